Context: an optimization exercise on an open-source flow, tuned for small area and few clock cycles. The choices shown serve that exercise and are no tape-out recipe. At most, simulation tests tie the RTL to the original design; equivalence was not proved. Runs are listed by start time; runs that overlapped did not see each other's results, and the first one shown may already differ from the original design. Not every run is shown, and edits may drop behaviour that the tests do not exercise. Only the layout flow was run in runs 10 to 12 and 14; the RTL was not checked for function there. Power figures rest on the tool's default switching activity, not on a simulated workload.

File: flow/constraint.sdc
create_clock -name core_clock -period 8.0 [get_ports {iCLK}]
set_input_delay 1.6000 -clock core_clock [delete_from_list [all_inputs] [get_ports {iCLK}]]
set_output_delay 1.6000 -clock core_clock [all_outputs]
set_load 0.01 [all_outputs]
File: flow/design.v
module multi_color_centroid_tracker #(
  parameter int NUM_COLORS = 2,
  parameter int DATA_W     = 12,
  parameter int COORD_W    = 16,
  parameter int CNT_W      = 24,
  parameter int SUM_W      = 40,
  parameter int MIN_PIXELS = 64,
  localparam int SEL_W     = (NUM_COLORS > 1) ? $clog2(NUM_COLORS) : 1,
  localparam int C_W       = DATA_W / 3
) (
  input  logic                          iCLK,
  input  logic                          iRST,
  input  logic                          iEN,
  input  logic                          iFVAL,
  input  logic                          iDATA_VAL,
  input  logic [DATA_W-1:0]             iDATA,
  input  logic [COORD_W-1:0]            iX_Cont,
  input  logic [COORD_W-1:0]            iY_Cont,
  input  logic                          iCFG_WE,
  input  logic [SEL_W-1:0]              iCFG_SEL,
  input  logic [DATA_W-1:0]             iCFG_MEAN,
  input  logic [C_W-1:0]                iCFG_THRESH,
  output logic [NUM_COLORS-1:0]         oOBJ_VAL,
  output logic [NUM_COLORS*COORD_W-1:0] oX_POS,
  output logic [NUM_COLORS*COORD_W-1:0] oY_POS,
  output logic                          oDONE,
  output logic                          oBUSY,
  output logic                          oOVERRUN
);
  localparam int               RHI_W   = SUM_W - COORD_W;      
  localparam int               STEPS   = 2 * COORD_W;          
  localparam int               STEP_W  = $clog2(STEPS);
  localparam logic [CNT_W-1:0] MIN_CNT = CNT_W'(MIN_PIXELS);
  function automatic logic [C_W-1:0] abs_diff(input logic [C_W-1:0] a, input logic [C_W-1:0] b);
    abs_diff = (a >= b) ? (a - b) : (b - a);
  endfunction
  function automatic logic color_match(input logic [DATA_W-1:0] pix,
                                       input logic [DATA_W-1:0] mean,
                                       input logic [C_W-1:0]    thr);
    logic ok;
    ok = 1'b1;
    for (int c = 0; c < 3; c++) begin
      if (abs_diff(pix[c*C_W +: C_W], mean[c*C_W +: C_W]) > thr) ok = 1'b0;
    end
    color_match = ok;
  endfunction
  logic fval_q, fall_q, frame_rise;
  assign frame_rise = iFVAL & ~fval_q;
  logic [NUM_COLORS-1:0][DATA_W-1:0] stg_mean_q, act_mean_q;
  logic [NUM_COLORS-1:0][C_W-1:0]    stg_thr_q, act_thr_q;
  always_ff @(posedge iCLK) begin
    if (iRST) begin
      stg_mean_q <= '0;
      stg_thr_q  <= '0;
    end else if (iCFG_WE && (int'(iCFG_SEL) < NUM_COLORS)) begin
      stg_mean_q[iCFG_SEL] <= iCFG_MEAN;
      stg_thr_q[iCFG_SEL]  <= iCFG_THRESH;
    end
  end
  always_ff @(posedge iCLK) begin
    if (frame_rise) begin
      act_mean_q <= stg_mean_q;
      act_thr_q  <= stg_thr_q;
    end
  end
  logic [NUM_COLORS-1:0]            match;
  logic [NUM_COLORS-1:0][SUM_W-1:0] acc_x_q, acc_y_q;
  logic [NUM_COLORS-1:0][CNT_W-1:0] acc_cnt_q;
  logic [NUM_COLORS-1:0]            acc_ovf_q;
  always_comb begin
    for (int k = 0; k < NUM_COLORS; k++) begin
      match[k] = iEN & iFVAL & iDATA_VAL &
                 color_match(iDATA,
                             frame_rise ? stg_mean_q[k] : act_mean_q[k],
                             frame_rise ? stg_thr_q[k]  : act_thr_q[k]);
    end
  end
  always_ff @(posedge iCLK) begin
    for (int k = 0; k < NUM_COLORS; k++) begin
      if (frame_rise) begin
        acc_ovf_q[k] <= 1'b0;
        acc_cnt_q[k] <= CNT_W'(match[k]);
        acc_x_q[k]   <= match[k] ? SUM_W'(iX_Cont) : '0;
        acc_y_q[k]   <= match[k] ? SUM_W'(iY_Cont) : '0;
      end else if (match[k] && !acc_ovf_q[k]) begin
        if (&acc_cnt_q[k]) begin
          acc_ovf_q[k] <= 1'b1;
        end else begin
          acc_cnt_q[k] <= acc_cnt_q[k] + 1'b1;
          acc_x_q[k]   <= acc_x_q[k] + SUM_W'(iX_Cont);
          acc_y_q[k]   <= acc_y_q[k] + SUM_W'(iY_Cont);
        end
      end
    end
  end
  logic              busy_q, run_q, done_q, cap;
  logic [STEP_W-1:0] step_q;
  logic [NUM_COLORS-1:0] div_v_q, out_v_q, acc_valid;
  assign cap = fall_q & ~busy_q;
  always_comb begin
    for (int k = 0; k < NUM_COLORS; k++)
      acc_valid[k] = (acc_cnt_q[k] >= MIN_CNT) && !acc_ovf_q[k];
  end
  always_ff @(posedge iCLK) begin
    if (iRST) begin
      fval_q  <= 1'b0;
      fall_q  <= 1'b0;
      busy_q  <= 1'b0;
      run_q   <= 1'b0;
      done_q  <= 1'b0;
      out_v_q <= '0;
    end else begin
      fval_q <= iFVAL;
      fall_q <= fval_q & ~iFVAL;
      done_q <= 1'b0;
      if (cap) begin
        busy_q  <= 1'b1;
        run_q   <= |acc_valid;
        done_q  <= ~|acc_valid;
        out_v_q <= '0;
      end else if (run_q) begin
        if (&step_q) begin
          run_q   <= 1'b0;
          done_q  <= 1'b1;
          out_v_q <= div_v_q;
        end
      end else if (done_q) begin
        busy_q <= 1'b0;
      end
    end
  end
  always_ff @(posedge iCLK) begin
    if (cap) begin
      step_q  <= '0;
      div_v_q <= acc_valid;
    end else begin
      step_q <= step_q + 1'b1;
    end
  end
  logic [NUM_COLORS-1:0][SUM_W-1:0] dx_q, dy_q, step_res;
  logic [NUM_COLORS-1:0][CNT_W-1:0] dc_q;
  always_comb begin
    for (int k = 0; k < NUM_COLORS; k++) begin
      logic [CNT_W:0] rem_sh, diff;
      rem_sh = dx_q[k][SUM_W-1:COORD_W-1];
      diff   = rem_sh - {1'b0, dc_q[k]};
      step_res[k] = {diff[CNT_W] ? rem_sh[CNT_W-1:0] : diff[CNT_W-1:0],
                     dx_q[k][COORD_W-2:0], ~diff[CNT_W]};
    end
  end
  always_ff @(posedge iCLK) begin
    for (int k = 0; k < NUM_COLORS; k++) begin
      if (cap) begin
        dx_q[k] <= acc_x_q[k];
        dy_q[k] <= acc_y_q[k];
        dc_q[k] <= acc_cnt_q[k];
      end else begin
        dx_q[k][SUM_W-1:COORD_W] <= dy_q[k][SUM_W-1:COORD_W];
        dy_q[k][SUM_W-1:COORD_W] <= step_res[k][SUM_W-1:COORD_W];
        if (run_q) begin
          dx_q[k][COORD_W-1:0] <= dy_q[k][COORD_W-1:0];
          dy_q[k][COORD_W-1:0] <= step_res[k][COORD_W-1:0];
        end
      end
    end
  end
  always_comb begin
    oBUSY    = busy_q;
    oDONE    = done_q;
    oOVERRUN = fall_q & busy_q;
    for (int k = 0; k < NUM_COLORS; k++) begin
      oOBJ_VAL[k]                  = out_v_q[k];
      oX_POS[k*COORD_W +: COORD_W] = out_v_q[k] ? dx_q[k][COORD_W-1:0] : '0;
      oY_POS[k*COORD_W +: COORD_W] = out_v_q[k] ? dy_q[k][COORD_W-1:0] : '0;
    end
  end
endmodule
File: flow/config.mk
export PLATFORM = sky130hd
export DESIGN_NAME = multi_color_centroid_tracker
export DESIGN_NICKNAME = multi_color_centroid_tracker
export VERILOG_FILES = /design/flow/design.v
export SDC_FILE = /design/flow/constraint.sdc
export NUM_CORES = 4
export LEC_CHECK = 0
export CAP_MARGIN = 20
export CORE_MARGIN = 2
export CORE_UTILIZATION = 40
export SLEW_MARGIN = 20
File: flow/run.sh
#!/bin/bash
# synth_recipe.tcl (not shown) runs the flow's synth.tcl, then flattens the netlist and writes it again
# the make line also repeats each setting of config.mk as NAME=value (left out here)
make -C /OpenROAD-flow-scripts/flow DESIGN_CONFIG=/design/flow/config.mk WORK_HOME=/design/flow/orfs CLKGATE_MAP_FILE= SYNTH_SCRIPT=/design/flow/synth_recipe.tcl finish
==> impl_summary.txt, run 1 <==
----------------------------------------------------
[Run status]
  Status ... complete, no violations

[Global routing]
  Pin count of the biggest net entering global routing ... roughly 150
  Wire length of the first global-routing pass ... 112 mm
  Via count of the first global-routing pass ... just over 20000
  Total track usage ... 18.8%
  Global-route congestion overflow total ... 0
  Antenna violations before repair ... 1

[Detailed routing]
  DR WL/cell ... between 15 and 20 um
  Antenna-violating nets left ... 0
  Remaining design rule violation count ... 0
  Router iterations before antenna repair ... 5
  Vias ... 21500
  Initial DRC Count ... around 1600
  Average vias per placed instance ... between 5 and 6
  Final Routed Wirelength ... roughly 70 mm

[Hold path]
  Hold/Removal Path Class ... reg -> reg

[Yosys]
  Yosys Warn Count ... 1
  Post-synthesis instance area ... 28500 um^2
  Number of flops mapped to enable cells by yosys ... around 310
  Net Count, Synth ... about 3300
  Most numerous cell in the Yosys netlist ... sky130_fd_sc_hd__nand2_1
  Number of distinct library cells after synthesis ... 74
  Sequential fraction of the synthesis area ... a little under half
  Top area cells in the synthesized netlist ... sky130_fd_sc_hd__edfxtp_1 (32%), sky130_fd_sc_hd__dfxtp_1 (13%), sky130_fd_sc_hd__nand2_1 (8.5%)
  Seq cells post-synth ... 496
  Post-synth top area cell ... sky130_fd_sc_hd__edfxtp_1
  Proportion of netlist area held by the largest area contributor ... between 30% and 40%
  Most frequent cells after synthesis ... sky130_fd_sc_hd__nand2_1 (644), sky130_fd_sc_hd__edfxtp_1 (308), sky130_fd_sc_hd__nor2_1 (207)
  Most instantiated flip-flop cell in the synthesis netlist ... sky130_fd_sc_hd__edfxtp_1
  Cell count after synthesis ... slightly above 3000
  Average cell area after synthesis ... 9.30 um^2
  Fraction of synthesis flops using an asynchronous set or reset pin ... 0%

[Placement]
  Estimated wirelength of the detail-placed design ... 49.7 mm
  Port-buffer cells ... around 140
  RD Place Congestion ... around 0.86

[STA]
  Post-route setup TNS ... 0 ns
  Crit path time final ... 6.33 ns
  Ratio of final minimum period to clock period ... 79.2%
  Normalized max-slew margin ... a little over a quarter
  Post-Route Skew ... roughly 0.029 ns
  Top achievable clock speed ... 0.158 GHz
  Unrepaired setup endpoints after global routing ... no
  Slew Viols, Final ... 0
  Pin slew with the least headroom to its limit ... 1.09 ns
  Hold Worst Slack ... around 0.4 ns
  Setup Viol. Count Final ... 0
  Final hold violation count ... 0

[Finish]
  Fill cell total of the finished layout ... 6614
  Area used by multi-input combinational logic ... between 10000 and 15000 um^2
  Fraction of final layout cells with drive strength greater than 1 ... under 10%
  NumNets Final ... between 3000 and 4000
  Sequential Area ... roughly 13000 um^2
  Area added between synthesis and finish ... 14.7%

[Clock network]
  CTS root buf ... sky130_fd_sc_hd__clkbuf_16
  Count of buffers added by post-CTS timing repair for setup ... 0
  Worst-Skew Late Latency ... approximately 0.62 ns
  PostCTS Resize Cnt ... 0
  CTS Buf Count ... 54
  Number of H-tree levels ... 2
  Sinks on Clock Net ... 496
  Post-CTS Hold Fix Bufs ... 0
  Clock slew seen by the registers of the worst setup and hold paths ... approximately 0.06 ns
  TritonCTS clock tree ... built
  CTS max path bufs ... 3

[Critical path]
  Crit Path Max Fanout ... 34
  Crit path arrival time ... 6.64 ns
  Category of the critical setup timing path ... in -> reg
  Startpoint type of the worst setup path ... input port
  Worst setup EP type ... register
  Data required time at the worst endpoint ... slightly above 8 ns

[Floorplanning]
  Num rows ... 97
  Effective utilization at floorplan ... between 40% and 50%
  Number of top-level pins ... between 100 and 150
  Full die area ... about 73000 um^2
  Core ar. ... 70300 um^2
  Chip Height ... approximately 270 um
  Chip width ... between 200 and 300 um

[Power]
  Switching Share ... about a third
  Cell area power density ... between 200 and 300 nW/um^2
  Sequential share of power ... between 30% and 40%
  Cell internal pwr ... between 6 and 7 mW
  Combinational group share of total power ... about a third
  Switching Power ... about 3 mW
  Clk network pwr share ... 28.0%
  Leakage ... approximately 13 nW
  Peak supply drop ... between 0.15 and 0.2 mV

[Run]
  # Max-Cap Violations ... 0

----------------------------------------------------
final cells by class:
type / instances / share of cell area [%]
Clock buffer: 74 / 4.76
Antenna cell: 1 / 0.00765
Tap cell: 940 / 3.59
Multi-Input combinational cell: 2313 / 44.4
Clock inverter: 28 / 0.902
Timing Repair Buffer: 162 / 4.86
Sequential cell: 496 / 39.8
Inverter: 140 / 1.65
cell families (layout without fill, tap and decap cells):
kind of cell             count (synthesis)  after routing  synth area share (%)
AO/OA/AOI/OAI                          547            547                  11.8
XOR/XNOR                               219            219                  6.82
adder cells (fa/ha/maj)                208            208                  9.60
buffers and inverters                  258            404                  3.52
flip-flops                             496            496                  45.6
multiplexers                            70             70                  2.48
other                                    0              1                     0
AND/OR/NAND/NOR                       1269           1269                  20.1
layout by cell type (no fill, tap or decap), types with 17 or more instances in the layout:
| cell | count |
|---|---|
| sky130_fd_sc_hd__a21o_1 | 57 |
| sky130_fd_sc_hd__a21oi_1 | 172 |
| sky130_fd_sc_hd__and2_1 | 78 |
| sky130_fd_sc_hd__and3_1 | 31 |
| sky130_fd_sc_hd__and4_1 | 17 |
| sky130_fd_sc_hd__buf_4 | 24 |
| sky130_fd_sc_hd__clkbuf_16 | 56 |
| sky130_fd_sc_hd__clkdlybuf4s50_1 | 135 |
| sky130_fd_sc_hd__dfxtp_1 | 186 |
| sky130_fd_sc_hd__edfxtp_1 | 308 |
| sky130_fd_sc_hd__fa_1 | 18 |
| sky130_fd_sc_hd__ha_1 | 190 |
| sky130_fd_sc_hd__inv_1 | 137 |
| sky130_fd_sc_hd__mux2i_1 | 67 |
| sky130_fd_sc_hd__nand2_1 | 644 |
| sky130_fd_sc_hd__nand3_1 | 83 |
| sky130_fd_sc_hd__nand4_1 | 39 |
| sky130_fd_sc_hd__nor2_1 | 207 |
| sky130_fd_sc_hd__nor2b_1 | 35 |
| sky130_fd_sc_hd__nor3_1 | 44 |
| sky130_fd_sc_hd__o21a_1 | 41 |
| sky130_fd_sc_hd__o21ai_0 | 124 |
| sky130_fd_sc_hd__o21ai_1 | 20 |
| sky130_fd_sc_hd__o22ai_1 | 30 |
| sky130_fd_sc_hd__or3_1 | 31 |
| sky130_fd_sc_hd__xnor2_1 | 90 |
| sky130_fd_sc_hd__xor2_1 | 127 |
metal layers:
layer,vias up,track usage [%],wire length [um]
met5,-,0,0
met4,0,4.51,1360
met3,82,2.26,3130
met2,421,29.8,31100
met1,10100,27.1,34200
li1,10900,-,-
flip-flops by register name, summed over array words and instances, names as in the netlist, 8 cells and up, named ones only:
name,flops
acc_x_q,80
acc_y_q,80
dx_q,80
dy_q,80
acc_cnt_q,48
dc_q,48
act_mean_q,24
act_thr_q,8
critical path, stage by stage:
cell                              delay, ns
sky130_fd_sc_hd__clkdlybuf4s50_1       0.49
sky130_fd_sc_hd__nand2b_4              0.29
sky130_fd_sc_hd__buf_4                 0.33
sky130_fd_sc_hd__nand2_1               0.08
sky130_fd_sc_hd__nand2_1               0.12
sky130_fd_sc_hd__ha_1                  0.20
sky130_fd_sc_hd__fa_1                  0.19
sky130_fd_sc_hd__nand2_1               0.05
sky130_fd_sc_hd__a21o_1                0.17
sky130_fd_sc_hd__a21oi_1               0.36
sky130_fd_sc_hd__mux2i_1               0.29
sky130_fd_sc_hd__ha_1                  0.28
sky130_fd_sc_hd__nor2b_1               0.14
sky130_fd_sc_hd__o21a_1                0.16
sky130_fd_sc_hd__o21a_1                0.16
sky130_fd_sc_hd__o21ai_0               0.14
sky130_fd_sc_hd__nand4_1               0.33
sky130_fd_sc_hd__nor3_1                0.39
sky130_fd_sc_hd__or2_4                 0.53
sky130_fd_sc_hd__buf_12                0.27
metrics by stage:
step | util [%] | power (mW) | cell area [um^2] | setup slack (ns) | std cells
detailed placement | 43.9 | 6.65 | 30900 | 1.02 | 4050
floorplan | - | 5.97 | 28500 | 1.33 | 3067
global route | 46.6 | 9.77 | 32700 | 1.26 | 4154
finish | 46.6 | 9.19 | 32700 | 1.67 | 4154
global placement | 43.9 | 6.63 | 30900 | 1.10 | 4050
CTS | 46.5 | 9.25 | 32700 | 1.66 | 4152
final timing paths:
path | start | cells after the start | endpoint | slack, ns
max reg2reg | fval_q | 19 | acc_y_q[78] | 2.80
min | dy_q[21] | 2 | dx_q[21] | 0.40
min reg2reg | dy_q[21] | 2 | dx_q[21] | 0.40
max | iFVAL | 20 | acc_y_q[78] | 1.67
power by group through the flow:
stage | clock network [mW] | registers [mW] | logic, mW
6_report | 2.58 | 3.48 | 3.14
5_1_grt | 2.71 | 3.52 | 3.54
4_1_cts | 2.63 | 3.47 | 3.15
3_5_place_dp | 0 | 3.51 | 3.13
3_3_place_gp | 0 | 3.52 | 3.11
2_1_floorplan | 0 | 3.42 | 2.55
Testbench counts, summed over its fixed seeds: cycles 126,318.
==> run 2, diff against run 1 <==
--- a/flow/design.v
+++ b/flow/design.v
@@ -77,20 +77,13 @@
   end
   always_ff @(posedge iCLK) begin
     for (int k = 0; k < NUM_COLORS; k++) begin
-      if (frame_rise) begin
-        acc_ovf_q[k] <= 1'b0;
-        acc_cnt_q[k] <= CNT_W'(match[k]);
-        acc_x_q[k]   <= match[k] ? SUM_W'(iX_Cont) : '0;
-        acc_y_q[k]   <= match[k] ? SUM_W'(iY_Cont) : '0;
-      end else if (match[k] && !acc_ovf_q[k]) begin
-        if (&acc_cnt_q[k]) begin
-          acc_ovf_q[k] <= 1'b1;
-        end else begin
-          acc_cnt_q[k] <= acc_cnt_q[k] + 1'b1;
-          acc_x_q[k]   <= acc_x_q[k] + SUM_W'(iX_Cont);
-          acc_y_q[k]   <= acc_y_q[k] + SUM_W'(iY_Cont);
-        end
-      end
+      logic add, keep;
+      keep = ~frame_rise;
+      add  = match[k] & ~(keep & (acc_ovf_q[k] | (&acc_cnt_q[k])));
+      acc_ovf_q[k] <= keep & (acc_ovf_q[k] | (match[k] & (&acc_cnt_q[k])));
+      acc_cnt_q[k] <= (keep ? acc_cnt_q[k] : '0) + CNT_W'(add);
+      acc_x_q[k]   <= (keep ? acc_x_q[k] : '0) + (add ? SUM_W'(iX_Cont) : '0);
+      acc_y_q[k]   <= (keep ? acc_y_q[k] : '0) + (add ? SUM_W'(iY_Cont) : '0);
     end
   end
   logic              busy_q, run_q, done_q, cap;
==> run 2 against run 1 <==
Against the previous run: die area down 5.2%; global-route usage grew 0.64 points; combinational power down 15%; via count is 2.0% lower; critical endpoint is now acc_x_q[28]; still clean; largest cell class unchanged; synthesized cell count decreased by 1.0%; fmax fell by 16%; critical path depth is 13 higher; largest power group unchanged; flip-flop and latch count unchanged; clock skew is 0.0055 ns higher.
==> impl_summary.txt, run 2 <==
----------------------------------------------------
[Yosys]
  Top area cells in the synthesized netlist ... sky130_fd_sc_hd__dfxtp_1 (26%), sky130_fd_sc_hd__edfxtp_1 (16%), sky130_fd_sc_hd__ha_1 (8.8%)
  Post-synthesis instance area ... approximately 27000 um^2
  Proportion of netlist area held by the largest area contributor ... around a quarter
  Most instantiated flip-flop cell in the synthesis netlist ... sky130_fd_sc_hd__dfxtp_1
  Average cell area after synthesis ... 8.90 um^2
  Most frequent cells after synthesis ... sky130_fd_sc_hd__nand2_1 (620), sky130_fd_sc_hd__dfxtp_1 (350), sky130_fd_sc_hd__ha_1 (189)
  Sequential fraction of the synthesis area ... 42.2%
  Post-synth top area cell ... sky130_fd_sc_hd__dfxtp_1
  Seq cells post-synth ... 496
  Fraction of synthesis flops using an asynchronous set or reset pin ... 0%
  Number of flops mapped to enable cells by yosys ... about 150
  Number of distinct library cells after synthesis ... between 80 and 90
  Yosys Warn Count ... 1
  Cell count after synthesis ... between 3000 and 4000
  Net Count, Synth ... 3310
  Most numerous cell in the Yosys netlist ... sky130_fd_sc_hd__nand2_1

[Clock network]
  Clock slew seen by the registers of the worst setup and hold paths ... approximately 0.060 ns
  CTS Buf Count ... between 50 and 60
  CTS max path bufs ... 3
  Worst-Skew Late Latency ... about 0.63 ns
  CTS root buf ... sky130_fd_sc_hd__clkbuf_16
  Number of H-tree levels ... 2
  Sinks on Clock Net ... a little under 500
  TritonCTS clock tree ... built
  Post-CTS Hold Fix Bufs ... 0
  Count of buffers added by post-CTS timing repair for setup ... 0
  PostCTS Resize Cnt ... 0

[Global routing]
  Pin count of the biggest net entering global routing ... 94
  Via count of the first global-routing pass ... about 21000
  Global-route congestion overflow total ... 0
  Total track usage ... 19.4%
  Antenna violations before repair ... 0
  Wire length of the first global-routing pass ... around 110 mm

[STA]
  Hold Worst Slack ... approximately 0.42 ns
  Unrepaired setup endpoints after global routing ... no
  Final hold violation count ... 0
  Slew Viols, Final ... 0
  Post-Route Skew ... approximately 0.035 ns
  Post-layout worst setup margin ... ~0.44 ns
  Setup Viol. Count Final ... 0
  Ratio of final minimum period to clock period ... between 90% and 100%
  Post-route setup TNS ... 0 ns
  Normalized max-slew margin ... 26.5%
  Top achievable clock speed ... about 0.13 GHz
  Pin slew with the least headroom to its limit ... 1.10 ns
  Crit path time final ... roughly 7.6 ns

[Run]
  # Max-Cap Violations ... 0

[Floorplanning]
  Full die area ... roughly 70000 um^2
  Number of top-level pins ... between 100 and 150
  Core ar. ... approximately 67000 um^2
  Num rows ... 95
  Chip Height ... between 200 and 300 um
  Effective utilization at floorplan ... between 40% and 50%
  Chip width ... approximately 260 um

[Finish]
  Most common cell after layout, fill and taps aside ... sky130_fd_sc_hd__nand2_1
  NumNets Final ... approximately 3400
  Number of cells in the finished layout apart from fillers ... 4082
  Post-layout util ... around 47%
  Commonest cells after routing, fill and taps aside ... sky130_fd_sc_hd__nand2_1 (620), sky130_fd_sc_hd__dfxtp_1 (349), sky130_fd_sc_hd__ha_1 (189)
  Diodes inserted ... 0
  Fraction of final layout cells with drive strength greater than 1 ... around 5.8%
  Area added between synthesis and finish ... 15.9%
  Finished layout cell area ... around 31000 um^2

[Critical path]
  Cell family contributing the most delay on the critical path ... compound AO/OA/AOI/OAI gates
  Buffer and inverter count on the worst path ... 4
  Crit Reg-Reg Startpoint ... fval_q
  Setup slack, reg-to-reg ... 1.60 ns
  Startpoint type of the worst setup path ... input port
  Worst setup EP type ... register
  Crit Path Max Fanout ... 20
  R2R depth ... 32
  Reg2Reg Capture Point ... acc_x_q[28]
  Category of the critical setup timing path ... in -> reg
  Data required time at the worst endpoint ... 8.51 ns
  Crit path arrival time ... between 8 and 9 ns
  Slowest stage delay, CP ... 0.56 ns
  Critical-path cell with the highest stage delay ... sky130_fd_sc_hd__clkdlybuf4s50_1

[Placement]
  Post-Place Cell Area ... ~29000 um^2
  RD Place Congestion ... 0.875
  # placed instances ... 3978
  Worst slack at placement ... -0.294 ns
  Port-buffer cells ... 135
  Estimated wirelength of the detail-placed design ... between 50 and 60 mm

[Power]
  Clk network pwr share ... 31.0%
  Combinational group share of total power ... roughly a third
  Leakage ... around 13 nW
  Cell internal pwr ... ~5.7 mW
  Total design power ... between 8 and 9 mW
  Switching Share ... 32.2%
  Switching Power ... approximately 2.7 mW
  Sequential share of power ... a little under two fifths
  Peak supply drop ... 0.173 mV
  Cell area power density ... 268 nW/um^2

[Detailed routing]
  Final Routed Wirelength ... 68.0 mm
  Initial DRC Count ... between 1000 and 1500
  Remaining design rule violation count ... 0
  Router iterations before antenna repair ... 5
  DR WL/cell ... 16.7 um
  Antenna-violating nets left ... 0
  Average vias per placed instance ... approximately 5.2
  Vias ... around 21000

[Hold path]
  Hold-critical path depth ... 2
  End point of the most critical hold path ... dx_q[57]
  Hold/Removal Path Class ... reg -> reg
  Min-delay src ... dy_q[57]

[Run status]
  Status ... complete, no violations

----------------------------------------------------
==> run 2: cell count changes after synthesis, sizes merged, moves of 24 or more <==
cell and delta:
dfxtp +162, edfxtp -162, and2 +99, and3 +45, o21ai -35, o22ai -30, xor2 -27, nand2 -24
==> run 2: worst max-delay path by stage <==
stage,slack [ns],endpoint,depth (start not counted),startpoint
4_1_cts,0.35,acc_x_q[28],33,iFVAL
2_1_floorplan,0.35,acc_y_q[36],37,iFVAL
6_report,0.44,acc_x_q[28],33,iFVAL
5_1_grt,0.01,acc_x_q[38],33,iFVAL
3_3_place_gp,0.05,acc_x_q[38],33,iFVAL
3_5_place_dp,-0.29,acc_x_q[28],33,iFVAL
==> run 2: power groups by stage <==
| stage | logic (mW) | registers (mW) | clock network [mW] |
|---|---|---|---|
| detailed placement | 2.67 | 3.16 | 0 |
| finish | 2.67 | 3.11 | 2.60 |
| global placement | 2.59 | 3.16 | 0 |
| global route | 3.01 | 3.15 | 2.74 |
| floorplan | 2.17 | 3.10 | 0 |
| CTS | 2.68 | 3.11 | 2.65 |
==> run 2: kinds of logic after synthesis <==
kind of cell,synth area share (%)
simple gates,23.6
flops,42.2
compound gates,11.0
buf+inv,3.52
xor+xnor,6.97
fa+ha+maj,10.1
mux,2.71
==> run 2: worst register-to-register path, delay by kind of cell, from the launching register on <==
kind	cells	cell delay [ns]
AOI/OAI and AO/OA	13	2.56
xor gates and xnor gates	1	0.18
adders and majority gates	5	1.09
buffers and inverters	3	0.48
DFF	1	0.32
muxes	1	0.29
and+or+nand+nor	9	1.41
==> run 2: layout make-up <==
class / instances / area, um^2
tap: 873 / 1090
fill: 6352 / 35700
multi-input combinational: 2300 / 14700
sequential: 496 / 11400
clock buffer: 76 / 1600
clock inverter: 28 / 274
timing repair buffer: 180 / 1740
inverter: 129 / 497
==> run 2: routing by layer <==
metal / up-vias / GRT usage, % / part of all wire [%]
li1: 10600 / - / -
met1: 9927 / 25.5 / 46
met2: 381 / 33.2 / 47
met3: 116 / 2.40 / 4.0
met4: 0 / 6.04 / 2.8
met5: - / 0 / 0
Testbench counts for the RTL of run 2, summed over its fixed seeds: cycles 126,318.
==> run 3, diff against run 2 <==
--- a/flow/config.mk
+++ b/flow/config.mk
@@ -8,4 +8,5 @@
 export CAP_MARGIN = 20
 export CORE_MARGIN = 2
 export CORE_UTILIZATION = 40
+export CTS_BUF_LIST = sky130_fd_sc_hd__clkbuf_4
 export SLEW_MARGIN = 20
==> run 3 against run 2 <==
Against the previous run: setup slack better by 0.25 ns; fmax is 3.4% higher; worst hold slack worse by 0.026 ns; synthesized cell count stayed put; count of clock-buffer cells in the layout is 126 higher; cell count is 3.4% higher; die area stayed put; flip-flop and latch count stayed put; clock skew is 0.043 ns higher; sequential share of layout area is 0.096 points higher; critical endpoint unchanged; largest cell class unchanged; largest power group unchanged; highest routed layer unchanged.
==> impl_summary.txt, run 3 <==
----------------------------------------------------
[Run status]
  Status ... complete, no violations

[STA]
  Post-route setup TNS ... 0 ns
  Slew Viols, Final ... 0
  Setup Viol. Count Final ... 0
  Normalized max-slew margin ... around 28%
  Top achievable clock speed ... approximately 0.14 GHz
  Post-Route Skew ... slightly below 0.08 ns
  Final hold violation count ... 0
  Crit path time final ... roughly 7.3 ns
  Hold Worst Slack ... 0.393 ns
  Unrepaired setup endpoints after global routing ... no
  Post-layout worst setup margin ... 0.687 ns
  Pin slew with the least headroom to its limit ... 1.08 ns
  Ratio of final minimum period to clock period ... around 91%

[Clock network]
  Post-CTS Hold Fix Bufs ... 0
  Clock slew seen by the registers of the worst setup and hold paths ... approximately 0.06 ns
  Sinks on Clock Net ... 496
  Worst-Skew Late Latency ... just under 1 ns
  CTS Buf Count ... ~140
  Count of buffers added by post-CTS timing repair for setup ... 0
  CTS max path bufs ... 3
  CTS root buf ... sky130_fd_sc_hd__clkbuf_4
  Number of H-tree levels ... 4
  PostCTS Resize Cnt ... 0
  TritonCTS clock tree ... built

[Critical path]
  Crit path arrival time ... approximately 8.2 ns
  Category of the critical setup timing path ... in -> reg
  Data required time at the worst endpoint ... around 9 ns
  Crit Path Max Fanout ... 20
  Slowest stage delay, CP ... approximately 0.56 ns
  Critical-path cell with the highest stage delay ... sky130_fd_sc_hd__clkdlybuf4s50_1
  Startpoint type of the worst setup path ... input port
  Worst setup EP type ... register

[Detailed routing]
  Remaining design rule violation count ... 0
  DR WL/cell ... 16.3 um
  Average vias per placed instance ... 5.11
  Router iterations before antenna repair ... 5
  Initial DRC Count ... approximately 1300
  Final Routed Wirelength ... approximately 69 mm
  Antenna-violating nets left ... 0
  Vias ... approximately 22000

[Hold path]
  Hold/Removal Path Class ... reg -> reg

[Global routing]
  Via count of the first global-routing pass ... between 20000 and 25000
  Pin count of the biggest net entering global routing ... 94
  Global-route congestion overflow total ... 0
  Antenna violations before repair ... 2
  Total track usage ... just under 20%
  Wire length of the first global-routing pass ... ~110 mm

[Placement]
  RD Place Congestion ... 0.875
  Port-buffer cells ... roughly 140
  Estimated wirelength of the detail-placed design ... 51.0 mm
  Worst slack at placement ... -0.294 ns

[Floorplanning]
  Chip Height ... 264 um
  Num rows ... 95
  Chip width ... ~260 um
  Core ar. ... around 67000 um^2
  Effective utilization at floorplan ... 40.3%
  Full die area ... 69700 um^2
  Number of top-level pins ... between 100 and 150

[Yosys]
  Sequential fraction of the synthesis area ... between 40 and 50%
  Yosys Warn Count ... 1
  Net Count, Synth ... ~3300
  Seq cells post-synth ... 496
  Proportion of netlist area held by the largest area contributor ... approximately 26%
  Most instantiated flip-flop cell in the synthesis netlist ... sky130_fd_sc_hd__dfxtp_1
  Fraction of synthesis flops using an asynchronous set or reset pin ... 0%
  Post-synthesis instance area ... around 27000 um^2
  Most frequent cells after synthesis ... sky130_fd_sc_hd__nand2_1 (620), sky130_fd_sc_hd__dfxtp_1 (350), sky130_fd_sc_hd__ha_1 (189)
  Top area cells in the synthesized netlist ... sky130_fd_sc_hd__dfxtp_1 (26%), sky130_fd_sc_hd__edfxtp_1 (16%), sky130_fd_sc_hd__ha_1 (8.8%)
  Post-synth top area cell ... sky130_fd_sc_hd__dfxtp_1
  Most numerous cell in the Yosys netlist ... sky130_fd_sc_hd__nand2_1
  Cell count after synthesis ... ~3000
  Number of distinct library cells after synthesis ... 86
  Number of flops mapped to enable cells by yosys ... about 150
  Average cell area after synthesis ... 8.90 um^2

[Finish]
  Area added between synthesis and finish ... 15.6%
  Most common cell after layout, fill and taps aside ... sky130_fd_sc_hd__nand2_1
  Fraction of final layout cells with drive strength greater than 1 ... a little under a tenth
  NumNets Final ... 3516
  Commonest cells after routing, fill and taps aside ... sky130_fd_sc_hd__nand2_1 (620), sky130_fd_sc_hd__dfxtp_1 (349), sky130_fd_sc_hd__clkbuf_4 (202)
  Fill cell total of the finished layout ... ~6400
  Post-layout util ... a little under half

[Power]
  Peak supply drop ... about 0.18 mV
  Leakage ... ~13 nW
  Cell area power density ... about 260 nW/um^2
  Total design power ... approximately 8.2 mW

[Run]
  # Max-Cap Violations ... 0

----------------------------------------------------
## run 3: cell counts after synthesis
No cell type changed its count.
## run 3: power by group
group	leakage [nW]	total, mW	switching (mW)	internal (mW)
registers	4.33	3.11	0.168	2.94
logic	8.08	2.67	1.46	1.20
clock network	1.08	2.38	1.09	1.29
## run 3: worst paths after layout
path,depth (start not counted),from,to,slack [ns]
max,33,iFVAL,acc_x_q[28],0.69
min,2,dy_q[78],dx_q[78],0.39
max reg2reg,32,fval_q,acc_x_q[28],1.47
min reg2reg,2,dy_q[78],dx_q[78],0.39
## run 3: logic make-up after synthesis
logic type | after synthesis | share of synthesized area, %
simple gates | 1340 | 23.6
buf+inv | 240 | 3.52
compound gates | 466 | 11.0
fa+ha+maj | 207 | 10.1
flops | 496 | 42.2
xor+xnor | 215 | 6.97
mux | 72 | 2.71
## run 3: final cells by class
cell class / instances / area [um^2] / area share, %
diodes: 3 / 7.51 / 0.0240
clock buffers: 202 / 1520 / 4.86
clock inverters: 39 / 278 / 0.889
inverters: 129 / 497 / 1.59
multi-input cells: 2300 / 14700 / 47.1
flip-flops and latches: 496 / 11400 / 36.5
well taps: 873 / 1090 / 3.50
repair buffers: 180 / 1740 / 5.57
## run 3: worst max-delay path: cells and delay by family
family | cells | cell delay [ns]
and+or+nand+nor | 9 | 1.32
adders and majority gates | 5 | 1.08
muxes | 1 | 0.31
AOI/OAI and AO/OA | 13 | 2.67
xor gates and xnor gates | 1 | 0.18
buffers and inverters | 4 | 1.02
## run 3: layer usage
layer / track usage, % / vias to the layer above / part of all wire [%]
met5: 0 / - / 0
met4: 7.23 / 0 / 2.5
met3: 3.89 / 119 / 4.8
met2: 33.5 / 465 / 47
met1: 25.2 / 10100 / 45
li1: - / 10900 / -
## run 3: through the flow
stage	instance area, um^2	instances
after floorplan	27000	3036
after global placement	29400	3978
after detailed placement	29400	3978
after CTS	31200	4219
after global routing	31200	4222
final	31200	4222
==> run 4, diff against run 3 <==
--- a/flow/config.mk
+++ b/flow/config.mk
@@ -8,5 +8,6 @@
 export CAP_MARGIN = 20
 export CORE_MARGIN = 2
 export CORE_UTILIZATION = 40
-export CTS_BUF_LIST = sky130_fd_sc_hd__clkbuf_4
+export CTS_BUF_LIST = sky130_fd_sc_hd__clkbuf_8
+export CTS_CLUSTER_SIZE = 20
 export SLEW_MARGIN = 20
==> run 4 against run 3 <==
Against the previous run: worst hold slack improved by 0.021 ns; largest power group unchanged; first-iteration DRC count rose by 1.7%; synthesized cell count did not move; still clean.
==> impl_summary.txt, run 4 <==
----------------------------------------------------
[Floorplanning]
  Effective utilization at floorplan ... 40.3%
  Chip Height ... about 260 um
  Core ar. ... about 67000 um^2
  Number of top-level pins ... around 140
  Num rows ... 95
  Full die area ... 69700 um^2
  Chip width ... approximately 260 um

[STA]
  Setup Viol. Count Final ... 0
  Unrepaired setup endpoints after global routing ... no
  Top achievable clock speed ... 0.133 GHz
  Pin slew with the least headroom to its limit ... between 1 and 1.5 ns
  Post-route setup TNS ... 0 ns
  Post-Route Skew ... 0.0401 ns
  Ratio of final minimum period to clock period ... a little over nine tenths
  Hold Worst Slack ... a little over 0.4 ns
  Slew Viols, Final ... 0
  Crit path time final ... between 7 and 8 ns
  Normalized max-slew margin ... 27.2%
  Final hold violation count ... 0

[Clock network]
  CTS max path bufs ... 3
  CTS Buf Count ... 86
  CTS root buf ... sky130_fd_sc_hd__clkbuf_8
  Worst-Skew Late Latency ... between 0.6 and 0.7 ns
  Number of H-tree levels ... 3
  TritonCTS clock tree ... built
  Count of buffers added by post-CTS timing repair for setup ... 0
  Clock slew seen by the registers of the worst setup and hold paths ... about 0.060 ns
  Sinks on Clock Net ... just under 500

[Yosys]
  Sequential fraction of the synthesis area ... 42.2%
  Top area cells in the synthesized netlist ... sky130_fd_sc_hd__dfxtp_1 (26%), sky130_fd_sc_hd__edfxtp_1 (16%), sky130_fd_sc_hd__ha_1 (8.8%)
  Post-synth top area cell ... sky130_fd_sc_hd__dfxtp_1
  Cell count after synthesis ... ~3000
  Seq cells post-synth ... a little under 500
  Number of distinct library cells after synthesis ... 86
  Fraction of synthesis flops using an asynchronous set or reset pin ... 0%
  Proportion of netlist area held by the largest area contributor ... 25.9%
  Net Count, Synth ... approximately 3300
  Post-synthesis instance area ... between 20000 and 30000 um^2
  Yosys Warn Count ... 1
  Most instantiated flip-flop cell in the synthesis netlist ... sky130_fd_sc_hd__dfxtp_1
  Number of flops mapped to enable cells by yosys ... ~150
  Most frequent cells after synthesis ... sky130_fd_sc_hd__nand2_1 (620), sky130_fd_sc_hd__dfxtp_1 (350), sky130_fd_sc_hd__ha_1 (189)
  Average cell area after synthesis ... roughly 8.9 um^2
  Most numerous cell in the Yosys netlist ... sky130_fd_sc_hd__nand2_1

[Finish]
  Most common cell after layout, fill and taps aside ... sky130_fd_sc_hd__nand2_1
  Fraction of final layout cells with drive strength greater than 1 ... under 10%
  NumNets Final ... ~3500
  Commonest cells after routing, fill and taps aside ... sky130_fd_sc_hd__nand2_1 (620), sky130_fd_sc_hd__dfxtp_1 (349), sky130_fd_sc_hd__ha_1 (189)
  Fill cell total of the finished layout ... 6403
  Sequential Area ... 11400 um^2
  Area used by multi-input combinational logic ... approximately 15000 um^2
  Finished layout cell area ... 31300 um^2
  Area added between synthesis and finish ... 15.9%
  Post-layout util ... ~47%

[Hold path]
  Hold/Removal Path Class ... reg -> reg
  Min-delay src ... dy_q[17]
  End point of the most critical hold path ... dx_q[17]
  Hold-critical path depth ... 2

[Critical path]
  Buffer and inverter count on the worst path ... 4
  Category of the critical setup timing path ... in -> reg
  R2R depth ... 32
  Startpoint type of the worst setup path ... input port
  Reg2Reg Capture Point ... acc_x_q[28]
  Crit Reg-Reg Startpoint ... fval_q
  Critical-path cell with the highest stage delay ... sky130_fd_sc_hd__clkdlybuf4s50_1
  Crit Path Max Fanout ... 23
  Data required time at the worst endpoint ... around 8.6 ns
  Cell family contributing the most delay on the critical path ... compound AO/OA/AOI/OAI gates
  Most used cell along the critical path ... sky130_fd_sc_hd__nand2_1
  Worst setup EP type ... register
  Setup slack, reg-to-reg ... ~1.6 ns
  Crit path arrival time ... between 8 and 9 ns
  Slowest stage delay, CP ... about 0.56 ns

[Detailed routing]
  Router iterations before antenna repair ... 5
  Average vias per placed instance ... slightly above 5
  DR WL/cell ... about 17 um
  Remaining design rule violation count ... 0
  Final Routed Wirelength ... about 68 mm
  Antenna-violating nets left ... 0
  Initial DRC Count ... about 1300
  Vias ... between 20000 and 25000

[Placement]
  Post-Place Cell Area ... slightly below 30000 um^2
  Port-buffer cells ... about 140
  RD Place Congestion ... 0.875
  Estimated wirelength of the detail-placed design ... roughly 51 mm

[Run]
  # Max-Cap Violations ... 0

[Global routing]
  Via count of the first global-routing pass ... 21400
  Pin count of the biggest net entering global routing ... between 90 and 100
  Most Used Layer, Global Route ... met2
  Met2 Use GR ... approximately 33%
  Antenna violations before repair ... 1
  Met1 track demand over resource in global routing ... approximately a quarter
  Met3 usage ... around 3%
  Global-route congestion overflow total ... 0
  Total track usage ... a little under 20%
  Wire length of the first global-routing pass ... between 100 and 150 mm

[Power]
  Peak supply drop ... 0.207 mV
  Cell area power density ... roughly 260 nW/um^2
  Leakage ... about 13 nW
  Total design power ... 8.28 mW

[Run status]
  Status ... complete, no violations

----------------------------------------------------
-- run 4: cells by family after synthesis --
logic type | after synthesis | share of synthesized area [%]
multiplexers | 72 | 2.71
AO/OA/AOI/OAI | 466 | 11.0
flip-flops | 496 | 42.2
buffers and inverters | 240 | 3.52
adder cells (fa/ha/maj) | 207 | 10.1
XOR/XNOR | 215 | 6.97
AND/OR/NAND/NOR | 1340 | 23.6
-- run 4: metal layers --
metal	part of all wire, %	routed length (um)
met4	2.7	1880
met5	0	0
met2	47	32300
met3	3.9	2680
met1	46	31600
-- run 4: final cells by class --
cell class	count	share of cell area, %
Antenna cell	1	0.00799
Multi-Input combinational cell	2300	47.0
Inverter	129	1.59
Clock buffer	111	4.88
Sequential cell	496	36.4
Timing Repair Buffer	180	5.55
Clock inverter	48	1.15
Tap cell	873	3.49
-- run 4: how the worst max path moves through the flow --
| stage | startpoint | depth (start not counted) | to |
|---|---|---|---|
| 3_3_place_gp | iFVAL | 33 | acc_x_q[38] |
| 4_1_cts | iFVAL | 33 | acc_x_q[28] |
| 5_1_grt | iFVAL | 33 | acc_x_q[38] |
| 3_5_place_dp | iFVAL | 33 | acc_x_q[28] |
| 2_1_floorplan | iFVAL | 37 | acc_y_q[36] |
| 6_report | iFVAL | 33 | acc_x_q[28] |
-- run 4: per-stage QoR --
step                      worst slack (ns)  cells
after global placement              0.0458   3978
final                                0.495   4138
after global routing                0.0336   4138
after detailed placement            -0.294   3978
after CTS                            0.447   4137
after floorplan                      0.355   3036
-- run 4: repair_timing --
| item | in CTS | in global routing |
|---|---|---|
| hold buffers | 0 | 0 |
| setup endpoints to repair | 0 | 2 |
| resized for setup | 0 | 1 |
-- run 4: power breakdown --
group          switching (mW)  internal, mW  leakage [nW]  total (mW)
logic                    1.47          1.20          8.08        2.67
clock network            1.08          1.41          1.07        2.49
registers               0.168          2.94          4.33        3.11
total                    2.72          5.56          13.5        8.28
-- run 4: worst reg2reg max path: cells and delay by family (launching register included) --
family                   cells  cell delay [ns]
buffers and inverters        3             0.48
AND/OR/NAND/NOR              9             1.41
adder cells (fa/ha/maj)      5             1.09
multiplexers                 1             0.29
XOR/XNOR                     1             0.18
flip-flops                   1             0.32
AO/OA/AOI/OAI               13             2.55
==> run 5, diff against run 4 <==
--- a/flow/design.v
+++ b/flow/design.v
@@ -44,8 +44,7 @@
     end
     color_match = ok;
   endfunction
-  logic fval_q, fall_q, frame_rise;
-  assign frame_rise = iFVAL & ~fval_q;
+  logic fval_q, fall_q;
   logic [NUM_COLORS-1:0][DATA_W-1:0] stg_mean_q, act_mean_q;
   logic [NUM_COLORS-1:0][C_W-1:0]    stg_thr_q, act_thr_q;
   always_ff @(posedge iCLK) begin
@@ -58,7 +57,7 @@
     end
   end
   always_ff @(posedge iCLK) begin
-    if (frame_rise) begin
+    if (!fval_q) begin
       act_mean_q <= stg_mean_q;
       act_thr_q  <= stg_thr_q;
     end
@@ -66,24 +65,26 @@
   logic [NUM_COLORS-1:0]            match;
   logic [NUM_COLORS-1:0][SUM_W-1:0] acc_x_q, acc_y_q;
   logic [NUM_COLORS-1:0][CNT_W-1:0] acc_cnt_q;
-  logic [NUM_COLORS-1:0]            acc_ovf_q;
+  logic [NUM_COLORS-1:0]            acc_ovf_q, acc_cx_q, acc_cy_q;
   always_comb begin
     for (int k = 0; k < NUM_COLORS; k++) begin
       match[k] = iEN & iFVAL & iDATA_VAL &
                  color_match(iDATA,
-                             frame_rise ? stg_mean_q[k] : act_mean_q[k],
-                             frame_rise ? stg_thr_q[k]  : act_thr_q[k]);
+                             fval_q ? act_mean_q[k] : stg_mean_q[k],
+                             fval_q ? act_thr_q[k]  : stg_thr_q[k]);
     end
   end
   always_ff @(posedge iCLK) begin
     for (int k = 0; k < NUM_COLORS; k++) begin
       logic add, keep;
-      keep = ~frame_rise;
+      keep = fval_q;
       add  = match[k] & ~(keep & (acc_ovf_q[k] | (&acc_cnt_q[k])));
       acc_ovf_q[k] <= keep & (acc_ovf_q[k] | (match[k] & (&acc_cnt_q[k])));
       acc_cnt_q[k] <= (keep ? acc_cnt_q[k] : '0) + CNT_W'(add);
-      acc_x_q[k]   <= (keep ? acc_x_q[k] : '0) + (add ? SUM_W'(iX_Cont) : '0);
-      acc_y_q[k]   <= (keep ? acc_y_q[k] : '0) + (add ? SUM_W'(iY_Cont) : '0);
+      {acc_cx_q[k], acc_x_q[k][COORD_W-1:0]} <= (keep ? {1'b0, acc_x_q[k][COORD_W-1:0]} : '0) + (add ? {1'b0, iX_Cont} : '0);
+      {acc_cy_q[k], acc_y_q[k][COORD_W-1:0]} <= (keep ? {1'b0, acc_y_q[k][COORD_W-1:0]} : '0) + (add ? {1'b0, iY_Cont} : '0);
+      acc_x_q[k][SUM_W-1:COORD_W] <= keep ? acc_x_q[k][SUM_W-1:COORD_W] + RHI_W'(acc_cx_q[k]) : '0;
+      acc_y_q[k][SUM_W-1:COORD_W] <= keep ? acc_y_q[k][SUM_W-1:COORD_W] + RHI_W'(acc_cy_q[k]) : '0;
     end
   end
   logic              busy_q, run_q, done_q, cap;
--- a/flow/config.mk
+++ b/flow/config.mk
@@ -8,6 +8,4 @@
 export CAP_MARGIN = 20
 export CORE_MARGIN = 2
 export CORE_UTILIZATION = 40
-export CTS_BUF_LIST = sky130_fd_sc_hd__clkbuf_8
-export CTS_CLUSTER_SIZE = 20
 export SLEW_MARGIN = 20
==> run 5 against run 4 <==
Against the previous run: synthesized cell count fell by 4.7%; sequential power barely moved; setup slack improved by 0.031 ns; combinational power fell by 16%; worst hold slack got worse by 0.0099 ns; critical path type unchanged; non-clock buffer count fell by 19; largest cell class unchanged; synthesized area fell by 3.0%; cell area fell by 3.1%.
==> impl_summary.txt, run 5 <==
----------------------------------------------------
[STA]
  Top achievable clock speed ... approximately 0.13 GHz
  Unrepaired setup endpoints after global routing ... no
  Hold Worst Slack ... between 0.4 and 0.5 ns
  Final hold violation count ... 0
  Setup Viol. Count Final ... 0
  Normalized max-slew margin ... a little under a third
  Crit path time final ... 7.47 ns
  Slew Viols, Final ... 0
  Pin slew with the least headroom to its limit ... approximately 1.0 ns
  Post-Route Skew ... approximately 0.036 ns
  Ratio of final minimum period to clock period ... 93.4%

[Floorplanning]
  Effective utilization at floorplan ... roughly two fifths
  Chip Height ... roughly 260 um
  Chip width ... between 200 and 300 um
  Core ar. ... roughly 65000 um^2
  Full die area ... 67600 um^2
  Number of top-level pins ... around 140
  Num rows ... 93

[Critical path]
  Reg2Reg Capture Point ... acc_x_q[55]
  Startpoint type of the worst setup path ... input port
  Cell family contributing the most delay on the critical path ... compound AO/OA/AOI/OAI gates
  Data required time at the worst endpoint ... between 8 and 9 ns
  Setup slack, reg-to-reg ... about 1 ns
  Crit Path Max Fanout ... 25
  Crit path arrival time ... around 8 ns
  Most used cell along the critical path ... sky130_fd_sc_hd__a21oi_1
  Critical-path cell with the highest stage delay ... sky130_fd_sc_hd__or4_1
  Category of the critical setup timing path ... in -> reg
  Slowest stage delay, CP ... between 0.6 and 0.7 ns
  R2R depth ... 28
  Buffer and inverter count on the worst path ... 4
  Crit Reg-Reg Startpoint ... fval_q
  Worst setup EP type ... register

[Hold path]
  Min-delay src ... dy_q[58]
  Hold-critical path depth ... 2
  End point of the most critical hold path ... dx_q[58]
  Hold/Removal Path Class ... reg -> reg

[Yosys]
  Most frequent cells after synthesis ... sky130_fd_sc_hd__nand2_1 (527), sky130_fd_sc_hd__dfxtp_1 (354), sky130_fd_sc_hd__and2_1 (229)
  Sequential fraction of the synthesis area ... 43.7%
  Fraction of synthesis flops using an asynchronous set or reset pin ... 0%
  Number of distinct library cells after synthesis ... just under 60
  Average cell area after synthesis ... a little over 9 um^2
  Cell count after synthesis ... approximately 2900
  Yosys Warn Count ... 1
  Post-synth top area cell ... sky130_fd_sc_hd__dfxtp_1
  Most instantiated flip-flop cell in the synthesis netlist ... sky130_fd_sc_hd__dfxtp_1
  Most numerous cell in the Yosys netlist ... sky130_fd_sc_hd__nand2_1
  Number of flops mapped to enable cells by yosys ... ~150
  Proportion of netlist area held by the largest area contributor ... a little over a quarter
  Net Count, Synth ... between 3000 and 4000
  Post-synthesis instance area ... roughly 26000 um^2
  Top area cells in the synthesized netlist ... sky130_fd_sc_hd__dfxtp_1 (27%), sky130_fd_sc_hd__edfxtp_1 (17%), sky130_fd_sc_hd__ha_1 (9.2%)
  Seq cells post-synth ... 500

[Global routing]
  Total track usage ... 18.0%
  Pin count of the biggest net entering global routing ... ~120
  Global-route congestion overflow total ... 0
  Via count of the first global-routing pass ... 19900
  Antenna violations before repair ... 3
  Wire length of the first global-routing pass ... 99.7 mm

[Power]
  Leakage ... 12.8 nW
  Peak supply drop ... about 0.18 mV
  Cell area power density ... 261 nW/um^2
  Total design power ... just under 8 mW

[Finish]
  Diodes inserted ... 0
  Fraction of final layout cells with drive strength greater than 1 ... under 10%
  Number of cells in the finished layout apart from fillers ... around 3900
  Post-layout util ... 47.0%
  Commonest cells after routing, fill and taps aside ... sky130_fd_sc_hd__nand2_1 (527), sky130_fd_sc_hd__dfxtp_1 (353), sky130_fd_sc_hd__and2_1 (229)
  Most common cell after layout, fill and taps aside ... sky130_fd_sc_hd__nand2_1
  Area added between synthesis and finish ... 15.7%
  NumNets Final ... between 3000 and 4000

[Clock network]
  Clock slew seen by the registers of the worst setup and hold paths ... 0.06 ns
  TritonCTS clock tree ... built
  Number of H-tree levels ... 2
  CTS max path bufs ... 3
  Post-CTS Hold Fix Bufs ... 0
  CTS root buf ... sky130_fd_sc_hd__clkbuf_16
  Worst-Skew Late Latency ... approximately 0.62 ns
  Sinks on Clock Net ... 500
  CTS Buf Count ... 54

[Detailed routing]
  Router iterations before antenna repair ... 5
  Vias ... about 20000
  DR WL/cell ... around 16 um
  Average vias per placed instance ... between 5 and 6
  Initial DRC Count ... roughly 980
  Final Routed Wirelength ... 60.9 mm
  Remaining design rule violation count ... 0
  Antenna-violating nets left ... 0

[Placement]
  Estimated wirelength of the detail-placed design ... between 40 and 50 mm
  RD Place Congestion ... a little under 0.9
  # placed instances ... ~3800
  Port-buffer cells ... about 140

[Run status]
  Status ... complete, no violations

[Run]
  # Max-Cap Violations ... 0

----------------------------------------------------
[run 5: cell families (layout without fill, tap and decap cells)]
logic type / count (synthesis) / in the layout / share of synthesized area (%)
adders and majority gates: 210 / 210 / 10.5
and+or+nand+nor: 1228 / 1228 / 22.0
DFF: 500 / 500 / 43.7
xor gates and xnor gates: 218 / 218 / 7.28
buffers and inverters: 229 / 388 / 3.44
AOI/OAI and AO/OA: 432 / 432 / 10.1
muxes: 75 / 75 / 2.90
[run 5: final cells by class]
type	count	area (um^2)
clock buffer	82	1610
clock inverter	19	239
fill	6098	34200
inverter	126	483
multi-input combinational	2163	13900
sequential	500	11500
tap	855	1070
timing repair buffer	161	1590
[run 5: routing by layer]
layer	routed length (um)	vias up	global-route usage, %
met1	28000	9497	23.5
met2	28800	287	30.5
li1	-	10100	-
met4	1420	6	4.92
met5	41	-	0
met3	2610	98	3.14
[run 5: what timing repair did]
| item | in CTS | in global routing |
|---|---|---|
| gates resized for setup | 0 | 1 |
| hold endpoints to repair | 0 | 0 |
| setup buffers | 0 | 0 |
| setup endpoints to repair | 0 | 1 |
[run 5: how the worst max path moves through the flow]
| stage | slack [ns] | to | cells past startpoint | from |
|---|---|---|---|---|
| final | 0.53 | acc_x_q[55] | 30 | iDATA[8] |
| after CTS | 0.53 | acc_x_q[55] | 28 | iDATA[1] |
| after global placement | 0.07 | acc_x_q[55] | 30 | iDATA[8] |
| after floorplan | 0.91 | acc_x_q[55] | 29 | iDATA[8] |
| after global routing | 0.01 | acc_x_q[55] | 30 | iDATA[0] |
| after detailed placement | -0.11 | acc_x_q[55] | 28 | iDATA[1] |
[run 5: power by group]
group / switching (mW) / internal (mW)
Combinational: 1.23 / 1.01
Clock: 1.04 / 1.55
Sequential: 0.147 / 2.94
Total: 2.42 / 5.50
[run 5: per-stage QoR]
| stage | setup slack, ns | area (um^2) | TNS (ns) |
|---|---|---|---|
| after floorplan | 0.914 | 26200 | 0 |
| after global placement | 0.0741 | 28500 | 0 |
| after detailed placement | -0.113 | 28500 | -0.113 |
| after CTS | 0.525 | 30300 | 0 |
| after global routing | 0.0111 | 30300 | 0 |
| final | 0.527 | 30300 | 0 |
[run 5: tightest hold or removal path, stage by stage, from the launching register on]
cell and delay (ns):
sky130_fd_sc_hd__dfxtp_1 0.30, sky130_fd_sc_hd__nand2_1 0.04, sky130_fd_sc_hd__nand2_1 0.05
Testbench counts for the RTL of run 5, summed over its fixed seeds: cycles 126,318.
==> run 6, diff against run 5 <==
==> flow/flow/run.sh (new file) <==
#!/bin/bash
# Standard layout with smaller port buffers and a leaner clock tree (no dummy loads).
set -euo pipefail
export BUFFER_PORTS_ARGS="-buffer_cell sky130_fd_sc_hd__buf_1"
export CTS_ARGS="-sink_clustering_enable -repair_clock_nets -dont_use_dummy_load -sink_clustering_size 30 -sink_clustering_max_diameter 120"
bash standard.sh > standard.log 2>&1
==> flow/standard.sh (new file) <==
#!/bin/bash
# synth_recipe.tcl (not shown) runs the flow's synth.tcl, then flattens the netlist and writes it again
# the make line also repeats each setting of config.mk as NAME=value (left out here)
make -C /OpenROAD-flow-scripts/flow DESIGN_CONFIG=/design/flow/config.mk WORK_HOME=/design/flow/orfs CLKGATE_MAP_FILE= SYNTH_SCRIPT=/design/flow/synth_recipe.tcl "${@:-finish}"
removed: flow/run.sh
==> run 6 against run 5 <==
Against the previous run: critical endpoint is now acc_y_q[15]; setup slack improved by 0.19 ns; flip-flop and latch count did not move; largest cell class unchanged; total power fell by 18%; largest power group unchanged; still clean on timing, DRC and antenna.
==> impl_summary.txt, run 6 <==
----------------------------------------------------
[Floorplanning]
  Number of top-level pins ... approximately 140
  Effective utilization at floorplan ... 40.6%
  Full die area ... roughly 68000 um^2
  Num rows ... 93
  Chip Height ... between 200 and 300 um
  Chip width ... around 260 um
  Core ar. ... approximately 65000 um^2

[Global routing]
  Antenna violations before repair ... 8
  Via count of the first global-routing pass ... 19300
  Total track usage ... 17.3%
  Pin count of the biggest net entering global routing ... 101
  Wire length of the first global-routing pass ... 96.9 mm
  Global-route congestion overflow total ... 0

[Yosys]
  Net Count, Synth ... 3169
  Most instantiated flip-flop cell in the synthesis netlist ... sky130_fd_sc_hd__dfxtp_1
  Complex-gate fraction of the synthesized area ... roughly a tenth
  Most numerous cell in the Yosys netlist ... sky130_fd_sc_hd__nand2_1
  Fraction of synthesized area in multiplexers ... under 10%
  Seq cells post-synth ... 500
  Number of flops mapped to enable cells by yosys ... about 150
  Cell count after synthesis ... 2892
  Post-synthesis simple-gate area fraction ... between 20 and 25%
  Post-synth top area cell ... sky130_fd_sc_hd__dfxtp_1
  Proportion of netlist area held by the largest area contributor ... a little over a quarter
  Sequential fraction of the synthesis area ... between 40% and 50%
  Main combinational cell family by area after synthesis ... simple AND/OR/NAND/NOR gates
  Top area cells in the synthesized netlist ... sky130_fd_sc_hd__dfxtp_1 (27%), sky130_fd_sc_hd__edfxtp_1 (17%), sky130_fd_sc_hd__ha_1 (9.2%)
  Post-synthesis adder-cell area fraction ... 10.5%
  Number of distinct library cells after synthesis ... 59
  Post-synthesis instance area ... roughly 26000 um^2
  Average cell area after synthesis ... between 9 and 10 um^2
  Area share of xor/xnor cells in the synthesized design ... under 10%
  Fraction of synthesis flops using an asynchronous set or reset pin ... 0%
  Yosys Warn Count ... 1
  Most frequent cells after synthesis ... sky130_fd_sc_hd__nand2_1 (527), sky130_fd_sc_hd__dfxtp_1 (354), sky130_fd_sc_hd__and2_1 (229)

[Finish]
  Fill cell total of the finished layout ... 6406
  Commonest cells after routing, fill and taps aside ... sky130_fd_sc_hd__nand2_1 (527), sky130_fd_sc_hd__dfxtp_1 (353), sky130_fd_sc_hd__and2_1 (229)
  Post-layout util ... a little over two fifths
  NumNets Final ... between 3000 and 4000
  Most common cell after layout, fill and taps aside ... sky130_fd_sc_hd__nand2_1
  Area added between synthesis and finish ... 6.97%
  Fraction of final layout cells with drive strength greater than 1 ... about 2.4%

[Clock network]
  PostCTS Resize Cnt ... 0
  Count of buffers added by post-CTS timing repair for setup ... 0
  Worst-Skew Late Latency ... approximately 0.59 ns
  CTS max path bufs ... 3
  Post-CTS Hold Fix Bufs ... 0
  Number of H-tree levels ... 1
  CTS root buf ... sky130_fd_sc_hd__clkbuf_16
  Sinks on Clock Net ... 500
  CTS Buf Count ... 20
  TritonCTS clock tree ... built
  Clock slew seen by the registers of the worst setup and hold paths ... about 0.12 ns

[Hold path]
  Hold/Removal Path Class ... reg -> reg

[Placement]
  Port-buffer cells ... 135
  RD Place Congestion ... approximately 0.87
  Estimated wirelength of the detail-placed design ... 43.8 mm
  Worst slack at placement ... approximately 0.13 ns

[Detailed routing]
  Vias ... roughly 20000
  Final Routed Wirelength ... 59.0 mm
  Met1 Routed Length ... about 28 mm
  Routed length on met3 ... 2.15 mm
  Top Metal Used ... met5
  Remaining design rule violation count ... 0
  Router iterations before antenna repair ... 5
  DR WL met2 ... between 20 and 30 mm
  Average vias per placed instance ... roughly 5.1
  Initial DRC Count ... between 900 and 1000
  DR WL/cell ... about 15 um
  Antenna-violating nets left ... 0

[Power]
  Total design power ... around 6.5 mW
  Peak supply drop ... 0.189 mV
  Leakage ... 11.7 nW
  Cell area power density ... between 200 and 250 nW/um^2

[Critical path]
  Crit Path Max Fanout ... 10
  Worst setup EP type ... register
  Data required time at the worst endpoint ... 8.51 ns
  Startpoint type of the worst setup path ... input port
  Category of the critical setup timing path ... in -> reg
  Critical-path cell with the highest stage delay ... sky130_fd_sc_hd__or4_1
  Crit path arrival time ... ~8 ns
  Slowest stage delay, CP ... about 0.56 ns
  Cell family contributing the most delay on the critical path ... compound AO/OA/AOI/OAI gates
  Buffer and inverter count on the worst path ... 2

[STA]
  Top achievable clock speed ... approximately 0.14 GHz
  Slew Viols, Final ... 0
  Ratio of final minimum period to clock period ... between 90% and 100%
  Post-route setup TNS ... 0 ns
  Hold Worst Slack ... around 0.43 ns
  Unrepaired setup endpoints after global routing ... no
  Final hold violation count ... 0
  Post-Route Skew ... around 0.056 ns
  Normalized max-slew margin ... between 20 and 30%
  Crit path time final ... approximately 7.3 ns
  Pin slew with the least headroom to its limit ... about 1.1 ns
  Setup Viol. Count Final ... 0
  Post-layout worst setup margin ... 0.715 ns

[Run status]
  Status ... complete, no violations

[Run]
  # Max-Cap Violations ... 0

----------------------------------------------------
==> run 6: cell counts after synthesis <==
No cell type changed its count.
==> run 6: tightest hold or removal path: cells and delay by family, from the launching register on <==
family / cells / cell delay, ns
DFF: 1 / 0.32
and+or+nand+nor: 2 / 0.09
==> run 6: cell type report <==
type / count / area [um^2] / area share (%)
sequential: 500 / 11500 / 40.9
clock buffer: 20 / 500 / 1.78
timing repair buffer: 151 / 641 / 2.28
antenna: 3 / 7.51 / 0.0268
inverter: 126 / 483 / 1.72
tap: 855 / 1070 / 3.81
multi-input combinational: 2163 / 13900 / 49.5
==> run 6: power breakdown <==
| part | leakage [nW] | internal (mW) | total (mW) | switching (mW) |
|---|---|---|---|---|
| Clock | 0.246 | 0.455 | 1.23 | 0.774 |
| Combinational | 7.14 | 0.981 | 2.21 | 1.23 |
| Sequential | 4.35 | 2.94 | 3.09 | 0.150 |
| Total | 11.7 | 4.37 | 6.52 | 2.15 |
==> run 6: worst paths after layout <==
check / from / end / slack, ns / cells past startpoint
hold / removal: dy_q[76] / dx_q[76] / 0.43 / 2
setup / recovery: iDATA[1] / acc_y_q[15] / 0.72 / 27
hold reg to reg: dy_q[76] / dx_q[76] / 0.43 / 2
setup reg to reg: fval_q / acc_x_q[55] / 1.01 / 28
==> run 6: per-layer routing <==
layer,global-route usage [%],vias up
met2,29.5,270
li1,-,9895
met1,23.2,9337
met4,3.80,10
met3,2.30,60
met5,0,-
==> run 6: cells by family after synthesis <==
logic type	count (synthesis)
AND/OR/NAND/NOR	1228
flip-flops	500
buffers and inverters	229
adder cells (fa/ha/maj)	210
XOR/XNOR	218
multiplexers	75
AO/OA/AOI/OAI	432
==> run 6: through the flow <==
stage,cell area [um^2],std cells
final,28100,3818
after global routing,28000,3817
after CTS,28000,3815
after detailed placement,27500,3795
after global placement,27500,3795
after floorplan,26200,2892
==> run 7, diff against run 6 <==
==> flow/flow/run.sh (replaced) <==
#!/bin/bash
# Standard layout with smaller port buffers and a leaner clock tree (no dummy loads).
set -euo pipefail
export BUFFER_PORTS_ARGS="-buffer_cell sky130_fd_sc_hd__buf_1"
export CTS_ARGS="-sink_clustering_enable -repair_clock_nets -dont_use_dummy_load -sink_clustering_size 24 -sink_clustering_max_diameter 80"
bash standard.sh > standard.log 2>&1
==> run 7 against run 6 <==
Against the previous run: fmax up 0.15%; flip-flop and latch count unchanged; still clean on timing, DRC and antenna; clock power up about 20%; critical path depth unchanged; critical path type unchanged; setup slack better by 0.011 ns; largest cell class unchanged; register-to-register slack better by 0.05 ns.
==> impl_summary.txt, run 7 <==
----------------------------------------------------
[Run status]
  Status ... complete, no violations

[Power]
  Cell area power density ... roughly 240 nW/um^2
  Leakage ... between 10 and 15 nW
  Sequential share of power ... a little under half
  Clk network pwr share ... between 20% and 30%
  Cell internal pwr ... ~4.6 mW
  Peak supply drop ... ~0.19 mV
  Combinational group share of total power ... roughly 33%
  Switching Power ... between 2 and 2.5 mW
  Switching Share ... between 30% and 40%

[STA]
  Post-Route Skew ... 0.0736 ns
  Final hold violation count ... 0
  Pin slew with the least headroom to its limit ... ~1 ns
  Normalized max-slew margin ... about a third
  Crit path time final ... about 7.3 ns
  Ratio of final minimum period to clock period ... between 90% and 100%
  Post-route setup TNS ... 0 ns
  Unrepaired setup endpoints after global routing ... no
  Slew Viols, Final ... 0
  Hold Worst Slack ... between 0.4 and 0.5 ns
  Setup Viol. Count Final ... 0
  Top achievable clock speed ... approximately 0.14 GHz

[Run]
  # Max-Cap Violations ... 0

[Critical path]
  Worst setup EP type ... register
  Slowest stage delay, CP ... just under 0.6 ns
  Crit Reg-Reg Startpoint ... fval_q
  Critical-path cell with the highest stage delay ... sky130_fd_sc_hd__or4_1
  Category of the critical setup timing path ... in -> reg
  Startpoint type of the worst setup path ... input port
  Setup slack, reg-to-reg ... around 1.1 ns
  Reg2Reg Capture Point ... acc_y_q[15]
  Capturing element of the worst setup path ... acc_y_q[15]
  Crit path arrival time ... around 8 ns
  R2R depth ... 27
  First element of the critical path ... iDATA[9]
  Data required time at the worst endpoint ... 8.52 ns
  Crit Path Max Fanout ... 10

[Global routing]
  Via count of the first global-routing pass ... about 19000
  Wire length of the first global-routing pass ... approximately 97 mm
  Total track usage ... between 15 and 20%
  Global-route congestion overflow total ... 0
  Antenna violations before repair ... 8
  Pin count of the biggest net entering global routing ... a little over 100

[Floorplanning]
  Full die area ... a little under 70000 um^2
  Chip Height ... between 200 and 300 um
  Num rows ... a little over 90
  Chip width ... between 200 and 300 um
  Number of top-level pins ... around 140
  Core ar. ... roughly 65000 um^2
  Effective utilization at floorplan ... between 40% and 50%

[Detailed routing]
  DR WL/cell ... 15.4 um
  Final Routed Wirelength ... 59.1 mm
  Average vias per placed instance ... 5.11
  Antenna-violating nets left ... 0
  Router iterations before antenna repair ... 5
  Initial DRC Count ... between 1000 and 1500
  Vias ... 19500
  Remaining design rule violation count ... 0

[Yosys]
  Proportion of netlist area held by the largest area contributor ... a little over a quarter
  Yosys Warn Count ... 1
  Post-synth top area cell ... sky130_fd_sc_hd__dfxtp_1
  Fraction of synthesis flops using an asynchronous set or reset pin ... 0%
  Most numerous cell in the Yosys netlist ... sky130_fd_sc_hd__nand2_1
  Post-synthesis instance area ... 26200 um^2
  Sequential fraction of the synthesis area ... roughly 44%
  Net Count, Synth ... around 3200
  Seq cells post-synth ... 500
  Top area cells in the synthesized netlist ... sky130_fd_sc_hd__dfxtp_1 (27%), sky130_fd_sc_hd__edfxtp_1 (17%), sky130_fd_sc_hd__ha_1 (9.2%)
  Number of flops mapped to enable cells by yosys ... approximately 150
  Most instantiated flip-flop cell in the synthesis netlist ... sky130_fd_sc_hd__dfxtp_1
  Number of distinct library cells after synthesis ... 59
  Cell count after synthesis ... approximately 2900
  Most frequent cells after synthesis ... sky130_fd_sc_hd__nand2_1 (527), sky130_fd_sc_hd__dfxtp_1 (354), sky130_fd_sc_hd__and2_1 (229)
  Average cell area after synthesis ... 9.07 um^2

[Finish]
  Commonest cells after routing, fill and taps aside ... sky130_fd_sc_hd__nand2_1 (527), sky130_fd_sc_hd__dfxtp_1 (353), sky130_fd_sc_hd__and2_1 (229)
  Area added between synthesis and finish ... 7.93%
  Fill cell total of the finished layout ... between 6000 and 7000
  Most common cell after layout, fill and taps aside ... sky130_fd_sc_hd__nand2_1
  Fraction of final layout cells with drive strength greater than 1 ... around 2.7%
  NumNets Final ... between 3000 and 4000
  Sequential Area ... 11500 um^2
  Area used by multi-input combinational logic ... about 14000 um^2

[Clock network]
  PostCTS Resize Cnt ... 0
  Post-CTS Hold Fix Bufs ... 0
  Clock slew seen by the registers of the worst setup and hold paths ... around 0.1 ns
  CTS max path bufs ... 3
  Sinks on Clock Net ... 500
  Worst-Skew Late Latency ... around 0.62 ns
  CTS Buf Count ... 30
  TritonCTS clock tree ... built
  CTS root buf ... sky130_fd_sc_hd__clkbuf_16
  Number of H-tree levels ... 1
  Count of buffers added by post-CTS timing repair for setup ... 0

[Placement]
  RD Place Congestion ... 0.867
  Port-buffer cells ... approximately 140
  Estimated wirelength of the detail-placed design ... ~44 mm

[Hold path]
  Hold/Removal Path Class ... reg -> reg

----------------------------------------------------
## run 7: cell counts after synthesis
No cell type changed its count.
## run 7: how the worst min path moves through the flow
stage | end | slack, ns | cells after the start | start
2_1_floorplan | dx_q[16] | 0.40 | 2 | dy_q[16]
3_3_place_gp | dx_q[20] | 0.41 | 2 | dy_q[20]
3_5_place_dp | dx_q[71] | 0.41 | 2 | dy_q[71]
4_1_cts | dx_q[62] | 0.41 | 2 | dy_q[62]
5_1_grt | dx_q[62] | 0.42 | 2 | dy_q[62]
6_report | dx_q[62] | 0.41 | 2 | dy_q[62]
## run 7: final cells by class
class                      instances  share of cell area (%)
antenna                            3                  0.0265
sequential                       500                    40.5
multi-input combinational       2163                    49.0
timing repair buffer             151                    2.26
tap                              855                    3.78
clock buffer                      30                    2.65
inverter                         126                    1.71
## run 7: cell families after synthesis
group | after synthesis | synth area share [%]
AND/OR/NAND/NOR | 1228 | 22.0
XOR/XNOR | 218 | 7.28
AO/OA/AOI/OAI | 432 | 10.1
multiplexers | 75 | 2.90
adder cells (fa/ha/maj) | 210 | 10.5
flip-flops | 500 | 43.7
buffers and inverters | 229 | 3.44
## run 7: stage by stage
stage	setup slack [ns]	std cells	power (mW)	area, um^2	util, %
4_1_cts	0.727	3825	6.85	28300	43.8
3_3_place_gp	0.237	3795	5.30	27500	42.6
3_5_place_dp	0.131	3795	5.36	27500	42.6
6_report	0.726	3828	6.78	28300	43.8
5_1_grt	0.255	3827	7.26	28300	43.8
2_1_floorplan	0.914	2892	4.94	26200	-
## run 7: metal layers
| layer | routed length [um] | up-vias | GRT usage, % |
|---|---|---|---|
| met1 | 27600 | 9294 | 23.1 |
| li1 | - | 9902 | - |
| met2 | 28100 | 271 | 29.5 |
| met5 | 73 | - | 0 |
| met3 | 2450 | 66 | 2.56 |
| met4 | 889 | 10 | 3.61 |
## run 7: critical path, delay by kind of cell
kind / cells / cell delay [ns]
AOI/OAI and AO/OA: 14 / 2.71
muxes: 1 / 0.38
buffers and inverters: 2 / 0.49
adders and majority gates: 3 / 0.90
and+or+nand+nor: 6 / 1.57
xor gates and xnor gates: 1 / 0.12
## run 7: power by group through the flow
stage,registers [mW],logic [mW],clock network [mW]
global route,3.12,2.53,1.60
global placement,3.14,2.16,0
detailed placement,3.14,2.21,0
finish,3.09,2.21,1.48
CTS,3.09,2.23,1.53
floorplan,3.09,1.85,0
==> run 8, diff against run 7 <==
==> flow/flow/run.sh (replaced) <==
#!/bin/bash
# Standard layout with smaller port buffers and a leaner clock tree (no dummy loads).
set -euo pipefail
export BUFFER_PORTS_ARGS="-buffer_cell sky130_fd_sc_hd__buf_1"
export CTS_ARGS="-sink_clustering_enable -repair_clock_nets -dont_use_dummy_load -sink_clustering_size 36 -sink_clustering_max_diameter 70"
bash standard.sh > standard.log 2>&1
==> run 8 against run 7 <==
Against the previous run: utilization rose by 0.23 points; sequential share of layout area fell by 0.21 points; sequential power about the same; critical path depth is the same; combinational power about the same; largest power group unchanged; clock power rose by 11%; first-iteration DRC count down 5.3%; flip-flop and latch count stayed put; via count grew 0.56%; cell count rose by 0.13%; cell area rose by 0.52%.
==> impl_summary.txt, run 8 <==
----------------------------------------------------
[Detailed routing]
  Routed length on met3 ... 2.54 mm
  Final Routed Wirelength ... approximately 59 mm
  Antenna-violating nets left ... 0
  Router iterations before antenna repair ... 5
  DR WL/cell ... ~16 um
  Initial DRC Count ... 979
  DR WL met2 ... 28.3 mm
  Top Metal Used ... met5
  Met1 Routed Length ... roughly 27 mm
  Average vias per placed instance ... 5.13
  Vias ... 19700
  Remaining design rule violation count ... 0

[Floorplanning]
  Chip Height ... around 260 um
  Chip width ... ~260 um
  Core ar. ... between 60000 and 70000 um^2
  Number of top-level pins ... roughly 140
  Full die area ... slightly below 70000 um^2
  Num rows ... 93
  Effective utilization at floorplan ... 40.6%

[Power]
  Sequential share of power ... 44.4%
  Switching Share ... between 30 and 40%
  Cell internal pwr ... 4.72 mW
  Peak supply drop ... 0.159 mV
  Clk network pwr share ... a little under a quarter
  Combinational group share of total power ... 31.8%
  Leakage ... around 12 nW
  Cell area power density ... approximately 240 nW/um^2
  Switching Power ... approximately 2.2 mW

[Global routing]
  Wire length of the first global-routing pass ... 97.3 mm
  Antenna violations before repair ... 7
  Total track usage ... around 17%
  Global-route congestion overflow total ... 0
  Via count of the first global-routing pass ... about 19000
  Pin count of the biggest net entering global routing ... around 100

[Clock network]
  CTS max path bufs ... 3
  Number of H-tree levels ... 2
  Worst-Skew Late Latency ... ~0.58 ns
  CTS Buf Count ... 36
  CTS root buf ... sky130_fd_sc_hd__clkbuf_16
  TritonCTS clock tree ... built
  PostCTS Resize Cnt ... 0
  Post-CTS Hold Fix Bufs ... 0
  Sinks on Clock Net ... 500
  Count of buffers added by post-CTS timing repair for setup ... 0
  Clock slew seen by the registers of the worst setup and hold paths ... ~0.060 ns

[Yosys]
  Fraction of synthesis flops using an asynchronous set or reset pin ... 0%
  Cell count after synthesis ... slightly below 3000
  Most instantiated flip-flop cell in the synthesis netlist ... sky130_fd_sc_hd__dfxtp_1
  Most numerous cell in the Yosys netlist ... sky130_fd_sc_hd__nand2_1
  Number of distinct library cells after synthesis ... 59
  Sequential fraction of the synthesis area ... between 40% and 50%
  Net Count, Synth ... about 3200
  Number of flops mapped to enable cells by yosys ... 146
  Post-synthesis instance area ... between 20000 and 30000 um^2
  Yosys Warn Count ... 1
  Average cell area after synthesis ... a little over 9 um^2
  Post-synth top area cell ... sky130_fd_sc_hd__dfxtp_1
  Top area cells in the synthesized netlist ... sky130_fd_sc_hd__dfxtp_1 (27%), sky130_fd_sc_hd__edfxtp_1 (17%), sky130_fd_sc_hd__ha_1 (9.2%)
  Most frequent cells after synthesis ... sky130_fd_sc_hd__nand2_1 (527), sky130_fd_sc_hd__dfxtp_1 (354), sky130_fd_sc_hd__and2_1 (229)
  Proportion of netlist area held by the largest area contributor ... about 27%
  Seq cells post-synth ... 500

[Critical path]
  Crit path arrival time ... between 7 and 8 ns
  Worst setup EP type ... register
  Critical-path cell with the highest stage delay ... sky130_fd_sc_hd__or4_1
  Data required time at the worst endpoint ... between 8 and 9 ns
  Startpoint type of the worst setup path ... input port
  Slowest stage delay, CP ... 0.56 ns
  Category of the critical setup timing path ... in -> reg
  Crit Path Max Fanout ... 10

[Hold path]
  Hold/Removal Path Class ... reg -> reg

[Placement]
  Post-Place Cell Area ... 27500 um^2
  Estimated wirelength of the detail-placed design ... around 44 mm
  RD Place Congestion ... 0.867
  Port-buffer cells ... around 140

[Finish]
  Post-layout util ... 44.1%
  Commonest cells after routing, fill and taps aside ... sky130_fd_sc_hd__nand2_1 (527), sky130_fd_sc_hd__dfxtp_1 (353), sky130_fd_sc_hd__and2_1 (229)
  Area added between synthesis and finish ... 8.49%
  Fraction of final layout cells with drive strength greater than 1 ... 2.89%
  Finished layout cell area ... approximately 28000 um^2
  Fill cell total of the finished layout ... 6356
  NumNets Final ... between 3000 and 4000
  Most common cell after layout, fill and taps aside ... sky130_fd_sc_hd__nand2_1

[STA]
  Post-route setup TNS ... 0 ns
  Final hold violation count ... 0
  Top achievable clock speed ... approximately 0.14 GHz
  Crit path time final ... 7.33 ns
  Pin slew with the least headroom to its limit ... slightly above 1 ns
  Unrepaired setup endpoints after global routing ... no
  Ratio of final minimum period to clock period ... between 90% and 100%
  Post-Route Skew ... 0.0728 ns
  Setup Viol. Count Final ... 0
  Slew Viols, Final ... 0
  Normalized max-slew margin ... between 30% and 40%

[Run status]
  Status ... complete, no violations

[Run]
  # Max-Cap Violations ... 0

----------------------------------------------------
==> run 8: cell count changes in the layout (fill, tap and decap cells not counted) <==
cell                        change
sky130_fd_sc_hd__clkbuf_16      +6
sky130_fd_sc_hd__diode_2        -1
==> run 8: final timing paths <==
check / cells after the start / startpoint / slack [ns] / end
worst max-delay path: 27 / iDATA[1] / 0.67 / acc_y_q[15]
worst min-delay path: 2 / dy_q[77] / 0.42 / dx_q[77]
worst max register to register: 28 / fval_q / 0.99 / acc_y_q[55]
worst min register to register: 2 / dy_q[77] / 0.42 / dx_q[77]
==> run 8: logic make-up (layout without fill, tap and decap cells) <==
family	count (synthesis)	count (layout)	synth area share, %
AOI/OAI and AO/OA	432	432	10.1
xor gates and xnor gates	218	218	7.28
adders and majority gates	210	210	10.5
buffers and inverters	229	313	3.44
DFF	500	500	43.7
muxes	75	75	2.90
other	0	2	0
and+or+nand+nor	1228	1228	22.0
==> run 8: cell type report <==
| class | count | area, um^2 | area share [%] |
|---|---|---|---|
| Multi-Input combinational cell | 2163 | 13900 | 48.8 |
| Sequential cell | 500 | 11500 | 40.3 |
| Tap cell | 855 | 1070 | 3.76 |
| Clock buffer | 36 | 901 | 3.17 |
| Timing Repair Buffer | 151 | 641 | 2.25 |
| Inverter | 126 | 483 | 1.70 |
| Antenna cell | 2 | 5.00 | 0.0176 |
==> run 8: power by group through the flow <==
| stage | Sequential (mW) | Clock (mW) | Combinational, mW |
|---|---|---|---|
| 2_1_floorplan | 3.09 | 0 | 1.85 |
| 3_3_place_gp | 3.14 | 0 | 2.16 |
| 3_5_place_dp | 3.14 | 0 | 2.21 |
| 4_1_cts | 3.09 | 1.71 | 2.23 |
| 5_1_grt | 3.12 | 1.78 | 2.53 |
| 6_report | 3.09 | 1.65 | 2.21 |
==> run 8: stage by stage <==
stage	instances	setup slack, ns	hold slack, ns	power (mW)
floorplan	2892	0.914	0.399	4.94
global placement	3795	0.237	0.406	5.30
detailed placement	3795	0.131	0.406	5.36
CTS	3831	0.679	0.424	7.03
global route	3832	0.204	0.437	7.44
finish	3833	0.671	0.423	6.95
==> run 8: worst max-delay path, delay by kind of cell <==
family | cells | cell delay [ns]
AOI/OAI and AO/OA | 14 | 2.76
buffers and inverters | 2 | 0.46
adders and majority gates | 3 | 0.89
muxes | 1 | 0.40
and+or+nand+nor | 6 | 1.58
xor gates and xnor gates | 1 | 0.12
==> run 8: layer usage <==
metal	global-route usage (%)	vias to the layer above
li1	-	9921
met2	29.7	296
met3	2.86	79
met5	0	-
met4	4.18	10
met1	23.0	9346
==> run 9, diff against run 8 <==
==> flow/flow/run.sh (replaced) <==
#!/bin/bash
# Standard layout with smaller port buffers and a leaner clock tree (no dummy loads).
set -euo pipefail
export BUFFER_PORTS_ARGS="-buffer_cell sky130_fd_sc_hd__buf_1"
export CTS_ARGS="-sink_clustering_enable -repair_clock_nets -dont_use_dummy_load -sink_clustering_size 30 -sink_clustering_max_diameter 80"
bash standard.sh > standard.log 2>&1
==> run 9 against run 8 <==
Against the previous run: still clean; synthesized cell count unchanged; global-route usage down 0.19 points; via count down 0.45%; register-to-register slack better by 0.08 ns; wire length shrank 0.56%; critical endpoint unchanged; largest power group unchanged; highest routed layer unchanged.
==> impl_summary.txt, run 9 <==
----------------------------------------------------
[Run status]
  Status ... complete, no violations

[Global routing]
  Wire length of the first global-routing pass ... approximately 97 mm
  Pin count of the biggest net entering global routing ... 101
  Global-route congestion overflow total ... 0
  Total track usage ... between 15 and 20%
  Via count of the first global-routing pass ... between 15000 and 20000
  Antenna violations before repair ... 8

[Finish]
  NumNets Final ... 3247
  Most common cell after layout, fill and taps aside ... sky130_fd_sc_hd__nand2_1
  Fraction of final layout cells with drive strength greater than 1 ... 2.63%
  Area added between synthesis and finish ... 7.73%
  Post-layout util ... a little over two fifths
  Number of cells in the finished layout apart from fillers ... about 3800
  Commonest cells after routing, fill and taps aside ... sky130_fd_sc_hd__nand2_1 (527), sky130_fd_sc_hd__dfxtp_1 (353), sky130_fd_sc_hd__and2_1 (229)

[Floorplanning]
  Num rows ... 93
  Number of top-level pins ... ~140
  Chip Height ... between 200 and 300 um
  Chip width ... 260 um
  Full die area ... 67600 um^2
  Effective utilization at floorplan ... about two fifths
  Core ar. ... ~65000 um^2

[Detailed routing]
  Remaining design rule violation count ... 0
  DR WL/cell ... ~15 um
  Initial DRC Count ... around 960
  Final Routed Wirelength ... 59.1 mm
  Average vias per placed instance ... 5.11
  Router iterations before antenna repair ... 5
  Vias ... slightly below 20000
  Antenna-violating nets left ... 0

[STA]
  Crit path time final ... between 7 and 8 ns
  Slew Viols, Final ... 0
  Normalized max-slew margin ... about 29%
  Setup Viol. Count Final ... 0
  Ratio of final minimum period to clock period ... 90.7%
  Post-route setup TNS ... 0 ns
  Post-Route Skew ... between 0.07 and 0.08 ns
  Top achievable clock speed ... roughly 0.14 GHz
  Unrepaired setup endpoints after global routing ... no
  Pin slew with the least headroom to its limit ... roughly 1.1 ns
  Final hold violation count ... 0

[Power]
  Clk network pwr share ... about a fifth
  Combinational group share of total power ... 32.9%
  Switching Power ... between 2 and 2.5 mW
  Leakage ... 11.8 nW
  Switching Share ... approximately a third
  Peak supply drop ... between 0.15 and 0.2 mV
  Cell internal pwr ... between 4 and 5 mW
  Cell area power density ... roughly 240 nW/um^2
  Sequential share of power ... between 40% and 50%

[Yosys]
  Post-synthesis instance area ... approximately 26000 um^2
  Net Count, Synth ... between 3000 and 4000
  Most numerous cell in the Yosys netlist ... sky130_fd_sc_hd__nand2_1
  Number of flops mapped to enable cells by yosys ... 146
  Average cell area after synthesis ... between 9 and 10 um^2
  Most frequent cells after synthesis ... sky130_fd_sc_hd__nand2_1 (527), sky130_fd_sc_hd__dfxtp_1 (354), sky130_fd_sc_hd__and2_1 (229)
  Most instantiated flip-flop cell in the synthesis netlist ... sky130_fd_sc_hd__dfxtp_1
  Cell count after synthesis ... about 2900
  Yosys Warn Count ... 1
  Post-synth top area cell ... sky130_fd_sc_hd__dfxtp_1
  Number of distinct library cells after synthesis ... between 50 and 60
  Complex-gate fraction of the synthesized area ... 10.1%
  Post-synthesis simple-gate area fraction ... approximately 22%
  Seq cells post-synth ... 500
  Proportion of netlist area held by the largest area contributor ... 27.0%
  Main combinational cell family by area after synthesis ... simple AND/OR/NAND/NOR gates
  Post-synthesis adder-cell area fraction ... about a tenth
  Sequential fraction of the synthesis area ... 43.7%
  Area share of xor/xnor cells in the synthesized design ... roughly 7.3%
  Fraction of synthesis flops using an asynchronous set or reset pin ... 0%
  Top area cells in the synthesized netlist ... sky130_fd_sc_hd__dfxtp_1 (27%), sky130_fd_sc_hd__edfxtp_1 (17%), sky130_fd_sc_hd__ha_1 (9.2%)
  Fraction of synthesized area in multiplexers ... 2.90%

[Clock network]
  CTS max path bufs ... 3
  TritonCTS clock tree ... built
  Clock slew seen by the registers of the worst setup and hold paths ... approximately 0.090 ns
  Post-CTS Hold Fix Bufs ... 0
  CTS Buf Count ... 28
  Count of buffers added by post-CTS timing repair for setup ... 0
  Worst-Skew Late Latency ... about 0.62 ns
  Sinks on Clock Net ... 500
  Number of H-tree levels ... 1
  CTS root buf ... sky130_fd_sc_hd__clkbuf_16
  PostCTS Resize Cnt ... 0

[Critical path]
  Category of the critical setup timing path ... in -> reg
  Crit Path Max Fanout ... 10
  Worst setup EP type ... register
  Startpoint type of the worst setup path ... input port
  Crit path arrival time ... roughly 7.8 ns
  Data required time at the worst endpoint ... approximately 8.5 ns

[Placement]
  Estimated wirelength of the detail-placed design ... ~44 mm
  # placed instances ... approximately 3800
  RD Place Congestion ... just under 0.9
  Port-buffer cells ... about 140

[Hold path]
  Hold/Removal Path Class ... reg -> reg

[Run]
  # Max-Cap Violations ... 0

----------------------------------------------------
-- run 9: cell types whose count changed in the layout (fill, tap and decap cells not counted) --
cell and change:
sky130_fd_sc_hd__clkbuf_16 -8, sky130_fd_sc_hd__diode_2 +1
-- run 9: path summary, 6_finish.rpt --
path	from	end	slack (ns)	cells after the start
worst min register to register	dy_q[22]	dx_q[22]	0.42	2
worst max-delay path	iDATA[1]	acc_y_q[15]	0.75	27
worst max register to register	fval_q	acc_x_q[55]	1.07	28
worst min-delay path	dy_q[22]	dx_q[22]	0.42	2
-- run 9: power groups by stage --
stage	logic [mW]	clock network, mW	registers, mW
detailed placement	2.21	0	3.14
global route	2.53	1.55	3.12
floorplan	1.85	0	3.09
global placement	2.16	0	3.14
finish	2.21	1.43	3.09
CTS	2.23	1.48	3.09
-- run 9: kinds of logic (layout without fill, tap and decap cells) --
| logic type | after synthesis | after routing |
|---|---|---|
| adders and majority gates | 210 | 210 |
| AOI/OAI and AO/OA | 432 | 432 |
| other | 0 | 3 |
| muxes | 75 | 75 |
| buffers and inverters | 229 | 305 |
| and+or+nand+nor | 1228 | 1228 |
| DFF | 500 | 500 |
| xor gates and xnor gates | 218 | 218 |
-- run 9: through the flow --
stage | power, mW | hold slack (ns) | worst slack, ns | instance area [um^2]
2_1_floorplan | 4.94 | 0.399 | 0.914 | 26200
3_3_place_gp | 5.30 | 0.406 | 0.237 | 27500
3_5_place_dp | 5.36 | 0.406 | 0.131 | 27500
4_1_cts | 6.79 | 0.427 | 0.737 | 28200
5_1_grt | 7.20 | 0.434 | 0.265 | 28200
6_report | 6.73 | 0.423 | 0.746 | 28300
-- run 9: layer usage --
metal	up-vias	global-route usage, %	wire length (um)
met1	9305	23.0	27500
met4	10	3.74	951
met5	-	0	73
li1	9901	-	-
met2	281	29.6	28200
met3	66	2.50	2390
-- run 9: layout make-up --
class | count | area (um^2)
inverters | 126 | 483
clock buffers | 28 | 701
flip-flops and latches | 500 | 11500
fillers | 6378 | 36300
diodes | 3 | 7.51
multi-input cells | 2163 | 13900
well taps | 855 | 1070
repair buffers | 151 | 641
-- run 9: critical path: stages --
cell and delay (ns):
sky130_fd_sc_hd__buf_1 0.26, sky130_fd_sc_hd__inv_1 0.20, sky130_fd_sc_hd__ha_1 0.37, sky130_fd_sc_hd__a21o_1 0.16
sky130_fd_sc_hd__a21o_1 0.16, sky130_fd_sc_hd__a21oi_1 0.34, sky130_fd_sc_hd__mux2_2 0.40, sky130_fd_sc_hd__ha_1 0.29
sky130_fd_sc_hd__nor2b_1 0.14, sky130_fd_sc_hd__o21ai_0 0.15, sky130_fd_sc_hd__nand2b_1 0.07, sky130_fd_sc_hd__a21oi_1 0.14
sky130_fd_sc_hd__a41oi_1 0.08, sky130_fd_sc_hd__or4_1 0.56, sky130_fd_sc_hd__nor2_2 0.45, sky130_fd_sc_hd__and2_1 0.24
sky130_fd_sc_hd__ha_1 0.23, sky130_fd_sc_hd__a21o_1 0.17, sky130_fd_sc_hd__a21oi_1 0.22, sky130_fd_sc_hd__o21bai_1 0.12
sky130_fd_sc_hd__a211oi_1 0.36, sky130_fd_sc_hd__o31ai_1 0.16, sky130_fd_sc_hd__o211ai_1 0.30, sky130_fd_sc_hd__o21ai_0 0.18
sky130_fd_sc_hd__o21a_1 0.19, sky130_fd_sc_hd__nor2_1 0.11, sky130_fd_sc_hd__xnor2_1 0.12
==> run 10, diff against run 9 <==
--- a/flow/design.v
+++ b/flow/design.v
@@ -74,17 +74,57 @@
                              fval_q ? act_thr_q[k]  : stg_thr_q[k]);
     end
   end
-  always_ff @(posedge iCLK) begin
-    for (int k = 0; k < NUM_COLORS; k++) begin
-      logic add, keep;
-      keep = fval_q;
-      add  = match[k] & ~(keep & (acc_ovf_q[k] | (&acc_cnt_q[k])));
-      acc_ovf_q[k] <= keep & (acc_ovf_q[k] | (match[k] & (&acc_cnt_q[k])));
-      acc_cnt_q[k] <= (keep ? acc_cnt_q[k] : '0) + CNT_W'(add);
-      {acc_cx_q[k], acc_x_q[k][COORD_W-1:0]} <= (keep ? {1'b0, acc_x_q[k][COORD_W-1:0]} : '0) + (add ? {1'b0, iX_Cont} : '0);
-      {acc_cy_q[k], acc_y_q[k][COORD_W-1:0]} <= (keep ? {1'b0, acc_y_q[k][COORD_W-1:0]} : '0) + (add ? {1'b0, iY_Cont} : '0);
-      acc_x_q[k][SUM_W-1:COORD_W] <= keep ? acc_x_q[k][SUM_W-1:COORD_W] + RHI_W'(acc_cx_q[k]) : '0;
-      acc_y_q[k][SUM_W-1:COORD_W] <= keep ? acc_y_q[k][SUM_W-1:COORD_W] + RHI_W'(acc_cy_q[k]) : '0;
+  logic [NUM_COLORS-1:0]           add_en;
+  logic [NUM_COLORS-1:0][COORD_W:0] lo_x_sum, lo_y_sum;
+  always_comb begin
+    for (int k = 0; k < NUM_COLORS; k++)
+      add_en[k] = match[k] & ~(fval_q & (acc_ovf_q[k] | (&acc_cnt_q[k])));
+  end
+  for (genvar k = 0; k < NUM_COLORS; k++) begin : g_acc
+    logic [COORD_W-1:0] ax, bx, ay, by;
+    logic [COORD_W:0]   cx, cy;
+    assign ax = fval_q ? acc_x_q[k][COORD_W-1:0] : '0;
+    assign ay = fval_q ? acc_y_q[k][COORD_W-1:0] : '0;
+    assign bx = add_en[k] ? iX_Cont : '0;
+    assign by = add_en[k] ? iY_Cont : '0;
+    assign cx[0] = 1'b0;
+    assign cy[0] = 1'b0;
+    for (genvar i = 0; i < COORD_W; i++) begin : g_bit
+      assign lo_x_sum[k][i] = ax[i] ^ bx[i] ^ cx[i];
+      assign cx[i + 1]      = (ax[i] & bx[i]) | ((ax[i] ^ bx[i]) & cx[i]);
+      assign lo_y_sum[k][i] = ay[i] ^ by[i] ^ cy[i];
+      assign cy[i + 1]      = (ay[i] & by[i]) | ((ay[i] ^ by[i]) & cy[i]);
+    end
+    assign lo_x_sum[k][COORD_W] = cx[COORD_W];
+    assign lo_y_sum[k][COORD_W] = cy[COORD_W];
+  end
+  logic [NUM_COLORS-1:0][RHI_W-1:0] hi_x_inc, hi_y_inc;
+  logic [NUM_COLORS-1:0][CNT_W-1:0] cnt_inc;
+  for (genvar k = 0; k < NUM_COLORS; k++) begin : g_inc
+    logic [RHI_W:0] hcx, hcy;
+    logic [CNT_W:0] ccn;
+    assign hcx[0] = acc_cx_q[k];
+    assign hcy[0] = acc_cy_q[k];
+    assign ccn[0] = add_en[k];
+    for (genvar i = 0; i < RHI_W; i++) begin : g_hi
+      assign hi_x_inc[k][i] = acc_x_q[k][COORD_W + i] ^ hcx[i];
+      assign hcx[i + 1]     = acc_x_q[k][COORD_W + i] & hcx[i];
+      assign hi_y_inc[k][i] = acc_y_q[k][COORD_W + i] ^ hcy[i];
+      assign hcy[i + 1]     = acc_y_q[k][COORD_W + i] & hcy[i];
+    end
+    for (genvar i = 0; i < CNT_W; i++) begin : g_cnt
+      assign cnt_inc[k][i] = (fval_q & acc_cnt_q[k][i]) ^ ccn[i];
+      assign ccn[i + 1]    = (fval_q & acc_cnt_q[k][i]) & ccn[i];
+    end
+  end
+  always_ff @(posedge iCLK) begin
+    for (int k = 0; k < NUM_COLORS; k++) begin
+      acc_ovf_q[k] <= fval_q & (acc_ovf_q[k] | (match[k] & (&acc_cnt_q[k])));
+      acc_cnt_q[k] <= cnt_inc[k];
+      {acc_cx_q[k], acc_x_q[k][COORD_W-1:0]} <= lo_x_sum[k];
+      {acc_cy_q[k], acc_y_q[k][COORD_W-1:0]} <= lo_y_sum[k];
+      acc_x_q[k][SUM_W-1:COORD_W] <= fval_q ? hi_x_inc[k] : '0;
+      acc_y_q[k][SUM_W-1:COORD_W] <= fval_q ? hi_y_inc[k] : '0;
     end
   end
   logic              busy_q, run_q, done_q, cap;
@@ -133,14 +173,18 @@
   end
   logic [NUM_COLORS-1:0][SUM_W-1:0] dx_q, dy_q, step_res;
   logic [NUM_COLORS-1:0][CNT_W-1:0] dc_q;
-  always_comb begin
-    for (int k = 0; k < NUM_COLORS; k++) begin
-      logic [CNT_W:0] rem_sh, diff;
-      rem_sh = dx_q[k][SUM_W-1:COORD_W-1];
-      diff   = rem_sh - {1'b0, dc_q[k]};
-      step_res[k] = {diff[CNT_W] ? rem_sh[CNT_W-1:0] : diff[CNT_W-1:0],
-                     dx_q[k][COORD_W-2:0], ~diff[CNT_W]};
-    end
+  for (genvar k = 0; k < NUM_COLORS; k++) begin : g_div
+    logic [CNT_W:0]   rem_sh, sub_b, diff;
+    logic [CNT_W+1:0] sub_c;
+    assign rem_sh   = dx_q[k][SUM_W-1:COORD_W-1];
+    assign sub_b    = {1'b1, ~dc_q[k]};
+    assign sub_c[0] = 1'b1;
+    for (genvar i = 0; i <= CNT_W; i++) begin : g_bit
+      assign diff[i]      = rem_sh[i] ^ sub_b[i] ^ sub_c[i];
+      assign sub_c[i + 1] = (rem_sh[i] & sub_b[i]) | ((rem_sh[i] ^ sub_b[i]) & sub_c[i]);
+    end
+    assign step_res[k] = {sub_c[CNT_W+1] ? diff[CNT_W-1:0] : rem_sh[CNT_W-1:0],
+                          dx_q[k][COORD_W-2:0], sub_c[CNT_W+1]};
   end
   always_ff @(posedge iCLK) begin
     for (int k = 0; k < NUM_COLORS; k++) begin
==> run 10 against run 9 <==
Against the previous run: now fails the layout checks on setup timing; setup slack worse by 2.4 ns; total power fell by 6.6%; utilization increased by 5.5 points; flip-flop and latch count unchanged; non-clock buffer count up 147; critical path type unchanged; critical endpoint is now acc_x_q[55]; largest cell class unchanged.
==> impl_summary.txt, run 10 <==
----------------------------------------------------
[Yosys]
  Top area cells in the synthesized netlist ... sky130_fd_sc_hd__dfxtp_1 (30%), sky130_fd_sc_hd__edfxtp_1 (19%), sky130_fd_sc_hd__ha_1 (11%)
  Seq cells post-synth ... 500
  Number of distinct library cells after synthesis ... 39
  Cell count after synthesis ... approximately 2300
  Fraction of synthesis flops using an asynchronous set or reset pin ... 0%
  Post-synth top area cell ... sky130_fd_sc_hd__dfxtp_1
  Proportion of netlist area held by the largest area contributor ... a little under a third
  Net Count, Synth ... 2662
  Most instantiated flip-flop cell in the synthesis netlist ... sky130_fd_sc_hd__dfxtp_1
  Sequential fraction of the synthesis area ... around half
  Most frequent cells after synthesis ... sky130_fd_sc_hd__nand2_1 (504), sky130_fd_sc_hd__dfxtp_1 (354), sky130_fd_sc_hd__and2_1 (216)
  Number of flops mapped to enable cells by yosys ... around 150
  Yosys Warn Count ... 1
  Most numerous cell in the Yosys netlist ... sky130_fd_sc_hd__nand2_1
  Average cell area after synthesis ... 10.4 um^2
  Post-synthesis instance area ... between 20000 and 25000 um^2

[Global routing]
  Met1 track demand over resource in global routing ... a little under a quarter
  Most Used Layer, Global Route ... met2
  Total track usage ... 17.3%
  Met2 Use GR ... 28.9%
  Global-route congestion overflow total ... 0
  Met3 usage ... about 2.8%
  Via count of the first global-routing pass ... around 16000
  Wire length of the first global-routing pass ... ~84 mm
  Pin count of the biggest net entering global routing ... ~160
  Antenna violations before repair ... 2

[Critical path]
  Setup slack, reg-to-reg ... -1.36 ns
  Cell family contributing the most delay on the critical path ... adder cells
  Data required time at the worst endpoint ... approximately 8.5 ns
  Most used cell along the critical path ... sky130_fd_sc_hd__fa_2
  Startpoint type of the worst setup path ... input port
  Crit Path Max Fanout ... 4
  CP Depth ... 34
  Worst setup EP type ... register
  Critical-path cell with the highest stage delay ... sky130_fd_sc_hd__fa_2
  Crit path arrival time ... around 10 ns
  Category of the critical setup timing path ... in -> reg
  Buffer and inverter count on the worst path ... 6
  R2R depth ... 32
  Slowest stage delay, CP ... 0.54 ns

[Placement]
  Estimated wirelength of the detail-placed design ... 35.5 mm
  Port-buffer cells ... about 140
  Post-Place Cell Area ... 26100 um^2
  Worst slack at placement ... -2.44 ns
  RD Place Congestion ... a little under 0.9

[Detailed routing]
  Initial DRC Count ... between 700 and 800
  Antenna-violating nets left ... 0
  Remaining design rule violation count ... 0
  DR WL/cell ... approximately 16 um
  Final Routed Wirelength ... 52.3 mm
  Router iterations before antenna repair ... 5
  Vias ... about 16000
  Average vias per placed instance ... 4.83

[Clock network]
  CTS Buf Count ... 27
  CTS root buf ... sky130_fd_sc_hd__clkbuf_16
  Worst-Skew Late Latency ... ~0.60 ns
  Sinks on Clock Net ... 500
  Number of H-tree levels ... 1
  TritonCTS clock tree ... built
  Clock slew seen by the registers of the worst setup and hold paths ... approximately 0.1 ns
  CTS max path bufs ... 3

[STA]
  Unrepaired setup endpoints after global routing ... yes
  Final hold violation count ... 0
  Top achievable clock speed ... around 0.10 GHz
  Slew Viols, Final ... 0
  Post-layout worst setup margin ... -1.64 ns
  Crit path time final ... between 9 and 10 ns
  Pin slew with the least headroom to its limit ... 1.03 ns
  Setup Viol. Count Final ... between 70 and 80
  Post-Route Skew ... 0.0489 ns
  Ratio of final minimum period to clock period ... 121%
  Normalized max-slew margin ... 31.5%

[Power]
  Clk network pwr share ... around 22%
  Sequential share of power ... between 40 and 50%
  Leakage ... around 13 nW
  Peak supply drop ... approximately 0.18 mV
  Switching Power ... about 1.9 mW
  Cell area power density ... around 220 nW/um^2
  Cell internal pwr ... 4.42 mW
  Combinational group share of total power ... between 20 and 30%
  Switching Share ... between 20 and 30%

[Floorplanning]
  Chip Height ... around 250 um
  Effective utilization at floorplan ... between 40% and 50%
  Num rows ... 88
  Full die area ... ~60000 um^2
  Core ar. ... 57900 um^2
  Chip width ... about 250 um
  Number of top-level pins ... 136

[Finish]
  Area added between synthesis and finish ... 21.2%
  Fraction of final layout cells with drive strength greater than 1 ... between 20% and 30%
  Finished layout cell area ... 28500 um^2
  Commonest cells after routing, fill and taps aside ... sky130_fd_sc_hd__nand2_1 (469), sky130_fd_sc_hd__dfxtp_1 (352), sky130_fd_sc_hd__and2_1 (215)
  NumNets Final ... around 2900
  Most common cell after layout, fill and taps aside ... sky130_fd_sc_hd__nand2_1

[Run status]
  Reasons for failing layout checks ... setup timing
  Status ... finished with violations

[Run]
  # Max-Cap Violations ... 0

[Hold path]
  Hold-critical path depth ... 2
  Hold/Removal Path Class ... reg -> reg

----------------------------------------------------
run 10: cell count changes after synthesis, moves of 24 or more:
cell and delta:
sky130_fd_sc_hd__a21o_1 -31, sky130_fd_sc_hd__or3_1 -27, sky130_fd_sc_hd__and3_1 -26, sky130_fd_sc_hd__xor2_1 -111, sky130_fd_sc_hd__a21oi_1 -59, sky130_fd_sc_hd__inv_1 +31
sky130_fd_sc_hd__o21ai_0 -24, sky130_fd_sc_hd__fa_1 +100, sky130_fd_sc_hd__nor2_1 -138, sky130_fd_sc_hd__xnor2_1 -87, sky130_fd_sc_hd__nor3_1 -26
run 10: cell type report:
cell class	count	area (um^2)
Antenna cell	2	5.00
Tap cell	765	957
Clock buffer	27	676
Timing Repair Buffer	298	2170
Multi-Input combinational cell	1503	12600
Sequential cell	500	11500
Inverter	159	634
Fill cell	5238	29400
run 10: worst register-to-register path: cells and delay by family (launching register included):
family,cells,cell delay [ns]
fa+ha+maj,24,8.04
buf+inv,5,0.50
flops,1,0.38
simple gates,3,0.31
run 10: worst paths after layout:
check                 to   startpoint
min reg2reg     dx_q[16]  acc_x_q[16]
max          acc_x_q[55]     iDATA[4]
min             dx_q[16]  acc_x_q[16]
max reg2reg      dy_q[0]     dx_q[15]
run 10: cell families (layout without fill, tap and decap cells):
kind of cell | count (synthesis) | after routing | share of synthesized area, %
xor gates and xnor gates | 20 | 20 | 0.745
AOI/OAI and AO/OA | 198 | 198 | 4.81
other | 0 | 2 | 0
adders and majority gates | 330 | 330 | 21.3
muxes | 54 | 54 | 2.34
DFF | 500 | 500 | 48.8
buffers and inverters | 262 | 484 | 4.31
and+or+nand+nor | 901 | 901 | 17.7
run 10: layer usage:
metal / wire length (um) / vias up
met5: 0 / -
met1: 23900 / 7599
met3: 2140 / 74
met4: 1280 / 0
li1: - / 7794
met2: 25000 / 240
run 10: power by group through the flow:
stage | logic (mW) | clock network (mW) | registers (mW)
after CTS | 1.65 | 1.44 | 3.05
after detailed placement | 1.18 | 0 | 3.08
after floorplan | 0.891 | 0 | 3.05
after global placement | 1.14 | 0 | 3.07
final | 1.83 | 1.39 | 3.07
after global routing | 2.05 | 1.52 | 3.10
run 10: repair_timing:
| action | in CTS | in global routing |
|---|---|---|
| setup endpoints to repair | 83 | 82 |
| gates cloned | 15 | 0 |
| pin swaps | 40 | 32 |
| hold buffers | 0 | 0 |
| setup buffers | 27 | 3 |
| resized for setup | 216 | 117 |
run 10: stage by stage:
step	utilization (%)	hold WS [ns]	total power [mW]	instances	setup TNS, ns
floorplan	-	0.399	3.94	2265	-66.78
global placement	45.0	0.404	4.21	3189	-105.01
detailed placement	45.0	0.406	4.26	3189	-111.47
CTS	48.5	0.424	6.14	3257	-88.25
global route	49.2	0.443	6.67	3254	-106.22
finish	49.2	0.424	6.28	3254	-88.07
==> run 11, diff against run 10 <==
==> flow/run.sh (new file) <==
#!/bin/bash
# synth_recipe.tcl (not shown) runs the flow's synth.tcl, then flattens the netlist and writes it again
# the make line also repeats each setting of config.mk as NAME=value (left out here)
make -C /OpenROAD-flow-scripts/flow DESIGN_CONFIG=/design/flow/config.mk WORK_HOME=/design/flow/orfs CLKGATE_MAP_FILE= SYNTH_SCRIPT=/design/flow/synth_recipe.tcl finish
removed: flow/flow/run.sh
removed: flow/standard.sh
==> run 11 against run 10 <==
Against the previous run: the layout still fails its checks (setup timing); count of clock-buffer cells in the layout is 54 higher; first-iteration DRC count shrank 16%; setup slack improved by 0.046 ns; largest cell class unchanged; clock skew rose by 0.0024 ns; total power grew 17%; cell area is 6.7% higher; largest power group unchanged; sequential share of layout area shrank 2.5 points; sequential power about the same; flip-flop and latch count stayed put; worst hold slack lost 0.029 ns; combinational power barely moved; synthesized area is the same.
==> impl_summary.txt, run 11 <==
----------------------------------------------------
[Critical path]
  R2R depth ... 33
  Category of the critical setup timing path ... in -> reg
  Crit Reg-Reg Startpoint ... dx_q[55]
  Slowest stage delay, CP ... about 0.53 ns
  Cell family contributing the most delay on the critical path ... adder cells
  Crit Path Max Fanout ... 4
  Setup slack, reg-to-reg ... -1.36 ns
  Buffer and inverter count on the worst path ... 6
  Startpoint type of the worst setup path ... input port
  Worst setup EP type ... register
  Data required time at the worst endpoint ... between 8 and 9 ns
  Critical-path cell with the highest stage delay ... sky130_fd_sc_hd__fa_2
  Reg2Reg Capture Point ... dy_q[73]
  Most used cell along the critical path ... sky130_fd_sc_hd__fa_2
  Crit path arrival time ... a little over 10 ns

[Placement]
  Post-Place Cell Area ... between 20000 and 30000 um^2
  Estimated wirelength of the detail-placed design ... 36.1 mm
  Port-buffer cells ... roughly 140
  RD Place Congestion ... between 0.8 and 0.9
  # placed instances ... 3190

[Power]
  Cell area power density ... around 240 nW/um^2
  Switching Share ... between 20% and 30%
  Leakage ... 13.5 nW
  Total design power ... between 7 and 8 mW
  Clk network pwr share ... roughly 33%
  Peak supply drop ... 0.194 mV
  Cell internal pwr ... 5.26 mW
  Switching Power ... 2.09 mW
  Combinational group share of total power ... 25.2%
  Sequential share of power ... about two fifths

[Hold path]
  Hold-critical path depth ... 2
  End point of the most critical hold path ... dx_q[73]
  Hold/Removal Path Class ... reg -> reg
  Min-delay src ... dy_q[73]

[STA]
  Post-route setup TNS ... -88.48 ns
  Final hold violation count ... 0
  Post-Route Skew ... around 0.05 ns
  Unrepaired setup endpoints after global routing ... yes
  Normalized max-slew margin ... 35.1%
  Pin slew with the least headroom to its limit ... roughly 1 ns
  Post-layout worst setup margin ... -1.60 ns
  Top achievable clock speed ... 0.104 GHz
  Ratio of final minimum period to clock period ... 120%
  Slew Viols, Final ... 0
  Setup Viol. Count Final ... 74
  Crit path time final ... 9.60 ns

[Global routing]
  Met3 usage ... under 10%
  Pin count of the biggest net entering global routing ... 95
  Most Used Layer, Global Route ... met2
  Antenna violations before repair ... 0
  Met1 track demand over resource in global routing ... between 20 and 25%
  Via count of the first global-routing pass ... about 17000
  Global-route congestion overflow total ... 0
  Total track usage ... 18.0%
  Wire length of the first global-routing pass ... 87.1 mm
  Met2 Use GR ... between 30 and 40%

[Detailed routing]
  Remaining design rule violation count ... 0
  Average vias per placed instance ... roughly 4.8
  Initial DRC Count ... roughly 600
  Vias ... 16000
  Final Routed Wirelength ... ~54 mm
  Router iterations before antenna repair ... 5
  DR WL/cell ... about 16 um
  Antenna-violating nets left ... 0

[Finish]
  Area added between synthesis and finish ... 29.3%
  Commonest cells after routing, fill and taps aside ... sky130_fd_sc_hd__nand2_1 (466), sky130_fd_sc_hd__dfxtp_1 (352), sky130_fd_sc_hd__and2_1 (215)
  Most common cell after layout, fill and taps aside ... sky130_fd_sc_hd__nand2_1
  Fraction of final layout cells with drive strength greater than 1 ... approximately 23%
  NumNets Final ... roughly 3000
  Diodes inserted ... 0
  Number of cells in the finished layout apart from fillers ... 3332
  Finished layout cell area ... 30400 um^2
  Post-layout util ... 52.5%

[Run status]
  Reasons for failing layout checks ... setup timing
  Status ... finished with violations

[Run]
  # Max-Cap Violations ... 0

[Yosys]
  Fraction of synthesis flops using an asynchronous set or reset pin ... 0%
  Yosys Warn Count ... 1
  Average cell area after synthesis ... 10.4 um^2
  Sequential fraction of the synthesis area ... between 40% and 50%
  Net Count, Synth ... approximately 2700
  Number of distinct library cells after synthesis ... 39
  Post-synth top area cell ... sky130_fd_sc_hd__dfxtp_1
  Seq cells post-synth ... 500
  Top area cells in the synthesized netlist ... sky130_fd_sc_hd__dfxtp_1 (30%), sky130_fd_sc_hd__edfxtp_1 (19%), sky130_fd_sc_hd__ha_1 (11%)
  Post-synthesis instance area ... approximately 24000 um^2
  Proportion of netlist area held by the largest area contributor ... between 30% and 40%
  Cell count after synthesis ... between 2000 and 2500
  Most instantiated flip-flop cell in the synthesis netlist ... sky130_fd_sc_hd__dfxtp_1
  Number of flops mapped to enable cells by yosys ... 146
  Most numerous cell in the Yosys netlist ... sky130_fd_sc_hd__nand2_1
  Most frequent cells after synthesis ... sky130_fd_sc_hd__nand2_1 (504), sky130_fd_sc_hd__dfxtp_1 (354), sky130_fd_sc_hd__and2_1 (216)

[Clock network]
  CTS max path bufs ... 3
  TritonCTS clock tree ... built
  CTS root buf ... sky130_fd_sc_hd__clkbuf_16
  CTS Buf Count ... 52
  Number of H-tree levels ... 2
  Sinks on Clock Net ... 500
  Worst-Skew Late Latency ... about 0.62 ns
  Clock slew seen by the registers of the worst setup and hold paths ... approximately 0.060 ns
  Post-CTS Hold Fix Bufs ... 0

[Floorplanning]
  Full die area ... 60800 um^2
  Core ar. ... roughly 58000 um^2
  Effective utilization at floorplan ... between 40% and 50%
  Chip Height ... 247 um
  Num rows ... 88
  Chip width ... between 200 and 250 um
  Number of top-level pins ... 136

----------------------------------------------------
## run 11: cell types whose count changed in the layout (fill, tap and decap cells not counted), sizes merged
| cell | change |
|---|---|
| inv | +2 |
| clkdlybuf4s50 | +126 |
| bufinv | +1 |
| clkinvlp | +1 |
| clkinv | +10 |
| dlymetal6s2s | +1 |
| diode | -2 |
| clkbuf | +54 |
| dlygate4sd2 | +2 |
| buf | -117 |
## run 11: power by group through the flow
| stage | Sequential [mW] | Clock, mW | Combinational, mW |
|---|---|---|---|
| 4_1_cts | 3.05 | 2.50 | 1.70 |
| 3_5_place_dp | 3.08 | 0 | 1.20 |
| 3_3_place_gp | 3.07 | 0 | 1.15 |
| 6_report | 3.06 | 2.44 | 1.86 |
| 2_1_floorplan | 3.05 | 0 | 0.891 |
| 5_1_grt | 3.09 | 2.61 | 2.06 |
## run 11: tightest hold or removal path, cell delays in order, from the launching register on
cell	delay (ns)
sky130_fd_sc_hd__dfxtp_1	0.30
sky130_fd_sc_hd__nand2_1	0.05
sky130_fd_sc_hd__nand2_1	0.04
## run 11: logic make-up after synthesis
| group | count (synthesis) | share of synthesized area (%) |
|---|---|---|
| AOI/OAI and AO/OA | 198 | 4.81 |
| xor gates and xnor gates | 20 | 0.745 |
| adders and majority gates | 330 | 21.3 |
| buffers and inverters | 262 | 4.31 |
| DFF | 500 | 48.8 |
| muxes | 54 | 2.34 |
| and+or+nand+nor | 901 | 17.7 |
## run 11: worst max path at each step
| stage | slack [ns] | cells after the start | startpoint | to |
|---|---|---|---|---|
| 6_report | -1.60 | 34 | iDATA[4] | acc_x_q[55] |
| 5_1_grt | -1.88 | 34 | iDATA[4] | acc_y_q[55] |
| 4_1_cts | -1.59 | 34 | iDATA[4] | acc_x_q[55] |
| 3_5_place_dp | -2.73 | 34 | iDATA[4] | acc_y_q[15] |
| 3_3_place_gp | -2.65 | 34 | iDATA[4] | acc_x_q[15] |
| 2_1_floorplan | -1.61 | 32 | iDATA[8] | acc_x_q[15] |
## run 11: timing repair
| action | 4_1_cts | 5_1_grt |
|---|---|---|
| cloned | 15 | 0 |
| hold endpoints to repair | 0 | 0 |
| setup buffers | 31 | 14 |
| pin swaps | 35 | 37 |
| endpoints found under the setup margin | 90 | 84 |
| resized for setup | 209 | 143 |
## run 11: area by class of cell
cell class	instances	area [um^2]
Fill cell	5068	27500
Multi-Input combinational cell	1503	12500
Sequential cell	500	11500
Timing Repair Buffer	310	3100
Clock buffer	81	1590
Tap cell	765	957
Inverter	159	632
Clock inverter	14	145
## run 11: layer usage
metal	vias to the layer above	part of all wire [%]
met5	-	0
met4	0	3.0
met3	110	3.5
met2	231	49
met1	7784	44
li1	7919	-
## run 11: stage by stage
| stage | worst slack, ns | hold slack (ns) |
|---|---|---|
| floorplan | -1.61 | 0.399 |
| global placement | -2.65 | 0.403 |
| detailed placement | -2.73 | 0.405 |
| CTS | -1.59 | 0.391 |
| global route | -1.88 | 0.420 |
| finish | -1.60 | 0.395 |
==> run 12, diff against run 11 <==
==> flow/design.v (replaced) <==
module multi_color_centroid_tracker #(
  parameter int NUM_COLORS = 2,
  parameter int DATA_W     = 12,
  parameter int COORD_W    = 16,
  parameter int CNT_W      = 24,
  parameter int SUM_W      = 40,
  parameter int MIN_PIXELS = 64,
  localparam int SEL_W     = (NUM_COLORS > 1) ? $clog2(NUM_COLORS) : 1,
  localparam int C_W       = DATA_W / 3
) (
  input  logic                          iCLK,
  input  logic                          iRST,
  input  logic                          iEN,
  input  logic                          iFVAL,
  input  logic                          iDATA_VAL,
  input  logic [DATA_W-1:0]             iDATA,
  input  logic [COORD_W-1:0]            iX_Cont,
  input  logic [COORD_W-1:0]            iY_Cont,
  input  logic                          iCFG_WE,
  input  logic [SEL_W-1:0]              iCFG_SEL,
  input  logic [DATA_W-1:0]             iCFG_MEAN,
  input  logic [C_W-1:0]                iCFG_THRESH,
  output logic [NUM_COLORS-1:0]         oOBJ_VAL,
  output logic [NUM_COLORS*COORD_W-1:0] oX_POS,
  output logic [NUM_COLORS*COORD_W-1:0] oY_POS,
  output logic                          oDONE,
  output logic                          oBUSY,
  output logic                          oOVERRUN
);
  localparam int               RHI_W   = SUM_W - COORD_W;      
  localparam int               LO0_W   = COORD_W / 2;          
  localparam int               LO1_W   = COORD_W - LO0_W;      
  localparam int               CLO_W   = 8;                    
  localparam int               STEPS   = 2 * COORD_W;          
  localparam int               STEP_W  = $clog2(STEPS);
  localparam logic [CNT_W-1:0] MIN_CNT = CNT_W'(MIN_PIXELS);
  function automatic logic [C_W-1:0] abs_diff(input logic [C_W-1:0] a, input logic [C_W-1:0] b);
    abs_diff = (a >= b) ? (a - b) : (b - a);
  endfunction
  function automatic logic color_match(input logic [DATA_W-1:0] pix,
                                       input logic [DATA_W-1:0] mean,
                                       input logic [C_W-1:0]    thr);
    logic ok;
    ok = 1'b1;
    for (int c = 0; c < 3; c++) begin
      if (abs_diff(pix[c*C_W +: C_W], mean[c*C_W +: C_W]) > thr) ok = 1'b0;
    end
    color_match = ok;
  endfunction
  logic fval_q, fall_q;
  logic [NUM_COLORS-1:0][DATA_W-1:0] stg_mean_q, act_mean_q;
  logic [NUM_COLORS-1:0][C_W-1:0]    stg_thr_q, act_thr_q;
  always_ff @(posedge iCLK) begin
    if (iRST) begin
      stg_mean_q <= '0;
      stg_thr_q  <= '0;
    end else if (iCFG_WE && (int'(iCFG_SEL) < NUM_COLORS)) begin
      stg_mean_q[iCFG_SEL] <= iCFG_MEAN;
      stg_thr_q[iCFG_SEL]  <= iCFG_THRESH;
    end
  end
  always_ff @(posedge iCLK) begin
    if (!fval_q) begin
      act_mean_q <= stg_mean_q;
      act_thr_q  <= stg_thr_q;
    end
  end
  logic [NUM_COLORS-1:0]            match, add_en;
  logic [NUM_COLORS-1:0][SUM_W-1:0] acc_x_q, acc_y_q;
  logic [NUM_COLORS-1:0][CNT_W-1:0] acc_cnt_q;
  logic [NUM_COLORS-1:0]            acc_ovf_q;
  logic [NUM_COLORS-1:0]            cx0_q, cx1_q, cy0_q, cy1_q, cc_q;
  logic [NUM_COLORS-1:0][RHI_W-1:0] hi_x, hi_y;
  always_comb begin
    for (int k = 0; k < NUM_COLORS; k++) begin
      match[k]  = iEN & iFVAL & iDATA_VAL &
                  color_match(iDATA,
                              fval_q ? act_mean_q[k] : stg_mean_q[k],
                              fval_q ? act_thr_q[k]  : stg_thr_q[k]);
      add_en[k] = match[k] & ~(fval_q & (acc_ovf_q[k] | (&acc_cnt_q[k])));
      hi_x[k]   = acc_x_q[k][SUM_W-1:COORD_W] + RHI_W'(cx1_q[k]);
      hi_y[k]   = acc_y_q[k][SUM_W-1:COORD_W] + RHI_W'(cy1_q[k]);
    end
  end
  always_ff @(posedge iCLK) begin
    for (int k = 0; k < NUM_COLORS; k++) begin
      logic keep;
      keep = fval_q;
      acc_ovf_q[k] <= keep & (acc_ovf_q[k] | (match[k] & (&acc_cnt_q[k])));
      {cc_q[k], acc_cnt_q[k][CLO_W-1:0]} <=
          (keep ? {1'b0, acc_cnt_q[k][CLO_W-1:0]} : '0) + (CLO_W+1)'(add_en[k]);
      acc_cnt_q[k][CNT_W-1:CLO_W] <=
          keep ? acc_cnt_q[k][CNT_W-1:CLO_W] + (CNT_W-CLO_W)'(cc_q[k]) : '0;
      {cx0_q[k], acc_x_q[k][LO0_W-1:0]} <=
          (keep ? {1'b0, acc_x_q[k][LO0_W-1:0]} : '0) + (add_en[k] ? {1'b0, iX_Cont[LO0_W-1:0]} : '0);
      {cy0_q[k], acc_y_q[k][LO0_W-1:0]} <=
          (keep ? {1'b0, acc_y_q[k][LO0_W-1:0]} : '0) + (add_en[k] ? {1'b0, iY_Cont[LO0_W-1:0]} : '0);
      {cx1_q[k], acc_x_q[k][COORD_W-1:LO0_W]} <=
          (keep ? {1'b0, acc_x_q[k][COORD_W-1:LO0_W]} : '0) +
          (add_en[k] ? {1'b0, iX_Cont[COORD_W-1:LO0_W]} : '0) + (LO1_W+1)'(keep & cx0_q[k]);
      {cy1_q[k], acc_y_q[k][COORD_W-1:LO0_W]} <=
          (keep ? {1'b0, acc_y_q[k][COORD_W-1:LO0_W]} : '0) +
          (add_en[k] ? {1'b0, iY_Cont[COORD_W-1:LO0_W]} : '0) + (LO1_W+1)'(keep & cy0_q[k]);
      acc_x_q[k][SUM_W-1:COORD_W] <= keep ? hi_x[k] : '0;
      acc_y_q[k][SUM_W-1:COORD_W] <= keep ? hi_y[k] : '0;
    end
  end
  logic              run_q, done_q, busy, cap;
  logic [STEP_W-1:0] step_q;
  logic [NUM_COLORS-1:0] out_v_q, acc_valid;
  assign busy = run_q | done_q;
  assign cap  = fall_q & ~busy;
  always_comb begin
    for (int k = 0; k < NUM_COLORS; k++)
      acc_valid[k] = (acc_cnt_q[k] >= MIN_CNT) && !acc_ovf_q[k];
  end
  always_ff @(posedge iCLK) begin
    if (iRST) begin
      fval_q  <= 1'b0;
      fall_q  <= 1'b0;
      run_q   <= 1'b0;
      done_q  <= 1'b0;
      out_v_q <= '0;
    end else begin
      fval_q <= iFVAL;
      fall_q <= fval_q & ~iFVAL;
      done_q <= 1'b0;
      if (cap) begin
        run_q   <= |acc_valid;
        done_q  <= ~|acc_valid;
        out_v_q <= acc_valid;
      end else if (run_q && (&step_q)) begin
        run_q  <= 1'b0;
        done_q <= 1'b1;
      end
    end
  end
  always_ff @(posedge iCLK) begin
    if (cap) step_q <= '0;
    else     step_q <= step_q + 1'b1;
  end
  logic [NUM_COLORS-1:0][SUM_W-1:0] dx_q, dy_q, step_res;
  logic [NUM_COLORS-1:0][CNT_W-1:0] dc_q;
  always_comb begin
    for (int k = 0; k < NUM_COLORS; k++) begin
      logic [CNT_W:0] rem_sh, diff;
      rem_sh = dx_q[k][SUM_W-1:COORD_W-1];
      diff   = rem_sh - {1'b0, dc_q[k]};
      step_res[k] = {diff[CNT_W] ? rem_sh[CNT_W-1:0] : diff[CNT_W-1:0],
                     dx_q[k][COORD_W-2:0], ~diff[CNT_W]};
    end
  end
  always_ff @(posedge iCLK) begin
    for (int k = 0; k < NUM_COLORS; k++) begin
      if (cap) begin
        dx_q[k] <= {hi_x[k], acc_x_q[k][COORD_W-1:0]};
        dy_q[k] <= {hi_y[k], acc_y_q[k][COORD_W-1:0]};
        dc_q[k] <= acc_cnt_q[k];
      end else begin
        dx_q[k][SUM_W-1:COORD_W] <= dy_q[k][SUM_W-1:COORD_W];
        dy_q[k][SUM_W-1:COORD_W] <= step_res[k][SUM_W-1:COORD_W];
        if (run_q) begin
          dx_q[k][COORD_W-1:0] <= dy_q[k][COORD_W-1:0];
          dy_q[k][COORD_W-1:0] <= step_res[k][COORD_W-1:0];
        end
      end
    end
  end
  always_comb begin
    oBUSY    = busy;
    oDONE    = done_q;
    oOVERRUN = fall_q & busy;
    for (int k = 0; k < NUM_COLORS; k++) begin
      oOBJ_VAL[k]                  = out_v_q[k] & ~run_q;
      oX_POS[k*COORD_W +: COORD_W] = (out_v_q[k] & ~run_q) ? dx_q[k][COORD_W-1:0] : '0;
      oY_POS[k*COORD_W +: COORD_W] = (out_v_q[k] & ~run_q) ? dy_q[k][COORD_W-1:0] : '0;
    end
  end
endmodule
==> flow/flow/run.sh (new file) <==
#!/bin/bash
# Standard layout with smaller port buffers and a leaner clock tree (no dummy loads).
set -euo pipefail
export BUFFER_PORTS_ARGS="-buffer_cell sky130_fd_sc_hd__buf_1"
export CTS_ARGS="-sink_clustering_enable -repair_clock_nets -dont_use_dummy_load -sink_clustering_size 30 -sink_clustering_max_diameter 80"
bash standard.sh > standard.log 2>&1
==> flow/standard.sh (new file) <==
#!/bin/bash
# synth_recipe.tcl (not shown) runs the flow's synth.tcl, then flattens the netlist and writes it again
# the make line also repeats each setting of config.mk as NAME=value (left out here)
make -C /OpenROAD-flow-scripts/flow DESIGN_CONFIG=/design/flow/config.mk WORK_HOME=/design/flow/orfs CLKGATE_MAP_FILE= SYNTH_SCRIPT=/design/flow/synth_recipe.tcl "${@:-finish}"
removed: flow/run.sh
==> run 12 against run 11 <==
Against the previous run: the run now finishes clean; worst hold slack worse by 0.016 ns; flip-flop and latch count up 3; global-route usage shrank 0.84 points; count of clock-buffer cells in the layout shrank 52; fmax rose by 39%; critical path type is now reg -> reg.
==> impl_summary.txt, run 12 <==
----------------------------------------------------
[Run status]
  Status ... complete, no violations

[STA]
  Slew Viols, Final ... 0
  Top achievable clock speed ... between 0.1 and 0.15 GHz
  Ratio of final minimum period to clock period ... 86.0%
  Setup Viol. Count Final ... 0
  Post-Route Skew ... about 0.1 ns
  Post-route setup TNS ... 0 ns
  Normalized max-slew margin ... between 20 and 30%
  Crit path time final ... about 6.9 ns
  Final hold violation count ... 0
  Unrepaired setup endpoints after global routing ... no
  Pin slew with the least headroom to its limit ... 1.05 ns

[Yosys]
  Sequential fraction of the synthesis area ... between 40% and 50%
  Yosys Warn Count ... 1
  Most instantiated flip-flop cell in the synthesis netlist ... sky130_fd_sc_hd__dfxtp_1
  Top area cells in the synthesized netlist ... sky130_fd_sc_hd__dfxtp_1 (28%), sky130_fd_sc_hd__edfxtp_1 (17%), sky130_fd_sc_hd__ha_1 (9.2%)
  Most numerous cell in the Yosys netlist ... sky130_fd_sc_hd__nand2_1
  Number of distinct library cells after synthesis ... 64
  Net Count, Synth ... 3051
  Post-synth top area cell ... sky130_fd_sc_hd__dfxtp_1
  Average cell area after synthesis ... around 9.4 um^2
  Fraction of synthesis flops using an asynchronous set or reset pin ... 0%
  Proportion of netlist area held by the largest area contributor ... between 20 and 30%
  Post-synthesis instance area ... roughly 26000 um^2
  Most frequent cells after synthesis ... sky130_fd_sc_hd__nand2_1 (423), sky130_fd_sc_hd__dfxtp_1 (359), sky130_fd_sc_hd__and2_1 (227)
  Number of flops mapped to enable cells by yosys ... ~140
  Cell count after synthesis ... around 2800
  Seq cells post-synth ... 503

[Power]
  Peak supply drop ... approximately 0.19 mV
  Switching Share ... about a third
  Switching Power ... ~2.2 mW
  Total design power ... 6.87 mW
  Leakage ... around 12 nW
  Combinational group share of total power ... 34.1%
  Sequential share of power ... between 40 and 50%
  Clk network pwr share ... a little over a fifth
  Cell area power density ... about 240 nW/um^2
  Cell internal pwr ... roughly 4.6 mW

[Detailed routing]
  Remaining design rule violation count ... 0
  Initial DRC Count ... roughly 930
  Router iterations before antenna repair ... 5
  Average vias per placed instance ... 5.03
  Antenna-violating nets left ... 0
  DR WL/cell ... around 16 um
  Vias ... around 19000
  Final Routed Wirelength ... 57.6 mm

[Floorplanning]
  Chip Height ... between 200 and 300 um
  Chip width ... 259 um
  Core ar. ... 64300 um^2
  Full die area ... 67000 um^2
  Number of top-level pins ... roughly 140
  Effective utilization at floorplan ... 40.4%
  Num rows ... 93

[Global routing]
  Total track usage ... between 15 and 20%
  Pin count of the biggest net entering global routing ... 92
  Via count of the first global-routing pass ... about 19000
  Global-route congestion overflow total ... 0
  Wire length of the first global-routing pass ... around 95 mm
  Antenna violations before repair ... 1

[Placement]
  Port-buffer cells ... 135
  RD Place Congestion ... just under 0.9
  Estimated wirelength of the detail-placed design ... between 40 and 50 mm

[Hold path]
  Hold/Removal Path Class ... reg -> reg

[Clock network]
  PostCTS Resize Cnt ... 0
  Post-CTS Hold Fix Bufs ... 0
  Sinks on Clock Net ... 503
  Count of buffers added by post-CTS timing repair for setup ... 0
  CTS Buf Count ... 29
  CTS max path bufs ... 3
  Number of H-tree levels ... 1
  Clock slew seen by the registers of the worst setup and hold paths ... ~0.11 ns
  Worst-Skew Late Latency ... ~0.63 ns
  CTS root buf ... sky130_fd_sc_hd__clkbuf_16
  TritonCTS clock tree ... built

[Finish]
  Area used by multi-input combinational logic ... between 10000 and 15000 um^2
  NumNets Final ... between 3000 and 4000
  Commonest cells after routing, fill and taps aside ... sky130_fd_sc_hd__nand2_1 (422), sky130_fd_sc_hd__dfxtp_1 (358), sky130_fd_sc_hd__and2_1 (227)
  Most common cell after layout, fill and taps aside ... sky130_fd_sc_hd__nand2_1
  Fill cell total of the finished layout ... between 6000 and 7000
  Area added between synthesis and finish ... 8.14%
  Sequential Area ... 11500 um^2
  Fraction of final layout cells with drive strength greater than 1 ... 2.84%

[Run]
  # Max-Cap Violations ... 0

[Critical path]
  Category of the critical setup timing path ... reg -> reg
  Crit path arrival time ... 7.45 ns
  Worst setup EP type ... register
  Crit Path Max Fanout ... 50
  Critical-path cell with the highest stage delay ... sky130_fd_sc_hd__dfxtp_4
  Data required time at the worst endpoint ... between 8 and 9 ns
  Startpoint type of the worst setup path ... register
  Slowest stage delay, CP ... ~0.90 ns

----------------------------------------------------
[run 12: power by group through the flow]
stage | sequential [mW] | clock, mW | combinational, mW
floorplan | 3.09 | 0 | 1.87
global placement | 3.14 | 0 | 2.26
detailed placement | 3.14 | 0 | 2.32
CTS | 3.09 | 1.50 | 2.33
global route | 3.12 | 1.58 | 2.65
finish | 3.08 | 1.45 | 2.34
[run 12: final cells by class]
class | count | area share, %
antenna | 1 | 0.00890
clock buffer | 29 | 2.58
inverter | 141 | 1.91
multi-input combinational | 2029 | 48.5
sequential | 503 | 41.0
tap | 855 | 3.81
timing repair buffer | 150 | 2.27
[run 12: routing by layer]
| metal | part of all wire [%] | global-route usage, % | vias to the layer above |
|---|---|---|---|
| li1 | - | - | 9466 |
| met1 | 47 | 22.5 | 8827 |
| met2 | 48 | 30.1 | 274 |
| met3 | 2.7 | 1.51 | 88 |
| met4 | 2.5 | 4.99 | 0 |
| met5 | 0 | 0 | - |
[run 12: metrics by stage]
stage	hold slack, ns	setup WS, ns	std cells	cell area [um^2]	util (%)
floorplan	0.399	1.40	2766	26000	-
global placement	0.409	0.777	3677	27300	42.5
detailed placement	0.412	0.590	3677	27300	42.5
CTS	0.386	1.12	3706	28100	43.6
global route	0.427	0.679	3708	28100	43.7
finish	0.378	1.12	3708	28100	43.7
[run 12: path summary, 6_finish.rpt]
check	from	to	slack [ns]	cells after the start
max	fval_q	cy1_q[1]	1.12	26
max reg2reg	fval_q	cy1_q[1]	1.12	26
min reg2reg	dy_q[62]	dx_q[62]	0.38	2
min	dy_q[62]	dx_q[62]	0.38	2
[run 12: critical path: cells and delay by family, from the launching register on]
family | cells | cell delay (ns)
mux | 2 | 0.87
fa+ha+maj | 4 | 1.22
flops | 1 | 0.90
buf+inv | 3 | 0.29
simple gates | 5 | 1.57
compound gates | 12 | 1.97
[run 12: cells by family after synthesis]
group / count (synthesis) / share of synthesized area [%]
and+or+nand+nor: 1079 / 19.8
muxes: 110 / 4.30
adders and majority gates: 218 / 11.2
AOI/OAI and AO/OA: 400 / 9.34
xor gates and xnor gates: 222 / 7.54
DFF: 503 / 44.3
buffers and inverters: 234 / 3.49
==> run 13, diff against run 12 <==
--- a/flow/design.v
+++ b/flow/design.v
@@ -78,31 +78,76 @@
                               fval_q ? act_mean_q[k] : stg_mean_q[k],
                               fval_q ? act_thr_q[k]  : stg_thr_q[k]);
       add_en[k] = match[k] & ~(fval_q & (acc_ovf_q[k] | (&acc_cnt_q[k])));
-      hi_x[k]   = acc_x_q[k][SUM_W-1:COORD_W] + RHI_W'(cx1_q[k]);
-      hi_y[k]   = acc_y_q[k][SUM_W-1:COORD_W] + RHI_W'(cy1_q[k]);
-    end
-  end
-  always_ff @(posedge iCLK) begin
-    for (int k = 0; k < NUM_COLORS; k++) begin
-      logic keep;
-      keep = fval_q;
-      acc_ovf_q[k] <= keep & (acc_ovf_q[k] | (match[k] & (&acc_cnt_q[k])));
-      {cc_q[k], acc_cnt_q[k][CLO_W-1:0]} <=
-          (keep ? {1'b0, acc_cnt_q[k][CLO_W-1:0]} : '0) + (CLO_W+1)'(add_en[k]);
-      acc_cnt_q[k][CNT_W-1:CLO_W] <=
-          keep ? acc_cnt_q[k][CNT_W-1:CLO_W] + (CNT_W-CLO_W)'(cc_q[k]) : '0;
-      {cx0_q[k], acc_x_q[k][LO0_W-1:0]} <=
-          (keep ? {1'b0, acc_x_q[k][LO0_W-1:0]} : '0) + (add_en[k] ? {1'b0, iX_Cont[LO0_W-1:0]} : '0);
-      {cy0_q[k], acc_y_q[k][LO0_W-1:0]} <=
-          (keep ? {1'b0, acc_y_q[k][LO0_W-1:0]} : '0) + (add_en[k] ? {1'b0, iY_Cont[LO0_W-1:0]} : '0);
-      {cx1_q[k], acc_x_q[k][COORD_W-1:LO0_W]} <=
-          (keep ? {1'b0, acc_x_q[k][COORD_W-1:LO0_W]} : '0) +
-          (add_en[k] ? {1'b0, iX_Cont[COORD_W-1:LO0_W]} : '0) + (LO1_W+1)'(keep & cx0_q[k]);
-      {cy1_q[k], acc_y_q[k][COORD_W-1:LO0_W]} <=
-          (keep ? {1'b0, acc_y_q[k][COORD_W-1:LO0_W]} : '0) +
-          (add_en[k] ? {1'b0, iY_Cont[COORD_W-1:LO0_W]} : '0) + (LO1_W+1)'(keep & cy0_q[k]);
-      acc_x_q[k][SUM_W-1:COORD_W] <= keep ? hi_x[k] : '0;
-      acc_y_q[k][SUM_W-1:COORD_W] <= keep ? hi_y[k] : '0;
+    end
+  end
+  logic [NUM_COLORS-1:0][COORD_W-1:0] lo_x, lo_y;
+  logic [NUM_COLORS-1:0]              cx0, cx1, cy0, cy1;
+  logic [NUM_COLORS-1:0][CNT_W-1:0]   cnt_nx;
+  logic [NUM_COLORS-1:0]              cc;
+  for (genvar k = 0; k < NUM_COLORS; k++) begin : g_acc
+    logic [COORD_W-1:0] ax, bx, ay, by;
+    logic [COORD_W:0]   kx, ky;
+    logic [RHI_W:0]     hx, hy;
+    logic [CNT_W-1:0]   ac;
+    logic [CNT_W:0]     kc;
+    assign ax = fval_q ? acc_x_q[k][COORD_W-1:0] : '0;
+    assign ay = fval_q ? acc_y_q[k][COORD_W-1:0] : '0;
+    assign bx = add_en[k] ? iX_Cont : '0;
+    assign by = add_en[k] ? iY_Cont : '0;
+    for (genvar i = 0; i <= COORD_W; i++) begin : g_cin
+      if (i == 0) begin : g_c0
+        assign kx[i] = 1'b0;
+        assign ky[i] = 1'b0;
+      end else if (i == LO0_W) begin : g_c1
+        assign kx[i] = fval_q & cx0_q[k];
+        assign ky[i] = fval_q & cy0_q[k];
+      end else begin : g_cn
+        assign kx[i] = (ax[i-1] & bx[i-1]) | ((ax[i-1] ^ bx[i-1]) & kx[i-1]);
+        assign ky[i] = (ay[i-1] & by[i-1]) | ((ay[i-1] ^ by[i-1]) & ky[i-1]);
+      end
+    end
+    for (genvar i = 0; i < COORD_W; i++) begin : g_lo
+      assign lo_x[k][i] = ax[i] ^ bx[i] ^ kx[i];
+      assign lo_y[k][i] = ay[i] ^ by[i] ^ ky[i];
+    end
+    assign cx0[k] = (ax[LO0_W-1] & bx[LO0_W-1]) | ((ax[LO0_W-1] ^ bx[LO0_W-1]) & kx[LO0_W-1]);
+    assign cy0[k] = (ay[LO0_W-1] & by[LO0_W-1]) | ((ay[LO0_W-1] ^ by[LO0_W-1]) & ky[LO0_W-1]);
+    assign cx1[k] = kx[COORD_W];
+    assign cy1[k] = ky[COORD_W];
+    assign hx[0] = cx1_q[k];
+    assign hy[0] = cy1_q[k];
+    for (genvar i = 0; i < RHI_W; i++) begin : g_hi
+      assign hi_x[k][i] = acc_x_q[k][COORD_W + i] ^ hx[i];
+      assign hx[i + 1]  = acc_x_q[k][COORD_W + i] & hx[i];
+      assign hi_y[k][i] = acc_y_q[k][COORD_W + i] ^ hy[i];
+      assign hy[i + 1]  = acc_y_q[k][COORD_W + i] & hy[i];
+    end
+    assign ac = fval_q ? acc_cnt_q[k] : '0;
+    for (genvar i = 0; i <= CNT_W; i++) begin : g_cc
+      if (i == 0) begin : g_c0
+        assign kc[i] = add_en[k];
+      end else if (i == CLO_W) begin : g_c1
+        assign kc[i] = fval_q & cc_q[k];
+      end else begin : g_cn
+        assign kc[i] = ac[i-1] & kc[i-1];
+      end
+    end
+    for (genvar i = 0; i < CNT_W; i++) begin : g_cnt
+      assign cnt_nx[k][i] = ac[i] ^ kc[i];
+    end
+    assign cc[k] = ac[CLO_W-1] & kc[CLO_W-1];
+  end
+  always_ff @(posedge iCLK) begin
+    for (int k = 0; k < NUM_COLORS; k++) begin
+      acc_ovf_q[k] <= fval_q & (acc_ovf_q[k] | (match[k] & (&acc_cnt_q[k])));
+      acc_cnt_q[k] <= cnt_nx[k];
+      cc_q[k]      <= cc[k];
+      cx0_q[k]     <= cx0[k];
+      cy0_q[k]     <= cy0[k];
+      cx1_q[k]     <= cx1[k];
+      cy1_q[k]     <= cy1[k];
+      acc_x_q[k]   <= {fval_q ? hi_x[k] : RHI_W'(0), lo_x[k]};
+      acc_y_q[k]   <= {fval_q ? hi_y[k] : RHI_W'(0), lo_y[k]};
     end
   end
   logic              run_q, done_q, busy, cap;
==> run 13 against run 12 <==
Against the previous run: non-clock buffer count rose by 30; largest cell class unchanged; wire length fell by 8.0%; clock power barely moved; count of clock-buffer cells in the layout did not move; still clean; synthesized cell count fell by 8.0%; combinational power fell by 34%; highest routed layer is now met5; total power fell by 12%; cell area fell by 2.5%; global-route usage fell by 0.68 points; sequential share of layout area rose by 1.0 points; setup slack got worse by 0.81 ns; via count fell by 8.2%.
==> impl_summary.txt, run 13 <==
----------------------------------------------------
[Floorplanning]
  Number of top-level pins ... around 140
  Chip width ... between 200 and 300 um
  Full die area ... roughly 65000 um^2
  Chip Height ... approximately 250 um
  Effective utilization at floorplan ... about 41%
  Num rows ... 91
  Core ar. ... between 60000 and 70000 um^2

[Global routing]
  Via count of the first global-routing pass ... approximately 17000
  Wire length of the first global-routing pass ... between 80 and 90 mm
  Global-route congestion overflow total ... 0
  Total track usage ... 16.5%
  Antenna violations before repair ... 4
  Pin count of the biggest net entering global routing ... approximately 140

[Clock network]
  Number of H-tree levels ... 1
  CTS max path bufs ... 3
  Count of buffers added by post-CTS timing repair for setup ... 0
  Worst-Skew Late Latency ... between 0.6 and 0.7 ns
  CTS Buf Count ... 29
  Sinks on Clock Net ... approximately 500
  Clock slew seen by the registers of the worst setup and hold paths ... around 0.080 ns
  CTS root buf ... sky130_fd_sc_hd__clkbuf_16
  TritonCTS clock tree ... built

[Detailed routing]
  Vias ... 17100
  Remaining design rule violation count ... 0
  DR WL/cell ... around 15 um
  Antenna-violating nets left ... 0
  Average vias per placed instance ... a little under 5
  Initial DRC Count ... 873
  Final Routed Wirelength ... 53.0 mm
  Router iterations before antenna repair ... 4

[STA]
  Top achievable clock speed ... approximately 0.13 GHz
  Post-route setup TNS ... 0 ns
  Crit path time final ... between 7 and 8 ns
  Post-layout worst setup margin ... ~0.3 ns
  Slew Viols, Final ... 0
  Unrepaired setup endpoints after global routing ... no
  Pin slew with the least headroom to its limit ... about 0.96 ns
  Setup Viol. Count Final ... 0
  Normalized max-slew margin ... between 30 and 40%
  Ratio of final minimum period to clock period ... 96.2%
  Post-Route Skew ... between 0.07 and 0.08 ns
  Final hold violation count ... 0

[Yosys]
  Seq cells post-synth ... around 500
  Top area cells in the synthesized netlist ... sky130_fd_sc_hd__dfxtp_1 (29%), sky130_fd_sc_hd__edfxtp_1 (17%), sky130_fd_sc_hd__ha_1 (13%)
  Post-synth top area cell ... sky130_fd_sc_hd__dfxtp_1
  Sequential fraction of the synthesis area ... between 40% and 50%
  Cell count after synthesis ... between 2000 and 3000
  Yosys Warn Count ... 1
  Post-synthesis instance area ... ~25000 um^2
  Number of distinct library cells after synthesis ... 68
  Proportion of netlist area held by the largest area contributor ... 28.7%
  Most frequent cells after synthesis ... sky130_fd_sc_hd__nand2_1 (597), sky130_fd_sc_hd__dfxtp_1 (359), sky130_fd_sc_hd__ha_1 (258)
  Most instantiated flip-flop cell in the synthesis netlist ... sky130_fd_sc_hd__dfxtp_1
  Most numerous cell in the Yosys netlist ... sky130_fd_sc_hd__nand2_1
  Average cell area after synthesis ... about 9.8 um^2
  Fraction of synthesis flops using an asynchronous set or reset pin ... 0%
  Number of flops mapped to enable cells by yosys ... 144
  Net Count, Synth ... around 2900

[Placement]
  Estimated wirelength of the detail-placed design ... between 30 and 40 mm
  Post-Place Cell Area ... about 27000 um^2
  RD Place Congestion ... 0.861
  Worst slack at placement ... -0.455 ns
  Port-buffer cells ... ~140

[Finish]
  NumNets Final ... between 3000 and 4000
  Commonest cells after routing, fill and taps aside ... sky130_fd_sc_hd__nand2_1 (596), sky130_fd_sc_hd__dfxtp_1 (358), sky130_fd_sc_hd__ha_1 (258)
  Most common cell after layout, fill and taps aside ... sky130_fd_sc_hd__nand2_1
  Area added between synthesis and finish ... 9.41%
  Fraction of final layout cells with drive strength greater than 1 ... between 4 and 5%
  Post-layout util ... roughly 44%
  Finished layout cell area ... between 20000 and 30000 um^2

[Hold path]
  End point of the most critical hold path ... dx_q[35]
  Min-delay src ... dy_q[35]
  Hold-critical path depth ... 2
  Hold/Removal Path Class ... reg -> reg

[Power]
  Total design power ... 6.06 mW
  Peak supply drop ... around 0.19 mV
  Leakage ... about 13 nW
  Cell area power density ... approximately 220 nW/um^2

[Critical path]
  Setup slack, reg-to-reg ... roughly 0.50 ns
  Slowest stage delay, CP ... between 0.6 and 0.7 ns
  Crit Reg-Reg Startpoint ... fval_q
  Cell family contributing the most delay on the critical path ... adder cells
  Reg2Reg Capture Point ... acc_y_q[15]
  Category of the critical setup timing path ... in -> reg
  Data required time at the worst endpoint ... between 8 and 9 ns
  Startpoint type of the worst setup path ... input port
  Critical-path cell with the highest stage delay ... sky130_fd_sc_hd__or4_4
  R2R depth ... 25
  Crit Path Max Fanout ... 4
  Worst setup EP type ... register
  Buffer and inverter count on the worst path ... 4
  Crit path arrival time ... roughly 8 ns
  Most used cell along the critical path ... sky130_fd_sc_hd__fa_2

[Run]
  # Max-Cap Violations ... 0

[Run status]
  Status ... complete, no violations

----------------------------------------------------
==> run 13: tightest hold or removal path, delay by kind of cell (launching register included) <==
kind | cells | cell delay, ns
DFF | 1 | 0.31
and+or+nand+nor | 2 | 0.09
==> run 13: logic make-up after synthesis <==
logic type | synth area share, %
AOI/OAI and AO/OA | 7.22
xor gates and xnor gates | 1.96
adders and majority gates | 18.8
buffers and inverters | 4.18
DFF | 46.0
muxes | 2.88
and+or+nand+nor | 19.0
==> run 13: layout make-up <==
cell class,count,area [um^2]
antenna,2,5.00
sequential,503,11500
timing repair buffer,180,848
multi-input combinational,1773,12600
clock buffer,29,726
tap,837,1050
fill,5953,34400
inverter,170,646
==> run 13: per-stage QoR <==
stage	hold WS, ns	std cells
final	0.409	3494
after global routing	0.419	3493
after CTS	0.410	3492
after detailed placement	0.404	3463
after global placement	0.405	3463
after floorplan	0.399	2544
==> run 13: where the power goes <==
group	switching, mW	internal (mW)
clock	0.799	0.640
sequential	0.143	2.93
combinational	0.868	0.681
==> run 13: how the worst max path moves through the flow <==
stage / depth (start not counted) / startpoint / slack, ns / end
4_1_cts: 29 / iDATA[8] / 0.21 / acc_x_q[47]
5_1_grt: 27 / iDATA[0] / 0.006 / acc_y_q[15]
6_report: 27 / iDATA[8] / 0.31 / acc_y_q[55]
2_1_floorplan: 27 / iDATA[4] / 0.01 / acc_y_q[15]
3_5_place_dp: 29 / iDATA[8] / -0.46 / acc_x_q[47]
3_3_place_gp: 29 / iDATA[8] / -0.33 / acc_x_q[47]
==> run 13: repair_timing <==
action,4_1_cts,5_1_grt
hold buffers,0,0
endpoints found under the hold margin,0,0
resized for setup,0,4
endpoints found under the setup margin,0,8
==> run 13: layer usage <==
layer  share of wire [%]  routed length [um]  GRT usage [%]  vias to the layer above
met2                  48               25300           28.5                      262
met5               0.070                  37              0                        -
li1                    -                   -              -                     8637
met3                 4.1                2150           2.82                       86
met4                 2.5                1340           4.37                        6
met1                  46               24200           21.2                     8126
Testbench counts for the RTL of run 13, summed over its fixed seeds: cycles 126,318.
==> run 14, diff against run 13 <==
--- a/flow/design.v
+++ b/flow/design.v
@@ -34,16 +34,17 @@
   localparam int               STEPS   = 2 * COORD_W;          
   localparam int               STEP_W  = $clog2(STEPS);
   localparam logic [CNT_W-1:0] MIN_CNT = CNT_W'(MIN_PIXELS);
-  function automatic logic [C_W-1:0] abs_diff(input logic [C_W-1:0] a, input logic [C_W-1:0] b);
-    abs_diff = (a >= b) ? (a - b) : (b - a);
-  endfunction
   function automatic logic color_match(input logic [DATA_W-1:0] pix,
                                        input logic [DATA_W-1:0] mean,
                                        input logic [C_W-1:0]    thr);
-    logic ok;
+    logic         ok;
+    logic [C_W:0] lo, hi;
     ok = 1'b1;
     for (int c = 0; c < 3; c++) begin
-      if (abs_diff(pix[c*C_W +: C_W], mean[c*C_W +: C_W]) > thr) ok = 1'b0;
+      lo = {1'b0, mean[c*C_W +: C_W]} - {1'b0, thr};
+      hi = {1'b0, mean[c*C_W +: C_W]} + {1'b0, thr};
+      if (({1'b0, pix[c*C_W +: C_W]} > hi) || (!lo[C_W] && (pix[c*C_W +: C_W] < lo[C_W-1:0])))
+        ok = 1'b0;
     end
     color_match = ok;
   endfunction
==> run 14 against run 13 <==
Against the previous run: count of clock-buffer cells in the layout is 1 higher; clock skew is 0.020 ns lower; still clean on timing, DRC and antenna; cell count hardly changed; largest power group unchanged; sequential share of layout area is 0.30 points lower; critical path depth is 2 lower; non-clock buffer count is 28 lower; wire length is 2.4% higher; fmax is 4.2% higher; largest cell class unchanged.
==> impl_summary.txt, run 14 <==
----------------------------------------------------
[STA]
  Final hold violation count ... 0
  Top achievable clock speed ... 0.135 GHz
  Pin slew with the least headroom to its limit ... between 1 and 1.5 ns
  Setup Viol. Count Final ... 0
  Post-Route Skew ... roughly 0.054 ns
  Ratio of final minimum period to clock period ... between 90 and 100%
  Post-route setup TNS ... 0 ns
  Crit path time final ... 7.39 ns
  Post-layout worst setup margin ... about 0.61 ns
  Unrepaired setup endpoints after global routing ... no
  Slew Viols, Final ... 0
  Normalized max-slew margin ... 30.6%

[Power]
  Cell internal pwr ... between 4 and 5 mW
  Sequential share of power ... 51.1%
  Clk network pwr share ... 24.4%
  Switching Share ... 29.1%
  Switching Power ... 1.74 mW
  Cell area power density ... 217 nW/um^2
  Peak supply drop ... between 0.15 and 0.2 mV
  Leakage ... 12.8 nW
  Combinational group share of total power ... between 20 and 25%

[Global routing]
  Met2 Use GR ... 27.6%
  Met1 track demand over resource in global routing ... about 23%
  Global-route congestion overflow total ... 0
  Via count of the first global-routing pass ... ~18000
  Wire length of the first global-routing pass ... 90.5 mm
  Antenna violations before repair ... 5
  Most Used Layer, Global Route ... met2
  Met3 usage ... between 2 and 3%
  Total track usage ... 16.7%
  Pin count of the biggest net entering global routing ... 109

[Yosys]
  Most numerous cell in the Yosys netlist ... sky130_fd_sc_hd__nand2_1
  Net Count, Synth ... roughly 3000
  Average cell area after synthesis ... 9.92 um^2
  Post-synth top area cell ... sky130_fd_sc_hd__dfxtp_1
  Most frequent cells after synthesis ... sky130_fd_sc_hd__nand2_1 (561), sky130_fd_sc_hd__dfxtp_1 (359), sky130_fd_sc_hd__ha_1 (282)
  Fraction of synthesis flops using an asynchronous set or reset pin ... 0%
  Most instantiated flip-flop cell in the synthesis netlist ... sky130_fd_sc_hd__dfxtp_1
  Cell count after synthesis ... around 2600
  Number of distinct library cells after synthesis ... between 60 and 70
  Sequential fraction of the synthesis area ... a little under half
  Proportion of netlist area held by the largest area contributor ... approximately 28%
  Seq cells post-synth ... 503
  Top area cells in the synthesized netlist ... sky130_fd_sc_hd__dfxtp_1 (28%), sky130_fd_sc_hd__edfxtp_1 (17%), sky130_fd_sc_hd__ha_1 (14%)
  Post-synthesis instance area ... ~25000 um^2
  Number of flops mapped to enable cells by yosys ... between 100 and 150
  Yosys Warn Count ... 1

[Detailed routing]
  Antenna-violating nets left ... 0
  DR WL/cell ... around 16 um
  Initial DRC Count ... roughly 790
  Final Routed Wirelength ... ~54 mm
  Average vias per placed instance ... 4.86
  Vias ... between 15000 and 20000
  Router iterations before antenna repair ... 5
  Remaining design rule violation count ... 0

[Finish]
  Area used by multi-input combinational logic ... 12900 um^2
  Sequential Area ... between 10000 and 15000 um^2
  Most common cell after layout, fill and taps aside ... sky130_fd_sc_hd__nand2_1
  NumNets Final ... roughly 3100
  Finished layout cell area ... 27600 um^2
  Number of cells in the finished layout apart from fillers ... between 3000 and 4000
  Post-layout util ... between 40% and 50%
  Area added between synthesis and finish ... 8.29%
  Fraction of final layout cells with drive strength greater than 1 ... 3.66%
  Fill cell total of the finished layout ... a little over 6000
  Commonest cells after routing, fill and taps aside ... sky130_fd_sc_hd__nand2_1 (560), sky130_fd_sc_hd__dfxtp_1 (358), sky130_fd_sc_hd__ha_1 (282)

[Floorplanning]
  Effective utilization at floorplan ... between 40 and 50%
  Number of top-level pins ... ~140
  Chip Height ... approximately 260 um
  Core ar. ... around 63000 um^2
  Num rows ... 92
  Full die area ... ~66000 um^2
  Chip width ... 256 um

[Placement]
  RD Place Congestion ... around 0.87
  Port-buffer cells ... roughly 140
  Worst slack at placement ... between 0.4 and 0.5 ns
  Estimated wirelength of the detail-placed design ... between 40 and 50 mm
  # placed instances ... 3463
  Post-Place Cell Area ... around 27000 um^2

[Clock network]
  Post-CTS Hold Fix Bufs ... 0
  Clock slew seen by the registers of the worst setup and hold paths ... around 0.10 ns
  CTS root buf ... sky130_fd_sc_hd__clkbuf_16
  Worst-Skew Late Latency ... slightly above 0.6 ns
  Sinks on Clock Net ... 503
  CTS max path bufs ... 3
  Count of buffers added by post-CTS timing repair for setup ... 0
  Number of H-tree levels ... 1
  TritonCTS clock tree ... built
  CTS Buf Count ... 30

[Critical path]
  Crit Path Max Fanout ... 27
  Data required time at the worst endpoint ... around 8.5 ns
  Startpoint type of the worst setup path ... register
  Crit path arrival time ... around 8 ns
  Category of the critical setup timing path ... reg -> reg
  Worst setup EP type ... register

[Run status]
  Status ... complete, no violations

[Run]
  # Max-Cap Violations ... 0

[Hold path]
  Hold/Removal Path Class ... reg -> reg

----------------------------------------------------
[run 14: cell types whose count changed after synthesis, sizes merged, moves of 8 or more]
cell,delta
a21o,-12
a31oi,-18
buf,-8
clkbuf,+14
ha,+24
inv,+9
mux2,+14
nand2,-36
nand3,-11
nor2,+22
o21a,+18
xnor2,+10
xor2,+9
[run 14: area by class of cell]
type,count,share of cell area (%)
timing repair buffer,152,2.37
clock buffer,30,2.72
inverter,179,2.45
multi-input combinational,1783,46.9
sequential,503,41.7
antenna,2,0.0181
tap,846,3.84
[run 14: cell families (layout without fill, tap and decap cells)]
kind of cell | count (synthesis) | after routing | synth area share, %
and+or+nand+nor | 994 | 994 | 18.0
DFF | 503 | 503 | 45.2
adders and majority gates | 356 | 356 | 19.7
buffers and inverters | 283 | 361 | 4.27
AOI/OAI and AO/OA | 282 | 282 | 7.10
muxes | 78 | 78 | 3.17
xor gates and xnor gates | 73 | 73 | 2.61
other | 0 | 2 | 0
[run 14: final timing paths]
kind              startpoint           to  slack [ns]  cells past startpoint
setup / recovery      fval_q  acc_y_q[55]        0.61                     25
hold / removal      dy_q[63]     dx_q[63]        0.40                      2
setup reg to reg      fval_q  acc_y_q[55]        0.61                     25
hold reg to reg     dy_q[63]     dx_q[63]        0.40                      2
[run 14: metrics by stage]
| step | hold slack, ns | total power [mW] |
|---|---|---|
| after detailed placement | 0.406 | 4.58 |
| after floorplan | 0.399 | 4.25 |
| after CTS | 0.408 | 6.06 |
| after global placement | 0.405 | 4.53 |
| after global routing | 0.418 | 6.38 |
| final | 0.403 | 5.99 |
[run 14: what timing repair did]
item,in CTS,in global routing
setup endpoints to repair,0,1
hold endpoints to repair,0,0
gates resized for setup,0,1
[run 14: metal layers]
metal,wire (um),share of wire (%)
met1,25900,48
met2,24800,46
met3,2050,3.8
met4,1570,2.9
met5,38,0.070
[run 14: critical path: stages (launching register included)]
cell                        delay (ns)
sky130_fd_sc_hd__dfxtp_4          0.55
sky130_fd_sc_hd__buf_4            0.38
sky130_fd_sc_hd__mux2i_1          0.29
sky130_fd_sc_hd__inv_1            0.07
sky130_fd_sc_hd__ha_1             0.21
sky130_fd_sc_hd__fa_1             0.49
sky130_fd_sc_hd__inv_1            0.04
sky130_fd_sc_hd__ha_1             0.28
sky130_fd_sc_hd__nor2b_1          0.14
sky130_fd_sc_hd__o21ai_0          0.15
sky130_fd_sc_hd__nand2b_1         0.07
sky130_fd_sc_hd__a21oi_1          0.16
sky130_fd_sc_hd__o221ai_1         0.12
sky130_fd_sc_hd__a2111oi_1        0.44
sky130_fd_sc_hd__buf_4            0.20
sky130_fd_sc_hd__nor2b_2          0.25
sky130_fd_sc_hd__nand2_1          0.11
sky130_fd_sc_hd__fa_1             0.42
sky130_fd_sc_hd__fa_1             0.40
sky130_fd_sc_hd__fa_1             0.40
sky130_fd_sc_hd__fa_1             0.41
sky130_fd_sc_hd__fa_1             0.40
sky130_fd_sc_hd__fa_1             0.40
sky130_fd_sc_hd__fa_1             0.39
sky130_fd_sc_hd__fa_1             0.48
sky130_fd_sc_hd__inv_1            0.04
[run 14: power by group through the flow]
stage	registers (mW)	logic, mW	clock network [mW]
floorplan	3.06	1.19	0
global placement	3.11	1.41	0
detailed placement	3.11	1.47	0
CTS	3.06	1.48	1.52
global route	3.09	1.68	1.60
finish	3.06	1.47	1.46
==> run 15, diff against run 14 <==
--- a/flow/design.v
+++ b/flow/design.v
@@ -38,13 +38,13 @@
                                        input logic [DATA_W-1:0] mean,
                                        input logic [C_W-1:0]    thr);
     logic         ok;
-    logic [C_W:0] lo, hi;
+    logic [C_W:0] diff;
+    logic [C_W-1:0] mag;
     ok = 1'b1;
     for (int c = 0; c < 3; c++) begin
-      lo = {1'b0, mean[c*C_W +: C_W]} - {1'b0, thr};
-      hi = {1'b0, mean[c*C_W +: C_W]} + {1'b0, thr};
-      if (({1'b0, pix[c*C_W +: C_W]} > hi) || (!lo[C_W] && (pix[c*C_W +: C_W] < lo[C_W-1:0])))
-        ok = 1'b0;
+      diff = {1'b0, pix[c*C_W +: C_W]} - {1'b0, mean[c*C_W +: C_W]};
+      mag  = diff[C_W] ? -diff[C_W-1:0] : diff[C_W-1:0];
+      if (mag > thr) ok = 1'b0;
     end
     color_match = ok;
   endfunction
==> run 15 against run 14 <==
Against the previous run: setup slack got worse by 0.31 ns; cell count down 3.5%; die area is 3.3% lower; register-to-register slack lost 0.15 ns; synthesized cell count down 3.0%; sequential power fell by 2%; non-clock buffer count is 21 higher.
==> impl_summary.txt, run 15 <==
----------------------------------------------------
[Yosys]
  Number of distinct library cells after synthesis ... between 60 and 70
  Post-synthesis instance area ... approximately 25000 um^2
  Top area cells in the synthesized netlist ... sky130_fd_sc_hd__dfxtp_1 (29%), sky130_fd_sc_hd__edfxtp_1 (18%), sky130_fd_sc_hd__ha_1 (12%)
  Seq cells post-synth ... just over 500
  Post-synth top area cell ... sky130_fd_sc_hd__dfxtp_1
  Most frequent cells after synthesis ... sky130_fd_sc_hd__nand2_1 (592), sky130_fd_sc_hd__dfxtp_1 (359), sky130_fd_sc_hd__ha_1 (246)
  Sequential fraction of the synthesis area ... a little under half
  Most numerous cell in the Yosys netlist ... sky130_fd_sc_hd__nand2_1
  Net Count, Synth ... between 2000 and 3000
  Cell count after synthesis ... approximately 2500
  Proportion of netlist area held by the largest area contributor ... around 29%
  Most instantiated flip-flop cell in the synthesis netlist ... sky130_fd_sc_hd__dfxtp_1
  Fraction of synthesis flops using an asynchronous set or reset pin ... 0%
  Average cell area after synthesis ... between 9 and 10 um^2
  Number of flops mapped to enable cells by yosys ... roughly 140
  Yosys Warn Count ... 1

[Floorplanning]
  Core ar. ... about 61000 um^2
  Full die area ... between 60000 and 70000 um^2
  Chip width ... between 200 and 300 um
  Number of top-level pins ... 136
  Chip Height ... ~250 um
  Num rows ... 90
  Effective utilization at floorplan ... 40.7%

[STA]
  Post-route setup TNS ... 0 ns
  Ratio of final minimum period to clock period ... a little over nine tenths
  Post-Route Skew ... roughly 0.075 ns
  Unrepaired setup endpoints after global routing ... no
  Final hold violation count ... 0
  Setup Viol. Count Final ... 0
  Slew Viols, Final ... 0
  Normalized max-slew margin ... between 20 and 30%
  Post-layout worst setup margin ... 0.309 ns
  Pin slew with the least headroom to its limit ... about 1.1 ns
  Top achievable clock speed ... 0.130 GHz
  Crit path time final ... between 7 and 8 ns

[Power]
  Cell area power density ... 210 nW/um^2
  Leakage ... approximately 12 nW
  Peak supply drop ... roughly 0.16 mV
  Total design power ... 5.63 mW

[Clock network]
  Clock slew seen by the registers of the worst setup and hold paths ... 0.09 ns
  CTS root buf ... sky130_fd_sc_hd__clkbuf_16
  CTS max path bufs ... 3
  Number of H-tree levels ... 1
  Worst-Skew Late Latency ... about 0.62 ns
  TritonCTS clock tree ... built
  Sinks on Clock Net ... 503
  CTS Buf Count ... 28
  Count of buffers added by post-CTS timing repair for setup ... 0

[Hold path]
  Hold-critical path depth ... 2
  Min-delay src ... dy_q[72]
  Hold/Removal Path Class ... reg -> reg
  End point of the most critical hold path ... dx_q[72]

[Placement]
  Estimated wirelength of the detail-placed design ... 37.9 mm
  Port-buffer cells ... ~140
  RD Place Congestion ... between 0.8 and 0.9
  Worst slack at placement ... -0.502 ns

[Finish]
  NumNets Final ... 2973
  Fill cell total of the finished layout ... 5814
  Sequential Area ... roughly 12000 um^2
  Area used by multi-input combinational logic ... ~12000 um^2
  Diodes inserted ... 0
  Commonest cells after routing, fill and taps aside ... sky130_fd_sc_hd__nand2_1 (591), sky130_fd_sc_hd__dfxtp_1 (358), sky130_fd_sc_hd__ha_1 (246)
  Fraction of final layout cells with drive strength greater than 1 ... 4.02%
  Area added between synthesis and finish ... 8.72%
  Most common cell after layout, fill and taps aside ... sky130_fd_sc_hd__nand2_1

[Detailed routing]
  Initial DRC Count ... approximately 850
  DR WL met2 ... roughly 24 mm
  Final Routed Wirelength ... ~51 mm
  Antenna-violating nets left ... 0
  Remaining design rule violation count ... 0
  Top Metal Used ... met5
  DR WL/cell ... ~15 um
  Average vias per placed instance ... 5.00
  Met1 Routed Length ... 24.5 mm
  Routed length on met3 ... slightly below 2 mm
  Router iterations before antenna repair ... 4
  Vias ... approximately 17000

[Global routing]
  Pin count of the biggest net entering global routing ... 164
  Wire length of the first global-routing pass ... ~84 mm
  Total track usage ... 16.1%
  Via count of the first global-routing pass ... between 15000 and 20000
  Antenna violations before repair ... 3
  Global-route congestion overflow total ... 0

[Critical path]
  R2R depth ... 25
  Setup slack, reg-to-reg ... 0.46 ns
  Crit Reg-Reg Startpoint ... fval_q
  Worst setup EP type ... register
  Crit Path Max Fanout ... 7
  Data required time at the worst endpoint ... around 8.5 ns
  Reg2Reg Capture Point ... acc_x_q[55]
  Category of the critical setup timing path ... in -> reg
  Startpoint type of the worst setup path ... input port
  Crit path arrival time ... between 8 and 9 ns

[Run status]
  Status ... complete, no violations

[Run]
  # Max-Cap Violations ... 0

----------------------------------------------------
run 15: critical path, stage by stage:
cell                       delay [ns]
sky130_fd_sc_hd__buf_1           0.08
sky130_fd_sc_hd__inv_1           0.09
sky130_fd_sc_hd__ha_1            0.15
sky130_fd_sc_hd__inv_1           0.06
sky130_fd_sc_hd__fa_1            0.49
sky130_fd_sc_hd__inv_1           0.06
sky130_fd_sc_hd__ha_1            0.26
sky130_fd_sc_hd__mux2_2          0.26
sky130_fd_sc_hd__ha_1            0.29
sky130_fd_sc_hd__nor2b_1         0.14
sky130_fd_sc_hd__o21ai_0         0.14
sky130_fd_sc_hd__nand2b_1        0.07
sky130_fd_sc_hd__a21oi_1         0.15
sky130_fd_sc_hd__a41oi_1         0.08
sky130_fd_sc_hd__or4_4           0.54
sky130_fd_sc_hd__a21oi_2         0.14
sky130_fd_sc_hd__buf_6           0.15
sky130_fd_sc_hd__nand2_1         0.08
sky130_fd_sc_hd__fa_1            0.42
sky130_fd_sc_hd__fa_1            0.40
sky130_fd_sc_hd__fa_1            0.39
sky130_fd_sc_hd__fa_1            0.40
sky130_fd_sc_hd__fa_1            0.39
sky130_fd_sc_hd__fa_1            0.39
sky130_fd_sc_hd__fa_1            0.39
sky130_fd_sc_hd__fa_1            0.50
sky130_fd_sc_hd__inv_1           0.04
run 15: worst max path at each step:
stage | startpoint | end
3_3_place_gp | iDATA[8] | acc_x_q[15]
6_report | iDATA[0] | acc_x_q[55]
5_1_grt | iDATA[0] | acc_x_q[55]
4_1_cts | iDATA[0] | acc_x_q[15]
2_1_floorplan | iDATA[8] | acc_y_q[15]
3_5_place_dp | iDATA[0] | acc_x_q[15]
run 15: cells by family after synthesis:
kind of cell    synth area share, %
simple gates                   19.2
xor+xnor                       2.52
buf+inv                        3.84
flops                          46.7
compound gates                 7.23
mux                            2.43
fa+ha+maj                      18.0
run 15: area by class of cell:
| class | count | share of cell area (%) |
|---|---|---|
| well taps | 782 | 3.65 |
| clock buffers | 28 | 2.62 |
| multi-input cells | 1742 | 45.7 |
| flip-flops and latches | 503 | 43.0 |
| repair buffers | 173 | 3.03 |
| inverters | 144 | 2.04 |
run 15: what timing repair did:
action,CTS,global route
hold endpoints to repair,0,0
gates resized for setup,0,7
hold buffers,0,0
endpoints found under the setup margin,0,5
run 15: through the flow:
stage	hold WS (ns)	utilization, %	instance area, um^2	instances
after CTS	0.406	44.1	26700	3372
after global routing	0.406	44.2	26800	3372
after floorplan	0.399	-	24600	2491
after global placement	0.406	43.0	26000	3344
final	0.402	44.2	26800	3372
after detailed placement	0.408	43.0	26000	3344
run 15: per-layer routing:
metal / GRT usage [%] / up-vias
met5: 0 / -
met4: 3.52 / 6
met3: 2.28 / 70
met2: 27.1 / 246
met1: 22.0 / 8038
li1: - / 8495
run 15: power breakdown:
group	total [mW]	internal, mW	leakage (nW)	switching (mW)
Clock	1.40	0.620	0.345	0.784
Sequential	3.01	2.88	4.25	0.125
Combinational	1.22	0.527	7.66	0.691
Testbench counts for the RTL of run 15, summed over its fixed seeds: cycles 126,318.
==> run 16, diff against run 15 <==
--- a/flow/design.v
+++ b/flow/design.v
@@ -187,14 +187,22 @@
   end
   logic [NUM_COLORS-1:0][SUM_W-1:0] dx_q, dy_q, step_res;
   logic [NUM_COLORS-1:0][CNT_W-1:0] dc_q;
-  always_comb begin
-    for (int k = 0; k < NUM_COLORS; k++) begin
-      logic [CNT_W:0] rem_sh, diff;
-      rem_sh = dx_q[k][SUM_W-1:COORD_W-1];
-      diff   = rem_sh - {1'b0, dc_q[k]};
-      step_res[k] = {diff[CNT_W] ? rem_sh[CNT_W-1:0] : diff[CNT_W-1:0],
-                     dx_q[k][COORD_W-2:0], ~diff[CNT_W]};
-    end
+  localparam int DLO_W = 12;
+  for (genvar k = 0; k < NUM_COLORS; k++) begin : g_div
+    logic [CNT_W:0]       rem_sh, diff, sub_b;
+    logic [DLO_W:0]       sc;
+    logic [CNT_W-DLO_W+1:0] hi;
+    assign rem_sh = dx_q[k][SUM_W-1:COORD_W-1];
+    assign sub_b  = {1'b1, ~dc_q[k]};
+    assign sc[0]  = 1'b1;
+    for (genvar i = 0; i < DLO_W; i++) begin : g_bit
+      assign diff[i]   = rem_sh[i] ^ sub_b[i] ^ sc[i];
+      assign sc[i + 1] = (rem_sh[i] & sub_b[i]) | ((rem_sh[i] ^ sub_b[i]) & sc[i]);
+    end
+    assign hi = {1'b0, rem_sh[CNT_W:DLO_W]} + {1'b0, sub_b[CNT_W:DLO_W]} + (CNT_W-DLO_W+2)'(sc[DLO_W]);
+    assign diff[CNT_W:DLO_W] = hi[CNT_W-DLO_W:0];
+    assign step_res[k] = {hi[CNT_W-DLO_W+1] ? diff[CNT_W-1:0] : rem_sh[CNT_W-1:0],
+                          dx_q[k][COORD_W-2:0], hi[CNT_W-DLO_W+1]};
   end
   always_ff @(posedge iCLK) begin
     for (int k = 0; k < NUM_COLORS; k++) begin
==> run 16 against run 15 <==
Against the previous run: still clean on timing, DRC and antenna; clock power about the same; cell count is 5.6% lower; cell area shrank 3.7%; largest cell class is now sequential cells; largest power group unchanged.
==> impl_summary.txt, run 16 <==
----------------------------------------------------
[Power]
  Combinational group share of total power ... 22.3%
  Peak supply drop ... between 0.15 and 0.2 mV
  Switching Power ... around 1.6 mW
  Clk network pwr share ... 24.3%
  Sequential share of power ... a little over half
  Cell area power density ... 222 nW/um^2
  Switching Share ... ~29%
  Cell internal pwr ... a little over 4 mW
  Total design power ... roughly 5.7 mW
  Leakage ... 11.6 nW

[STA]
  Crit path time final ... 7.54 ns
  Post-Route Skew ... around 0.067 ns
  Top achievable clock speed ... 0.133 GHz
  Normalized max-slew margin ... between 30% and 40%
  Unrepaired setup endpoints after global routing ... no
  Pin slew with the least headroom to its limit ... between 1 and 1.5 ns
  Ratio of final minimum period to clock period ... around 94%
  Post-route setup TNS ... 0 ns
  Final hold violation count ... 0
  Slew Viols, Final ... 0
  Setup Viol. Count Final ... 0

[Yosys]
  Number of distinct library cells after synthesis ... 54
  Sequential fraction of the synthesis area ... between 40% and 50%
  Yosys Warn Count ... 1
  Number of flops mapped to enable cells by yosys ... approximately 140
  Fraction of synthesis flops using an asynchronous set or reset pin ... 0%
  Post-synth top area cell ... sky130_fd_sc_hd__dfxtp_1
  Most numerous cell in the Yosys netlist ... sky130_fd_sc_hd__nand2_1
  Net Count, Synth ... roughly 2700
  Proportion of netlist area held by the largest area contributor ... about 30%
  Top area cells in the synthesized netlist ... sky130_fd_sc_hd__dfxtp_1 (30%), sky130_fd_sc_hd__edfxtp_1 (18%), sky130_fd_sc_hd__ha_1 (12%)
  Seq cells post-synth ... about 500
  Most frequent cells after synthesis ... sky130_fd_sc_hd__nand2_1 (494), sky130_fd_sc_hd__dfxtp_1 (359), sky130_fd_sc_hd__ha_1 (222)
  Post-synthesis instance area ... approximately 24000 um^2
  Average cell area after synthesis ... around 10 um^2
  Cell count after synthesis ... between 2000 and 2500
  Most instantiated flip-flop cell in the synthesis netlist ... sky130_fd_sc_hd__dfxtp_1

[Detailed routing]
  Antenna-violating nets left ... 0
  Final Routed Wirelength ... 51.4 mm
  Router iterations before antenna repair ... 4
  Vias ... roughly 16000
  Initial DRC Count ... around 800
  DR WL/cell ... between 15 and 20 um
  Remaining design rule violation count ... 0
  Average vias per placed instance ... 4.94

[Critical path]
  Reg2Reg Capture Point ... acc_y_q[55]
  Crit path arrival time ... roughly 8.0 ns
  R2R depth ... 24
  Worst setup EP type ... register
  First element of the critical path ... iDATA[8]
  Category of the critical setup timing path ... in -> reg
  Startpoint type of the worst setup path ... input port
  Data required time at the worst endpoint ... approximately 8.5 ns
  Crit Reg-Reg Startpoint ... fval_q
  Setup slack, reg-to-reg ... 0.64 ns
  Crit Path Max Fanout ... 3

[Clock network]
  CTS Buf Count ... 27
  Worst-Skew Late Latency ... slightly below 0.6 ns
  Sinks on Clock Net ... between 500 and 600
  CTS max path bufs ... 3
  Clock slew seen by the registers of the worst setup and hold paths ... around 0.090 ns
  Post-CTS Hold Fix Bufs ... 0
  PostCTS Resize Cnt ... 0
  Count of buffers added by post-CTS timing repair for setup ... 0
  Number of H-tree levels ... 1
  TritonCTS clock tree ... built
  CTS root buf ... sky130_fd_sc_hd__clkbuf_16

[Floorplanning]
  Chip Height ... ~250 um
  Chip width ... 248 um
  Core ar. ... about 59000 um^2
  Num rows ... between 80 and 90
  Effective utilization at floorplan ... between 40% and 50%
  Full die area ... 61600 um^2
  Number of top-level pins ... between 100 and 150

[Finish]
  Post-layout util ... about 44%
  Fraction of final layout cells with drive strength greater than 1 ... roughly 3.7%
  Finished layout cell area ... around 26000 um^2
  Commonest cells after routing, fill and taps aside ... sky130_fd_sc_hd__nand2_1 (493), sky130_fd_sc_hd__dfxtp_1 (358), sky130_fd_sc_hd__ha_1 (222)
  Fill cell total of the finished layout ... between 5000 and 6000
  Diodes inserted ... 0
  NumNets Final ... about 2800
  Most common cell after layout, fill and taps aside ... sky130_fd_sc_hd__nand2_1
  Area added between synthesis and finish ... 8.11%

[Hold path]
  End point of the most critical hold path ... dx_q[34]
  Hold/Removal Path Class ... reg -> reg
  Hold-critical path depth ... 2
  Min-delay src ... dy_q[34]

[Global routing]
  Via count of the first global-routing pass ... ~16000
  Wire length of the first global-routing pass ... slightly above 80 mm
  Total track usage ... around 17%
  Antenna violations before repair ... 1
  Pin count of the biggest net entering global routing ... 110
  Global-route congestion overflow total ... 0

[Placement]
  RD Place Congestion ... 0.889
  Estimated wirelength of the detail-placed design ... 37.6 mm
  Port-buffer cells ... 135
  Post-Place Cell Area ... roughly 25000 um^2

[Run status]
  Status ... complete, no violations

[Run]
  # Max-Cap Violations ... 0

----------------------------------------------------
[run 16: cell count changes in the layout (fill, tap and decap cells not counted), sizes merged, moves of 13 or more]
cell	previous run	this run
fa	68	92
a31oi	30	11
nand3	27	69
buf	173	155
xnor2	45	29
ha	246	222
xor2	25	12
nand2	592	495
o21ai	47	27
a21o	37	24
[run 16: how the worst max path moves through the flow]
stage	endpoint	slack (ns)	cells past startpoint
2_1_floorplan	acc_y_q[55]	0.27	25
6_report	acc_y_q[55]	0.46	25
4_1_cts	acc_y_q[55]	0.47	25
3_5_place_dp	acc_y_q[55]	-0.14	25
5_1_grt	acc_y_q[55]	0.20	25
3_3_place_gp	acc_y_q[55]	-0.007	25
[run 16: kinds of logic (layout without fill, tap and decap cells)]
| family | count (synthesis) | after routing | share of synthesized area [%] |
|---|---|---|---|
| AOI/OAI and AO/OA | 196 | 196 | 5.12 |
| xor gates and xnor gates | 41 | 41 | 1.51 |
| adders and majority gates | 314 | 314 | 19.4 |
| buffers and inverters | 246 | 324 | 3.96 |
| DFF | 503 | 503 | 48.3 |
| muxes | 58 | 58 | 2.57 |
| and+or+nand+nor | 973 | 973 | 19.2 |
[run 16: power groups by stage]
stage	clock, mW	combinational [mW]	sequential, mW
final	1.39	1.28	3.06
after global routing	1.51	1.47	3.09
after CTS	1.44	1.29	3.07
after detailed placement	0	1.28	3.12
after global placement	0	1.23	3.11
after floorplan	0	1.01	3.07
[run 16: critical path: stages]
cell and delay (ns):
sky130_fd_sc_hd__buf_1 0.09, sky130_fd_sc_hd__inv_1 0.09, sky130_fd_sc_hd__ha_1 0.14, sky130_fd_sc_hd__inv_1 0.06
sky130_fd_sc_hd__fa_1 0.49, sky130_fd_sc_hd__inv_1 0.06, sky130_fd_sc_hd__ha_1 0.26, sky130_fd_sc_hd__mux2_2 0.27
sky130_fd_sc_hd__ha_1 0.31, sky130_fd_sc_hd__nor2b_1 0.14, sky130_fd_sc_hd__o21a_1 0.16, sky130_fd_sc_hd__o21a_1 0.15
sky130_fd_sc_hd__o21ai_0 0.28, sky130_fd_sc_hd__and4_1 0.24, sky130_fd_sc_hd__buf_4 0.15, sky130_fd_sc_hd__nand3_1 0.13
sky130_fd_sc_hd__fa_1 0.44, sky130_fd_sc_hd__fa_1 0.43, sky130_fd_sc_hd__fa_1 0.41, sky130_fd_sc_hd__fa_1 0.40
sky130_fd_sc_hd__fa_1 0.39, sky130_fd_sc_hd__fa_1 0.40, sky130_fd_sc_hd__fa_1 0.39, sky130_fd_sc_hd__fa_1 0.48
sky130_fd_sc_hd__inv_1 0.03
[run 16: metrics by stage]
stage	std cells	hold WS, ns	worst slack, ns
2_1_floorplan	2331	0.399	0.274
3_3_place_gp	3155	0.404	-0.00705
3_5_place_dp	3155	0.405	-0.136
4_1_cts	3182	0.419	0.473
5_1_grt	3182	0.441	0.200
6_report	3182	0.422	0.462
[run 16: cell type report]
class,instances,area (um^2),share of cell area [%]
inverter,141,534,2.07
clock buffer,27,676,2.62
sequential,503,11500,44.7
timing repair buffer,156,666,2.58
multi-input combinational,1582,11400,44.3
tap,773,967,3.75
[run 16: per-layer routing]
layer	part of all wire, %	global-route usage, %	vias up
li1	-	-	7867
met1	48	23.2	7547
met2	46	27.6	229
met3	3.4	2.01	73
met4	2.8	4.48	0
met5	0	0	-
Testbench counts for the RTL of run 16, summed over its fixed seeds: cycles 126,318.
==> run 17, diff against run 16 <==
==> flow/flow/run.sh (replaced) <==
#!/bin/bash
# Standard layout with smaller port buffers and a leaner clock tree (no dummy loads).
set -euo pipefail
export BUFFER_PORTS_ARGS="-buffer_cell sky130_fd_sc_hd__buf_1"
export CTS_ARGS="-sink_clustering_enable -repair_clock_nets -dont_use_dummy_load -sink_clustering_size 16 -sink_clustering_max_diameter 60 -buf_list \"sky130_fd_sc_hd__clkbuf_8 sky130_fd_sc_hd__clkbuf_16\" -sink_clustering_buffer sky130_fd_sc_hd__clkbuf_8"
bash standard.sh > standard.log 2>&1
==> run 17 against run 16 <==
Against the previous run: utilization decreased by 0.093 points; setup slack got worse by 0.062 ns; non-clock buffer count did not move; fmax decreased by 0.81%; clock power down 4%; worst hold slack worse by 0.019 ns; count of clock-buffer cells in the layout is 14 higher; sequential share of layout area is 0.095 points higher; die area did not move; via count is 0.69% higher; critical path type unchanged; critical endpoint is now acc_y_q[15]; largest cell class unchanged; largest power group unchanged; highest routed layer unchanged.
==> impl_summary.txt, run 17 <==
----------------------------------------------------
[Run status]
  Status ... complete, no violations

[Detailed routing]
  Remaining design rule violation count ... 0
  Final Routed Wirelength ... approximately 52 mm
  Average vias per placed instance ... roughly 5.0
  Top Metal Used ... met4
  Met1 Routed Length ... between 20 and 25 mm
  DR WL met2 ... 23.9 mm
  Router iterations before antenna repair ... 5
  Routed length on met3 ... 2.22 mm
  Vias ... around 16000
  Initial DRC Count ... 723
  Antenna-violating nets left ... 0
  DR WL/cell ... about 16 um

[Finish]
  Diodes inserted ... 0
  Area added between synthesis and finish ... 7.88%
  Commonest cells after routing, fill and taps aside ... sky130_fd_sc_hd__nand2_1 (493), sky130_fd_sc_hd__dfxtp_1 (358), sky130_fd_sc_hd__ha_1 (222)
  Fill cell total of the finished layout ... ~5700
  Post-layout util ... 43.6%
  Number of cells in the finished layout apart from fillers ... 3196
  Fraction of final layout cells with drive strength greater than 1 ... 4.29%
  NumNets Final ... 2806
  Most common cell after layout, fill and taps aside ... sky130_fd_sc_hd__nand2_1

[Critical path]
  Startpoint type of the worst setup path ... input port
  List of cells traversed by the critical path ... buf_1, inv_1, ha_1, inv_1, fa_1, inv_1, ha_1, mux2_2, ha_1, nor2b_1, o21a_1, o21a_1, o21ai_0, and4_1, nand3_1, fa_1, fa_1, fa_1, fa_1, fa_1, fa_1, fa_1, fa_1, inv_1
  Category of the critical setup timing path ... in -> reg
  Critical-path cell with the highest stage delay ... sky130_fd_sc_hd__fa_1
  Buffer and inverter count on the worst path ... 5
  Slowest stage delay, CP ... approximately 0.50 ns
  Crit path arrival time ... approximately 8 ns
  Data required time at the worst endpoint ... roughly 8.4 ns
  Cell family contributing the most delay on the critical path ... adder cells
  Crit Path Max Fanout ... 5
  Worst setup EP type ... register
  Most used cell along the critical path ... sky130_fd_sc_hd__fa_1

[Floorplanning]
  Number of top-level pins ... 136
  Full die area ... 61600 um^2
  Num rows ... a little under 90
  Effective utilization at floorplan ... 40.4%
  Chip Height ... around 250 um
  Core ar. ... about 59000 um^2
  Chip width ... 248 um

[Global routing]
  Global-route congestion overflow total ... 0
  Wire length of the first global-routing pass ... ~84 mm
  Total track usage ... between 15 and 20%
  Antenna violations before repair ... 1
  Via count of the first global-routing pass ... approximately 16000
  Pin count of the biggest net entering global routing ... 110

[Power]
  Cell internal pwr ... between 4 and 5 mW
  Sequential share of power ... 54.0%
  Combinational group share of total power ... ~23%
  Peak supply drop ... between 0.1 and 0.15 mV
  Leakage ... roughly 12 nW
  Switching Share ... around 30%
  Clk network pwr share ... between 20% and 30%
  Switching Power ... approximately 1.7 mW
  Cell area power density ... 220 nW/um^2

[Clock network]
  CTS root buf ... sky130_fd_sc_hd__clkbuf_16
  Count of buffers added by post-CTS timing repair for setup ... 0
  Sinks on Clock Net ... roughly 500
  Number of H-tree levels ... 2
  CTS max path bufs ... 3
  PostCTS Resize Cnt ... 0
  Clock slew seen by the registers of the worst setup and hold paths ... ~0.10 ns
  Worst-Skew Late Latency ... 0.56 ns
  CTS Buf Count ... 41
  TritonCTS clock tree ... built
  Post-CTS Hold Fix Bufs ... 0

[Yosys]
  Cell count after synthesis ... 2331
  Number of flops mapped to enable cells by yosys ... between 100 and 150
  Top area cells in the synthesized netlist ... sky130_fd_sc_hd__dfxtp_1 (30%), sky130_fd_sc_hd__edfxtp_1 (18%), sky130_fd_sc_hd__ha_1 (12%)
  Net Count, Synth ... about 2700
  Average cell area after synthesis ... slightly above 10 um^2
  Post-synthesis instance area ... between 20000 and 25000 um^2
  Post-synth top area cell ... sky130_fd_sc_hd__dfxtp_1
  Most frequent cells after synthesis ... sky130_fd_sc_hd__nand2_1 (494), sky130_fd_sc_hd__dfxtp_1 (359), sky130_fd_sc_hd__ha_1 (222)
  Number of distinct library cells after synthesis ... 54
  Seq cells post-synth ... roughly 500
  Most numerous cell in the Yosys netlist ... sky130_fd_sc_hd__nand2_1
  Fraction of synthesis flops using an asynchronous set or reset pin ... 0%
  Proportion of netlist area held by the largest area contributor ... 30.1%
  Most instantiated flip-flop cell in the synthesis netlist ... sky130_fd_sc_hd__dfxtp_1
  Sequential fraction of the synthesis area ... between 40 and 50%
  Yosys Warn Count ... 1

[Hold path]
  Hold/Removal Path Class ... reg -> reg

[STA]
  Final hold violation count ... 0
  Crit path time final ... ~7.6 ns
  Hold Worst Slack ... between 0.4 and 0.5 ns
  Post-Route Skew ... between 0.06 and 0.07 ns
  Pin slew with the least headroom to its limit ... between 0.9 and 1 ns
  Top achievable clock speed ... 0.132 GHz
  Normalized max-slew margin ... about 34%
  Unrepaired setup endpoints after global routing ... no
  Setup Viol. Count Final ... 0
  Post-layout worst setup margin ... 0.400 ns
  Ratio of final minimum period to clock period ... between 90% and 100%
  Slew Viols, Final ... 0

[Placement]
  # placed instances ... 3155
  Estimated wirelength of the detail-placed design ... about 38 mm
  RD Place Congestion ... 0.889
  Worst slack at placement ... -0.136 ns
  Port-buffer cells ... around 140

[Run]
  # Max-Cap Violations ... 0

----------------------------------------------------
run 17: cell types whose count changed in the layout (fill, tap and decap cells not counted):
cell / change
sky130_fd_sc_hd__clkbuf_8: +36
sky130_fd_sc_hd__clkbuf_16: -22
run 17: path summary, 6_finish.rpt:
| path | start | to | slack [ns] | cells past startpoint |
|---|---|---|---|---|
| worst min-delay path | dy_q[19] | dx_q[19] | 0.40 | 2 |
| worst min register to register | dy_q[19] | dx_q[19] | 0.40 | 2 |
| worst max register to register | dx_q[55] | dy_q[78] | 0.63 | 21 |
| worst max-delay path | iDATA[8] | acc_y_q[15] | 0.40 | 24 |
run 17: layer usage:
layer / global-route usage, % / up-vias
met5: 0 / -
met4: 6.27 / 0
met3: 2.33 / 85
met2: 27.5 / 259
met1: 23.4 / 7591
li1: - / 7890
run 17: kinds of logic (layout without fill, tap and decap cells):
| logic type | after synthesis | in the layout | share of synthesized area, % |
|---|---|---|---|
| buffers and inverters | 246 | 338 | 3.96 |
| XOR/XNOR | 41 | 41 | 1.51 |
| adder cells (fa/ha/maj) | 314 | 314 | 19.4 |
| AO/OA/AOI/OAI | 196 | 196 | 5.12 |
| multiplexers | 58 | 58 | 2.57 |
| flip-flops | 503 | 503 | 48.3 |
| AND/OR/NAND/NOR | 973 | 973 | 19.2 |
run 17: cell type report:
cell class,instances,area (um^2),share of cell area [%]
inverter,141,534,2.08
clock buffer,41,621,2.41
multi-input combinational,1582,11400,44.4
tap,773,967,3.76
sequential,503,11500,44.8
timing repair buffer,156,666,2.59
run 17: per-stage QoR:
| step | power, mW | cell area (um^2) | setup TNS [ns] |
|---|---|---|---|
| 2_1_floorplan | 4.08 | 23800 | 0 |
| 3_3_place_gp | 4.34 | 25100 | -0.00705 |
| 3_5_place_dp | 4.39 | 25100 | -0.498 |
| 4_1_cts | 5.74 | 25700 | 0 |
| 5_1_grt | 6.03 | 25700 | 0 |
| 6_report | 5.67 | 25700 | 0 |
run 17: power by group through the flow:
stage	clock, mW	sequential, mW	combinational [mW]
final	1.33	3.06	1.28
after global routing	1.46	3.09	1.47
after CTS	1.39	3.07	1.28
after detailed placement	0	3.12	1.28
after global placement	0	3.11	1.23
after floorplan	0	3.07	1.01
run 17: worst reg2reg max path: stages (launching register included):
cell,delay (ns)
sky130_fd_sc_hd__edfxtp_1,0.40
sky130_fd_sc_hd__inv_1,0.06
sky130_fd_sc_hd__ha_1,0.21
sky130_fd_sc_hd__fa_1,0.40
sky130_fd_sc_hd__fa_1,0.40
sky130_fd_sc_hd__fa_1,0.40
sky130_fd_sc_hd__fa_1,0.40
sky130_fd_sc_hd__fa_1,0.40
sky130_fd_sc_hd__fa_1,0.39
sky130_fd_sc_hd__fa_1,0.39
sky130_fd_sc_hd__fa_1,0.39
sky130_fd_sc_hd__fa_1,0.39
sky130_fd_sc_hd__fa_1,0.39
sky130_fd_sc_hd__fa_1,0.40
sky130_fd_sc_hd__fa_1,0.43
sky130_fd_sc_hd__fa_1,0.39
sky130_fd_sc_hd__nand2b_1,0.18
sky130_fd_sc_hd__a21oi_1,0.28
sky130_fd_sc_hd__o221ai_1,0.24
sky130_fd_sc_hd__nor4b_1,0.20
sky130_fd_sc_hd__o32ai_1,0.35
sky130_fd_sc_hd__a21oi_1,0.14
==> run 18, diff against run 17 <==
--- a/flow/config.mk
+++ b/flow/config.mk
@@ -8,4 +8,5 @@
 export CAP_MARGIN = 20
 export CORE_MARGIN = 2
 export CORE_UTILIZATION = 40
+export GPL_TIMING_DRIVEN = 0
 export SLEW_MARGIN = 20
==> run 18 against run 17 <==
Against the previous run: global-route usage increased by 2.3 points; fmax shrank 2.1%; utilization is 0.50 points higher; non-clock buffer count up 83; cell area rose by 1.2%; via count is 3.4% higher; setup slack worse by 0.16 ns; critical endpoint is now acc_y_q[55]; count of clock-buffer cells in the layout down 1; critical path type unchanged; die area did not move.
==> impl_summary.txt, run 18 <==
----------------------------------------------------
[Yosys]
  Post-synth top area cell ... sky130_fd_sc_hd__dfxtp_1
  Net Count, Synth ... about 2700
  Proportion of netlist area held by the largest area contributor ... between 30% and 40%
  Most instantiated flip-flop cell in the synthesis netlist ... sky130_fd_sc_hd__dfxtp_1
  Fraction of synthesis flops using an asynchronous set or reset pin ... 0%
  Sequential fraction of the synthesis area ... 48.3%
  Number of flops mapped to enable cells by yosys ... between 100 and 150
  Cell count after synthesis ... 2331
  Post-synthesis instance area ... 23800 um^2
  Top area cells in the synthesized netlist ... sky130_fd_sc_hd__dfxtp_1 (30%), sky130_fd_sc_hd__edfxtp_1 (18%), sky130_fd_sc_hd__ha_1 (12%)
  Average cell area after synthesis ... 10.2 um^2
  Number of distinct library cells after synthesis ... 54
  Most frequent cells after synthesis ... sky130_fd_sc_hd__nand2_1 (494), sky130_fd_sc_hd__dfxtp_1 (359), sky130_fd_sc_hd__ha_1 (222)
  Seq cells post-synth ... 503
  Most numerous cell in the Yosys netlist ... sky130_fd_sc_hd__nand2_1
  Yosys Warn Count ... 1

[Clock network]
  Count of buffers added by post-CTS timing repair for setup ... 0
  CTS max path bufs ... 3
  PostCTS Resize Cnt ... 24
  Post-CTS Hold Fix Bufs ... 0
  Sinks on Clock Net ... ~500
  TritonCTS clock tree ... built
  Clock slew seen by the registers of the worst setup and hold paths ... approximately 0.10 ns
  CTS Buf Count ... 40
  CTS root buf ... sky130_fd_sc_hd__clkbuf_16
  Worst-Skew Late Latency ... 0.56 ns
  Number of H-tree levels ... 2

[Global routing]
  Total track usage ... 19.4%
  Antenna violations before repair ... 4
  Pin count of the biggest net entering global routing ... between 50 and 60
  Via count of the first global-routing pass ... around 17000
  Wire length of the first global-routing pass ... about 92 mm
  Global-route congestion overflow total ... 0

[Critical path]
  Crit Path Max Fanout ... 10
  Crit Reg-Reg Startpoint ... fval_q
  Category of the critical setup timing path ... in -> reg
  R2R depth ... 26
  Worst setup EP type ... register
  Buffer and inverter count on the worst path ... 6
  Reg2Reg Capture Point ... acc_y_q[55]
  Slowest stage delay, CP ... between 0.5 and 0.6 ns
  Critical-path cell with the highest stage delay ... sky130_fd_sc_hd__fa_1
  Setup slack, reg-to-reg ... between 0.3 and 0.4 ns
  Data required time at the worst endpoint ... around 8.5 ns
  Capturing element of the worst setup path ... acc_y_q[55]
  CP Depth ... 25
  Cell family contributing the most delay on the critical path ... adder cells
  Startpoint type of the worst setup path ... input port
  Most used cell along the critical path ... sky130_fd_sc_hd__fa_1
  First element of the critical path ... iDATA[0]
  Crit path arrival time ... roughly 8.2 ns

[Floorplanning]
  Full die area ... between 60000 and 70000 um^2
  Core ar. ... between 50000 and 60000 um^2
  Chip width ... approximately 250 um
  Num rows ... 89
  Effective utilization at floorplan ... approximately two fifths
  Chip Height ... 248 um
  Number of top-level pins ... approximately 140

[Detailed routing]
  Initial DRC Count ... 965
  DR WL/cell ... around 18 um
  Router iterations before antenna repair ... 6
  Average vias per placed instance ... around 5
  Antenna-violating nets left ... 0
  Final Routed Wirelength ... just under 60 mm
  Remaining design rule violation count ... 0
  Vias ... ~16000

[Finish]
  Area added between synthesis and finish ... 9.12%
  Commonest cells after routing, fill and taps aside ... sky130_fd_sc_hd__nand2_1 (494), sky130_fd_sc_hd__dfxtp_1 (359), sky130_fd_sc_hd__ha_1 (222)
  NumNets Final ... between 2000 and 3000
  Fill cell total of the finished layout ... roughly 5800
  Fraction of final layout cells with drive strength greater than 1 ... roughly 4.1%
  Most common cell after layout, fill and taps aside ... sky130_fd_sc_hd__nand2_1
  Finished layout cell area ... around 26000 um^2
  Number of cells in the finished layout apart from fillers ... roughly 3300

[STA]
  Top achievable clock speed ... roughly 0.13 GHz
  Setup Viol. Count Final ... 0
  Unrepaired setup endpoints after global routing ... no
  Crit path time final ... 7.76 ns
  Ratio of final minimum period to clock period ... between 90% and 100%
  Final hold violation count ... 0
  Pin slew with the least headroom to its limit ... approximately 1.1 ns
  Hold Worst Slack ... 0.385 ns
  Post-Route Skew ... approximately 0.055 ns
  Normalized max-slew margin ... ~28%
  Slew Viols, Final ... 0

[Power]
  Peak supply drop ... between 0.1 and 0.15 mV
  Combinational group share of total power ... 23.4%
  Clk network pwr share ... around 23%
  Switching Power ... 1.71 mW
  Sequential share of power ... approximately 54%
  Leakage ... about 12 nW
  Cell internal pwr ... between 4 and 5 mW
  Cell area power density ... about 220 nW/um^2
  Switching Share ... 29.8%

[Run status]
  Status ... complete, no violations

[Placement]
  Port-buffer cells ... roughly 130
  Estimated wirelength of the detail-placed design ... 45.6 mm
  RD Place Congestion ... approximately 0.9
  # placed instances ... between 3000 and 4000
  Post-Place Cell Area ... ~25000 um^2

[Hold path]
  Hold/Removal Path Class ... reg -> reg

[Run]
  # Max-Cap Violations ... 0

----------------------------------------------------
-- run 18: cell families (layout without fill, tap and decap cells) --
kind of cell	after synthesis	count (layout)	synth area share, %
buffers and inverters	246	420	3.96
and+or+nand+nor	973	973	19.2
xor gates and xnor gates	41	41	1.51
other	0	1	0
adders and majority gates	314	314	19.4
muxes	58	58	2.57
DFF	503	503	48.3
AOI/OAI and AO/OA	196	196	5.12
-- run 18: power by group through the flow --
stage               Clock [mW]  Sequential (mW)  Combinational, mW
global placement             0             3.12               1.27
detailed placement           0             3.12               1.33
global route              1.44             3.10               1.52
CTS                       1.36             3.07               1.34
finish                    1.32             3.07               1.34
floorplan                    0             3.07               1.01
-- run 18: worst min path at each step --
stage                   from  slack (ns)  endpoint  depth (start not counted)
floorplan           dy_q[16]        0.40  dx_q[16]                          2
global placement    dy_q[61]        0.40  dx_q[61]                          2
detailed placement  dy_q[69]        0.41  dx_q[69]                          2
CTS                 dy_q[73]        0.39  dx_q[73]                          2
global route        dy_q[33]        0.42  dx_q[33]                          2
finish              dy_q[73]        0.38  dx_q[73]                          2
-- run 18: area by class of cell --
class / instances / area (um^2) / share of cell area [%]
Buffer: 103 / 440 / 1.69
Tap cell: 773 / 967 / 3.72
Sequential cell: 503 / 11500 / 44.2
Multi-Input combinational cell: 1582 / 11400 / 43.9
Antenna cell: 1 / 2.50 / 0.00962
Inverter: 141 / 529 / 2.03
Clock buffer: 40 / 607 / 2.33
Timing Repair Buffer: 136 / 543 / 2.09
-- run 18: through the flow --
step	power, mW	setup WS, ns	setup TNS, ns	utilization, %
after floorplan	4.08	0.274	0	-
after global placement	4.39	-0.901	-9.82	42.9
after detailed placement	4.44	-1.00	-13.15	43.0
after CTS	5.77	0.0644	0	44.0
after global routing	6.07	0.00101	0	44.1
final	5.73	0.237	0	44.1
-- run 18: worst min-delay path: cells and delay by family (launching register included) --
| kind | cells | cell delay (ns) |
|---|---|---|
| flip-flops | 1 | 0.29 |
| AND/OR/NAND/NOR | 2 | 0.08 |
-- run 18: metal layers --
metal | track usage, % | part of all wire (%) | up-vias
met4 | 5.22 | 2.4 | 2
met5 | 0 | 0.022 | -
met1 | 26.6 | 46 | 7870
li1 | - | - | 8053
met3 | 3.00 | 5.1 | 91
met2 | 31.9 | 46 | 351
==> run 19, diff against run 18 <==
--- a/flow/config.mk
+++ b/flow/config.mk
@@ -7,6 +7,5 @@
 export LEC_CHECK = 0
 export CAP_MARGIN = 20
 export CORE_MARGIN = 2
-export CORE_UTILIZATION = 40
-export GPL_TIMING_DRIVEN = 0
+export CORE_UTILIZATION = 55
 export SLEW_MARGIN = 20
==> run 19 against run 18 <==
Against the previous run: cell count down 8.2%; wire length down 17%; clock skew down 0.020 ns; setup slack better by 0.22 ns; global-route usage up 3.0 points; cell area down 2.0%; synthesized area unchanged; count of clock-buffer cells in the layout up 2; total power down 0.94%; flip-flop and latch count unchanged; die area down 27%.
==> impl_summary.txt, run 19 <==
----------------------------------------------------
[STA]
  Pin slew with the least headroom to its limit ... 0.984 ns
  Top achievable clock speed ... ~0.13 GHz
  Setup Viol. Count Final ... 0
  Unrepaired setup endpoints after global routing ... no
  Slew Viols, Final ... 0
  Ratio of final minimum period to clock period ... about 94%
  Final hold violation count ... 0
  Normalized max-slew margin ... about 34%
  Hold Worst Slack ... approximately 0.42 ns
  Post-Route Skew ... between 0.03 and 0.04 ns
  Post-layout worst setup margin ... between 0.4 and 0.5 ns
  Crit path time final ... ~7.5 ns

[Yosys]
  Average cell area after synthesis ... 10.2 um^2
  Cell count after synthesis ... about 2300
  Most frequent cells after synthesis ... sky130_fd_sc_hd__nand2_1 (494), sky130_fd_sc_hd__dfxtp_1 (359), sky130_fd_sc_hd__ha_1 (222)
  Post-synthesis instance area ... between 20000 and 25000 um^2
  Number of distinct library cells after synthesis ... between 50 and 60
  Top area cells in the synthesized netlist ... sky130_fd_sc_hd__dfxtp_1 (30%), sky130_fd_sc_hd__edfxtp_1 (18%), sky130_fd_sc_hd__ha_1 (12%)
  Fraction of synthesis flops using an asynchronous set or reset pin ... 0%
  Post-synth top area cell ... sky130_fd_sc_hd__dfxtp_1
  Most numerous cell in the Yosys netlist ... sky130_fd_sc_hd__nand2_1
  Most instantiated flip-flop cell in the synthesis netlist ... sky130_fd_sc_hd__dfxtp_1
  Net Count, Synth ... 2712
  Seq cells post-synth ... around 500
  Yosys Warn Count ... 1
  Number of flops mapped to enable cells by yosys ... approximately 140
  Sequential fraction of the synthesis area ... between 40% and 50%
  Proportion of netlist area held by the largest area contributor ... between 30 and 40%

[Critical path]
  Data required time at the worst endpoint ... about 8.4 ns
  Category of the critical setup timing path ... in -> reg
  First element of the critical path ... iDATA[8]
  Startpoint type of the worst setup path ... input port
  Crit Reg-Reg Startpoint ... dx_q[55]
  Worst setup EP type ... register
  Crit Path Max Fanout ... 4
  Crit path arrival time ... 7.99 ns

[Floorplanning]
  Core ar. ... 43000 um^2
  Effective utilization at floorplan ... between 50 and 60%
  Chip Height ... around 210 um
  Number of top-level pins ... ~140
  Full die area ... approximately 45000 um^2
  Chip width ... 212 um
  Num rows ... 76

[Global routing]
  Total track usage ... 22.4%
  Wire length of the first global-routing pass ... approximately 80 mm
  Via count of the first global-routing pass ... about 16000
  Antenna violations before repair ... 1
  Pin count of the biggest net entering global routing ... around 100
  Global-route congestion overflow total ... 0

[Detailed routing]
  Remaining design rule violation count ... 0
  Router iterations before antenna repair ... 5
  Average vias per placed instance ... 5.22
  Vias ... 15700
  Antenna-violating nets left ... 0
  Initial DRC Count ... 824
  DR WL/cell ... roughly 16 um
  Final Routed Wirelength ... 48.5 mm

[Clock network]
  TritonCTS clock tree ... built
  Post-CTS Hold Fix Bufs ... 0
  PostCTS Resize Cnt ... 0
  Count of buffers added by post-CTS timing repair for setup ... 0
  Number of H-tree levels ... 2
  Clock slew seen by the registers of the worst setup and hold paths ... 0.10 ns
  CTS max path bufs ... 3
  Sinks on Clock Net ... 503
  Worst-Skew Late Latency ... 0.55 ns
  CTS Buf Count ... 42
  CTS root buf ... sky130_fd_sc_hd__clkbuf_16

[Power]
  Cell area power density ... 222 nW/um^2
  Leakage ... approximately 12 nW
  Peak supply drop ... about 0.13 mV

[Finish]
  NumNets Final ... 2809
  Most common cell after layout, fill and taps aside ... sky130_fd_sc_hd__nand2_1
  Number of cells in the finished layout apart from fillers ... around 3000
  Fraction of final layout cells with drive strength greater than 1 ... ~4.4%
  Commonest cells after routing, fill and taps aside ... sky130_fd_sc_hd__nand2_1 (493), sky130_fd_sc_hd__dfxtp_1 (358), sky130_fd_sc_hd__ha_1 (222)
  Area used by multi-input combinational logic ... roughly 11000 um^2
  Area added between synthesis and finish ... 6.99%
  Finished layout cell area ... between 20000 and 30000 um^2
  Diodes inserted ... 0
  Post-layout util ... 59.4%
  Sequential Area ... ~12000 um^2
  Fill cell total of the finished layout ... 3870

[Placement]
  # placed instances ... 2969
  Port-buffer cells ... between 100 and 150
  Post-Place Cell Area ... around 25000 um^2
  Estimated wirelength of the detail-placed design ... 34.4 mm
  RD Place Congestion ... just under 0.9
  Worst slack at placement ... -0.0366 ns

[Run]
  # Max-Cap Violations ... 0

[Run status]
  Status ... complete, no violations

[Hold path]
  Hold/Removal Path Class ... reg -> reg
  Min-delay src ... dy_q[19]

----------------------------------------------------
==> run 19: path summary, 6_finish.rpt <==
check | depth (start not counted) | slack [ns] | end
setup / recovery | 24 | 0.45 | acc_x_q[15]
hold / removal | 2 | 0.42 | dx_q[19]
setup reg to reg | 21 | 0.62 | dy_q[78]
hold reg to reg | 2 | 0.42 | dx_q[19]
==> run 19: where the power goes <==
| part | total (mW) | leakage (nW) | internal [mW] | switching, mW |
|---|---|---|---|---|
| sequential | 3.06 | 4.26 | 2.93 | 0.133 |
| clock | 1.34 | 0.328 | 0.530 | 0.806 |
| combinational | 1.27 | 7.03 | 0.579 | 0.696 |
| total | 5.67 | 11.6 | 4.04 | 1.63 |
==> run 19: area by class of cell <==
type	instances	share of cell area, %
flip-flops and latches	503	45.1
inverters	141	2.09
repair buffers	158	2.66
multi-input cells	1582	44.8
well taps	585	2.87
clock buffers	42	2.49
==> run 19: layer usage <==
| metal | up-vias | wire [um] | GRT usage [%] |
|---|---|---|---|
| met5 | - | 16 | 0 |
| met4 | 2 | 913 | 5.09 |
| met3 | 60 | 2300 | 4.06 |
| met2 | 273 | 22300 | 36.7 |
| met1 | 7495 | 23000 | 31.1 |
| li1 | 7896 | - | - |
==> run 19: cell families after synthesis <==
logic type,share of synthesized area [%]
simple gates,19.2
buf+inv,3.96
flops,48.3
fa+ha+maj,19.4
xor+xnor,1.51
compound gates,5.12
mux,2.57
==> run 19: worst max-delay path, stage by stage <==
cell                      delay, ns
sky130_fd_sc_hd__buf_1         0.08
sky130_fd_sc_hd__inv_1         0.07
sky130_fd_sc_hd__ha_1          0.15
sky130_fd_sc_hd__inv_1         0.06
sky130_fd_sc_hd__fa_1          0.51
sky130_fd_sc_hd__inv_1         0.07
sky130_fd_sc_hd__ha_1          0.26
sky130_fd_sc_hd__mux2_2        0.26
sky130_fd_sc_hd__ha_1          0.31
sky130_fd_sc_hd__nor2b_1       0.14
sky130_fd_sc_hd__o21a_1        0.16
sky130_fd_sc_hd__o21a_1        0.15
sky130_fd_sc_hd__o21ai_0       0.21
sky130_fd_sc_hd__and4_1        0.42
sky130_fd_sc_hd__nand3_1       0.16
sky130_fd_sc_hd__fa_1          0.44
sky130_fd_sc_hd__fa_1          0.40
sky130_fd_sc_hd__fa_1          0.41
sky130_fd_sc_hd__fa_1          0.39
sky130_fd_sc_hd__fa_1          0.41
sky130_fd_sc_hd__fa_1          0.41
sky130_fd_sc_hd__fa_1          0.40
sky130_fd_sc_hd__fa_1          0.49
sky130_fd_sc_hd__inv_1         0.04
==> run 19: metrics by stage <==
stage	setup TNS, ns	total power, mW
after global placement	0	4.36
after detailed placement	-0.0972	4.40
final	0	5.67
after global routing	0	6.05
after CTS	0	5.75
after floorplan	0	4.08
==> run 20, diff against run 19 <==
==> flow/flow/run.sh (replaced) <==
#!/bin/bash
# Standard layout with buf_1 port buffers and a clock tree of clkbuf_8 leaf buffers
# (clusters of at most 16 sinks within 60 um) and no dummy loads.
set -euo pipefail
export BUFFER_PORTS_ARGS="-buffer_cell sky130_fd_sc_hd__buf_1"
export CTS_ARGS="-sink_clustering_enable -repair_clock_nets -dont_use_dummy_load -sink_clustering_size 16 -sink_clustering_max_diameter 60 -buf_list \"sky130_fd_sc_hd__clkbuf_8 sky130_fd_sc_hd__clkbuf_16\" -sink_clustering_buffer sky130_fd_sc_hd__clkbuf_8"
bash standard.sh > standard.log 2>&1
--- a/flow/config.mk
+++ b/flow/config.mk
@@ -7,5 +7,5 @@
 export LEC_CHECK = 0
 export CAP_MARGIN = 20
 export CORE_MARGIN = 2
-export CORE_UTILIZATION = 55
+export CORE_UTILIZATION = 40
 export SLEW_MARGIN = 20
==> run 20 against run 19 <==
Against the previous run: clock power barely moved; non-clock buffer count is 2 lower; flip-flop and latch count stayed put; combinational power about the same; setup slack worse by 0.054 ns; via count up 0.63%; wire length grew 6.9%; sequential power is essentially flat; die area rose by 37%; first-iteration DRC count shrank 12%; critical path type unchanged; largest power group unchanged; highest routed layer is now met4.
==> impl_summary.txt, run 20 <==
----------------------------------------------------
[Floorplanning]
  Core ar. ... between 50000 and 60000 um^2
  Chip width ... about 250 um
  Effective utilization at floorplan ... 40.4%
  Number of top-level pins ... approximately 140
  Full die area ... between 60000 and 70000 um^2
  Num rows ... 89
  Chip Height ... between 200 and 250 um

[Critical path]
  Category of the critical setup timing path ... in -> reg
  Most used cell along the critical path ... sky130_fd_sc_hd__fa_1
  Critical-path cell with the highest stage delay ... sky130_fd_sc_hd__fa_1
  Startpoint type of the worst setup path ... input port
  Worst setup EP type ... register
  Crit Path Max Fanout ... 5
  Data required time at the worst endpoint ... roughly 8.4 ns
  Crit path arrival time ... 8.03 ns
  List of cells traversed by the critical path ... buf_1, inv_1, ha_1, inv_1, fa_1, inv_1, ha_1, mux2_2, ha_1, nor2b_1, o21a_1, o21a_1, o21ai_0, and4_1, nand3_1, fa_1, fa_1, fa_1, fa_1, fa_1, fa_1, fa_1, fa_1, inv_1
  Slowest stage delay, CP ... ~0.5 ns

[Global routing]
  Pin count of the biggest net entering global routing ... 110
  Via count of the first global-routing pass ... about 16000
  Total track usage ... 17.1%
  Antenna violations before repair ... 1
  Wire length of the first global-routing pass ... roughly 84 mm
  Global-route congestion overflow total ... 0

[Yosys]
  Post-synthesis instance area ... around 24000 um^2
  Proportion of netlist area held by the largest area contributor ... 30.1%
  Number of flops mapped to enable cells by yosys ... 144
  Average cell area after synthesis ... approximately 10 um^2
  Post-synth top area cell ... sky130_fd_sc_hd__dfxtp_1
  Sequential fraction of the synthesis area ... between 40% and 50%
  Seq cells post-synth ... slightly above 500
  Cell count after synthesis ... ~2300
  Most frequent cells after synthesis ... sky130_fd_sc_hd__nand2_1 (494), sky130_fd_sc_hd__dfxtp_1 (359), sky130_fd_sc_hd__ha_1 (222)
  Yosys Warn Count ... 1
  Most numerous cell in the Yosys netlist ... sky130_fd_sc_hd__nand2_1
  Fraction of synthesis flops using an asynchronous set or reset pin ... 0%
  Top area cells in the synthesized netlist ... sky130_fd_sc_hd__dfxtp_1 (30%), sky130_fd_sc_hd__edfxtp_1 (18%), sky130_fd_sc_hd__ha_1 (12%)
  Net Count, Synth ... roughly 2700
  Most instantiated flip-flop cell in the synthesis netlist ... sky130_fd_sc_hd__dfxtp_1
  Number of distinct library cells after synthesis ... between 50 and 60

[STA]
  Ratio of final minimum period to clock period ... between 90% and 100%
  Final hold violation count ... 0
  Slew Viols, Final ... 0
  Hold Worst Slack ... a little over 0.4 ns
  Post-Route Skew ... 0.0632 ns
  Unrepaired setup endpoints after global routing ... no
  Setup Viol. Count Final ... 0
  Normalized max-slew margin ... between 30% and 40%
  Pin slew with the least headroom to its limit ... 0.988 ns
  Top achievable clock speed ... approximately 0.13 GHz
  Crit path time final ... approximately 7.6 ns

[Run status]
  Status ... complete, no violations

[Clock network]
  Number of H-tree levels ... 2
  Post-CTS Hold Fix Bufs ... 0
  Sinks on Clock Net ... 503
  PostCTS Resize Cnt ... 0
  CTS root buf ... sky130_fd_sc_hd__clkbuf_16
  Clock slew seen by the registers of the worst setup and hold paths ... approximately 0.10 ns
  TritonCTS clock tree ... built
  CTS max path bufs ... 3
  CTS Buf Count ... between 40 and 50
  Count of buffers added by post-CTS timing repair for setup ... 0
  Worst-Skew Late Latency ... 0.56 ns

[Placement]
  # placed instances ... roughly 3200
  Post-Place Cell Area ... approximately 25000 um^2
  RD Place Congestion ... between 0.8 and 0.9
  Estimated wirelength of the detail-placed design ... ~38 mm
  Port-buffer cells ... around 140

[Finish]
  Diodes inserted ... 0
  Post-layout util ... 43.6%
  Number of cells in the finished layout apart from fillers ... about 3200
  Most common cell after layout, fill and taps aside ... sky130_fd_sc_hd__nand2_1
  NumNets Final ... around 2800
  Area added between synthesis and finish ... 7.88%
  Fraction of final layout cells with drive strength greater than 1 ... ~4.3%
  Commonest cells after routing, fill and taps aside ... sky130_fd_sc_hd__nand2_1 (493), sky130_fd_sc_hd__dfxtp_1 (358), sky130_fd_sc_hd__ha_1 (222)
  Finished layout cell area ... between 20000 and 30000 um^2

[Hold path]
  Hold/Removal Path Class ... reg -> reg

[Detailed routing]
  Antenna-violating nets left ... 0
  Average vias per placed instance ... just under 5
  Vias ... 15800
  Initial DRC Count ... 723
  DR WL/cell ... 16.2 um
  Final Routed Wirelength ... between 50 and 60 mm
  Router iterations before antenna repair ... 5
  Remaining design rule violation count ... 0

[Power]
  Peak supply drop ... 0.129 mV
  Leakage ... around 12 nW
  Cell area power density ... 220 nW/um^2

[Run]
  # Max-Cap Violations ... 0

----------------------------------------------------
run 20: cell counts after synthesis:
Identical to the previous run, type by type.
run 20: cells by family (layout without fill, tap and decap cells):
logic type      Yosys count  after routing  synth area share [%]
fa+ha+maj               314            314                  19.4
flops                   503            503                  48.3
compound gates          196            196                  5.12
mux                      58             58                  2.57
simple gates            973            973                  19.2
xor+xnor                 41             41                  1.51
buf+inv                 246            338                  3.96
run 20: layout make-up:
type | count | area, um^2
Timing Repair Buffer | 156 | 666
Multi-Input combinational cell | 1582 | 11400
Clock buffer | 41 | 621
Sequential cell | 503 | 11500
Inverter | 141 | 534
Fill cell | 5705 | 33300
Tap cell | 773 | 967
run 20: routing by layer:
metal	routed length [um]	GRT usage, %	up-vias
li1	-	-	7890
met1	24200	23.4	7591
met2	23900	27.5	259
met3	2220	2.33	85
met4	1560	6.27	0
met5	0	0	-
run 20: path summary, 6_finish.rpt:
| check | start | to | slack [ns] | cells past startpoint |
|---|---|---|---|---|
| min | dy_q[19] | dx_q[19] | 0.40 | 2 |
| max | iDATA[8] | acc_y_q[15] | 0.40 | 24 |
| max reg2reg | dx_q[55] | dy_q[78] | 0.63 | 21 |
| min reg2reg | dy_q[19] | dx_q[19] | 0.40 | 2 |
run 20: metrics by stage:
stage / setup TNS (ns) / total power, mW / setup slack, ns
after floorplan: 0 / 4.08 / 0.274
after global placement: -0.00705 / 4.34 / -0.00705
after detailed placement: -0.498 / 4.39 / -0.136
after CTS: 0 / 5.74 / 0.473
after global routing: 0 / 6.03 / 0.207
final: 0 / 5.67 / 0.400
run 20: where the power goes:
group / switching [mW] / internal, mW / leakage [nW]
Sequential: 0.136 / 2.93 / 4.26
Clock: 0.809 / 0.520 / 0.320
Combinational: 0.706 / 0.570 / 7.02
run 20: critical path: cells and delay by family:
kind	cells	cell delay, ns
AO/OA/AOI/OAI	3	0.57
adder cells (fa/ha/maj)	12	4.50
buffers and inverters	5	0.35
multiplexers	1	0.27
AND/OR/NAND/NOR	3	0.74
==> run 21, diff against run 20 <==
--- a/flow/design.v
+++ b/flow/design.v
@@ -49,21 +49,28 @@
     color_match = ok;
   endfunction
   logic fval_q, fall_q;
-  logic [NUM_COLORS-1:0][DATA_W-1:0] stg_mean_q, act_mean_q;
-  logic [NUM_COLORS-1:0][C_W-1:0]    stg_thr_q, act_thr_q;
-  always_ff @(posedge iCLK) begin
-    if (iRST) begin
-      stg_mean_q <= '0;
-      stg_thr_q  <= '0;
-    end else if (iCFG_WE && (int'(iCFG_SEL) < NUM_COLORS)) begin
-      stg_mean_q[iCFG_SEL] <= iCFG_MEAN;
-      stg_thr_q[iCFG_SEL]  <= iCFG_THRESH;
-    end
-  end
-  always_ff @(posedge iCLK) begin
-    if (!fval_q) begin
-      act_mean_q <= stg_mean_q;
-      act_thr_q  <= stg_thr_q;
+  logic [NUM_COLORS-1:0][DATA_W-1:0] stg_mean_q, act_mean_q, stg_mean_d;
+  logic [NUM_COLORS-1:0][C_W-1:0]    stg_thr_q, act_thr_q, stg_thr_d;
+  always_comb begin
+    for (int k = 0; k < NUM_COLORS; k++) begin
+      if (iRST) begin
+        stg_mean_d[k] = '0;
+        stg_thr_d[k]  = '0;
+      end else if (iCFG_WE && (int'(iCFG_SEL) == k)) begin
+        stg_mean_d[k] = iCFG_MEAN;
+        stg_thr_d[k]  = iCFG_THRESH;
+      end else begin
+        stg_mean_d[k] = stg_mean_q[k];
+        stg_thr_d[k]  = stg_thr_q[k];
+      end
+    end
+  end
+  always_ff @(posedge iCLK) begin
+    stg_mean_q <= stg_mean_d;
+    stg_thr_q  <= stg_thr_d;
+    if (!iFVAL || iRST) begin
+      act_mean_q <= stg_mean_d;
+      act_thr_q  <= stg_thr_d;
     end
   end
   logic [NUM_COLORS-1:0]            match, add_en;
@@ -76,8 +83,7 @@
     for (int k = 0; k < NUM_COLORS; k++) begin
       match[k]  = iEN & iFVAL & iDATA_VAL &
                   color_match(iDATA,
-                              fval_q ? act_mean_q[k] : stg_mean_q[k],
-                              fval_q ? act_thr_q[k]  : stg_thr_q[k]);
+                              act_mean_q[k], act_thr_q[k]);
       add_en[k] = match[k] & ~(fval_q & (acc_ovf_q[k] | (&acc_cnt_q[k])));
     end
   end
==> run 21 against run 20 <==
Against the previous run: sequential power about the same; critical path type unchanged; synthesized area decreased by 1.4%; highest routed layer unchanged; combinational power increased by 37%; global-route usage decreased by 1.2 points.
==> impl_summary.txt, run 21 <==
----------------------------------------------------
[Run status]
  Status ... complete, no violations

[Clock network]
  CTS root buf ... sky130_fd_sc_hd__clkbuf_16
  CTS Buf Count ... 41
  PostCTS Resize Cnt ... 0
  Number of H-tree levels ... 2
  Worst-Skew Late Latency ... roughly 0.55 ns
  Count of buffers added by post-CTS timing repair for setup ... 0
  Clock slew seen by the registers of the worst setup and hold paths ... about 0.09 ns
  Post-CTS Hold Fix Bufs ... 0
  TritonCTS clock tree ... built
  CTS max path bufs ... 3
  Sinks on Clock Net ... 503

[Global routing]
  Met3 usage ... ~2.9%
  Via count of the first global-routing pass ... 15200
  Global-route congestion overflow total ... 0
  Most Used Layer, Global Route ... met2
  Wire length of the first global-routing pass ... between 70 and 80 mm
  Antenna violations before repair ... 3
  Met2 Use GR ... about 25%
  Total track usage ... 15.8%
  Pin count of the biggest net entering global routing ... 97
  Met1 track demand over resource in global routing ... approximately 22%

[Critical path]
  Crit Reg-Reg Startpoint ... dx_q[55]
  Setup slack, reg-to-reg ... 0.72 ns
  R2R depth ... 21
  Crit Path Max Fanout ... 4
  Reg2Reg Capture Point ... dy_q[72]
  Crit path arrival time ... roughly 8 ns
  Startpoint type of the worst setup path ... input port
  Data required time at the worst endpoint ... ~8.5 ns
  Worst setup EP type ... register
  Category of the critical setup timing path ... in -> reg

[Placement]
  Worst slack at placement ... -0.0692 ns
  Estimated wirelength of the detail-placed design ... around 34 mm
  Port-buffer cells ... roughly 140
  RD Place Congestion ... 0.855
  Post-Place Cell Area ... between 20000 and 25000 um^2

[Detailed routing]
  Initial DRC Count ... 730
  Average vias per placed instance ... 4.79
  Final Routed Wirelength ... approximately 47 mm
  Antenna-violating nets left ... 0
  Remaining design rule violation count ... 0
  Router iterations before antenna repair ... 4
  DR WL/cell ... about 15 um
  Vias ... 15200

[Finish]
  Area added between synthesis and finish ... 8.16%
  Commonest cells after routing, fill and taps aside ... sky130_fd_sc_hd__nand2_1 (543), sky130_fd_sc_hd__dfxtp_1 (358), sky130_fd_sc_hd__and2_1 (227)
  Fraction of final layout cells with drive strength greater than 1 ... approximately 4.2%
  Fill cell total of the finished layout ... ~5600
  NumNets Final ... around 2800
  Finished layout cell area ... roughly 25000 um^2
  Most common cell after layout, fill and taps aside ... sky130_fd_sc_hd__nand2_1

[Hold path]
  Min-delay src ... dy_q[71]
  Hold-critical path depth ... 2
  End point of the most critical hold path ... dx_q[71]
  Hold/Removal Path Class ... reg -> reg

[Yosys]
  Cell count after synthesis ... between 2000 and 2500
  Post-synthesis instance area ... between 20000 and 25000 um^2
  Proportion of netlist area held by the largest area contributor ... a little under a third
  Number of distinct library cells after synthesis ... 55
  Post-synth top area cell ... sky130_fd_sc_hd__dfxtp_1
  Net Count, Synth ... between 2000 and 3000
  Most numerous cell in the Yosys netlist ... sky130_fd_sc_hd__nand2_1
  Most frequent cells after synthesis ... sky130_fd_sc_hd__nand2_1 (544), sky130_fd_sc_hd__dfxtp_1 (359), sky130_fd_sc_hd__and2_1 (227)
  Number of flops mapped to enable cells by yosys ... about 140
  Top area cells in the synthesized netlist ... sky130_fd_sc_hd__dfxtp_1 (31%), sky130_fd_sc_hd__edfxtp_1 (18%), sky130_fd_sc_hd__ha_1 (12%)
  Yosys Warn Count ... 1
  Most instantiated flip-flop cell in the synthesis netlist ... sky130_fd_sc_hd__dfxtp_1
  Fraction of synthesis flops using an asynchronous set or reset pin ... 0%
  Average cell area after synthesis ... 10.2 um^2
  Sequential fraction of the synthesis area ... between 40% and 50%
  Seq cells post-synth ... approximately 500

[STA]
  Setup Viol. Count Final ... 0
  Unrepaired setup endpoints after global routing ... no
  Post-Route Skew ... 0.0501 ns
  Post-route setup TNS ... 0 ns
  Normalized max-slew margin ... 42.3%
  Top achievable clock speed ... between 0.1 and 0.15 GHz
  Final hold violation count ... 0
  Crit path time final ... about 7.5 ns
  Slew Viols, Final ... 0
  Ratio of final minimum period to clock period ... 93.8%
  Post-layout worst setup margin ... about 0.5 ns
  Pin slew with the least headroom to its limit ... just under 0.9 ns

[Power]
  Peak supply drop ... between 0.1 and 0.15 mV
  Cell area power density ... between 200 and 250 nW/um^2
  Leakage ... roughly 12 nW

[Floorplanning]
  Chip width ... ~250 um
  Effective utilization at floorplan ... between 40 and 50%
  Core ar. ... ~58000 um^2
  Chip Height ... 246 um
  Full die area ... between 60000 and 70000 um^2
  Number of top-level pins ... 136
  Num rows ... 88

[Run]
  # Max-Cap Violations ... 0

----------------------------------------------------
==> run 21: changes by cell type after synthesis, sizes merged, moves of 8 or more <==
| cell | previous run | this run |
|---|---|---|
| inv | 141 | 166 |
| nand3 | 69 | 9 |
| mux2i | 32 | 14 |
| nor3 | 18 | 35 |
| clkbuf | 88 | 79 |
| nand4 | 26 | 17 |
| and2 | 219 | 227 |
| nor4 | 25 | 12 |
| nand2 | 495 | 544 |
==> run 21: worst max-delay path, cell delays in order <==
cell and delay, ns:
sky130_fd_sc_hd__buf_1 0.08, sky130_fd_sc_hd__inv_1 0.08, sky130_fd_sc_hd__ha_1 0.14, sky130_fd_sc_hd__inv_1 0.06
sky130_fd_sc_hd__fa_1 0.50, sky130_fd_sc_hd__inv_1 0.06, sky130_fd_sc_hd__ha_1 0.26, sky130_fd_sc_hd__mux2_2 0.27
sky130_fd_sc_hd__ha_1 0.29, sky130_fd_sc_hd__nor2b_1 0.13, sky130_fd_sc_hd__o21a_1 0.16, sky130_fd_sc_hd__o21a_1 0.16
sky130_fd_sc_hd__o21a_1 0.23, sky130_fd_sc_hd__a2111oi_4 0.32, sky130_fd_sc_hd__buf_4 0.22, sky130_fd_sc_hd__nand2_1 0.09
sky130_fd_sc_hd__fa_1 0.43, sky130_fd_sc_hd__fa_1 0.39, sky130_fd_sc_hd__fa_1 0.39, sky130_fd_sc_hd__fa_1 0.39
sky130_fd_sc_hd__fa_1 0.40, sky130_fd_sc_hd__fa_1 0.40, sky130_fd_sc_hd__fa_1 0.39, sky130_fd_sc_hd__fa_1 0.49
sky130_fd_sc_hd__inv_1 0.04
==> run 21: worst max path at each step <==
stage	start	endpoint	slack, ns
finish	iDATA[0]	acc_x_q[15]	0.50
global route	iDATA[0]	acc_x_q[15]	0.28
CTS	iDATA[0]	acc_x_q[15]	0.52
detailed placement	iDATA[0]	acc_x_q[15]	-0.07
global placement	iDATA[0]	acc_x_q[15]	-0.004
floorplan	iDATA[0]	acc_x_q[15]	0.11
==> run 21: kinds of logic (layout without fill, tap and decap cells) <==
logic type / count (synthesis) / after routing / synth area share (%)
multiplexers: 33 / 33 / 1.63
buffers and inverters: 257 / 359 / 4.20
XOR/XNOR: 47 / 47 / 1.75
flip-flops: 503 / 503 / 49.0
AND/OR/NAND/NOR: 966 / 966 / 19.0
adder cells (fa/ha/maj): 314 / 314 / 19.6
AO/OA/AOI/OAI: 180 / 180 / 4.83
other: 0 / 3 / 0
==> run 21: metal layers <==
metal | wire length [um] | share of wire [%]
met5 | 0 | 0
met4 | 1160 | 2.5
met3 | 2050 | 4.4
met2 | 21000 | 45
met1 | 22700 | 48
==> run 21: cell type report <==
cell class,count,area [um^2],area share (%)
Multi-Input combinational cell,1540,11100,43.5
Tap cell,765,957,3.76
Timing Repair Buffer,152,651,2.56
Inverter,166,628,2.47
Antenna cell,3,7.51,0.0295
Clock buffer,41,621,2.44
Sequential cell,503,11500,45.3
==> run 21: where the power goes <==
part	switching [mW]	leakage, nW	total [mW]	internal [mW]
Clock	0.798	0.320	1.32	0.519
Combinational	0.916	6.80	1.76	0.842
Sequential	0.131	4.40	3.08	2.95
Total	1.84	11.5	6.16	4.31
==> run 21: stage by stage <==
stage          utilization, %  power, mW  instances  hold slack (ns)
2_1_floorplan               -       4.54       2300            0.399
3_3_place_gp             42.8       4.84       3126            0.402
3_5_place_dp             42.8       4.90       3126            0.406
4_1_cts                  43.9       6.24       3167            0.407
5_1_grt                  43.9       6.62       3170            0.435
6_report                 43.9       6.16       3170            0.413
Testbench counts for the RTL of run 21, summed over its fixed seeds: cycles 126,318.
==> run 22, diff against run 21 <==
--- a/flow/design.v
+++ b/flow/design.v
@@ -193,7 +193,7 @@
   end
   logic [NUM_COLORS-1:0][SUM_W-1:0] dx_q, dy_q, step_res;
   logic [NUM_COLORS-1:0][CNT_W-1:0] dc_q;
-  localparam int DLO_W = 12;
+  localparam int DLO_W = 14;
   for (genvar k = 0; k < NUM_COLORS; k++) begin : g_div
     logic [CNT_W:0]       rem_sh, diff, sub_b;
     logic [DLO_W:0]       sc;
==> run 22 against run 21 <==
Against the previous run: first-iteration DRC count is 4.0% lower; critical path depth is 1 lower; count of clock-buffer cells in the layout is 1 higher; flip-flop and latch count stayed put; non-clock buffer count is 1 lower; clock skew is 0.029 ns higher; synthesized cell count is 0.22% lower; wire length is 0.48% lower; sequential share of layout area is 0.58 points higher; via count is 0.40% lower; die area is 1.0% lower; highest routed layer unchanged.
==> impl_summary.txt, run 22 <==
----------------------------------------------------
[STA]
  Top achievable clock speed ... 0.134 GHz
  Pin slew with the least headroom to its limit ... 0.929 ns
  Post-Route Skew ... roughly 0.080 ns
  Crit path time final ... ~7.5 ns
  Normalized max-slew margin ... 38.1%
  Setup Viol. Count Final ... 0
  Unrepaired setup endpoints after global routing ... no
  Final hold violation count ... 0
  Ratio of final minimum period to clock period ... 93.3%
  Post-layout worst setup margin ... ~0.53 ns
  Slew Viols, Final ... 0

[Run status]
  Status ... complete, no violations

[Finish]
  Diodes inserted ... 0
  Area added between synthesis and finish ... 7.94%
  Post-layout util ... roughly 44%
  NumNets Final ... 2779
  Number of cells in the finished layout apart from fillers ... roughly 3200
  Most common cell after layout, fill and taps aside ... sky130_fd_sc_hd__nand2_1
  Fraction of final layout cells with drive strength greater than 1 ... around 3.5%
  Commonest cells after routing, fill and taps aside ... sky130_fd_sc_hd__nand2_1 (604), sky130_fd_sc_hd__dfxtp_1 (358), sky130_fd_sc_hd__and2_1 (219)

[Yosys]
  Post-synthesis instance area ... ~23000 um^2
  Most instantiated flip-flop cell in the synthesis netlist ... sky130_fd_sc_hd__dfxtp_1
  Sequential fraction of the synthesis area ... a little under 50%
  Top area cells in the synthesized netlist ... sky130_fd_sc_hd__dfxtp_1 (31%), sky130_fd_sc_hd__edfxtp_1 (19%), sky130_fd_sc_hd__ha_1 (12%)
  Post-synth top area cell ... sky130_fd_sc_hd__dfxtp_1
  Cell count after synthesis ... roughly 2300
  Number of distinct library cells after synthesis ... 47
  Yosys Warn Count ... 1
  Most numerous cell in the Yosys netlist ... sky130_fd_sc_hd__nand2_1
  Fraction of synthesis flops using an asynchronous set or reset pin ... 0%
  Number of flops mapped to enable cells by yosys ... between 100 and 150
  Most frequent cells after synthesis ... sky130_fd_sc_hd__nand2_1 (605), sky130_fd_sc_hd__dfxtp_1 (359), sky130_fd_sc_hd__and2_1 (219)
  Proportion of netlist area held by the largest area contributor ... roughly 31%
  Seq cells post-synth ... 503
  Average cell area after synthesis ... roughly 10 um^2
  Net Count, Synth ... roughly 2700

[Power]
  Cell area power density ... between 200 and 250 nW/um^2
  Leakage ... roughly 11 nW
  Total design power ... around 5.9 mW
  Peak supply drop ... ~0.14 mV

[Clock network]
  Clock slew seen by the registers of the worst setup and hold paths ... ~0.09 ns
  TritonCTS clock tree ... built
  CTS Buf Count ... 42
  Post-CTS Hold Fix Bufs ... 0
  Number of H-tree levels ... 2
  PostCTS Resize Cnt ... 0
  Count of buffers added by post-CTS timing repair for setup ... 0
  CTS root buf ... sky130_fd_sc_hd__clkbuf_16
  CTS max path bufs ... 3
  Sinks on Clock Net ... ~500
  Worst-Skew Late Latency ... between 0.5 and 0.6 ns

[Detailed routing]
  Antenna-violating nets left ... 0
  Remaining design rule violation count ... 0
  Average vias per placed instance ... between 4 and 5
  Final Routed Wirelength ... 46.8 mm
  Vias ... ~15000
  DR WL/cell ... approximately 15 um
  Router iterations before antenna repair ... 4
  Initial DRC Count ... ~700

[Global routing]
  Wire length of the first global-routing pass ... ~80 mm
  Total track usage ... 15.9%
  Pin count of the biggest net entering global routing ... between 100 and 150
  Via count of the first global-routing pass ... about 15000
  Antenna violations before repair ... 0
  Global-route congestion overflow total ... 0

[Floorplanning]
  Effective utilization at floorplan ... roughly two fifths
  Full die area ... between 60000 and 70000 um^2
  Chip Height ... ~250 um
  Num rows ... between 80 and 90
  Number of top-level pins ... 136
  Core ar. ... approximately 58000 um^2
  Chip width ... 245 um

[Placement]
  # placed instances ... between 3000 and 4000
  Worst slack at placement ... -0.0275 ns
  Estimated wirelength of the detail-placed design ... ~34 mm
  Port-buffer cells ... ~140
  RD Place Congestion ... ~0.84

[Critical path]
  Most used cell along the critical path ... sky130_fd_sc_hd__fa_1
  Crit Path Max Fanout ... 38
  Category of the critical setup timing path ... reg -> reg
  Worst setup EP type ... register
  Critical-path cell with the highest stage delay ... sky130_fd_sc_hd__fa_1
  Startpoint type of the worst setup path ... register
  Slowest stage delay, CP ... 0.41 ns
  Crit path arrival time ... 7.87 ns
  Data required time at the worst endpoint ... between 8 and 9 ns
  Setup slack, reg-to-reg ... 0.53 ns
  List of cells traversed by the critical path ... inv_1, ha_1, fa_1, fa_1, fa_1, fa_1, fa_1, fa_1, fa_1, fa_1, fa_1, fa_1, fa_1, fa_1, fa_1, inv_1, fa_1, a211oi_1, o21ai_2, a311o_1, buf_4, nand2_1, o21ai_0, o21ai_0

[Run]
  # Max-Cap Violations ... 0

[Hold path]
  Hold/Removal Path Class ... reg -> reg

----------------------------------------------------
[run 22: cell types whose count changed after synthesis, sizes merged, moves of 16 or more]
cell	before	now
nand2	544	605
o21ai	28	75
nor2	72	43
nor3	35	4
buf	12	29
clkbuf	79	63
[run 22: logic make-up (layout without fill, tap and decap cells)]
kind of cell / count (synthesis) / after routing / share of synthesized area (%)
AO/OA/AOI/OAI: 229 / 229 / 5.87
AND/OR/NAND/NOR: 938 / 938 / 18.3
XOR/XNOR: 42 / 42 / 1.58
multiplexers: 6 / 6 / 0.290
adder cells (fa/ha/maj): 314 / 314 / 20.0
buffers and inverters: 263 / 364 / 4.51
flip-flops: 503 / 503 / 49.5
[run 22: layer usage]
metal,routed length (um),GRT usage (%),up-vias,part of all wire [%]
met1,22200,21.7,7222,47
li1,-,-,7589,-
met5,0,0,-,0
met2,21500,25.9,219,46
met4,1290,5.31,0,2.8
met3,1800,2.31,79,3.9
[run 22: path summary, 6_finish.rpt]
path,start,to,depth (start not counted)
worst max-delay path,dx_q[15],dy_q[19],24
worst min register to register,dy_q[74],dx_q[74],2
worst max register to register,dx_q[15],dy_q[19],24
worst min-delay path,dy_q[74],dx_q[74],2
[run 22: critical path: cells and delay by family (launching register included)]
| family | cells | cell delay, ns |
|---|---|---|
| and+or+nand+nor | 1 | 0.09 |
| AOI/OAI and AO/OA | 5 | 0.77 |
| adders and majority gates | 15 | 5.61 |
| DFF | 1 | 0.38 |
| buffers and inverters | 3 | 0.45 |
[run 22: cell type report]
type,instances,area (um^2)
fill,5582,32500
sequential,503,11500
multi-input combinational,1529,10700
tap,765,957
inverter,171,649
clock buffer,42,634
timing repair buffer,151,628
[run 22: per-stage QoR]
| step | instance area, um^2 | TNS [ns] | hold WS (ns) |
|---|---|---|---|
| after floorplan | 23300 | 0 | 0.399 |
| after global placement | 24500 | 0 | 0.404 |
| after detailed placement | 24500 | -0.0614 | 0.408 |
| after CTS | 25100 | 0 | 0.399 |
| after global routing | 25100 | 0 | 0.412 |
| final | 25100 | 0 | 0.395 |
[run 22: power breakdown]
part / leakage [nW] / total (mW) / internal (mW) / switching [mW]
logic: 6.47 / 1.49 / 0.633 / 0.860
registers: 4.40 / 3.09 / 2.95 / 0.139
clock network: 0.328 / 1.33 / 0.530 / 0.800
total: 11.2 / 5.91 / 4.12 / 1.80
Testbench counts for the RTL of run 22, summed over its fixed seeds: cycles 126,318.
==> run 23, diff against run 22 <==
--- a/flow/config.mk
+++ b/flow/config.mk
@@ -5,7 +5,7 @@
 export SDC_FILE = /design/flow/constraint.sdc
 export NUM_CORES = 4
 export LEC_CHECK = 0
-export CAP_MARGIN = 20
+export CAP_MARGIN = 0
 export CORE_MARGIN = 2
 export CORE_UTILIZATION = 40
-export SLEW_MARGIN = 20
+export SLEW_MARGIN = 0
==> run 23 against run 22 <==
Against the previous run: still clean; wire length is 0.22% higher; worst hold slack gained 0.0010 ns; cell count about the same; synthesized cell count did not move; flip-flop and latch count unchanged; critical path depth unchanged; setup slack worse by 0.024 ns; sequential share of layout area is essentially flat; global-route usage is essentially flat; synthesized area is the same; critical endpoint unchanged; largest power group unchanged; highest routed layer unchanged.
==> impl_summary.txt, run 23 <==
----------------------------------------------------
[Global routing]
  Global-route congestion overflow total ... 0
  Wire length of the first global-routing pass ... 77.8 mm
  Met1 track demand over resource in global routing ... between 20% and 30%
  Antenna violations before repair ... 0
  Via count of the first global-routing pass ... 15400
  Pin count of the biggest net entering global routing ... 110
  Met2 Use GR ... between 20% and 30%
  Total track usage ... about 16%
  Most Used Layer, Global Route ... met2
  Met3 usage ... 2.47%

[Floorplanning]
  Number of top-level pins ... about 140
  Chip Height ... ~250 um
  Chip width ... 245 um
  Effective utilization at floorplan ... 40.4%
  Num rows ... ~90
  Full die area ... between 60000 and 70000 um^2
  Core ar. ... between 50000 and 60000 um^2

[Clock network]
  Sinks on Clock Net ... a little over 500
  Count of buffers added by post-CTS timing repair for setup ... 0
  PostCTS Resize Cnt ... 0
  Number of H-tree levels ... 2
  CTS max path bufs ... 3
  CTS Buf Count ... about 40
  Post-CTS Hold Fix Bufs ... 0
  Worst-Skew Late Latency ... around 0.55 ns
  Clock slew seen by the registers of the worst setup and hold paths ... ~0.10 ns
  CTS root buf ... sky130_fd_sc_hd__clkbuf_16
  TritonCTS clock tree ... built

[Power]
  Combinational group share of total power ... about 25%
  Switching Power ... approximately 1.8 mW
  Sequential share of power ... between 50% and 60%
  Peak supply drop ... ~0.15 mV
  Switching Share ... 30.5%
  Clk network pwr share ... roughly 22%
  Cell area power density ... roughly 240 nW/um^2
  Leakage ... between 10 and 15 nW
  Cell internal pwr ... approximately 4.1 mW

[Placement]
  Port-buffer cells ... about 140
  # placed instances ... 3119
  RD Place Congestion ... roughly 0.84
  Estimated wirelength of the detail-placed design ... 34.1 mm
  Post-Place Cell Area ... 24500 um^2

[Yosys]
  Number of flops mapped to enable cells by yosys ... roughly 140
  Sequential fraction of the synthesis area ... between 40% and 50%
  Fraction of synthesis flops using an asynchronous set or reset pin ... 0%
  Post-synthesis simple-gate area fraction ... between 15 and 20%
  Proportion of netlist area held by the largest area contributor ... a little under a third
  Seq cells post-synth ... 503
  Average cell area after synthesis ... 10.1 um^2
  Fraction of synthesized area in multiplexers ... less than 1%
  Most instantiated flip-flop cell in the synthesis netlist ... sky130_fd_sc_hd__dfxtp_1
  Most frequent cells after synthesis ... sky130_fd_sc_hd__nand2_1 (605), sky130_fd_sc_hd__dfxtp_1 (359), sky130_fd_sc_hd__and2_1 (219)
  Cell count after synthesis ... 2295
  Most numerous cell in the Yosys netlist ... sky130_fd_sc_hd__nand2_1
  Yosys Warn Count ... 1
  Main combinational cell family by area after synthesis ... adder cells
  Post-synth top area cell ... sky130_fd_sc_hd__dfxtp_1
  Post-synthesis instance area ... ~23000 um^2
  Area share of xor/xnor cells in the synthesized design ... approximately 1.6%
  Net Count, Synth ... about 2700
  Number of distinct library cells after synthesis ... 47
  Top area cells in the synthesized netlist ... sky130_fd_sc_hd__dfxtp_1 (31%), sky130_fd_sc_hd__edfxtp_1 (19%), sky130_fd_sc_hd__ha_1 (12%)
  Post-synthesis adder-cell area fraction ... between 10% and 20%
  Complex-gate fraction of the synthesized area ... under 10%

[Run]
  # Max-Cap Violations ... 0

[Finish]
  Fill cell total of the finished layout ... 5593
  Finished layout cell area ... about 25000 um^2
  Post-layout util ... 43.6%
  Area added between synthesis and finish ... 7.87%
  Number of cells in the finished layout apart from fillers ... roughly 3200
  NumNets Final ... approximately 2800
  Fraction of final layout cells with drive strength greater than 1 ... 3.38%
  Most common cell after layout, fill and taps aside ... sky130_fd_sc_hd__nand2_1
  Sequential Area ... around 12000 um^2
  Area used by multi-input combinational logic ... roughly 11000 um^2
  Commonest cells after routing, fill and taps aside ... sky130_fd_sc_hd__nand2_1 (604), sky130_fd_sc_hd__dfxtp_1 (358), sky130_fd_sc_hd__and2_1 (219)
  Diodes inserted ... 0

[Critical path]
  Data required time at the worst endpoint ... 8.38 ns
  Crit Path Max Fanout ... 38
  Most used cell along the critical path ... sky130_fd_sc_hd__fa_1
  Category of the critical setup timing path ... reg -> reg
  Crit path arrival time ... approximately 7.9 ns
  Slowest stage delay, CP ... 0.41 ns
  Critical-path cell with the highest stage delay ... sky130_fd_sc_hd__fa_1
  Buffer and inverter count on the worst path ... 3
  Cell family contributing the most delay on the critical path ... adder cells
  Startpoint type of the worst setup path ... register
  List of cells traversed by the critical path ... inv_1, ha_1, fa_1, fa_1, fa_1, fa_1, fa_1, fa_1, fa_1, fa_1, fa_1, fa_1, fa_1, fa_1, fa_1, inv_1, fa_1, a211oi_1, o21ai_2, a311o_1, buf_4, nand2_1, o21ai_0, o21ai_0
  Worst setup EP type ... register

[Hold path]
  Hold/Removal Path Class ... reg -> reg

[Detailed routing]
  Vias ... 15200
  Antenna-violating nets left ... 0
  Average vias per placed instance ... between 4 and 5
  Final Routed Wirelength ... approximately 47 mm
  DR WL/cell ... between 10 and 15 um
  Router iterations before antenna repair ... 6
  Initial DRC Count ... 666
  Remaining design rule violation count ... 0

[STA]
  Normalized max-slew margin ... 16.1%
  Unrepaired setup endpoints after global routing ... no
  Ratio of final minimum period to clock period ... 93.6%
  Top achievable clock speed ... between 0.1 and 0.15 GHz
  Post-route setup TNS ... 0 ns
  Crit path time final ... about 7.5 ns
  Slew Viols, Final ... 0
  Hold Worst Slack ... approximately 0.40 ns
  Final hold violation count ... 0
  Setup Viol. Count Final ... 0
  Pin slew with the least headroom to its limit ... ~1.3 ns
  Post-Route Skew ... 0.0662 ns

[Run status]
  Status ... complete, no violations

----------------------------------------------------
run 23: cell counts after synthesis:
Identical to the previous run, type by type.
run 23: path summary, 6_finish.rpt:
kind / cells after the start / from / endpoint / slack [ns]
worst max register to register: 24 / dx_q[15] / dy_q[19] / 0.51
worst min register to register: 2 / dy_q[59] / dx_q[59] / 0.40
worst min-delay path: 2 / dy_q[59] / dx_q[59] / 0.40
worst max-delay path: 24 / dx_q[15] / dy_q[19] / 0.51
run 23: cells by family (layout without fill, tap and decap cells):
logic type               after synthesis  count (layout)
AND/OR/NAND/NOR                      938             938
flip-flops                           503             503
adder cells (fa/ha/maj)              314             314
buffers and inverters                263             363
AO/OA/AOI/OAI                        229             229
XOR/XNOR                              42              42
multiplexers                           6               6
run 23: cell type report:
class                      instances  share of cell area (%)
timing repair buffer             151                    2.50
multi-input combinational       1529                    42.7
sequential                       503                    45.9
inverter                         171                    2.59
clock buffer                      41                    2.47
tap                              765                    3.81
run 23: power by group through the flow:
stage / registers [mW] / clock network [mW] / logic, mW
3_5_place_dp: 3.15 / 0 / 1.51
5_1_grt: 3.13 / 1.46 / 1.74
2_1_floorplan: 3.10 / 0 / 1.23
3_3_place_gp: 3.15 / 0 / 1.44
4_1_cts: 3.09 / 1.38 / 1.52
6_report: 3.09 / 1.32 / 1.49
run 23: layer usage:
layer  wire [um]  part of all wire, %
met2       21800                   47
met1       22100                   47
met4         988                  2.1
met5           0                    0
met3        1930                  4.1
run 23: tightest hold or removal path, delay by kind of cell (launching register included):
kind             cells  cell delay, ns
and+or+nand+nor      2            0.08
DFF                  1            0.30
run 23: metrics by stage:
step	setup WS, ns	power [mW]
finish	0.510	5.91
global route	0.0609	6.33
CTS	0.513	5.99
detailed placement	-0.0447	4.65
global placement	0.0350	4.58
floorplan	0.349	4.34
==> run 24, diff against run 23 <==
==> flow/flow/run.sh (replaced) <==
#!/bin/bash
# Standard layout with buf_1 port buffers and a clock tree of clkbuf_8 leaf buffers
# (clusters of at most 16 sinks within 60 um) and no dummy loads.
set -euo pipefail
export BUFFER_PORTS_ARGS="-buffer_cell sky130_fd_sc_hd__buf_1"
export CTS_ARGS="-sink_clustering_enable -repair_clock_nets -dont_use_dummy_load -sink_clustering_size 20 -sink_clustering_max_diameter 70 -buf_list \"sky130_fd_sc_hd__clkbuf_8 sky130_fd_sc_hd__clkbuf_16\" -sink_clustering_buffer sky130_fd_sc_hd__clkbuf_8"
bash standard.sh > standard.log 2>&1
--- a/flow/config.mk
+++ b/flow/config.mk
@@ -5,7 +5,7 @@
 export SDC_FILE = /design/flow/constraint.sdc
 export NUM_CORES = 4
 export LEC_CHECK = 0
-export CAP_MARGIN = 0
+export CAP_MARGIN = 20
 export CORE_MARGIN = 2
 export CORE_UTILIZATION = 40
-export SLEW_MARGIN = 0
+export SLEW_MARGIN = 20
==> run 24 against run 23 <==
Against the previous run: still clean on timing, DRC and antenna; clock power down 14%; die area unchanged; global-route usage down 0.29 points; largest power group unchanged.
==> impl_summary.txt, run 24 <==
----------------------------------------------------
[Yosys]
  Cell count after synthesis ... ~2300
  Post-synthesis instance area ... roughly 23000 um^2
  Proportion of netlist area held by the largest area contributor ... a little under a third
  Most instantiated flip-flop cell in the synthesis netlist ... sky130_fd_sc_hd__dfxtp_1
  Most frequent cells after synthesis ... sky130_fd_sc_hd__nand2_1 (605), sky130_fd_sc_hd__dfxtp_1 (359), sky130_fd_sc_hd__and2_1 (219)
  Seq cells post-synth ... 503
  Number of flops mapped to enable cells by yosys ... approximately 140
  Top area cells in the synthesized netlist ... sky130_fd_sc_hd__dfxtp_1 (31%), sky130_fd_sc_hd__edfxtp_1 (19%), sky130_fd_sc_hd__ha_1 (12%)
  Number of distinct library cells after synthesis ... 47
  Most numerous cell in the Yosys netlist ... sky130_fd_sc_hd__nand2_1
  Fraction of synthesized area in multiplexers ... less than 1%
  Fraction of synthesis flops using an asynchronous set or reset pin ... 0%
  Average cell area after synthesis ... just over 10 um^2
  Post-synthesis adder-cell area fraction ... between 10% and 20%
  Post-synthesis simple-gate area fraction ... approximately 18%
  Complex-gate fraction of the synthesized area ... 5.87%
  Post-synth top area cell ... sky130_fd_sc_hd__dfxtp_1
  Yosys Warn Count ... 1
  Sequential fraction of the synthesis area ... between 40 and 50%
  Main combinational cell family by area after synthesis ... adder cells
  Area share of xor/xnor cells in the synthesized design ... 1.58%
  Net Count, Synth ... 2676

[Critical path]
  Data required time at the worst endpoint ... 8.42 ns
  Crit Reg-Reg Startpoint ... dx_q[15]
  Worst setup EP type ... register
  Buffer and inverter count on the worst path ... 3
  Crit Path Max Fanout ... 38
  Category of the critical setup timing path ... reg -> reg
  Setup slack, reg-to-reg ... between 0.5 and 0.6 ns
  First element of the critical path ... dx_q[15]
  Critical-path cell with the highest stage delay ... sky130_fd_sc_hd__fa_1
  Slowest stage delay, CP ... a little over 0.4 ns
  CP Depth ... 24
  Reg2Reg Capture Point ... dy_q[19]
  Startpoint type of the worst setup path ... register
  Capturing element of the worst setup path ... dy_q[19]
  Crit path arrival time ... 7.92 ns
  Cell family contributing the most delay on the critical path ... adder cells
  R2R depth ... 24
  Most used cell along the critical path ... sky130_fd_sc_hd__fa_1
  List of cells traversed by the critical path ... inv_1, ha_1, fa_1, fa_1, fa_1, fa_1, fa_1, fa_1, fa_1, fa_1, fa_1, fa_1, fa_1, fa_1, fa_1, inv_1, fa_1, a211oi_1, o21ai_2, a311o_1, buf_4, nand2_1, o21ai_0, o21ai_0

[Placement]
  Port-buffer cells ... roughly 140
  Estimated wirelength of the detail-placed design ... around 34 mm
  Post-Place Cell Area ... between 20000 and 25000 um^2
  RD Place Congestion ... roughly 0.84

[Hold path]
  Hold/Removal Path Class ... reg -> reg

[Power]
  Leakage ... 11.1 nW
  Total design power ... approximately 5.7 mW
  Peak supply drop ... roughly 0.15 mV
  Cell area power density ... 230 nW/um^2

[Detailed routing]
  Remaining design rule violation count ... 0
  Routed length on met3 ... about 1.5 mm
  DR WL met2 ... between 20 and 25 mm
  Final Routed Wirelength ... ~46 mm
  DR WL/cell ... roughly 15 um
  Vias ... ~15000
  Average vias per placed instance ... 4.76
  Top Metal Used ... met4
  Initial DRC Count ... 751
  Router iterations before antenna repair ... 5
  Met1 Routed Length ... ~22 mm
  Antenna-violating nets left ... 0

[Clock network]
  PostCTS Resize Cnt ... 0
  TritonCTS clock tree ... built
  CTS max path bufs ... 3
  Count of buffers added by post-CTS timing repair for setup ... 0
  Clock slew seen by the registers of the worst setup and hold paths ... between 0.1 and 0.15 ns
  Number of H-tree levels ... 1
  Worst-Skew Late Latency ... about 0.58 ns
  CTS Buf Count ... 31
  Post-CTS Hold Fix Bufs ... 0
  Sinks on Clock Net ... 503
  CTS root buf ... sky130_fd_sc_hd__clkbuf_16

[Run status]
  Status ... complete, no violations

[Floorplanning]
  Core ar. ... ~58000 um^2
  Full die area ... approximately 60000 um^2
  Num rows ... between 80 and 90
  Effective utilization at floorplan ... between 40% and 50%
  Number of top-level pins ... ~140
  Chip width ... approximately 250 um
  Chip Height ... 245 um

[STA]
  Unrepaired setup endpoints after global routing ... no
  Normalized max-slew margin ... 37.6%
  Ratio of final minimum period to clock period ... a little over nine tenths
  Crit path time final ... roughly 7.5 ns
  Final hold violation count ... 0
  Setup Viol. Count Final ... 0
  Hold Worst Slack ... around 0.43 ns
  Top achievable clock speed ... 0.133 GHz
  Post-Route Skew ... about 0.058 ns
  Pin slew with the least headroom to its limit ... between 0.9 and 1 ns
  Slew Viols, Final ... 0

[Global routing]
  Wire length of the first global-routing pass ... just under 80 mm
  Via count of the first global-routing pass ... ~15000
  Pin count of the biggest net entering global routing ... between 100 and 150
  Antenna violations before repair ... 0
  Global-route congestion overflow total ... 0
  Total track usage ... between 10% and 20%

[Finish]
  Fraction of final layout cells with drive strength greater than 1 ... under 10%
  Fill cell total of the finished layout ... ~5600
  Commonest cells after routing, fill and taps aside ... sky130_fd_sc_hd__nand2_1 (604), sky130_fd_sc_hd__dfxtp_1 (358), sky130_fd_sc_hd__and2_1 (219)
  Finished layout cell area ... roughly 25000 um^2
  Diodes inserted ... 0
  NumNets Final ... approximately 2800
  Area used by multi-input combinational logic ... around 11000 um^2
  Sequential Area ... 11500 um^2
  Area added between synthesis and finish ... 7.20%
  Most common cell after layout, fill and taps aside ... sky130_fd_sc_hd__nand2_1

[Run]
  # Max-Cap Violations ... 0

----------------------------------------------------
run 24: how the worst min path moves through the flow:
| stage | start | to | slack, ns | cells past startpoint |
|---|---|---|---|---|
| after floorplan | dy_q[16] | dx_q[16] | 0.40 | 2 |
| after global placement | dy_q[17] | dx_q[17] | 0.40 | 2 |
| after detailed placement | dy_q[59] | dx_q[59] | 0.41 | 2 |
| after CTS | dy_q[61] | dx_q[61] | 0.43 | 2 |
| after global routing | dy_q[30] | dx_q[30] | 0.45 | 2 |
| final | dy_q[31] | dx_q[31] | 0.43 | 2 |
run 24: cells by family after synthesis:
| family | count (synthesis) |
|---|---|
| fa+ha+maj | 314 |
| flops | 503 |
| xor+xnor | 42 |
| mux | 6 |
| buf+inv | 263 |
| simple gates | 938 |
| compound gates | 229 |
run 24: where the power goes:
group	internal [mW]	switching [mW]
registers	2.95	0.139
clock network	0.385	0.757
logic	0.633	0.858
total	3.97	1.75
run 24: layout make-up:
| class | count | area share, % |
|---|---|---|
| clock buffers | 31 | 1.85 |
| flip-flops and latches | 503 | 46.2 |
| repair buffers | 151 | 2.52 |
| multi-input cells | 1529 | 43.0 |
| inverters | 171 | 2.60 |
| well taps | 765 | 3.84 |
run 24: metrics by stage:
step | TNS, ns | util [%] | cells | setup WS (ns)
2_1_floorplan | 0 | - | 2295 | 0.349
3_3_place_gp | 0 | 42.5 | 3119 | 0.0350
3_5_place_dp | -0.0614 | 42.5 | 3119 | -0.0275
4_1_cts | 0 | 43.3 | 3150 | 0.494
5_1_grt | 0 | 43.3 | 3150 | 0.0263
6_report | 0 | 43.3 | 3150 | 0.503
run 24: layer usage:
layer / track usage (%) / up-vias
li1: - / 7570
met1: 21.8 / 7176
met2: 25.7 / 196
met3: 2.00 / 59
met4: 3.87 / 0
met5: 0 / -
run 24: worst register-to-register path, delay by kind of cell (launching register included):
family                     cells  cell delay (ns)
buffers and inverters          3             0.46
DFF                            1             0.40
adders and majority gates     15             5.61
and+or+nand+nor                1             0.12
AOI/OAI and AO/OA              5             0.78
==> run 25, diff against run 24 <==
==> flow/flow/run.sh (replaced) <==
#!/bin/bash
# Standard layout with buf_1 port buffers and a clock tree of clkbuf_8 leaf buffers
# (clusters of at most 16 sinks within 60 um) and no dummy loads.
set -euo pipefail
export BUFFER_PORTS_ARGS="-buffer_cell sky130_fd_sc_hd__buf_1"
export CTS_ARGS="-sink_clustering_enable -repair_clock_nets -dont_use_dummy_load -sink_clustering_size 18 -sink_clustering_max_diameter 55 -buf_list \"sky130_fd_sc_hd__clkbuf_8 sky130_fd_sc_hd__clkbuf_16\" -sink_clustering_buffer sky130_fd_sc_hd__clkbuf_8"
bash standard.sh > standard.log 2>&1
==> run 25 against run 24 <==
Against the previous run: still clean; die area did not move; via count rose by 0.59%; wire length rose by 1.0%; global-route usage rose by 0.29 points; sequential share of layout area fell by 0.29 points; combinational power barely moved; critical path depth did not move; total power rose by 3.2%; largest power group unchanged.
==> impl_summary.txt, run 25 <==
----------------------------------------------------
[STA]
  Post-route setup TNS ... 0 ns
  Top achievable clock speed ... ~0.13 GHz
  Final hold violation count ... 0
  Unrepaired setup endpoints after global routing ... no
  Setup Viol. Count Final ... 0
  Post-Route Skew ... ~0.067 ns
  Ratio of final minimum period to clock period ... between 90% and 100%
  Pin slew with the least headroom to its limit ... between 0.9 and 1 ns
  Crit path time final ... 7.50 ns
  Slew Viols, Final ... 0
  Normalized max-slew margin ... 36.2%

[Critical path]
  List of cells traversed by the critical path ... inv_1, ha_1, fa_1, fa_1, fa_1, fa_1, fa_1, fa_1, fa_1, fa_1, fa_1, fa_1, fa_1, fa_1, fa_1, inv_1, fa_1, a211oi_1, o21ai_2, a311o_1, buf_4, nand2_1, o21ai_1, o21ai_1
  Crit Path Max Fanout ... 38
  Worst setup EP type ... register
  Startpoint type of the worst setup path ... register
  Crit path arrival time ... 7.90 ns
  Slowest stage delay, CP ... around 0.41 ns
  Buffer and inverter count on the worst path ... 3
  Category of the critical setup timing path ... reg -> reg
  Data required time at the worst endpoint ... 8.40 ns
  Cell family contributing the most delay on the critical path ... adder cells
  Critical-path cell with the highest stage delay ... sky130_fd_sc_hd__fa_1
  Setup slack, reg-to-reg ... roughly 0.50 ns
  Most used cell along the critical path ... sky130_fd_sc_hd__fa_1

[Global routing]
  Wire length of the first global-routing pass ... 77.7 mm
  Via count of the first global-routing pass ... roughly 15000
  Global-route congestion overflow total ... 0
  Pin count of the biggest net entering global routing ... 110
  Total track usage ... 15.9%
  Antenna violations before repair ... 0

[Finish]
  Post-layout util ... a little over two fifths
  Fraction of final layout cells with drive strength greater than 1 ... 3.47%
  Area added between synthesis and finish ... 7.88%
  Diodes inserted ... 0
  Number of cells in the finished layout apart from fillers ... roughly 3200
  Most common cell after layout, fill and taps aside ... sky130_fd_sc_hd__nand2_1
  Finished layout cell area ... between 20000 and 30000 um^2
  NumNets Final ... about 2800
  Commonest cells after routing, fill and taps aside ... sky130_fd_sc_hd__nand2_1 (604), sky130_fd_sc_hd__dfxtp_1 (358), sky130_fd_sc_hd__and2_1 (219)

[Detailed routing]
  Average vias per placed instance ... approximately 4.8
  Vias ... 15100
  Router iterations before antenna repair ... 5
  Remaining design rule violation count ... 0
  Final Routed Wirelength ... between 40 and 50 mm
  Initial DRC Count ... around 660
  Antenna-violating nets left ... 0
  DR WL/cell ... 14.8 um

[Placement]
  # placed instances ... around 3100
  Post-Place Cell Area ... about 24000 um^2
  Port-buffer cells ... between 100 and 150
  Estimated wirelength of the detail-placed design ... 34.2 mm
  RD Place Congestion ... 0.838

[Yosys]
  Number of distinct library cells after synthesis ... 47
  Net Count, Synth ... about 2700
  Sequential fraction of the synthesis area ... 49.5%
  Post-synthesis instance area ... around 23000 um^2
  Cell count after synthesis ... between 2000 and 2500
  Fraction of synthesis flops using an asynchronous set or reset pin ... 0%
  Number of flops mapped to enable cells by yosys ... about 140
  Average cell area after synthesis ... between 10 and 15 um^2
  Most frequent cells after synthesis ... sky130_fd_sc_hd__nand2_1 (605), sky130_fd_sc_hd__dfxtp_1 (359), sky130_fd_sc_hd__and2_1 (219)
  Yosys Warn Count ... 1
  Seq cells post-synth ... 503
  Top area cells in the synthesized netlist ... sky130_fd_sc_hd__dfxtp_1 (31%), sky130_fd_sc_hd__edfxtp_1 (19%), sky130_fd_sc_hd__ha_1 (12%)
  Most instantiated flip-flop cell in the synthesis netlist ... sky130_fd_sc_hd__dfxtp_1
  Most numerous cell in the Yosys netlist ... sky130_fd_sc_hd__nand2_1
  Post-synth top area cell ... sky130_fd_sc_hd__dfxtp_1
  Proportion of netlist area held by the largest area contributor ... 30.9%

[Clock network]
  Number of H-tree levels ... 2
  Post-CTS Hold Fix Bufs ... 0
  PostCTS Resize Cnt ... 0
  Worst-Skew Late Latency ... about 0.57 ns
  CTS Buf Count ... between 40 and 50
  Clock slew seen by the registers of the worst setup and hold paths ... roughly 0.11 ns
  Sinks on Clock Net ... about 500
  TritonCTS clock tree ... built
  CTS max path bufs ... 3
  Count of buffers added by post-CTS timing repair for setup ... 0
  CTS root buf ... sky130_fd_sc_hd__clkbuf_16

[Floorplanning]
  Effective utilization at floorplan ... 40.4%
  Number of top-level pins ... around 140
  Chip Height ... roughly 250 um
  Full die area ... ~60000 um^2
  Chip width ... around 250 um
  Num rows ... 88
  Core ar. ... around 58000 um^2

[Power]
  Peak supply drop ... roughly 0.15 mV
  Cell area power density ... approximately 240 nW/um^2
  Leakage ... ~11 nW

[Hold path]
  Hold/Removal Path Class ... reg -> reg

[Run]
  # Max-Cap Violations ... 0

[Run status]
  Status ... complete, no violations

----------------------------------------------------
run 25: worst register-to-register path, stage by stage (launching register included):
cell                       delay (ns)
sky130_fd_sc_hd__edfxtp_1        0.39
sky130_fd_sc_hd__inv_1           0.05
sky130_fd_sc_hd__ha_1            0.20
sky130_fd_sc_hd__fa_1            0.39
sky130_fd_sc_hd__fa_1            0.40
sky130_fd_sc_hd__fa_1            0.41
sky130_fd_sc_hd__fa_1            0.41
sky130_fd_sc_hd__fa_1            0.40
sky130_fd_sc_hd__fa_1            0.40
sky130_fd_sc_hd__fa_1            0.39
sky130_fd_sc_hd__fa_1            0.40
sky130_fd_sc_hd__fa_1            0.40
sky130_fd_sc_hd__fa_1            0.41
sky130_fd_sc_hd__fa_1            0.40
sky130_fd_sc_hd__fa_1            0.40
sky130_fd_sc_hd__fa_1            0.38
sky130_fd_sc_hd__inv_1           0.08
sky130_fd_sc_hd__fa_1            0.22
sky130_fd_sc_hd__a211oi_1        0.15
sky130_fd_sc_hd__o21ai_2         0.25
sky130_fd_sc_hd__a311o_1         0.20
sky130_fd_sc_hd__buf_4           0.33
sky130_fd_sc_hd__nand2_1         0.13
sky130_fd_sc_hd__o21ai_1         0.10
sky130_fd_sc_hd__o21ai_1         0.07
run 25: where the power goes:
group,switching (mW),internal (mW),total (mW)
Combinational,0.860,0.633,1.49
Clock,0.802,0.519,1.32
Sequential,0.139,2.95,3.09
run 25: worst paths after layout:
kind                            startpoint        to  cells past startpoint
worst min register to register    dy_q[31]  dx_q[31]                      2
worst max-delay path              dx_q[15]  dy_q[16]                     24
worst min-delay path              dy_q[31]  dx_q[31]                      2
worst max register to register    dx_q[15]  dy_q[16]                     24
run 25: routing by layer:
layer	share of wire (%)	global-route usage, %	vias to the layer above
met5	0	0	-
li1	-	-	7591
met1	48	21.8	7228
met4	2.5	4.50	0
met3	3.9	2.84	70
met2	46	25.8	200
run 25: final cells by class:
class / count / area, um^2
clock buffers: 41 / 621
fillers: 5579 / 32500
inverters: 171 / 649
multi-input cells: 1529 / 10700
flip-flops and latches: 503 / 11500
well taps: 765 / 957
repair buffers: 151 / 628
run 25: kinds of logic after synthesis:
family,count (synthesis),synth area share (%)
and+or+nand+nor,938,18.3
xor gates and xnor gates,42,1.58
adders and majority gates,314,20.0
AOI/OAI and AO/OA,229,5.87
DFF,503,49.5
buffers and inverters,263,4.51
muxes,6,0.290
run 25: per-stage QoR:
step                      worst slack (ns)  hold slack [ns]  power [mW]
final                                0.502            0.394        5.91
after global routing                0.0680            0.413        6.34
after detailed placement           -0.0275            0.408        4.65
after floorplan                      0.349            0.399        4.34
after CTS                            0.505            0.395        5.99
after global placement              0.0350            0.404        4.58

## what the ideal ports hide
How much do the figures lean on ideal ports? The routed layouts below were timed once more, with nothing changed but the port constraints. Step 1 sets driving cells, clkbuf_16 on the clock port and buf_2 on the other inputs (assumed; they add their load-dependent delay and slew). Step 2 adds t to the input delays and takes it off the output delays; t is the mean of the earliest and latest rising clock arrival at the registers after step 1. Input paths then give back, and output paths get back, about the clock's delay inside the block. Three values: ideal ports, drivers, drivers and shift; two values: the first two.
run | t, ns | setup WS [ns] | hold slack, ns
run 1 | 0.669 | 1.665 / 1.706 / 1.037 | 0.402 / 0.402 / 0.402
run 2 | 0.672 | 0.435 / 0.475 / -0.197 | 0.419 / 0.419 / 0.419
run 3 | 1.002 | 0.687 / 0.721 / -0.281 | 0.393 / 0.393 / 0.393
run 4 | 0.730 | 0.495 / 0.531 / -0.198 | 0.414 / 0.414 / 0.414
run 5 | 0.659 | 0.527 / 0.567 / -0.092 | 0.404 / 0.404 / 0.404
run 6 | 0.625 | 0.715 / 0.732 / 0.108 | 0.429 / 0.429 / 0.429
run 7 | 0.649 | 0.726 / 0.743 / 0.094 | 0.405 / 0.405 / 0.405
run 8 | 0.604 | 0.671 / 0.686 / 0.082 | 0.423 / 0.423 / 0.423
run 9 | 0.643 | 0.746 / 0.762 / 0.118 | 0.423 / 0.423 / 0.423
run 10 | 0.633 | -1.644 / -1.636 / -2.270 | 0.424 / 0.424 / 0.424
run 11 | 0.655 | -1.598 / -1.573 / -2.227 | 0.395 / 0.395 / 0.395
run 12 | 0.636 | 1.116 / 1.116 / 0.513 | 0.378 / 0.378 / 0.378
run 13 | 0.648 | 0.307 / 0.345 / -0.303 | 0.409 / 0.409 / 0.409
run 14 | 0.647 | 0.615 / 0.615 / 0.559 | 0.403 / 0.403 / 0.403
run 15 | 0.641 | 0.309 / 0.346 / -0.296 | 0.402 / 0.402 / 0.402
run 16 | 0.619 | 0.462 / 0.501 / -0.118 | 0.422 / 0.422 / 0.422
run 17 | 0.590 | 0.400 / 0.439 / -0.150 | 0.403 / 0.403 / 0.403
run 18 | 0.591 | 0.237 / 0.277 / -0.315 | 0.385 / 0.385 / 0.385
run 19 | 0.597 | 0.454 / 0.496 / -0.101 | 0.416 / 0.416 / 0.416
run 20 | 0.590 | 0.400 / 0.439 / -0.150 | 0.403 / 0.403 / 0.403
run 21 | 0.593 | 0.498 / 0.542 / -0.051 | 0.413 / 0.413 / 0.413
run 22 | 0.581 | 0.533 / 0.533 / 0.073 | 0.395 / 0.395 / 0.395
run 23 | 0.575 | 0.510 / 0.510 / 0.024 | 0.396 / 0.396 / 0.396
run 24 | 0.610 | 0.503 / 0.503 / 0.072 | 0.430 / 0.430 / 0.430
run 25 | 0.597 | 0.502 / 0.502 / 0.017 | 0.394 / 0.394 / 0.394
Met with ideal ports but missed after step 2: setup timing in 12 of these runs. For run 3, which loses most, drivers alone change the setup slack by +0.034 ns; drivers and shift together by -0.968 ns.
